Source: an optimization exercise on an open RTL-to-GDS flow (aim: small area, a short achievable clock period and few clock cycles per item). Production flows keep margins and buffers that such runs may drop.
Where RTL was checked, it was by simulation tests only, not by an equivalence proof against the original.
Runs are listed by start time; runs that overlapped did not see each other's results, and the first one shown may already differ from the original design.
The series may have gaps, and a smaller design here may also do less where the tests do not look.
Only the layout flow was run in runs 2 to 5; the RTL was not checked for function there.

--- flow/run.sh ---
#!/bin/bash
# synth_recipe.tcl (not shown) runs the flow's synth.tcl, then flattens the netlist and writes it again
# the make line also repeats each setting of config.mk as NAME=value (left out here)
make -C /OpenROAD-flow-scripts/flow DESIGN_CONFIG=/design/flow/config.mk WORK_HOME=/design/flow/orfs CLKGATE_MAP_FILE= SYNTH_SCRIPT=/design/flow/synth_recipe.tcl finish
--- flow/config.mk ---
export PLATFORM = sky130hd
export DESIGN_NAME = fft_stage_engine
export DESIGN_NICKNAME = fft_stage_engine
export VERILOG_FILES = /design/flow/design.v
export SDC_FILE = /design/flow/constraint.sdc
export NUM_CORES = 4
export LEC_CHECK = 0
export CAP_MARGIN = 20
export CORE_MARGIN = 2
export CORE_UTILIZATION = 40
export SLEW_MARGIN = 20
--- flow/constraint.sdc ---
create_clock -name core_clock -period 5.5 [get_ports {clk}]
set_input_delay 1.1000 -clock core_clock [delete_from_list [all_inputs] [get_ports {clk}]]
set_output_delay 1.1000 -clock core_clock [all_outputs]
set_load 0.01 [all_outputs]
--- flow/design.v ---
package fft_pkg;
    localparam int unsigned MAX_IDX_W = 16;
endpackage
module fft_bfly2 #(
    parameter int unsigned DW = 16
) (
    input  logic [2*DW-1:0]     a,
    input  logic [2*DW-1:0]     b,
    output logic [2*(DW+1)-1:0] y0_c,
    output logic [2*(DW+1)-1:0] y1_c
);
    logic signed [DW:0] ar, ai, br, bi;
    assign ar = {a[2*DW-1], a[2*DW-1:DW]};
    assign ai = {a[DW-1],   a[DW-1:0]};
    assign br = {b[2*DW-1], b[2*DW-1:DW]};
    assign bi = {b[DW-1],   b[DW-1:0]};
    assign y0_c = {ar + br, ai + bi};
    assign y1_c = {ar - br, ai - bi};
endmodule
module fft_stage_engine #(
    parameter int unsigned N_PTS  = 32,
    parameter int unsigned N_BFLY = 4,
    parameter int unsigned DW     = 16
) (
    input  logic                 clk,
    input  logic                 reset,
    input  logic                 in_valid,
    output logic                 in_ready,
    input  logic [2*DW-1:0]      in_data,
    output logic                 out_valid,
    input  logic                 out_ready,
    output logic [2*(DW+1)-1:0]  out_data,
    output logic                 out_last,
    output logic                 busy,
    output logic                 done
);
    localparam int unsigned NS = 24;    
    localparam int unsigned AW = 5;    
    localparam int unsigned FW = 3;    
    localparam int unsigned NP = 6;    
    localparam int unsigned OW = 2 * (DW + 1);
    function automatic logic [4:0] wslot(input logic [2:0] f, input logic [4:0] s);
        case ({f, s})
            8'd0: wslot = 5'd0;
            8'd1: wslot = 5'd1;
            8'd2: wslot = 5'd2;
            8'd3: wslot = 5'd3;
            8'd4: wslot = 5'd4;
            8'd5: wslot = 5'd5;
            8'd6: wslot = 5'd6;
            8'd7: wslot = 5'd7;
            8'd8: wslot = 5'd8;
            8'd9: wslot = 5'd9;
            8'd10: wslot = 5'd10;
            8'd11: wslot = 5'd11;
            8'd12: wslot = 5'd12;
            8'd13: wslot = 5'd13;
            8'd14: wslot = 5'd14;
            8'd15: wslot = 5'd15;
            8'd16: wslot = 5'd16;
            8'd17: wslot = 5'd17;
            8'd18: wslot = 5'd18;
            8'd19: wslot = 5'd19;
            8'd20: wslot = 5'd20;
            8'd21: wslot = 5'd21;
            8'd22: wslot = 5'd22;
            8'd23: wslot = 5'd23;
            8'd24: wslot = 5'd0;
            8'd25: wslot = 5'd16;
            8'd26: wslot = 5'd8;
            8'd27: wslot = 5'd0;
            8'd28: wslot = 5'd4;
            8'd29: wslot = 5'd20;
            8'd30: wslot = 5'd12;
            8'd31: wslot = 5'd4;
            8'd32: wslot = 5'd2;
            8'd33: wslot = 5'd18;
            8'd34: wslot = 5'd10;
            8'd35: wslot = 5'd8;
            8'd36: wslot = 5'd6;
            8'd37: wslot = 5'd22;
            8'd38: wslot = 5'd14;
            8'd39: wslot = 5'd12;
            8'd40: wslot = 5'd1;
            8'd41: wslot = 5'd17;
            8'd42: wslot = 5'd9;
            8'd43: wslot = 5'd16;
            8'd44: wslot = 5'd5;
            8'd45: wslot = 5'd21;
            8'd46: wslot = 5'd13;
            8'd47: wslot = 5'd20;
            8'd48: wslot = 5'd3;
            8'd49: wslot = 5'd19;
            8'd50: wslot = 5'd11;
            8'd51: wslot = 5'd0;
            8'd52: wslot = 5'd7;
            8'd53: wslot = 5'd23;
            8'd54: wslot = 5'd15;
            8'd55: wslot = 5'd4;
            8'd56: wslot = 5'd2;
            8'd57: wslot = 5'd3;
            8'd58: wslot = 5'd1;
            8'd59: wslot = 5'd2;
            8'd60: wslot = 5'd6;
            8'd61: wslot = 5'd7;
            8'd62: wslot = 5'd5;
            8'd63: wslot = 5'd6;
            8'd64: wslot = 5'd10;
            8'd65: wslot = 5'd11;
            8'd66: wslot = 5'd9;
            8'd67: wslot = 5'd1;
            8'd68: wslot = 5'd14;
            8'd69: wslot = 5'd15;
            8'd70: wslot = 5'd13;
            8'd71: wslot = 5'd5;
            8'd72: wslot = 5'd18;
            8'd73: wslot = 5'd19;
            8'd74: wslot = 5'd17;
            8'd75: wslot = 5'd3;
            8'd76: wslot = 5'd22;
            8'd77: wslot = 5'd23;
            8'd78: wslot = 5'd21;
            8'd79: wslot = 5'd7;
            8'd80: wslot = 5'd8;
            8'd81: wslot = 5'd0;
            8'd82: wslot = 5'd16;
            8'd83: wslot = 5'd2;
            8'd84: wslot = 5'd12;
            8'd85: wslot = 5'd4;
            8'd86: wslot = 5'd20;
            8'd87: wslot = 5'd6;
            8'd88: wslot = 5'd10;
            8'd89: wslot = 5'd8;
            8'd90: wslot = 5'd18;
            8'd91: wslot = 5'd10;
            8'd92: wslot = 5'd14;
            8'd93: wslot = 5'd12;
            8'd94: wslot = 5'd22;
            8'd95: wslot = 5'd14;
            8'd96: wslot = 5'd9;
            8'd97: wslot = 5'd16;
            8'd98: wslot = 5'd17;
            8'd99: wslot = 5'd18;
            8'd100: wslot = 5'd13;
            8'd101: wslot = 5'd20;
            8'd102: wslot = 5'd21;
            8'd103: wslot = 5'd22;
            8'd104: wslot = 5'd11;
            8'd105: wslot = 5'd0;
            8'd106: wslot = 5'd19;
            8'd107: wslot = 5'd8;
            8'd108: wslot = 5'd15;
            8'd109: wslot = 5'd4;
            8'd110: wslot = 5'd23;
            8'd111: wslot = 5'd12;
            8'd112: wslot = 5'd1;
            8'd113: wslot = 5'd2;
            8'd114: wslot = 5'd3;
            8'd115: wslot = 5'd10;
            8'd116: wslot = 5'd5;
            8'd117: wslot = 5'd6;
            8'd118: wslot = 5'd7;
            8'd119: wslot = 5'd14;
            8'd120: wslot = 5'd9;
            8'd121: wslot = 5'd1;
            8'd122: wslot = 5'd11;
            8'd123: wslot = 5'd9;
            8'd124: wslot = 5'd13;
            8'd125: wslot = 5'd5;
            8'd126: wslot = 5'd15;
            8'd127: wslot = 5'd13;
            8'd128: wslot = 5'd17;
            8'd129: wslot = 5'd3;
            8'd130: wslot = 5'd19;
            8'd131: wslot = 5'd11;
            8'd132: wslot = 5'd21;
            8'd133: wslot = 5'd7;
            8'd134: wslot = 5'd23;
            8'd135: wslot = 5'd15;
            8'd136: wslot = 5'd16;
            8'd137: wslot = 5'd2;
            8'd138: wslot = 5'd0;
            8'd139: wslot = 5'd1;
            8'd140: wslot = 5'd20;
            8'd141: wslot = 5'd6;
            8'd142: wslot = 5'd4;
            8'd143: wslot = 5'd5;
            8'd144: wslot = 5'd18;
            8'd145: wslot = 5'd10;
            8'd146: wslot = 5'd8;
            8'd147: wslot = 5'd9;
            8'd148: wslot = 5'd22;
            8'd149: wslot = 5'd14;
            8'd150: wslot = 5'd12;
            8'd151: wslot = 5'd13;
            8'd152: wslot = 5'd17;
            8'd153: wslot = 5'd18;
            8'd154: wslot = 5'd16;
            8'd155: wslot = 5'd17;
            8'd156: wslot = 5'd21;
            8'd157: wslot = 5'd22;
            8'd158: wslot = 5'd20;
            8'd159: wslot = 5'd21;
            8'd160: wslot = 5'd19;
            8'd161: wslot = 5'd8;
            8'd162: wslot = 5'd0;
            8'd163: wslot = 5'd16;
            8'd164: wslot = 5'd23;
            8'd165: wslot = 5'd12;
            8'd166: wslot = 5'd4;
            8'd167: wslot = 5'd20;
            8'd168: wslot = 5'd3;
            8'd169: wslot = 5'd10;
            8'd170: wslot = 5'd2;
            8'd171: wslot = 5'd18;
            8'd172: wslot = 5'd7;
            8'd173: wslot = 5'd14;
            8'd174: wslot = 5'd6;
            8'd175: wslot = 5'd22;
            8'd176: wslot = 5'd11;
            8'd177: wslot = 5'd9;
            8'd178: wslot = 5'd1;
            8'd179: wslot = 5'd17;
            8'd180: wslot = 5'd15;
            8'd181: wslot = 5'd13;
            8'd182: wslot = 5'd5;
            8'd183: wslot = 5'd21;
            8'd184: wslot = 5'd19;
            8'd185: wslot = 5'd11;
            8'd186: wslot = 5'd3;
            8'd187: wslot = 5'd19;
            8'd188: wslot = 5'd23;
            8'd189: wslot = 5'd15;
            8'd190: wslot = 5'd7;
            8'd191: wslot = 5'd23;
            default: wslot = 5'd0;
        endcase
    endfunction
    function automatic logic [4:0] rslot(input logic [2:0] f, input logic [4:0] s);
        case ({f, s})
            8'd0: rslot = 5'd0;
            8'd1: rslot = 5'd16;
            8'd2: rslot = 5'd8;
            8'd3: rslot = 5'd0;
            8'd4: rslot = 5'd4;
            8'd5: rslot = 5'd20;
            8'd6: rslot = 5'd12;
            8'd7: rslot = 5'd4;
            8'd8: rslot = 5'd2;
            8'd9: rslot = 5'd18;
            8'd10: rslot = 5'd10;
            8'd11: rslot = 5'd8;
            8'd12: rslot = 5'd6;
            8'd13: rslot = 5'd22;
            8'd14: rslot = 5'd14;
            8'd15: rslot = 5'd12;
            8'd16: rslot = 5'd1;
            8'd17: rslot = 5'd17;
            8'd18: rslot = 5'd9;
            8'd19: rslot = 5'd16;
            8'd20: rslot = 5'd5;
            8'd21: rslot = 5'd21;
            8'd22: rslot = 5'd13;
            8'd23: rslot = 5'd20;
            8'd24: rslot = 5'd3;
            8'd25: rslot = 5'd19;
            8'd26: rslot = 5'd11;
            8'd27: rslot = 5'd0;
            8'd28: rslot = 5'd7;
            8'd29: rslot = 5'd23;
            8'd30: rslot = 5'd15;
            8'd31: rslot = 5'd4;
            8'd32: rslot = 5'd2;
            8'd33: rslot = 5'd3;
            8'd34: rslot = 5'd1;
            8'd35: rslot = 5'd2;
            8'd36: rslot = 5'd6;
            8'd37: rslot = 5'd7;
            8'd38: rslot = 5'd5;
            8'd39: rslot = 5'd6;
            8'd40: rslot = 5'd10;
            8'd41: rslot = 5'd11;
            8'd42: rslot = 5'd9;
            8'd43: rslot = 5'd1;
            8'd44: rslot = 5'd14;
            8'd45: rslot = 5'd15;
            8'd46: rslot = 5'd13;
            8'd47: rslot = 5'd5;
            8'd48: rslot = 5'd18;
            8'd49: rslot = 5'd19;
            8'd50: rslot = 5'd17;
            8'd51: rslot = 5'd3;
            8'd52: rslot = 5'd22;
            8'd53: rslot = 5'd23;
            8'd54: rslot = 5'd21;
            8'd55: rslot = 5'd7;
            8'd56: rslot = 5'd8;
            8'd57: rslot = 5'd0;
            8'd58: rslot = 5'd16;
            8'd59: rslot = 5'd2;
            8'd60: rslot = 5'd12;
            8'd61: rslot = 5'd4;
            8'd62: rslot = 5'd20;
            8'd63: rslot = 5'd6;
            8'd64: rslot = 5'd10;
            8'd65: rslot = 5'd8;
            8'd66: rslot = 5'd18;
            8'd67: rslot = 5'd10;
            8'd68: rslot = 5'd14;
            8'd69: rslot = 5'd12;
            8'd70: rslot = 5'd22;
            8'd71: rslot = 5'd14;
            8'd72: rslot = 5'd9;
            8'd73: rslot = 5'd16;
            8'd74: rslot = 5'd17;
            8'd75: rslot = 5'd18;
            8'd76: rslot = 5'd13;
            8'd77: rslot = 5'd20;
            8'd78: rslot = 5'd21;
            8'd79: rslot = 5'd22;
            8'd80: rslot = 5'd11;
            8'd81: rslot = 5'd0;
            8'd82: rslot = 5'd19;
            8'd83: rslot = 5'd8;
            8'd84: rslot = 5'd15;
            8'd85: rslot = 5'd4;
            8'd86: rslot = 5'd23;
            8'd87: rslot = 5'd12;
            8'd88: rslot = 5'd1;
            8'd89: rslot = 5'd2;
            8'd90: rslot = 5'd3;
            8'd91: rslot = 5'd10;
            8'd92: rslot = 5'd5;
            8'd93: rslot = 5'd6;
            8'd94: rslot = 5'd7;
            8'd95: rslot = 5'd14;
            8'd96: rslot = 5'd9;
            8'd97: rslot = 5'd1;
            8'd98: rslot = 5'd11;
            8'd99: rslot = 5'd9;
            8'd100: rslot = 5'd13;
            8'd101: rslot = 5'd5;
            8'd102: rslot = 5'd15;
            8'd103: rslot = 5'd13;
            8'd104: rslot = 5'd17;
            8'd105: rslot = 5'd3;
            8'd106: rslot = 5'd19;
            8'd107: rslot = 5'd11;
            8'd108: rslot = 5'd21;
            8'd109: rslot = 5'd7;
            8'd110: rslot = 5'd23;
            8'd111: rslot = 5'd15;
            8'd112: rslot = 5'd16;
            8'd113: rslot = 5'd2;
            8'd114: rslot = 5'd0;
            8'd115: rslot = 5'd1;
            8'd116: rslot = 5'd20;
            8'd117: rslot = 5'd6;
            8'd118: rslot = 5'd4;
            8'd119: rslot = 5'd5;
            8'd120: rslot = 5'd18;
            8'd121: rslot = 5'd10;
            8'd122: rslot = 5'd8;
            8'd123: rslot = 5'd9;
            8'd124: rslot = 5'd22;
            8'd125: rslot = 5'd14;
            8'd126: rslot = 5'd12;
            8'd127: rslot = 5'd13;
            8'd128: rslot = 5'd17;
            8'd129: rslot = 5'd18;
            8'd130: rslot = 5'd16;
            8'd131: rslot = 5'd17;
            8'd132: rslot = 5'd21;
            8'd133: rslot = 5'd22;
            8'd134: rslot = 5'd20;
            8'd135: rslot = 5'd21;
            8'd136: rslot = 5'd19;
            8'd137: rslot = 5'd8;
            8'd138: rslot = 5'd0;
            8'd139: rslot = 5'd16;
            8'd140: rslot = 5'd23;
            8'd141: rslot = 5'd12;
            8'd142: rslot = 5'd4;
            8'd143: rslot = 5'd20;
            8'd144: rslot = 5'd3;
            8'd145: rslot = 5'd10;
            8'd146: rslot = 5'd2;
            8'd147: rslot = 5'd18;
            8'd148: rslot = 5'd7;
            8'd149: rslot = 5'd14;
            8'd150: rslot = 5'd6;
            8'd151: rslot = 5'd22;
            8'd152: rslot = 5'd11;
            8'd153: rslot = 5'd9;
            8'd154: rslot = 5'd1;
            8'd155: rslot = 5'd17;
            8'd156: rslot = 5'd15;
            8'd157: rslot = 5'd13;
            8'd158: rslot = 5'd5;
            8'd159: rslot = 5'd21;
            8'd160: rslot = 5'd19;
            8'd161: rslot = 5'd11;
            8'd162: rslot = 5'd3;
            8'd163: rslot = 5'd19;
            8'd164: rslot = 5'd23;
            8'd165: rslot = 5'd15;
            8'd166: rslot = 5'd7;
            8'd167: rslot = 5'd23;
            8'd168: rslot = 5'd0;
            8'd169: rslot = 5'd1;
            8'd170: rslot = 5'd2;
            8'd171: rslot = 5'd3;
            8'd172: rslot = 5'd4;
            8'd173: rslot = 5'd5;
            8'd174: rslot = 5'd6;
            8'd175: rslot = 5'd7;
            8'd176: rslot = 5'd8;
            8'd177: rslot = 5'd9;
            8'd178: rslot = 5'd10;
            8'd179: rslot = 5'd11;
            8'd180: rslot = 5'd12;
            8'd181: rslot = 5'd13;
            8'd182: rslot = 5'd14;
            8'd183: rslot = 5'd15;
            8'd184: rslot = 5'd16;
            8'd185: rslot = 5'd17;
            8'd186: rslot = 5'd18;
            8'd187: rslot = 5'd19;
            8'd188: rslot = 5'd20;
            8'd189: rslot = 5'd21;
            8'd190: rslot = 5'd22;
            8'd191: rslot = 5'd23;
            default: rslot = 5'd0;
        endcase
    endfunction
    function automatic logic avail(input logic [4:0] s, input logic [4:0] d);
        case (s)
            5'd0: avail = (d >= 5'd1);
            5'd1: avail = (d >= 5'd16);
            5'd2: avail = (d >= 5'd7);
            5'd3: avail = (d >= 5'd22);
            5'd4: avail = (d >= 5'd1);
            5'd5: avail = (d >= 5'd16);
            5'd6: avail = (d >= 5'd7);
            5'd7: avail = (d >= 5'd22);
            5'd8: avail = 1'b1;
            5'd9: avail = (d >= 5'd10);
            5'd10: avail = (d >= 5'd1);
            5'd11: avail = (d >= 5'd16);
            5'd12: avail = 1'b1;
            5'd13: avail = (d >= 5'd10);
            5'd14: avail = (d >= 5'd1);
            5'd15: avail = (d >= 5'd16);
            5'd16: avail = 1'b1;
            5'd17: avail = (d >= 5'd1);
            5'd18: avail = 1'b1;
            5'd19: avail = (d >= 5'd7);
            5'd20: avail = 1'b1;
            5'd21: avail = (d >= 5'd1);
            5'd22: avail = 1'b1;
            5'd23: avail = (d >= 5'd7);
            5'd24: avail = 1'b1;
            5'd25: avail = 1'b1;
            5'd26: avail = 1'b1;
            5'd27: avail = (d >= 5'd1);
            5'd28: avail = 1'b1;
            5'd29: avail = 1'b1;
            5'd30: avail = 1'b1;
            5'd31: avail = (d >= 5'd1);
            default: avail = 1'b1;
        endcase
    endfunction
    logic [FW-1:0] wf, wf_n;
    logic [4:0]    ws, ws_n;
    logic [AW-1:0] waddr;
    logic [FW-1:0] rf, rf_n;
    logic [4:0]    rs, rs_n;
    logic [AW-1:0] raddr;
    logic [5-1:0]    d, d_n;
    logic [1:0]    nfr, nfr_n;
    logic [2*DW-1:0] mem [NS];
    logic          wr_fire, rd_fire, pair_fire, out_load, out_fire;
    logic          pv, pl;             
    logic [2*DW-1:0] ra, rb;
    logic          dv, dl;             
    logic [OW-1:0] dh;
    logic [OW-1:0] y0_c, y1_c;
    assign wf_n = (ws == 5'd31) ? ((wf == FW'(NP - 1)) ? '0 : wf + 1'b1) : wf;
    assign ws_n = ws + 1'b1;
    assign rf_n = (rs == 5'd31) ? ((rf == FW'(NP - 1)) ? '0 : rf + 1'b1) : rf;
    assign rs_n = rs + 1'b1;
    assign wr_fire   = in_valid && in_ready;
    assign out_load  = !out_valid || out_ready;
    assign out_fire  = out_valid && out_ready;
    assign pair_fire = pv && out_load && !dv;
    assign rd_fire   = avail(rs, d) && (!pv || pair_fire);
    always_comb begin
        d_n = d;
        if (wr_fire && !rd_fire) d_n = d + 1'b1;
        if (!wr_fire && rd_fire) d_n = d - 1'b1;
        nfr_n = nfr;
        if ((wr_fire && ws == 5'd31) && !(out_fire && out_last)) nfr_n = nfr + 1'b1;
        if (!(wr_fire && ws == 5'd31) && (out_fire && out_last)) nfr_n = nfr - 1'b1;
    end
    always_ff @(posedge clk) begin
        if (reset) begin
            wf        <= '0;
            ws        <= '0;
            waddr     <= wslot('0, '0);
            rf        <= '0;
            rs        <= '0;
            raddr     <= rslot('0, '0);
            d         <= '0;
            nfr       <= '0;
            in_ready  <= 1'b1;
            pv        <= 1'b0;
            dv        <= 1'b0;
            out_valid <= 1'b0;
            busy      <= 1'b0;
            done      <= 1'b0;
        end else begin
            if (wr_fire) begin
                wf    <= wf_n;
                ws    <= ws_n;
                waddr <= wslot(wf_n, ws_n);
            end
            if (rd_fire) begin
                rf    <= rf_n;
                rs    <= rs_n;
                raddr <= rslot(rf_n, rs_n);
            end
            d        <= d_n;
            nfr      <= nfr_n;
            in_ready <= (d_n < 5'(NS));
            if (rd_fire && rs[0]) pv <= 1'b1;
            else if (pair_fire)   pv <= 1'b0;
            if (pair_fire)        dv <= 1'b1;
            else if (out_load)    dv <= 1'b0;
            if (out_load) out_valid <= dv || pair_fire;
            busy <= (nfr_n != 2'd0);
            done <= out_fire && out_last;
        end
    end
    fft_bfly2 #(.DW(DW)) u_bfly (
        .a    (ra),
        .b    (rb),
        .y0_c (y0_c),
        .y1_c (y1_c)
    );
    always_ff @(posedge clk) begin
        if (wr_fire) mem[waddr] <= in_data;
        if (rd_fire) begin
            if (rs[0]) begin
                rb <= mem[raddr];
                pl <= (rs == 5'd31);
            end else begin
                ra <= mem[raddr];
            end
        end
        if (pair_fire) begin
            dh <= y1_c;
            dl <= pl;
        end
        if (out_load) begin
            if (dv) begin
                out_data <= dh;
                out_last <= dl;
            end else begin
                out_data <= y0_c;
                out_last <= 1'b0;
            end
        end
    end
endmodule
==> notes.md, run 1 <==
Die Y-Extent 321 um; fmax 238 MHz; Vias 20800; Final nets roughly 2500; critical path buffer and inverter count 2; I/O Buffers 74; Die ar. about 0.10 mm2; core area between 0.09 and 0.1 mm2; post-cts repair resize count 0; Cell Count, Final, Fillers Out 3767; met1 Resource Use GR 0.248; Clock Latency Late Sink 0.65 ns; Syn Area/Cell about 17 um2; initial DRC count about 1800; GRT met3 Usage 0.0261; CTS buffer count 96; Final setup viols 0; TritonRoute pass-1 iters 5; grt ovf 0; Worst Max-Slew Pin Slew 1.07 ns; chip width roughly 320 um; final period utilization 0.762; worst-path fanout max 15; worst setup path start rs[1]; Antenna Cells 0; Via-to-Cell Ratio between 5 and 6; skew final roughly 0.027 ns; worst path required time between 6 and 7 ns; Fin. Hold Viols 0; Synth Register Bits approximately 940; CTS Buffer Depth 3; share of layout cells above drive strength 1 0.196; DRC viols 0; crit path capture in_ready; Period minus WS final roughly 4.2 ns; fill count approximately 8400; ANT nets after route 0; r2r startpoint rs[1]; Site Rows about 120; CP Launch Type register; worst r2r path cells 16; Pins Over Slew Limit 0; GR Layer Usage met2 0.262; Synth Instances 2303; crit path kind register to register; RD Place Congestion approximately 0.84; final WL 86400 um; setup_tns 0 ns; Post-synth top cells 903 x edfxtp_1, 225 x mux4_2, 147 x nor2_1; fraction of registers with async set/reset 0; worst flop-to-flop path endpoint in_ready; GR Util All Layers 0.168; nature of the critical path endpoint register; placed insts 3587; sequential-to-total area share from yosys stat 0.694; HP Class register to register; clk slew on worst S/H paths roughly 0.06 ns; area share of the largest cell type after synthesis 0.675; clk root buf clkbuf_16; Final HPWL DP around 56000 um; num ports 75; count leader, synth edfxtp_1; final core utilization 0.457; prevailing post-synth register cell edfxtp_1; number of global-route vias before repair between 20000 and 25000; Worst EP arrival approximately 4.7 ns; CTS tree done; grt peak-use layer met2; Crit path max-delay family compound AO/OA/AOI/OAI gates; EDFF count, synth 903; Synth Cell Area approximately 0.040 mm2; Yosys warning count 1; largest net degree at the start of global routing 58; initial antenna violation count 1; postcts setup bufs 0; first-pass GRT wire length 131000 um; largest cells by area after synthesis edfxtp_1 67%, mux4_2 13%, ha_1 2.7%; Routed WL per cell 22.9 um; Worst slew margin 0.282; WP depth 16; RSZ-0062 raised after global routing false; worst path cell trace ha_1 > and3_1 > ha_1 > buf_4 > nor2b_1 > a32oi_2 > nor2_1 > o31a_1 > o31a_4 > inv_6 > ha_1 > nor2b_1 > nand2_1 > o32ai_1 > xnor2_1 > or3_1; internal reg-to-reg setup slack between 1 and 1.5 ns; # clock sinks between 900 and 1000; MaxCap Viol Count 0; area leader, netlist edfxtp_1; Initial Util 0.402; Worst path slowest cell dfxtp_1; synthesis-to-finish area growth 13.7%; # hold bufs at CTS 0; status no timing/DRC/antenna violations; H-tree depth 3; Crit path largest cell delay about 0.56 ns; Most common cell on crit path ha_1; Post-Syn Nets between 2000 and 2500; post-synth cell types 85
-- how the worst min path moves through the flow --
stage	cells after the start	start	end
3_5_place_dp	0	pl	dl
2_1_floorplan	0	pl	dl
3_3_place_gp	0	pl	dl
5_1_grt	0	pl	dl
4_1_cts	0	pl	dl
6_report	0	pl	dl
-- per-layer routing --
metal / up-vias / wire (um)
met5: - / 0
met4: 0 / 1560
met3: 118 / 5080
met2: 622 / 40000
met1: 10700 / 39700
li1: 9358 / -
-- per-stage QoR --
step                      hold WS (ns)  worst slack, ns  instance area (um2)
after global placement           0.414             1.35                42500
after global routing             0.441             1.05                45700
after floorplan                  0.400             1.69                40200
after CTS                        0.421             1.29                45600
after detailed placement         0.408             1.27                42500
final                            0.419             1.31                45700
-- registers in the layout, summed over array words and instances, names as in the netlist, 2 cells and up --
| signal | flops |
|---|---|
| rb | 32 |
| rf | 3 |
| wf | 3 |
| ra | 32 |
| nfr | 2 |
| rs | 5 |
| waddr | 5 |
| mem | 768 |
| raddr | 5 |
| ws | 5 |
| dh | 34 |
| d | 5 |
| out_data | 34 |
-- layout make-up --
cell class	instances	area [um2]	area share
Sequential cell	942	27900	0.611
Tap cell	1298	1620	0.0356
Clock inverter	49	479	0.0105
Inverter	92	350	0.00767
Clock buffer	125	2560	0.0561
Timing Repair Buffer	118	1210	0.0265
Multi-Input combinational cell	1143	11500	0.253
-- cells in the final DEF, fill, tap and decap left out, types with 65 or more instances in the layout --
| cell type | n |
|---|---|
| a21oi_1 | 100 |
| clkbuf_16 | 97 |
| clkdlybuf4s50_1 | 70 |
| edfxtp_1 | 903 |
| ha_1 | 88 |
| inv_1 | 89 |
| mux4_2 | 225 |
| nand2_1 | 85 |
| nor2_1 | 121 |
| o21ai_0 | 65 |
-- kinds of logic (layout without fill, tap and decap cells) --
group | count (synthesis) | after routing | synth area share
DFF | 942 | 942 | 0.694
adders and majority gates | 92 | 92 | 0.0294
AOI/OAI and AO/OA | 346 | 346 | 0.0579
muxes | 274 | 274 | 0.139
and+or+nand+nor | 366 | 366 | 0.0418
xor gates and xnor gates | 65 | 65 | 0.0147
buffers and inverters | 218 | 384 | 0.0233
-- worst register-to-register path, stage by stage, from the launching register on --
cell	delay, ns
dfxtp_1	0.56
ha_1	0.34
and3_1	0.22
ha_1	0.15
buf_4	0.20
nor2b_1	0.08
a32oi_2	0.25
nor2_1	0.08
o31a_1	0.32
o31a_4	0.46
inv_6	0.18
ha_1	0.18
nor2b_1	0.25
nand2_1	0.12
o32ai_1	0.28
xnor2_1	0.12
or3_1	0.31
Testbench counts, summed over its fixed seeds: cycles 6,344, frames 192.
Power of run 1 is not shown: the default activity estimate is doubtful for this run.
==> inputs of run 2 (changes only) <==
==> flow/design.v (replaced) <==
package fft_pkg;
    localparam int unsigned MAX_IDX_W = 16;
endpackage
module fft_bfly2 #(
    parameter int unsigned DW = 16
) (
    input  logic [2*DW-1:0]     a,
    input  logic [2*DW-1:0]     b,
    output logic [2*(DW+1)-1:0] y0_c,
    output logic [2*(DW+1)-1:0] y1_c
);
    logic signed [DW:0] ar, ai, br, bi;
    assign ar = {a[2*DW-1], a[2*DW-1:DW]};
    assign ai = {a[DW-1],   a[DW-1:0]};
    assign br = {b[2*DW-1], b[2*DW-1:DW]};
    assign bi = {b[DW-1],   b[DW-1:0]};
    assign y0_c = {ar + br, ai + bi};
    assign y1_c = {ar - br, ai - bi};
endmodule
module fft_stage_engine #(
    parameter int unsigned N_PTS  = 32,
    parameter int unsigned N_BFLY = 4,
    parameter int unsigned DW     = 16
) (
    input  logic                 clk,
    input  logic                 reset,
    input  logic                 in_valid,
    output logic                 in_ready,
    input  logic [2*DW-1:0]      in_data,
    output logic                 out_valid,
    input  logic                 out_ready,
    output logic [2*(DW+1)-1:0]  out_data,
    output logic                 out_last,
    output logic                 busy,
    output logic                 done
);
    localparam int unsigned NS = 24;    
    localparam int unsigned AW = 5;    
    localparam int unsigned FW = 3;    
    localparam int unsigned NP = 6;    
    localparam int unsigned DB = 5;    
    localparam int unsigned OW = 2 * (DW + 1);
    function automatic logic [4:0] wslot_next(input logic [2:0] f, input logic [4:0] s);
        case ({f, s})
            8'd0: wslot_next = 5'd1;
            8'd1: wslot_next = 5'd2;
            8'd2: wslot_next = 5'd3;
            8'd3: wslot_next = 5'd4;
            8'd4: wslot_next = 5'd5;
            8'd5: wslot_next = 5'd6;
            8'd6: wslot_next = 5'd7;
            8'd7: wslot_next = 5'd8;
            8'd8: wslot_next = 5'd9;
            8'd9: wslot_next = 5'd10;
            8'd10: wslot_next = 5'd11;
            8'd11: wslot_next = 5'd12;
            8'd12: wslot_next = 5'd13;
            8'd13: wslot_next = 5'd14;
            8'd14: wslot_next = 5'd15;
            8'd15: wslot_next = 5'd16;
            8'd16: wslot_next = 5'd17;
            8'd17: wslot_next = 5'd18;
            8'd18: wslot_next = 5'd19;
            8'd19: wslot_next = 5'd20;
            8'd20: wslot_next = 5'd21;
            8'd21: wslot_next = 5'd22;
            8'd22: wslot_next = 5'd23;
            8'd23: wslot_next = 5'd0;
            8'd24: wslot_next = 5'd16;
            8'd25: wslot_next = 5'd8;
            8'd26: wslot_next = 5'd0;
            8'd27: wslot_next = 5'd4;
            8'd28: wslot_next = 5'd20;
            8'd29: wslot_next = 5'd12;
            8'd30: wslot_next = 5'd4;
            8'd31: wslot_next = 5'd2;
            8'd32: wslot_next = 5'd18;
            8'd33: wslot_next = 5'd10;
            8'd34: wslot_next = 5'd8;
            8'd35: wslot_next = 5'd6;
            8'd36: wslot_next = 5'd22;
            8'd37: wslot_next = 5'd14;
            8'd38: wslot_next = 5'd12;
            8'd39: wslot_next = 5'd1;
            8'd40: wslot_next = 5'd17;
            8'd41: wslot_next = 5'd9;
            8'd42: wslot_next = 5'd16;
            8'd43: wslot_next = 5'd5;
            8'd44: wslot_next = 5'd21;
            8'd45: wslot_next = 5'd13;
            8'd46: wslot_next = 5'd20;
            8'd47: wslot_next = 5'd3;
            8'd48: wslot_next = 5'd19;
            8'd49: wslot_next = 5'd11;
            8'd50: wslot_next = 5'd0;
            8'd51: wslot_next = 5'd7;
            8'd52: wslot_next = 5'd23;
            8'd53: wslot_next = 5'd15;
            8'd54: wslot_next = 5'd4;
            8'd55: wslot_next = 5'd2;
            8'd56: wslot_next = 5'd3;
            8'd57: wslot_next = 5'd1;
            8'd58: wslot_next = 5'd2;
            8'd59: wslot_next = 5'd6;
            8'd60: wslot_next = 5'd7;
            8'd61: wslot_next = 5'd5;
            8'd62: wslot_next = 5'd6;
            8'd63: wslot_next = 5'd10;
            8'd64: wslot_next = 5'd11;
            8'd65: wslot_next = 5'd9;
            8'd66: wslot_next = 5'd1;
            8'd67: wslot_next = 5'd14;
            8'd68: wslot_next = 5'd15;
            8'd69: wslot_next = 5'd13;
            8'd70: wslot_next = 5'd5;
            8'd71: wslot_next = 5'd18;
            8'd72: wslot_next = 5'd19;
            8'd73: wslot_next = 5'd17;
            8'd74: wslot_next = 5'd3;
            8'd75: wslot_next = 5'd22;
            8'd76: wslot_next = 5'd23;
            8'd77: wslot_next = 5'd21;
            8'd78: wslot_next = 5'd7;
            8'd79: wslot_next = 5'd8;
            8'd80: wslot_next = 5'd0;
            8'd81: wslot_next = 5'd16;
            8'd82: wslot_next = 5'd2;
            8'd83: wslot_next = 5'd12;
            8'd84: wslot_next = 5'd4;
            8'd85: wslot_next = 5'd20;
            8'd86: wslot_next = 5'd6;
            8'd87: wslot_next = 5'd10;
            8'd88: wslot_next = 5'd8;
            8'd89: wslot_next = 5'd18;
            8'd90: wslot_next = 5'd10;
            8'd91: wslot_next = 5'd14;
            8'd92: wslot_next = 5'd12;
            8'd93: wslot_next = 5'd22;
            8'd94: wslot_next = 5'd14;
            8'd95: wslot_next = 5'd9;
            8'd96: wslot_next = 5'd16;
            8'd97: wslot_next = 5'd17;
            8'd98: wslot_next = 5'd18;
            8'd99: wslot_next = 5'd13;
            8'd100: wslot_next = 5'd20;
            8'd101: wslot_next = 5'd21;
            8'd102: wslot_next = 5'd22;
            8'd103: wslot_next = 5'd11;
            8'd104: wslot_next = 5'd0;
            8'd105: wslot_next = 5'd19;
            8'd106: wslot_next = 5'd8;
            8'd107: wslot_next = 5'd15;
            8'd108: wslot_next = 5'd4;
            8'd109: wslot_next = 5'd23;
            8'd110: wslot_next = 5'd12;
            8'd111: wslot_next = 5'd1;
            8'd112: wslot_next = 5'd2;
            8'd113: wslot_next = 5'd3;
            8'd114: wslot_next = 5'd10;
            8'd115: wslot_next = 5'd5;
            8'd116: wslot_next = 5'd6;
            8'd117: wslot_next = 5'd7;
            8'd118: wslot_next = 5'd14;
            8'd119: wslot_next = 5'd9;
            8'd120: wslot_next = 5'd1;
            8'd121: wslot_next = 5'd11;
            8'd122: wslot_next = 5'd9;
            8'd123: wslot_next = 5'd13;
            8'd124: wslot_next = 5'd5;
            8'd125: wslot_next = 5'd15;
            8'd126: wslot_next = 5'd13;
            8'd127: wslot_next = 5'd17;
            8'd128: wslot_next = 5'd3;
            8'd129: wslot_next = 5'd19;
            8'd130: wslot_next = 5'd11;
            8'd131: wslot_next = 5'd21;
            8'd132: wslot_next = 5'd7;
            8'd133: wslot_next = 5'd23;
            8'd134: wslot_next = 5'd15;
            8'd135: wslot_next = 5'd16;
            8'd136: wslot_next = 5'd2;
            8'd137: wslot_next = 5'd0;
            8'd138: wslot_next = 5'd1;
            8'd139: wslot_next = 5'd20;
            8'd140: wslot_next = 5'd6;
            8'd141: wslot_next = 5'd4;
            8'd142: wslot_next = 5'd5;
            8'd143: wslot_next = 5'd18;
            8'd144: wslot_next = 5'd10;
            8'd145: wslot_next = 5'd8;
            8'd146: wslot_next = 5'd9;
            8'd147: wslot_next = 5'd22;
            8'd148: wslot_next = 5'd14;
            8'd149: wslot_next = 5'd12;
            8'd150: wslot_next = 5'd13;
            8'd151: wslot_next = 5'd17;
            8'd152: wslot_next = 5'd18;
            8'd153: wslot_next = 5'd16;
            8'd154: wslot_next = 5'd17;
            8'd155: wslot_next = 5'd21;
            8'd156: wslot_next = 5'd22;
            8'd157: wslot_next = 5'd20;
            8'd158: wslot_next = 5'd21;
            8'd159: wslot_next = 5'd19;
            8'd160: wslot_next = 5'd8;
            8'd161: wslot_next = 5'd0;
            8'd162: wslot_next = 5'd16;
            8'd163: wslot_next = 5'd23;
            8'd164: wslot_next = 5'd12;
            8'd165: wslot_next = 5'd4;
            8'd166: wslot_next = 5'd20;
            8'd167: wslot_next = 5'd3;
            8'd168: wslot_next = 5'd10;
            8'd169: wslot_next = 5'd2;
            8'd170: wslot_next = 5'd18;
            8'd171: wslot_next = 5'd7;
            8'd172: wslot_next = 5'd14;
            8'd173: wslot_next = 5'd6;
            8'd174: wslot_next = 5'd22;
            8'd175: wslot_next = 5'd11;
            8'd176: wslot_next = 5'd9;
            8'd177: wslot_next = 5'd1;
            8'd178: wslot_next = 5'd17;
            8'd179: wslot_next = 5'd15;
            8'd180: wslot_next = 5'd13;
            8'd181: wslot_next = 5'd5;
            8'd182: wslot_next = 5'd21;
            8'd183: wslot_next = 5'd19;
            8'd184: wslot_next = 5'd11;
            8'd185: wslot_next = 5'd3;
            8'd186: wslot_next = 5'd19;
            8'd187: wslot_next = 5'd23;
            8'd188: wslot_next = 5'd15;
            8'd189: wslot_next = 5'd7;
            8'd190: wslot_next = 5'd23;
            8'd191: wslot_next = 5'd0;
            default: wslot_next = 5'd0;
        endcase
    endfunction
    function automatic logic [4:0] rslot_next(input logic [2:0] f, input logic [4:0] s);
        case ({f, s})
            8'd0: rslot_next = 5'd16;
            8'd1: rslot_next = 5'd8;
            8'd2: rslot_next = 5'd0;
            8'd3: rslot_next = 5'd4;
            8'd4: rslot_next = 5'd20;
            8'd5: rslot_next = 5'd12;
            8'd6: rslot_next = 5'd4;
            8'd7: rslot_next = 5'd2;
            8'd8: rslot_next = 5'd18;
            8'd9: rslot_next = 5'd10;
            8'd10: rslot_next = 5'd8;
            8'd11: rslot_next = 5'd6;
            8'd12: rslot_next = 5'd22;
            8'd13: rslot_next = 5'd14;
            8'd14: rslot_next = 5'd12;
            8'd15: rslot_next = 5'd1;
            8'd16: rslot_next = 5'd17;
            8'd17: rslot_next = 5'd9;
            8'd18: rslot_next = 5'd16;
            8'd19: rslot_next = 5'd5;
            8'd20: rslot_next = 5'd21;
            8'd21: rslot_next = 5'd13;
            8'd22: rslot_next = 5'd20;
            8'd23: rslot_next = 5'd3;
            8'd24: rslot_next = 5'd19;
            8'd25: rslot_next = 5'd11;
            8'd26: rslot_next = 5'd0;
            8'd27: rslot_next = 5'd7;
            8'd28: rslot_next = 5'd23;
            8'd29: rslot_next = 5'd15;
            8'd30: rslot_next = 5'd4;
            8'd31: rslot_next = 5'd2;
            8'd32: rslot_next = 5'd3;
            8'd33: rslot_next = 5'd1;
            8'd34: rslot_next = 5'd2;
            8'd35: rslot_next = 5'd6;
            8'd36: rslot_next = 5'd7;
            8'd37: rslot_next = 5'd5;
            8'd38: rslot_next = 5'd6;
            8'd39: rslot_next = 5'd10;
            8'd40: rslot_next = 5'd11;
            8'd41: rslot_next = 5'd9;
            8'd42: rslot_next = 5'd1;
            8'd43: rslot_next = 5'd14;
            8'd44: rslot_next = 5'd15;
            8'd45: rslot_next = 5'd13;
            8'd46: rslot_next = 5'd5;
            8'd47: rslot_next = 5'd18;
            8'd48: rslot_next = 5'd19;
            8'd49: rslot_next = 5'd17;
            8'd50: rslot_next = 5'd3;
            8'd51: rslot_next = 5'd22;
            8'd52: rslot_next = 5'd23;
            8'd53: rslot_next = 5'd21;
            8'd54: rslot_next = 5'd7;
            8'd55: rslot_next = 5'd8;
            8'd56: rslot_next = 5'd0;
            8'd57: rslot_next = 5'd16;
            8'd58: rslot_next = 5'd2;
            8'd59: rslot_next = 5'd12;
            8'd60: rslot_next = 5'd4;
            8'd61: rslot_next = 5'd20;
            8'd62: rslot_next = 5'd6;
            8'd63: rslot_next = 5'd10;
            8'd64: rslot_next = 5'd8;
            8'd65: rslot_next = 5'd18;
            8'd66: rslot_next = 5'd10;
            8'd67: rslot_next = 5'd14;
            8'd68: rslot_next = 5'd12;
            8'd69: rslot_next = 5'd22;
            8'd70: rslot_next = 5'd14;
            8'd71: rslot_next = 5'd9;
            8'd72: rslot_next = 5'd16;
            8'd73: rslot_next = 5'd17;
            8'd74: rslot_next = 5'd18;
            8'd75: rslot_next = 5'd13;
            8'd76: rslot_next = 5'd20;
            8'd77: rslot_next = 5'd21;
            8'd78: rslot_next = 5'd22;
            8'd79: rslot_next = 5'd11;
            8'd80: rslot_next = 5'd0;
            8'd81: rslot_next = 5'd19;
            8'd82: rslot_next = 5'd8;
            8'd83: rslot_next = 5'd15;
            8'd84: rslot_next = 5'd4;
            8'd85: rslot_next = 5'd23;
            8'd86: rslot_next = 5'd12;
            8'd87: rslot_next = 5'd1;
            8'd88: rslot_next = 5'd2;
            8'd89: rslot_next = 5'd3;
            8'd90: rslot_next = 5'd10;
            8'd91: rslot_next = 5'd5;
            8'd92: rslot_next = 5'd6;
            8'd93: rslot_next = 5'd7;
            8'd94: rslot_next = 5'd14;
            8'd95: rslot_next = 5'd9;
            8'd96: rslot_next = 5'd1;
            8'd97: rslot_next = 5'd11;
            8'd98: rslot_next = 5'd9;
            8'd99: rslot_next = 5'd13;
            8'd100: rslot_next = 5'd5;
            8'd101: rslot_next = 5'd15;
            8'd102: rslot_next = 5'd13;
            8'd103: rslot_next = 5'd17;
            8'd104: rslot_next = 5'd3;
            8'd105: rslot_next = 5'd19;
            8'd106: rslot_next = 5'd11;
            8'd107: rslot_next = 5'd21;
            8'd108: rslot_next = 5'd7;
            8'd109: rslot_next = 5'd23;
            8'd110: rslot_next = 5'd15;
            8'd111: rslot_next = 5'd16;
            8'd112: rslot_next = 5'd2;
            8'd113: rslot_next = 5'd0;
            8'd114: rslot_next = 5'd1;
            8'd115: rslot_next = 5'd20;
            8'd116: rslot_next = 5'd6;
            8'd117: rslot_next = 5'd4;
            8'd118: rslot_next = 5'd5;
            8'd119: rslot_next = 5'd18;
            8'd120: rslot_next = 5'd10;
            8'd121: rslot_next = 5'd8;
            8'd122: rslot_next = 5'd9;
            8'd123: rslot_next = 5'd22;
            8'd124: rslot_next = 5'd14;
            8'd125: rslot_next = 5'd12;
            8'd126: rslot_next = 5'd13;
            8'd127: rslot_next = 5'd17;
            8'd128: rslot_next = 5'd18;
            8'd129: rslot_next = 5'd16;
            8'd130: rslot_next = 5'd17;
            8'd131: rslot_next = 5'd21;
            8'd132: rslot_next = 5'd22;
            8'd133: rslot_next = 5'd20;
            8'd134: rslot_next = 5'd21;
            8'd135: rslot_next = 5'd19;
            8'd136: rslot_next = 5'd8;
            8'd137: rslot_next = 5'd0;
            8'd138: rslot_next = 5'd16;
            8'd139: rslot_next = 5'd23;
            8'd140: rslot_next = 5'd12;
            8'd141: rslot_next = 5'd4;
            8'd142: rslot_next = 5'd20;
            8'd143: rslot_next = 5'd3;
            8'd144: rslot_next = 5'd10;
            8'd145: rslot_next = 5'd2;
            8'd146: rslot_next = 5'd18;
            8'd147: rslot_next = 5'd7;
            8'd148: rslot_next = 5'd14;
            8'd149: rslot_next = 5'd6;
            8'd150: rslot_next = 5'd22;
            8'd151: rslot_next = 5'd11;
            8'd152: rslot_next = 5'd9;
            8'd153: rslot_next = 5'd1;
            8'd154: rslot_next = 5'd17;
            8'd155: rslot_next = 5'd15;
            8'd156: rslot_next = 5'd13;
            8'd157: rslot_next = 5'd5;
            8'd158: rslot_next = 5'd21;
            8'd159: rslot_next = 5'd19;
            8'd160: rslot_next = 5'd11;
            8'd161: rslot_next = 5'd3;
            8'd162: rslot_next = 5'd19;
            8'd163: rslot_next = 5'd23;
            8'd164: rslot_next = 5'd15;
            8'd165: rslot_next = 5'd7;
            8'd166: rslot_next = 5'd23;
            8'd167: rslot_next = 5'd0;
            8'd168: rslot_next = 5'd1;
            8'd169: rslot_next = 5'd2;
            8'd170: rslot_next = 5'd3;
            8'd171: rslot_next = 5'd4;
            8'd172: rslot_next = 5'd5;
            8'd173: rslot_next = 5'd6;
            8'd174: rslot_next = 5'd7;
            8'd175: rslot_next = 5'd8;
            8'd176: rslot_next = 5'd9;
            8'd177: rslot_next = 5'd10;
            8'd178: rslot_next = 5'd11;
            8'd179: rslot_next = 5'd12;
            8'd180: rslot_next = 5'd13;
            8'd181: rslot_next = 5'd14;
            8'd182: rslot_next = 5'd15;
            8'd183: rslot_next = 5'd16;
            8'd184: rslot_next = 5'd17;
            8'd185: rslot_next = 5'd18;
            8'd186: rslot_next = 5'd19;
            8'd187: rslot_next = 5'd20;
            8'd188: rslot_next = 5'd21;
            8'd189: rslot_next = 5'd22;
            8'd190: rslot_next = 5'd23;
            8'd191: rslot_next = 5'd0;
            default: rslot_next = 5'd0;
        endcase
    endfunction
    function automatic logic [4:0] thr(input logic [4:0] s);
        case (s)
            5'd0: thr = 5'd1;
            5'd1: thr = 5'd16;
            5'd2: thr = 5'd7;
            5'd3: thr = 5'd22;
            5'd4: thr = 5'd1;
            5'd5: thr = 5'd16;
            5'd6: thr = 5'd7;
            5'd7: thr = 5'd22;
            5'd8: thr = 5'd0;
            5'd9: thr = 5'd10;
            5'd10: thr = 5'd1;
            5'd11: thr = 5'd16;
            5'd12: thr = 5'd0;
            5'd13: thr = 5'd10;
            5'd14: thr = 5'd1;
            5'd15: thr = 5'd16;
            5'd16: thr = 5'd0;
            5'd17: thr = 5'd1;
            5'd18: thr = 5'd0;
            5'd19: thr = 5'd7;
            5'd20: thr = 5'd0;
            5'd21: thr = 5'd1;
            5'd22: thr = 5'd0;
            5'd23: thr = 5'd7;
            5'd24: thr = 5'd0;
            5'd25: thr = 5'd0;
            5'd26: thr = 5'd0;
            5'd27: thr = 5'd1;
            5'd28: thr = 5'd0;
            5'd29: thr = 5'd0;
            5'd30: thr = 5'd0;
            5'd31: thr = 5'd1;
            default: thr = 5'd0;
        endcase
    endfunction
    function automatic logic [4:0] thr_next(input logic [4:0] s);
        case (s)
            5'd0: thr_next = 5'd16;
            5'd1: thr_next = 5'd7;
            5'd2: thr_next = 5'd22;
            5'd3: thr_next = 5'd1;
            5'd4: thr_next = 5'd16;
            5'd5: thr_next = 5'd7;
            5'd6: thr_next = 5'd22;
            5'd7: thr_next = 5'd0;
            5'd8: thr_next = 5'd10;
            5'd9: thr_next = 5'd1;
            5'd10: thr_next = 5'd16;
            5'd11: thr_next = 5'd0;
            5'd12: thr_next = 5'd10;
            5'd13: thr_next = 5'd1;
            5'd14: thr_next = 5'd16;
            5'd15: thr_next = 5'd0;
            5'd16: thr_next = 5'd1;
            5'd17: thr_next = 5'd0;
            5'd18: thr_next = 5'd7;
            5'd19: thr_next = 5'd0;
            5'd20: thr_next = 5'd1;
            5'd21: thr_next = 5'd0;
            5'd22: thr_next = 5'd7;
            5'd23: thr_next = 5'd0;
            5'd24: thr_next = 5'd0;
            5'd25: thr_next = 5'd0;
            5'd26: thr_next = 5'd1;
            5'd27: thr_next = 5'd0;
            5'd28: thr_next = 5'd0;
            5'd29: thr_next = 5'd0;
            5'd30: thr_next = 5'd1;
            5'd31: thr_next = 5'd1;
            default: thr_next = 5'd0;
        endcase
    endfunction
    logic [FW-1:0] wf;
    logic [4:0]    ws;
    logic [AW-1:0] waddr;
    logic [FW-1:0] rf;
    logic [4:0]    rs;
    logic [AW-1:0] raddr;
    logic [DB-1:0] d;
    logic          av;
    logic [1:0]    nfr, nfr_n;
    logic [2*DW-1:0] mem [NS];
    logic          wr_fire, rd_fire, pair_fire, out_load, out_fire;
    logic          in_last, out_done;
    logic          pv, pl;             
    logic [2*DW-1:0] ra, rb;
    logic          dv, dl;             
    logic [OW-1:0] dh;
    logic [OW-1:0] y0_c, y1_c;
    logic          av_inc, av_dec, av_both, rdy_inc;
    assign av_inc  = ({1'b0, d} + 1'b1) >= {1'b0, thr(rs)};
    assign av_both = d >= thr_next(rs);
    assign av_dec  = d > thr_next(rs);
    assign rdy_inc = d < DB'(NS - 1);
    assign wr_fire   = in_valid && in_ready;
    assign out_load  = !out_valid || out_ready;
    assign out_fire  = out_valid && out_ready;
    assign pair_fire = pv && !dv && out_load;
    assign rd_fire   = av && (!pv || (!dv && out_load));
    assign in_last   = wr_fire && (ws == 5'd31);
    assign out_done  = out_fire && out_last;
    always_comb begin
        nfr_n = nfr;
        if (in_last && !out_done) nfr_n = nfr + 1'b1;
        if (!in_last && out_done) nfr_n = nfr - 1'b1;
    end
    always_ff @(posedge clk) begin
        if (reset) begin
            wf        <= '0;
            ws        <= '0;
            waddr     <= '0;
            rf        <= '0;
            rs        <= '0;
            raddr     <= AW'(0);
            d         <= '0;
            av        <= 1'b0;   
            nfr       <= '0;
            in_ready  <= 1'b1;
            pv        <= 1'b0;
            dv        <= 1'b0;
            out_valid <= 1'b0;
            busy      <= 1'b0;
            done      <= 1'b0;
        end else begin
            if (wr_fire) begin
                if (ws == 5'd31) wf <= (wf == FW'(NP - 1)) ? '0 : wf + 1'b1;
                ws    <= ws + 1'b1;
                waddr <= wslot_next(wf, ws);
            end
            if (rd_fire) begin
                if (rs == 5'd31) rf <= (rf == FW'(NP - 1)) ? '0 : rf + 1'b1;
                rs    <= rs + 1'b1;
                raddr <= rslot_next(rf, rs);
            end
            if (wr_fire && !rd_fire) d <= d + 1'b1;
            if (!wr_fire && rd_fire) d <= d - 1'b1;
            if (rd_fire) av <= wr_fire ? av_both : av_dec;
            else if (wr_fire) av <= av_inc;
            in_ready <= rd_fire || (in_ready && (!in_valid || rdy_inc));
            if (rd_fire && rs[0]) pv <= 1'b1;
            else if (pair_fire)   pv <= 1'b0;
            if (pair_fire)        dv <= 1'b1;
            else if (out_load)    dv <= 1'b0;
            if (out_load) out_valid <= dv || pv;
            nfr  <= nfr_n;
            busy <= (nfr_n != 2'd0);
            done <= out_done;
        end
    end
    fft_bfly2 #(.DW(DW)) u_bfly (
        .a    (ra),
        .b    (rb),
        .y0_c (y0_c),
        .y1_c (y1_c)
    );
    always_ff @(posedge clk) begin
        if (wr_fire) mem[waddr] <= in_data;
        if (rd_fire) begin
            if (rs[0]) begin
                rb <= mem[raddr];
                pl <= (rs == 5'd31);
            end else begin
                ra <= mem[raddr];
            end
        end
        if (pair_fire) begin
            dh <= y1_c;
            dl <= pl;
        end
        if (out_load) begin
            if (dv) begin
                out_data <= dh;
                out_last <= dl;
            end else begin
                out_data <= y0_c;
                out_last <= 1'b0;
            end
        end
    end
endmodule
--- a/flow/config.mk
+++ b/flow/config.mk
@@ -8,4 +8,5 @@
 export CAP_MARGIN = 20
 export CORE_MARGIN = 2
-export CORE_UTILIZATION = 40
+export CORE_UTILIZATION = 60
+export SETUP_SLACK_MARGIN = 3.3
 export SLEW_MARGIN = 20
==> run 2 against run 1 <==
Compared with the run above: largest cell class unchanged; die area shrank 32%; worst setup slack gained 1.4 ns; critical path type is now input port to register; clock skew shrank 0.0032 ns; hold slack gained 0.024 ns.
==> notes.md, run 2 <==
# clock sinks 953; CTS Buffer Depth 3; final WL 102000 um; clk root buf clkbuf_16; prevailing post-synth register cell edfxtp_1; Period minus WS final around 2.7 ns; Final HPWL DP 54300 um; Pins Over Slew Limit 0; Hold Slack 0.443 ns; I/O Buffers 74; Fin. Hold Viols 0; largest net degree at the start of global routing 57; Routed WL per cell 27.5 um; worst r2r path cells 9; TritonRoute pass-1 iters 5; nature of the critical path endpoint register; setup_tns 0 ns; fill count 3815; Worst EP arrival about 3.3 ns; Vias 23400; Crit path largest cell delay approximately 0.38 ns; critical path buffer and inverter count 2; worst flop-to-flop path endpoint out_data[32]; fraction of registers with async set/reset 0; internal reg-to-reg setup slack between 2 and 3 ns; Syn Area/Cell 17.1 um2; Worst Hold Path Cells 0; # hold bufs at CTS 0; H-tree depth 3; Worst Hold Launch pl; r2r startpoint rb[25]; largest cells by area after synthesis edfxtp_1 66%, mux4_2 13%, ha_1 3.2%; Hold EP dl; worst path cell trace buf_6 > and2b_2 > o21a_4 > nor2_4 > buf_6 > ha_4 > xor2_2 > ha_2 > a21oi_2 > nor2b_1 > o21ai_1 > a21oi_2 > a311oi_2 > or3_1 > a21oi_1; ANT nets after route 0; crit path kind input port to register; Site Rows 95; Crit path max-delay family simple AND/OR/NAND/NOR gates; clk slew on worst S/H paths ~0.060 ns; worst-path fanout max 3; CTS buffer count between 90 and 100; count leader, synth edfxtp_1; Die Y-Extent between 200 and 300 um; CP Launch Type input port; MaxCap Viol Count 0; Synth Instances 2386; sequential-to-total area share from yosys stat 0.688; Synth Register Bits roughly 950; commonest cells after routing, fill and taps aside 903 x edfxtp_1, 230 x mux4_2, 151 x buf_4; Worst slew margin 0.264; HP Class register to register; Worst Max-Slew Pin Slew 1.10 ns; Worst path slowest cell or3_1; num ports between 70 and 80; Final setup viols 0; Yosys warning count 1; dpl cell area about 0.043 mm2; status no timing/DRC/antenna violations; fmax 364 MHz; Reg with most FFs mem; core area just under 0.07 mm2; Clock Latency Late Sink roughly 0.66 ns; Final nets between 2000 and 3000; Post-synth top cells 903 x edfxtp_1, 230 x mux4_2, 145 x nor2_1; initial antenna violation count 1; worst path required time between 6 and 7 ns; number of global-route vias before repair 23000; skew final approximately 0.024 ns; grt ovf 0; Via-to-Cell Ratio between 6 and 7; CTS tree done; max reg flops roughly 770; share of layout cells above drive strength 1 0.370; Initial Util 0.607; Synth Cell Area 0.0409 mm2; final period utilization 0.499; chip width 265 um; biggest regs mem: 768 flops, dh: 34 flops, out_data: 34 flops; area leader, netlist edfxtp_1; DRC viols 0; Post-Syn Nets roughly 2500; post-synth cell types 75; first-pass GRT wire length 147000 um; area share of the largest cell type after synthesis 0.664; initial DRC count approximately 2600; RSZ-0062 raised after global routing true; EDFF count, synth around 900; GR Util All Layers 0.288; most common cell after layout, fill and taps aside edfxtp_1; Die ar. about 0.070 mm2; RD Place Congestion ~0.86; synthesis-to-finish area growth 25.1%; Final Instance Area 0.0511 mm2
[run 2: logic make-up (layout without fill, tap and decap cells)]
group	after synthesis	in the layout	synth area share
flops	953	953	0.688
buf+inv	225	646	0.0222
mux	293	293	0.143
simple gates	397	419	0.0462
compound gates	350	350	0.0542
fa+ha+maj	110	110	0.0344
other cells	0	1	0
xor+xnor	58	58	0.0124
[run 2: worst register-to-register path, delay by kind of cell (launching register included)]
kind,cells,cell delay [ns]
AO/OA/AOI/OAI,3,0.61
adder cells (fa/ha/maj),1,0.21
buffers and inverters,1,0.09
flip-flops,1,0.40
AND/OR/NAND/NOR,4,1.12
[run 2: how the worst max path moves through the flow]
stage	startpoint	endpoint	slack [ns]	depth (start not counted)
3_5_place_dp	out_ready	d[4]	1.24	15
4_1_cts	out_ready	d[4]	2.75	15
3_3_place_gp	out_ready	register	1.33	12
2_1_floorplan	out_ready	d[4]	2.19	15
6_report	out_ready	d[4]	2.76	15
5_1_grt	out_ready	d[4]	2.68	15
[run 2: final cells by class]
class,count,area (um2),share of cell area
Multi-Input combinational cell,1230,13900,0.271
Inverter,98,407,0.00796
Antenna cell,1,2.50,0.0000490
Clock inverter,67,734,0.0144
Timing Repair inverter,1,5.00,0.0000979
Timing Repair Buffer,371,4420,0.0864
Tap cell,873,1090,0.0214
Sequential cell,953,28200,0.551
Clock buffer,109,2430,0.0475
[run 2: per-stage QoR]
step,std cells,worst slack (ns),utilization
floorplan,2386,2.19,-
global placement,3232,1.33,0.636
detailed placement,3234,1.24,0.637
CTS,3629,2.75,0.740
global route,3703,2.68,0.760
finish,3703,2.76,0.760
[run 2: routing by layer]
layer | share of wire | vias to the layer above | track usage
met4 | 0.025 | 0 | 0.0844
met3 | 0.075 | 139 | 0.0499
met2 | 0.50 | 1001 | 0.465
met1 | 0.40 | 12100 | 0.409
li1 | - | 10200 | -
met5 | 0 | - | 0
[run 2: timing repair]
item                       in CTS  in global routing
gates cloned                   42                  3
resized for setup             509                123
setup endpoints to repair    1040                518
pin swaps                     125                 96
setup buffers                 177                 70
Power of run 2 is not shown: the default activity estimate is doubtful for this run.
==> inputs of run 3 (changes only) <==
--- a/flow/config.mk
+++ b/flow/config.mk
@@ -8,5 +8,4 @@
 export CAP_MARGIN = 20
 export CORE_MARGIN = 2
-export CORE_UTILIZATION = 60
-export SETUP_SLACK_MARGIN = 3.3
+export CORE_UTILIZATION = 40
 export SLEW_MARGIN = 20
==> run 3 against run 2 <==
Compared with the run above: still clean on timing, DRC and antenna; first-iteration DRC count decreased by 12%; synthesized area unchanged; routed wire length decreased by 13%; clock skew increased by 0.038 ns; critical endpoint unchanged; largest cell class unchanged.
==> notes.md, run 3 <==
status no timing/DRC/antenna violations; post-synthesis simple-gate area fraction 0.0462; final core utilization 0.458; largest net degree at the start of global routing 77; number of global-route vias before repair roughly 22000; post-cts repair resize count 0; worst r2r path cells 13; Die Y-Extent 324 um; Vias around 21000; count leader, synth edfxtp_1; largest cells by area after synthesis edfxtp_1 66%, mux4_2 13%, ha_1 3.2%; nature of the critical path endpoint register; # hold bufs at CTS 0; Routed WL per cell 22.5 um; area share of the largest cell type after synthesis 0.664; initial antenna violation count 2; Initial Util 0.402; Worst Hold Path Cells 0; Period minus WS final 3.78 ns; Final HPWL DP 57100 um; fmax 264 MHz; I/O Buffers 74; Syn Area/Cell 17.1 um2; CP Launch Type input port; initial DRC count around 2300; post-synthesis compound-gate area fraction 0.0542; core area just over 0.1 mm2; internal reg-to-reg setup slack roughly 2.3 ns; Clock Latency Late Sink 0.69 ns; adder-cell share of the synthesized area 0.0344; skew final between 0.06 and 0.07 ns; biggest regs mem: 768 flops, dh: 34 flops, out_data: 34 flops; fraction of registers with async set/reset 0; EDFF count, synth 903; Via-to-Cell Ratio approximately 5.4; Pins Over Slew Limit 0; GR Util All Layers 0.170; CTS buffer count 97; Synth Register Bits 953; Post-synth top cells 903 x edfxtp_1, 230 x mux4_2, 145 x nor2_1; Worst slew margin 0.258; num ports between 70 and 80; clk root buf clkbuf_16; grt ovf 0; area leader, netlist edfxtp_1; final period utilization 0.687; Synth Instances ~2400; worst setup path start in_valid; main combinational cell family by area after synthesis multiplexers; TritonRoute pass-1 iters 7; RD Place Congestion 0.845; Final setup viols 0; Hold EP dl; Worst EP arrival 4.30 ns; CTS Buffer Depth 3; Reg with most FFs mem; MaxCap Viol Count 0; worst path required time approximately 6.0 ns; clk slew on worst S/H paths roughly 0.060 ns; setup_tns 0 ns; Site Rows around 120; CTS tree done; Fin. Hold Viols 0; crit path kind input port to register; prevailing post-synth register cell edfxtp_1; synthesis-to-finish area growth 13.9%; Die ar. ~0.10 mm2; ANT nets after route 0; postcts setup bufs 0; chip width 324 um; sequential-to-total area share from yosys stat 0.688; Yosys warning count 1; first-pass GRT wire length between 100000 and 150000 um; Worst Max-Slew Pin Slew ~1.1 ns; DRC viols 0; commonest cells after routing, fill and taps aside 903 x edfxtp_1, 230 x mux4_2, 122 x a21oi_1; max reg flops approximately 770; share of layout cells above drive strength 1 0.190; Post-Syn Nets 2531; final WL 88200 um; Final nets about 2600; RSZ-0062 raised after global routing false; worst flop-to-flop path endpoint d[4]; worst-path fanout max 17; xor/xnor share of the synthesized area 0.0124; post-synth cell types 75; HP Class register to register; most common cell after layout, fill and taps aside edfxtp_1; r2r startpoint in_ready; post-synthesis mux area share 0.143; H-tree depth 3; Synth Cell Area between 0.04 and 0.05 mm2; Worst Hold Launch pl; # clock sinks approximately 950
## run 3: worst max-delay path by stage
| stage | endpoint | slack [ns] | cells after the start |
|---|---|---|---|
| detailed placement | d[4] | 1.14 | 14 |
| global route | d[4] | 1.47 | 14 |
| floorplan | d[4] | 1.71 | 15 |
| finish | d[4] | 1.72 | 14 |
| global placement | d[4] | 1.30 | 14 |
| CTS | d[4] | 1.82 | 14 |
## run 3: stage by stage
step,instance area [um2],worst slack [ns],hold slack [ns],std cells
after floorplan,40900,1.71,0.400,2386
after global placement,43300,1.30,0.436,3737
after detailed placement,43300,1.14,0.439,3737
after CTS,46500,1.82,0.463,3921
after global routing,46600,1.47,0.472,3925
final,46600,1.72,0.460,3926
## run 3: layout make-up
type / instances / area, um2
Antenna cell: 2 / 5.00
Clock buffer: 117 / 2500
Clock inverter: 67 / 743
Fill cell: 8638 / 55000
Inverter: 98 / 368
Multi-Input combinational cell: 1208 / 12000
Sequential cell: 953 / 28100
Tap cell: 1368 / 1710
Timing Repair Buffer: 113 / 1070
## run 3: critical path: stages
cell,delay (ns)
clkdlybuf4s50_1,0.45
and2_1,0.17
buf_4,0.19
inv_1,0.37
ha_1,0.43
xor2_1,0.12
ha_1,0.19
a21oi_1,0.27
nor2b_1,0.10
o21ai_0,0.17
a21oi_1,0.10
a311oi_1,0.39
or3_1,0.18
a21oi_1,0.06
## run 3: metal layers
metal	vias up	GRT usage	wire, um
met5	-	0	0
met4	0	0.0426	1290
met3	89	0.0257	4700
met2	543	0.264	40800
met1	11100	0.253	41400
li1	9626	-	-
## run 3: cell families after synthesis
kind of cell,count (synthesis)
XOR/XNOR,58
AO/OA/AOI/OAI,350
flip-flops,953
adder cells (fa/ha/maj),110
buffers and inverters,225
multiplexers,293
AND/OR/NAND/NOR,397
Power of run 3 is not shown: the default activity estimate is doubtful for this run.
==> inputs of run 4 (changes only) <==
--- a/flow/design.v
+++ b/flow/design.v
@@ -7,6 +7,6 @@
     input  logic [2*DW-1:0]     a,
     input  logic [2*DW-1:0]     b,
-    output logic [2*(DW+1)-1:0] y0_c,
-    output logic [2*(DW+1)-1:0] y1_c
+    input  logic                sub,
+    output logic [2*(DW+1)-1:0] y
 );
     logic signed [DW:0] ar, ai, br, bi;
@@ -15,6 +15,5 @@
     assign br = {b[2*DW-1], b[2*DW-1:DW]};
     assign bi = {b[DW-1],   b[DW-1:0]};
-    assign y0_c = {ar + br, ai + bi};
-    assign y1_c = {ar - br, ai - bi};
+    assign y = sub ? {ar - br, ai - bi} : {ar + br, ai + bi};
 endmodule
 module fft_stage_engine #(
@@ -472,39 +471,39 @@
         endcase
     endfunction
-    function automatic logic [4:0] thr_next(input logic [4:0] s);
+    function automatic logic [4:0] thr_next2(input logic [4:0] s);
         case (s)
-            5'd0: thr_next = 5'd16;
-            5'd1: thr_next = 5'd7;
-            5'd2: thr_next = 5'd22;
-            5'd3: thr_next = 5'd1;
-            5'd4: thr_next = 5'd16;
-            5'd5: thr_next = 5'd7;
-            5'd6: thr_next = 5'd22;
-            5'd7: thr_next = 5'd0;
-            5'd8: thr_next = 5'd10;
-            5'd9: thr_next = 5'd1;
-            5'd10: thr_next = 5'd16;
-            5'd11: thr_next = 5'd0;
-            5'd12: thr_next = 5'd10;
-            5'd13: thr_next = 5'd1;
-            5'd14: thr_next = 5'd16;
-            5'd15: thr_next = 5'd0;
-            5'd16: thr_next = 5'd1;
-            5'd17: thr_next = 5'd0;
-            5'd18: thr_next = 5'd7;
-            5'd19: thr_next = 5'd0;
-            5'd20: thr_next = 5'd1;
-            5'd21: thr_next = 5'd0;
-            5'd22: thr_next = 5'd7;
-            5'd23: thr_next = 5'd0;
-            5'd24: thr_next = 5'd0;
-            5'd25: thr_next = 5'd0;
-            5'd26: thr_next = 5'd1;
-            5'd27: thr_next = 5'd0;
-            5'd28: thr_next = 5'd0;
-            5'd29: thr_next = 5'd0;
-            5'd30: thr_next = 5'd1;
-            5'd31: thr_next = 5'd1;
-            default: thr_next = 5'd0;
+            5'd0: thr_next2 = 5'd7;
+            5'd1: thr_next2 = 5'd22;
+            5'd2: thr_next2 = 5'd1;
+            5'd3: thr_next2 = 5'd16;
+            5'd4: thr_next2 = 5'd7;
+            5'd5: thr_next2 = 5'd22;
+            5'd6: thr_next2 = 5'd0;
+            5'd7: thr_next2 = 5'd10;
+            5'd8: thr_next2 = 5'd1;
+            5'd9: thr_next2 = 5'd16;
+            5'd10: thr_next2 = 5'd0;
+            5'd11: thr_next2 = 5'd10;
+            5'd12: thr_next2 = 5'd1;
+            5'd13: thr_next2 = 5'd16;
+            5'd14: thr_next2 = 5'd0;
+            5'd15: thr_next2 = 5'd1;
+            5'd16: thr_next2 = 5'd0;
+            5'd17: thr_next2 = 5'd7;
+            5'd18: thr_next2 = 5'd0;
+            5'd19: thr_next2 = 5'd1;
+            5'd20: thr_next2 = 5'd0;
+            5'd21: thr_next2 = 5'd7;
+            5'd22: thr_next2 = 5'd0;
+            5'd23: thr_next2 = 5'd0;
+            5'd24: thr_next2 = 5'd0;
+            5'd25: thr_next2 = 5'd1;
+            5'd26: thr_next2 = 5'd0;
+            5'd27: thr_next2 = 5'd0;
+            5'd28: thr_next2 = 5'd0;
+            5'd29: thr_next2 = 5'd1;
+            5'd30: thr_next2 = 5'd1;
+            5'd31: thr_next2 = 5'd16;
+            default: thr_next2 = 5'd0;
         endcase
     endfunction
@@ -521,19 +520,32 @@
     logic          wr_fire, rd_fire, pair_fire, out_load, out_fire;
     logic          in_last, out_done;
+    logic          cv;                 
     logic          pv, pl;             
-    logic [2*DW-1:0] ra, rb;
-    logic          dv, dl;             
-    logic [OW-1:0] dh;
-    logic [OW-1:0] y0_c, y1_c;
+    logic          half;               
+    logic [2*DW-1:0] rc, ra, rb;
+    logic [OW-1:0] y_c;
+    logic [NS-1:0]   rsel;
+    logic [2*DW-1:0] rdat;
+    always_comb begin
+        rdat = '0;
+        for (int i = 0; i < NS; i++) begin
+            rsel[i] = (raddr == AW'(i));
+            rdat = rdat | ({2*DW{rsel[i]}} & mem[i]);
+        end
+    end
+    logic [DB-1:0] th0, th1;
     logic          av_inc, av_dec, av_both, rdy_inc;
-    assign av_inc  = ({1'b0, d} + 1'b1) >= {1'b0, thr(rs)};
-    assign av_both = d >= thr_next(rs);
-    assign av_dec  = d > thr_next(rs);
+    logic [DB-1:0] d_inc, d_dec;
+    assign d_inc   = d + 1'b1;
+    assign d_dec   = d - 1'b1;
+    assign av_inc  = ({1'b0, d} + 1'b1) >= {1'b0, th0};
+    assign av_both = d >= th1;
+    assign av_dec  = d > th1;
     assign rdy_inc = d < DB'(NS - 1);
     assign wr_fire   = in_valid && in_ready;
     assign out_load  = !out_valid || out_ready;
     assign out_fire  = out_valid && out_ready;
-    assign pair_fire = pv && !dv && out_load;
-    assign rd_fire   = av && (!pv || (!dv && out_load));
+    assign pair_fire = rs[0] && (!pv || (half && out_load));
+    assign rd_fire   = av && (!rs[0] || pair_fire);
     assign in_last   = wr_fire && (ws == 5'd31);
     assign out_done  = out_fire && out_last;
@@ -552,9 +564,11 @@
             raddr     <= AW'(0);
             d         <= '0;
+            th0       <= thr(5'd0);
+            th1       <= thr(5'd1);
             av        <= 1'b0;   
             nfr       <= '0;
             in_ready  <= 1'b1;
             pv        <= 1'b0;
-            dv        <= 1'b0;
+            half      <= 1'b0;
             out_valid <= 1'b0;
             busy      <= 1'b0;
@@ -570,15 +584,20 @@
                 rs    <= rs + 1'b1;
                 raddr <= rslot_next(rf, rs);
+                th0   <= th1;
+                th1   <= thr_next2(rs);
             end
-            if (wr_fire && !rd_fire) d <= d + 1'b1;
-            if (!wr_fire && rd_fire) d <= d - 1'b1;
+            case ({wr_fire, rd_fire})
+                2'b10:   d <= d_inc;
+                2'b01:   d <= d_dec;
+                default: d <= d;
+            endcase
             if (rd_fire) av <= wr_fire ? av_both : av_dec;
             else if (wr_fire) av <= av_inc;
             in_ready <= rd_fire || (in_ready && (!in_valid || rdy_inc));
-            if (rd_fire && rs[0]) pv <= 1'b1;
-            else if (pair_fire)   pv <= 1'b0;
-            if (pair_fire)        dv <= 1'b1;
-            else if (out_load)    dv <= 1'b0;
-            if (out_load) out_valid <= dv || pv;
+            if (rd_fire && rs[0])          pv <= 1'b1;
+            else if (out_load && half)     pv <= 1'b0;
+            if (rd_fire && rs[0])          half <= 1'b0;
+            else if (out_load && pv)       half <= !half;
+            if (out_load) out_valid <= pv;
             nfr  <= nfr_n;
             busy <= (nfr_n != 2'd0);
@@ -589,6 +608,6 @@
         .a    (ra),
         .b    (rb),
-        .y0_c (y0_c),
-        .y1_c (y1_c)
+        .sub  (half),
+        .y    (y_c)
     );
     always_ff @(posedge clk) begin
@@ -596,22 +615,14 @@
         if (rd_fire) begin
             if (rs[0]) begin
-                rb <= mem[raddr];
+                ra <= rc;
+                rb <= rdat;
                 pl <= (rs == 5'd31);
             end else begin
-                ra <= mem[raddr];
+                rc <= rdat;
             end
         end
-        if (pair_fire) begin
-            dh <= y1_c;
-            dl <= pl;
-        end
         if (out_load) begin
-            if (dv) begin
-                out_data <= dh;
-                out_last <= dl;
-            end else begin
-                out_data <= y0_c;
-                out_last <= 1'b0;
-            end
+            out_data <= y_c;
+            out_last <= half && pl;
         end
     end
--- a/flow/config.mk
+++ b/flow/config.mk
@@ -8,4 +8,7 @@
 export CAP_MARGIN = 20
 export CORE_MARGIN = 2
-export CORE_UTILIZATION = 40
+export CORE_UTILIZATION = 70
+export CTS_BUF_LIST = sky130_fd_sc_hd__clkbuf_8
+export CTS_CLUSTER_SIZE = 24
+export SETUP_SLACK_MARGIN = 3.3
 export SLEW_MARGIN = 20
==> run 4 against run 3 <==
Compared with the run above: still clean on timing, DRC and antenna; synthesized cell count is 3.6% higher; synthesized area fell by 6.7%; register-to-register slack about the same; non-clock buffer count increased by 344; clock-buffer cell count increased by 33; critical path type is now register to register.
==> notes.md, run 4 <==
Period minus WS final about 3.2 ns; setup_tns 0 ns; Synth Register Bits 950; grt ovf 0; Final setup viols 0; Worst slew margin 0.147; synthesis-to-finish area growth 26.6%; Worst EP arrival 3.76 ns; largest net degree at the start of global routing slightly below 70; share of layout cells above drive strength 1 0.335; Final HPWL DP about 60000 um; GR Util All Layers 0.442; clk root buf clkbuf_8; skew final between 0.05 and 0.06 ns; Via-to-Cell Ratio around 7.8; status no timing/DRC/antenna violations; worst path required time 6.07 ns; Die ar. 0.0563 mm2; MaxCap Viol Count 0; prevailing post-synth register cell edfxtp_1; num ports between 70 and 80; initial DRC count 6759; count leader, synth edfxtp_1; Synth Cell Area 0.0381 mm2; H-tree depth 4; TritonRoute pass-1 iters 15; EDFF count, synth 900; CTS Buffer Depth 3; CTS buffer count about 150; Synth Instances 2473; Reg with most FFs mem; Final nets just over 3000; RD Place Congestion about 0.89; Worst path slowest cell or4_4; sequential-to-total area share from yosys stat 0.735; critical path buffer and inverter count 1; Crit path largest cell delay roughly 0.6 ns; I/O Buffers 74; Worst Max-Slew Pin Slew around 1.3 ns; Clock Latency Late Sink between 0.8 and 0.9 ns; max reg flops 768; chip width 237 um; Die Y-Extent 237 um; Vias around 29000; largest cells by area after synthesis edfxtp_1 71%, a22oi_1 6.9%, dfxtp_1 2.6%; Initial Util 0.708; crit path kind register to register; CTS tree done; worst path cell trace or4_4 > nor2b_4 > nor2_2 > xnor2_1 > ha_2 > buf_6 > nor2_1 > or3_4 > a211oi_4 > o31ai_2 > o21ai_1 > xnor2_1; initial antenna violation count 19; Pins Over Slew Limit 0; CP Launch Type register; final WL between 100000 and 150000 um; final period utilization 0.581; fmax ~310 MHz; nature of the critical path endpoint register; Most common cell on crit path xnor2_1; Post-synth top cells 900 x edfxtp_1, 351 x a22oi_1, 153 x nand2_1; Site Rows 85; area leader, netlist edfxtp_1; area share of the largest cell type after synthesis 0.709; Fin. Hold Viols 0; commonest cells after routing, fill and taps aside 900 x edfxtp_1, 229 x a22oi_1, 202 x buf_4; Syn Area/Cell around 15 um2; Yosys warning count 1; DRC viols 0; ANT nets after route 0; Routed WL per cell 38.9 um; # clock sinks 950; post-synth cell types 85; core area about 0.054 mm2; worst-path fanout max 4; HP Class register to register; first-pass GRT wire length 175000 um; Post-Syn Nets approximately 2600; most common cell after layout, fill and taps aside edfxtp_1; Crit path max-delay family simple AND/OR/NAND/NOR gates; # hold bufs at CTS 0; clk slew on worst S/H paths 0.06 ns; fraction of registers with async set/reset 0; number of global-route vias before repair 26400; biggest regs mem: 768 flops, out_data: 34 flops; RSZ-0062 raised after global routing true
run 4: changes by cell type after synthesis, moves of 33 or more:
cell and change:
mux2i_1 -33, clkbuf_1 -41, mux4_2 -225, nand2_1 +73, a22oi_1 +351, inv_1 -43
a21oi_1 -39, ha_1 -35, nand4_1 +48
run 4: cells by family after synthesis:
kind of cell               Yosys count  share of synthesized area
and+or+nand+nor                    528                     0.0719
DFF                                950                      0.735
xor gates and xnor gates            74                     0.0170
adders and majority gates           73                     0.0245
buffers and inverters              183                     0.0238
muxes                               26                    0.00857
AOI/OAI and AO/OA                  639                      0.119
run 4: path summary, 6_finish.rpt:
kind	startpoint	end	slack, ns	depth (start not counted)
worst max-delay path	rb[0]	out_data[16]	2.31	12
worst min-delay path	rc[26]	ra[26]	0.41	0
worst max register to register	rb[0]	out_data[16]	2.31	12
worst min register to register	rc[26]	ra[26]	0.41	0
run 4: repair_timing:
item,CTS,global route
pin swaps,150,204
setup buffers,209,99
endpoints found under the setup margin,972,375
resized for setup,429,303
cloned,17,11
run 4: area by class of cell:
| type | count | area (um2) |
|---|---|---|
| multi-input combinational | 1348 | 11300 |
| antenna | 6 | 15.0 |
| fill | 1803 | 5560 |
| inverter | 57 | 255 |
| sequential | 950 | 28100 |
| clock inverter | 101 | 584 |
| timing repair buffer | 457 | 5030 |
| timing repair inverter | 1 | 6.26 |
| tap | 696 | 871 |
| clock buffer | 150 | 2060 |
run 4: stage by stage:
stage / setup WS, ns / utilization / hold slack (ns) / std cells / cell area, um2
2_1_floorplan: 2.56 / - / 0.400 / 2473 / 38600
3_3_place_gp: 1.32 / 0.742 / 0.402 / 3170 / 40000
3_5_place_dp: 1.34 / 0.744 / 0.405 / 3173 / 40000
4_1_cts: 2.42 / 0.852 / 0.410 / 3650 / 45800
5_1_grt: 2.22 / 0.896 / 0.418 / 3763 / 48200
6_report: 2.31 / 0.897 / 0.411 / 3766 / 48300
run 4: routing by layer:
| layer | GRT usage | routed length [um] |
|---|---|---|
| met3 | 0.190 | 27900 |
| met4 | 0.310 | 16100 |
| met1 | 0.537 | 41600 |
| met2 | 0.641 | 60400 |
| met5 | 0.00260 | 460 |
Power of run 4 is not shown: the default activity estimate is doubtful for this run.
==> inputs of run 5 (changes only) <==
--- a/flow/config.mk
+++ b/flow/config.mk
@@ -8,7 +8,5 @@
 export CAP_MARGIN = 20
 export CORE_MARGIN = 2
-export CORE_UTILIZATION = 70
-export CTS_BUF_LIST = sky130_fd_sc_hd__clkbuf_8
-export CTS_CLUSTER_SIZE = 24
+export CORE_UTILIZATION = 50
 export SETUP_SLACK_MARGIN = 3.3
 export SLEW_MARGIN = 20
==> run 5 against run 4 <==
Compared with the run above: still clean; first-iteration DRC count shrank 47%; sequential share of layout area is 1.8 points lower; routed wire length down 14%; die area grew 39%; via count shrank 12%; utilization down 24 points; hold slack got worse by 0.0013 ns; clock skew is 0.023 ns lower; sequential cell count stayed put; register-to-register slack improved by 0.09 ns; cell count increased by 7.0%; highest routed layer unchanged.
==> notes.md, run 5 <==
Worst slew margin 0.257; num ports 75; worst path required time 5.90 ns; MaxCap Viol Count 0; Yosys warning count 1; count leader, synth edfxtp_1; Synth Instances approximately 2500; Post-Syn Nets 2582; clk slew on worst S/H paths around 0.06 ns; HP Class register to register; Final setup viols 0; CTS buffer count 95; most common cell after layout, fill and taps aside edfxtp_1; GR Util All Layers 0.312; DRC viols 0; Via-to-Cell Ratio 6.42; I/O Buffers 74; Die Y-Extent 280 um; biggest regs mem: 768 flops, out_data: 34 flops; CTS Buffer Depth 3; RD Place Congestion 0.837; initial DRC count between 3000 and 4000; Syn Area/Cell roughly 15 um2; Vias ~26000; worst path cell trace or4_4 > nor2b_4 > nor2_4 > xnor2_2 > ha_4 > and2_4 > a32o_2 > a21oi_2 > o211ai_1 > a221oi_2 > xnor2_1; Die ar. slightly below 0.08 mm2; CP Launch Type register; chip width between 200 and 300 um; TritonRoute pass-1 iters 5; status no timing/DRC/antenna violations; crit path kind register to register; commonest cells after routing, fill and taps aside 900 x edfxtp_1, 240 x a22oi_1, 221 x buf_4; # clock sinks between 900 and 1000; sequential-to-total area share from yosys stat 0.735; largest net degree at the start of global routing just under 70; final WL between 100000 and 150000 um; setup_tns 0 ns; Routed WL per cell ~31 um; Synth Register Bits 950; prevailing post-synth register cell edfxtp_1; nature of the critical path endpoint register; grt ovf 0; Worst path slowest cell or4_4; EDFF count, synth 900; worst-path fanout max 6; Post-synth top cells 900 x edfxtp_1, 351 x a22oi_1, 153 x nand2_1; core area between 0.07 and 0.08 mm2; WP depth 11; CTS tree done; ANT nets after route 0; final setup margin between 2 and 2.5 ns; post-place setup slack between 1 and 1.5 ns; area share of the largest cell type after synthesis 0.709; Final HPWL DP 64200 um; initial antenna violation count 6; share of layout cells above drive strength 1 0.339; RSZ-0062 raised after global routing true; Initial Util 0.504; Reg with most FFs mem; clk root buf clkbuf_16; post-synth cell types between 80 and 90; critical path buffer and inverter count 0; skew final ~0.031 ns; final core utilization 0.657; Pins Over Slew Limit 0; Crit path largest cell delay 0.59 ns; final period utilization 0.565; fraction of registers with async set/reset 0; Crit path max-delay family simple AND/OR/NAND/NOR gates; synthesis-to-finish area growth 30.5%; number of global-route vias before repair 24500; H-tree depth 3; Fin. Hold Viols 0; Synth Cell Area ~0.038 mm2; Worst Hold Path Cells 0; Worst EP arrival between 3 and 4 ns; max reg flops about 770; area leader, netlist edfxtp_1; Period minus WS final ~3.1 ns; Worst Max-Slew Pin Slew around 1.1 ns; Clock Latency Late Sink approximately 0.67 ns; worst r2r path cells 11; largest cells by area after synthesis edfxtp_1 71%, a22oi_1 6.9%, dfxtp_1 2.6%; fmax approximately 320 MHz; first-pass GRT wire length between 150000 and 200000 um; Site Rows between 100 and 150; Final nets a little over 3000
## run 5: cell counts after synthesis
Identical to the previous run, type by type.
## run 5: what timing repair did
item                                    CTS  global route
hold buffers                              0             0
gates cloned                             27             8
gates resized for setup                 508           218
pin swaps                               182           168
setup buffers                           267            79
endpoints found under the setup margin  980           330
## run 5: area by class of cell
class / instances / area [um2]
Sequential cell: 950 / 28100
Fill cell: 5038 / 25900
Multi-Input combinational cell: 1353 / 11300
Timing Repair Buffer: 508 / 5650
Clock buffer: 115 / 2490
Tap cell: 978 / 1220
Clock inverter: 61 / 721
Inverter: 57 / 256
Antenna cell: 5 / 12.5
Timing Repair inverter: 1 / 6.26
## run 5: worst paths after layout
check,start,end,slack [ns]
worst max register to register,rb[0],out_data[15],2.39
worst min-delay path,rc[0],ra[0],0.41
worst min register to register,rc[0],ra[0],0.41
worst max-delay path,rb[0],out_data[15],2.39
## run 5: through the flow
stage,hold slack [ns],cell area (um2),std cells
floorplan,0.400,38600,2473
global placement,0.404,40400,3463
detailed placement,0.405,40500,3466
CTS,0.415,48000,3936
global route,0.424,49700,4024
finish,0.409,49700,4028
## run 5: per-layer routing
metal  up-vias  track usage  wire, um
li1      10900            -         -
met2      1698        0.490     58400
met5         -            0        26
met1     13000        0.418     46400
met3       342       0.0654     14400
met4         4        0.148      6970
## run 5: cells by family after synthesis
logic type / count (synthesis) / share of synthesized area
DFF: 950 / 0.735
AOI/OAI and AO/OA: 639 / 0.119
and+or+nand+nor: 528 / 0.0719
buffers and inverters: 183 / 0.0238
xor gates and xnor gates: 74 / 0.0170
adders and majority gates: 73 / 0.0245
muxes: 26 / 0.00857
Power of run 5 is not shown: the default activity estimate is doubtful for this run.
==> inputs of run 6 (changes only) <==
--- a/flow/design.v
+++ b/flow/design.v
@@ -7,13 +7,40 @@
     input  logic [2*DW-1:0]     a,
     input  logic [2*DW-1:0]     b,
-    input  logic                sub,
+    input  logic                ci,
     output logic [2*(DW+1)-1:0] y
 );
-    logic signed [DW:0] ar, ai, br, bi;
+    localparam int unsigned W  = DW + 1;
+    localparam int unsigned LV = $clog2(W);
+    function automatic logic [W-1:0] addsub(input logic [W-1:0] x, input logic [W-1:0] z,
+                                            input logic s);
+        logic [W-1:0] p, g, p0, gn, pn;
+        logic [W:0]   c;
+        integer i, l;
+        p0 = x ^ z;
+        g  = x & z;
+        p  = p0;
+        g[0] = g[0] | (p[0] & s);
+        for (l = 0; l < LV; l = l + 1) begin
+            gn = g;
+            pn = p;
+            for (i = 0; i < W; i = i + 1) begin
+                if (i >= (1 << l)) begin
+                    gn[i] = g[i] | (p[i] & g[i - (1 << l)]);
+                    pn[i] = p[i] & p[i - (1 << l)];
+                end
+            end
+            g = gn;
+            p = pn;
+        end
+        c[0] = s;
+        for (i = 0; i < W; i = i + 1) c[i+1] = g[i];
+        addsub = p0 ^ c[W-1:0];
+    endfunction
+    logic [W-1:0] ar, ai, br, bi;
     assign ar = {a[2*DW-1], a[2*DW-1:DW]};
     assign ai = {a[DW-1],   a[DW-1:0]};
     assign br = {b[2*DW-1], b[2*DW-1:DW]};
     assign bi = {b[DW-1],   b[DW-1:0]};
-    assign y = sub ? {ar - br, ai - bi} : {ar + br, ai + bi};
+    assign y = {addsub(ar, br, ci), addsub(ai, bi, ci)};
 endmodule
 module fft_stage_engine #(
@@ -434,4 +461,201 @@
         endcase
     endfunction
+    function automatic logic [4:0] rslot_next2(input logic [2:0] f, input logic [4:0] s);
+        case ({f, s})
+            8'd0: rslot_next2 = 5'd8;
+            8'd1: rslot_next2 = 5'd0;
+            8'd2: rslot_next2 = 5'd4;
+            8'd3: rslot_next2 = 5'd20;
+            8'd4: rslot_next2 = 5'd12;
+            8'd5: rslot_next2 = 5'd4;
+            8'd6: rslot_next2 = 5'd2;
+            8'd7: rslot_next2 = 5'd18;
+            8'd8: rslot_next2 = 5'd10;
+            8'd9: rslot_next2 = 5'd8;
+            8'd10: rslot_next2 = 5'd6;
+            8'd11: rslot_next2 = 5'd22;
+            8'd12: rslot_next2 = 5'd14;
+            8'd13: rslot_next2 = 5'd12;
+            8'd14: rslot_next2 = 5'd1;
+            8'd15: rslot_next2 = 5'd17;
+            8'd16: rslot_next2 = 5'd9;
+            8'd17: rslot_next2 = 5'd16;
+            8'd18: rslot_next2 = 5'd5;
+            8'd19: rslot_next2 = 5'd21;
+            8'd20: rslot_next2 = 5'd13;
+            8'd21: rslot_next2 = 5'd20;
+            8'd22: rslot_next2 = 5'd3;
+            8'd23: rslot_next2 = 5'd19;
+            8'd24: rslot_next2 = 5'd11;
+            8'd25: rslot_next2 = 5'd0;
+            8'd26: rslot_next2 = 5'd7;
+            8'd27: rslot_next2 = 5'd23;
+            8'd28: rslot_next2 = 5'd15;
+            8'd29: rslot_next2 = 5'd4;
+            8'd30: rslot_next2 = 5'd2;
+            8'd31: rslot_next2 = 5'd3;
+            8'd32: rslot_next2 = 5'd1;
+            8'd33: rslot_next2 = 5'd2;
+            8'd34: rslot_next2 = 5'd6;
+            8'd35: rslot_next2 = 5'd7;
+            8'd36: rslot_next2 = 5'd5;
+            8'd37: rslot_next2 = 5'd6;
+            8'd38: rslot_next2 = 5'd10;
+            8'd39: rslot_next2 = 5'd11;
+            8'd40: rslot_next2 = 5'd9;
+            8'd41: rslot_next2 = 5'd1;
+            8'd42: rslot_next2 = 5'd14;
+            8'd43: rslot_next2 = 5'd15;
+            8'd44: rslot_next2 = 5'd13;
+            8'd45: rslot_next2 = 5'd5;
+            8'd46: rslot_next2 = 5'd18;
+            8'd47: rslot_next2 = 5'd19;
+            8'd48: rslot_next2 = 5'd17;
+            8'd49: rslot_next2 = 5'd3;
+            8'd50: rslot_next2 = 5'd22;
+            8'd51: rslot_next2 = 5'd23;
+            8'd52: rslot_next2 = 5'd21;
+            8'd53: rslot_next2 = 5'd7;
+            8'd54: rslot_next2 = 5'd8;
+            8'd55: rslot_next2 = 5'd0;
+            8'd56: rslot_next2 = 5'd16;
+            8'd57: rslot_next2 = 5'd2;
+            8'd58: rslot_next2 = 5'd12;
+            8'd59: rslot_next2 = 5'd4;
+            8'd60: rslot_next2 = 5'd20;
+            8'd61: rslot_next2 = 5'd6;
+            8'd62: rslot_next2 = 5'd10;
+            8'd63: rslot_next2 = 5'd8;
+            8'd64: rslot_next2 = 5'd18;
+            8'd65: rslot_next2 = 5'd10;
+            8'd66: rslot_next2 = 5'd14;
+            8'd67: rslot_next2 = 5'd12;
+            8'd68: rslot_next2 = 5'd22;
+            8'd69: rslot_next2 = 5'd14;
+            8'd70: rslot_next2 = 5'd9;
+            8'd71: rslot_next2 = 5'd16;
+            8'd72: rslot_next2 = 5'd17;
+            8'd73: rslot_next2 = 5'd18;
+            8'd74: rslot_next2 = 5'd13;
+            8'd75: rslot_next2 = 5'd20;
+            8'd76: rslot_next2 = 5'd21;
+            8'd77: rslot_next2 = 5'd22;
+            8'd78: rslot_next2 = 5'd11;
+            8'd79: rslot_next2 = 5'd0;
+            8'd80: rslot_next2 = 5'd19;
+            8'd81: rslot_next2 = 5'd8;
+            8'd82: rslot_next2 = 5'd15;
+            8'd83: rslot_next2 = 5'd4;
+            8'd84: rslot_next2 = 5'd23;
+            8'd85: rslot_next2 = 5'd12;
+            8'd86: rslot_next2 = 5'd1;
+            8'd87: rslot_next2 = 5'd2;
+            8'd88: rslot_next2 = 5'd3;
+            8'd89: rslot_next2 = 5'd10;
+            8'd90: rslot_next2 = 5'd5;
+            8'd91: rslot_next2 = 5'd6;
+            8'd92: rslot_next2 = 5'd7;
+            8'd93: rslot_next2 = 5'd14;
+            8'd94: rslot_next2 = 5'd9;
+            8'd95: rslot_next2 = 5'd1;
+            8'd96: rslot_next2 = 5'd11;
+            8'd97: rslot_next2 = 5'd9;
+            8'd98: rslot_next2 = 5'd13;
+            8'd99: rslot_next2 = 5'd5;
+            8'd100: rslot_next2 = 5'd15;
+            8'd101: rslot_next2 = 5'd13;
+            8'd102: rslot_next2 = 5'd17;
+            8'd103: rslot_next2 = 5'd3;
+            8'd104: rslot_next2 = 5'd19;
+            8'd105: rslot_next2 = 5'd11;
+            8'd106: rslot_next2 = 5'd21;
+            8'd107: rslot_next2 = 5'd7;
+            8'd108: rslot_next2 = 5'd23;
+            8'd109: rslot_next2 = 5'd15;
+            8'd110: rslot_next2 = 5'd16;
+            8'd111: rslot_next2 = 5'd2;
+            8'd112: rslot_next2 = 5'd0;
+            8'd113: rslot_next2 = 5'd1;
+            8'd114: rslot_next2 = 5'd20;
+            8'd115: rslot_next2 = 5'd6;
+            8'd116: rslot_next2 = 5'd4;
+            8'd117: rslot_next2 = 5'd5;
+            8'd118: rslot_next2 = 5'd18;
+            8'd119: rslot_next2 = 5'd10;
+            8'd120: rslot_next2 = 5'd8;
+            8'd121: rslot_next2 = 5'd9;
+            8'd122: rslot_next2 = 5'd22;
+            8'd123: rslot_next2 = 5'd14;
+            8'd124: rslot_next2 = 5'd12;
+            8'd125: rslot_next2 = 5'd13;
+            8'd126: rslot_next2 = 5'd17;
+            8'd127: rslot_next2 = 5'd18;
+            8'd128: rslot_next2 = 5'd16;
+            8'd129: rslot_next2 = 5'd17;
+            8'd130: rslot_next2 = 5'd21;
+            8'd131: rslot_next2 = 5'd22;
+            8'd132: rslot_next2 = 5'd20;
+            8'd133: rslot_next2 = 5'd21;
+            8'd134: rslot_next2 = 5'd19;
+            8'd135: rslot_next2 = 5'd8;
+            8'd136: rslot_next2 = 5'd0;
+            8'd137: rslot_next2 = 5'd16;
+            8'd138: rslot_next2 = 5'd23;
+            8'd139: rslot_next2 = 5'd12;
+            8'd140: rslot_next2 = 5'd4;
+            8'd141: rslot_next2 = 5'd20;
+            8'd142: rslot_next2 = 5'd3;
+            8'd143: rslot_next2 = 5'd10;
+            8'd144: rslot_next2 = 5'd2;
+            8'd145: rslot_next2 = 5'd18;
+            8'd146: rslot_next2 = 5'd7;
+            8'd147: rslot_next2 = 5'd14;
+            8'd148: rslot_next2 = 5'd6;
+            8'd149: rslot_next2 = 5'd22;
+            8'd150: rslot_next2 = 5'd11;
+            8'd151: rslot_next2 = 5'd9;
+            8'd152: rslot_next2 = 5'd1;
+            8'd153: rslot_next2 = 5'd17;
+            8'd154: rslot_next2 = 5'd15;
+            8'd155: rslot_next2 = 5'd13;
+            8'd156: rslot_next2 = 5'd5;
+            8'd157: rslot_next2 = 5'd21;
+            8'd158: rslot_next2 = 5'd19;
+            8'd159: rslot_next2 = 5'd11;
+            8'd160: rslot_next2 = 5'd3;
+            8'd161: rslot_next2 = 5'd19;
+            8'd162: rslot_next2 = 5'd23;
+            8'd163: rslot_next2 = 5'd15;
+            8'd164: rslot_next2 = 5'd7;
+            8'd165: rslot_next2 = 5'd23;
+            8'd166: rslot_next2 = 5'd0;
+            8'd167: rslot_next2 = 5'd1;
+            8'd168: rslot_next2 = 5'd2;
+            8'd169: rslot_next2 = 5'd3;
+            8'd170: rslot_next2 = 5'd4;
+            8'd171: rslot_next2 = 5'd5;
+            8'd172: rslot_next2 = 5'd6;
+            8'd173: rslot_next2 = 5'd7;
+            8'd174: rslot_next2 = 5'd8;
+            8'd175: rslot_next2 = 5'd9;
+            8'd176: rslot_next2 = 5'd10;
+            8'd177: rslot_next2 = 5'd11;
+            8'd178: rslot_next2 = 5'd12;
+            8'd179: rslot_next2 = 5'd13;
+            8'd180: rslot_next2 = 5'd14;
+            8'd181: rslot_next2 = 5'd15;
+            8'd182: rslot_next2 = 5'd16;
+            8'd183: rslot_next2 = 5'd17;
+            8'd184: rslot_next2 = 5'd18;
+            8'd185: rslot_next2 = 5'd19;
+            8'd186: rslot_next2 = 5'd20;
+            8'd187: rslot_next2 = 5'd21;
+            8'd188: rslot_next2 = 5'd22;
+            8'd189: rslot_next2 = 5'd23;
+            8'd190: rslot_next2 = 5'd0;
+            8'd191: rslot_next2 = 5'd16;
+            default: rslot_next2 = 5'd0;
+        endcase
+    endfunction
     function automatic logic [4:0] thr(input logic [4:0] s);
         case (s)
@@ -513,6 +737,6 @@
     logic [FW-1:0] rf;
     logic [4:0]    rs;
-    logic [AW-1:0] raddr;
-    logic [DB-1:0] d;
+    logic [NS-1:0] rsel;               
+    logic [DB-1:0] d, dp, dm;
     logic          av;
     logic [1:0]    nfr, nfr_n;
@@ -525,21 +749,15 @@
     logic [2*DW-1:0] rc, ra, rb;
     logic [OW-1:0] y_c;
-    logic [NS-1:0]   rsel;
     logic [2*DW-1:0] rdat;
+    logic [AW-1:0]   rnext;
     always_comb begin
         rdat = '0;
-        for (int i = 0; i < NS; i++) begin
-            rsel[i] = (raddr == AW'(i));
-            rdat = rdat | ({2*DW{rsel[i]}} & mem[i]);
-        end
+        for (int i = 0; i < NS; i++) rdat = rdat | ({2*DW{rsel[i]}} & mem[i]);
     end
     logic [DB-1:0] th0, th1;
     logic          av_inc, av_dec, av_both, rdy_inc;
-    logic [DB-1:0] d_inc, d_dec;
-    assign d_inc   = d + 1'b1;
-    assign d_dec   = d - 1'b1;
-    assign av_inc  = ({1'b0, d} + 1'b1) >= {1'b0, th0};
+    assign av_inc  = dp >= th0;
     assign av_both = d >= th1;
-    assign av_dec  = d > th1;
+    assign av_dec  = dm >= th1;
     assign rdy_inc = d < DB'(NS - 1);
     assign wr_fire   = in_valid && in_ready;
@@ -562,6 +780,9 @@
             rf        <= '0;
             rs        <= '0;
-            raddr     <= AW'(0);
+            rsel      <= NS'(1) << 0;
+            rnext     <= rslot_next(FW'(0), 5'd0);
             d         <= '0;
+            dp        <= DB'(1);
+            dm        <= '1;
             th0       <= thr(5'd0);
             th1       <= thr(5'd1);
@@ -583,13 +804,19 @@
                 if (rs == 5'd31) rf <= (rf == FW'(NP - 1)) ? '0 : rf + 1'b1;
                 rs    <= rs + 1'b1;
-                raddr <= rslot_next(rf, rs);
+                for (int i = 0; i < NS; i++) rsel[i] <= (rnext == AW'(i));
+                rnext <= rslot_next2(rf, rs);
                 th0   <= th1;
                 th1   <= thr_next2(rs);
             end
-            case ({wr_fire, rd_fire})
-                2'b10:   d <= d_inc;
-                2'b01:   d <= d_dec;
-                default: d <= d;
-            endcase
+            if (wr_fire && !rd_fire) begin
+                d  <= dp;
+                dp <= dp + 1'b1;
+                dm <= d;
+            end
+            if (!wr_fire && rd_fire) begin
+                d  <= dm;
+                dp <= d;
+                dm <= dm - 1'b1;
+            end
             if (rd_fire) av <= wr_fire ? av_both : av_dec;
             else if (wr_fire) av <= av_inc;
@@ -608,5 +835,5 @@
         .a    (ra),
         .b    (rb),
-        .sub  (half),
+        .ci   (half),
         .y    (y_c)
     );
@@ -616,5 +843,4 @@
             if (rs[0]) begin
                 ra <= rc;
-                rb <= rdat;
                 pl <= (rs == 5'd31);
             end else begin
@@ -622,4 +848,6 @@
             end
         end
+        if (rd_fire && rs[0])            rb <= rdat;
+        else if (out_load && pv && !half) rb <= ~rb;
         if (out_load) begin
             out_data <= y_c;
--- a/flow/config.mk
+++ b/flow/config.mk
@@ -9,4 +9,6 @@
 export CORE_MARGIN = 2
 export CORE_UTILIZATION = 50
+export CTS_CLUSTER_DIAMETER = 60
+export CTS_CLUSTER_SIZE = 30
 export SETUP_SLACK_MARGIN = 3.3
 export SLEW_MARGIN = 20
==> run 6 against run 5 <==
Compared with the run above: sequential cell count grew 34; clock skew up 0.032 ns; sequential share of layout area rose by 6.8 points; first-iteration DRC count shrank 8.0%; register-to-register slack better by 0.61 ns; hold slack gained 0.014 ns; worst setup slack better by 0.61 ns; still clean on timing, DRC and antenna; cell count decreased by 5.3%; clock-buffer cell count fell by 50.
==> notes.md, run 6 <==
Reg with most FFs mem; Final setup viols 0; I/O Buffers 74; Routed WL per cell between 30 and 40 um; placed insts ~3600; Worst Max-Slew Pin Slew between 1 and 1.5 ns; Hold EP ra[9]; chip width 283 um; Die ar. roughly 0.08 mm2; CP Launch Type register; commonest cells after routing, fill and taps aside 900 x edfxtp_1, 378 x a22oi_1, 124 x buf_4; RSZ-0062 raised after global routing true; worst r2r path cells 7; Synth Instances 2552; grt ovf 0; Final HPWL DP about 67000 um; largest cells by area after synthesis edfxtp_1 70%, a22oi_1 7.5%, dfxtp_1 4.3%; Worst Hold Path Cells 0; r2r startpoint rb[18]; Clock Latency Late Sink between 0.7 and 0.8 ns; worst path cell trace ha_1 > o21a_1 > o31a_1 > o41a_1 > o21ai_2 > or4b_4 > o311ai_2; internal reg-to-reg setup slack about 3 ns; first-pass GRT wire length ~170000 um; area leader, netlist edfxtp_1; Fin. Hold Viols 0; Yosys warning count 2; area share of the largest cell type after synthesis 0.695; Die Y-Extent 283 um; MaxCap Viol Count 0; share of layout cells above drive strength 1 0.195; Period minus WS final 2.50 ns; Post-synth top cells 900 x edfxtp_1, 386 x a22oi_1, 131 x clkbuf_1; Via-to-Cell Ratio 6.48; fraction of registers with async set/reset 0; Syn Area/Cell 15.2 um2; crit path kind register to register; biggest regs mem: 768 flops, out_data: 34 flops; EDFF count, synth 900; Worst slew margin 0.278; Worst Hold Launch rc[9]; GR Util All Layers 0.293; worst-path fanout max 5; core area 0.0772 mm2; # clock sinks between 900 and 1000; Vias 24700; Final nets between 2000 and 3000; worst path required time around 6 ns; RD Place Congestion around 0.83; TritonRoute pass-1 iters 6; CTS Buffer Depth 3; Site Rows between 100 and 150; largest net degree at the start of global routing between 40 and 50; final WL 117000 um; initial DRC count approximately 3300; initial antenna violation count 3; number of global-route vias before repair 23600; synthesis-to-finish area growth 17.1%; Initial Util 0.503; DRC viols 0; setup_tns 0 ns; prevailing post-synth register cell edfxtp_1; CTS buffer count slightly above 60; nature of the critical path endpoint register; clk root buf clkbuf_16; status no timing/DRC/antenna violations; Synth Register Bits around 1000; Post-Syn Nets approximately 2700; post-synth cell types 76; clk slew on worst S/H paths approximately 0.090 ns; fmax between 400 and 500 MHz; Pins Over Slew Limit 0; CTS tree done; # hold bufs at CTS 0; Cell Count, Final, Fillers Out 3814; worst flop-to-flop path endpoint out_data[26]; H-tree depth 2; sequential-to-total area share from yosys stat 0.739; Crit path largest cell delay approximately 0.48 ns; final period utilization 0.454; skew final between 0.06 and 0.07 ns; num ports 75; most common cell after layout, fill and taps aside edfxtp_1; Worst path slowest cell or4b_4; count leader, synth edfxtp_1; ANT nets after route 0; HP Class register to register; Synth Cell Area 0.0389 mm2; Worst EP arrival a little over 3 ns; max reg flops about 770
run 6: changes by cell type in the layout (fill, tap and decap cells not counted), moves of 41 or more:
| cell | change |
|---|---|
| a22oi_1 | +138 |
| a22oi_2 | -103 |
| buf_4 | -97 |
| buf_6 | -89 |
| nand4_1 | +49 |
| clkbuf_16 | -41 |
run 6: kinds of logic (layout without fill, tap and decap cells):
| kind of cell | Yosys count | after routing | synth area share |
|---|---|---|---|
| compound gates | 690 | 693 | 0.127 |
| xor+xnor | 33 | 33 | 0.00744 |
| fa+ha+maj | 74 | 74 | 0.0246 |
| buf+inv | 243 | 450 | 0.0245 |
| flops | 984 | 984 | 0.739 |
| mux | 59 | 59 | 0.0173 |
| other cells | 0 | 1 | 0 |
| simple gates | 469 | 480 | 0.0604 |
run 6: worst max path at each step:
stage                    from            to  cells after the start  slack [ns]
floorplan           out_ready         rb[0]                      4        2.64
global placement     in_valid    mem[0][21]                      6        1.32
global route           rb[16]  out_data[33]                     10        2.87
detailed placement   in_valid    mem[0][14]                      6        1.24
CTS                    ra[16]  out_data[33]                     10        3.00
finish                 rb[18]  out_data[26]                      7        3.00
run 6: repair_timing:
| action | in CTS | in global routing |
|---|---|---|
| setup buffers | 94 | 20 |
| pin swaps | 60 | 44 |
| endpoints found under the setup margin | 1005 | 278 |
| endpoints found under the hold margin | 0 | 0 |
| cloned | 19 | 1 |
| resized for setup | 301 | 79 |
run 6: per-stage QoR:
stage | setup WS, ns | cell area, um2 | hold slack (ns) | util
final | 3.00 | 45500 | 0.423 | 0.589
after global routing | 2.87 | 45500 | 0.431 | 0.589
after CTS | 3.00 | 44900 | 0.425 | 0.582
after detailed placement | 1.24 | 41100 | 0.405 | 0.533
after global placement | 1.32 | 41100 | 0.401 | 0.532
after floorplan | 2.64 | 39300 | 0.400 | -
run 6: routing by layer:
metal / routed length, um / vias up / global-route usage
li1: - / 10500 / -
met1: 46400 / 12600 / 0.402
met2: 55200 / 1419 / 0.467
met3: 12400 / 200 / 0.0736
met4: 3440 / 2 / 0.0838
met5: 13 / - / 0
run 6: worst max-delay path, delay by kind of cell (launching register included):
family                   cells  cell delay [ns]
AO/OA/AOI/OAI                5             1.02
adder cells (fa/ha/maj)      1             0.39
flip-flops                   1             0.42
AND/OR/NAND/NOR              1             0.48
run 6: cell type report:
class                      count  area [um2]
timing repair buffer         254        2470
clock buffer                  65        1560
inverter                      79         330
fill                        5851       31700
antenna                        1        2.50
multi-input combinational   1339       10300
timing repair inverter         2        13.8
tap                         1040        1300
sequential                   984       28800
clock inverter                50         729
Testbench counts for the RTL of run 6, summed over its fixed seeds: cycles 6,344, frames 192.
Power of run 6 is not shown: the default activity estimate is doubtful for this run.
==> inputs of run 7 (changes only) <==
--- a/flow/design.v
+++ b/flow/design.v
@@ -6,5 +6,5 @@
 ) (
     input  logic [2*DW-1:0]     a,
-    input  logic [2*DW-1:0]     b,
+    input  logic [2*DW-1:0]     p,
     input  logic                ci,
     output logic [2*(DW+1)-1:0] y
@@ -12,35 +12,34 @@
     localparam int unsigned W  = DW + 1;
     localparam int unsigned LV = $clog2(W);
-    function automatic logic [W-1:0] addsub(input logic [W-1:0] x, input logic [W-1:0] z,
-                                            input logic s);
-        logic [W-1:0] p, g, p0, gn, pn;
+    function automatic logic [W-1:0] addp(input logic [W-1:0] x, input logic [W-1:0] q,
+                                          input logic s);
+        logic [W-1:0] pp, g, gn, pn;
         logic [W:0]   c;
         integer i, l;
-        p0 = x ^ z;
-        g  = x & z;
-        p  = p0;
-        g[0] = g[0] | (p[0] & s);
+        pp = q;
+        g  = x & ~q;
+        g[0] = g[0] | (pp[0] & s);
         for (l = 0; l < LV; l = l + 1) begin
             gn = g;
-            pn = p;
+            pn = pp;
             for (i = 0; i < W; i = i + 1) begin
                 if (i >= (1 << l)) begin
-                    gn[i] = g[i] | (p[i] & g[i - (1 << l)]);
-                    pn[i] = p[i] & p[i - (1 << l)];
+                    gn[i] = g[i] | (pp[i] & g[i - (1 << l)]);
+                    pn[i] = pp[i] & pp[i - (1 << l)];
                 end
             end
-            g = gn;
-            p = pn;
+            g  = gn;
+            pp = pn;
         end
         c[0] = s;
         for (i = 0; i < W; i = i + 1) c[i+1] = g[i];
-        addsub = p0 ^ c[W-1:0];
+        addp = q ^ c[W-1:0];
     endfunction
-    logic [W-1:0] ar, ai, br, bi;
+    logic [W-1:0] ar, ai, pr, pi;
     assign ar = {a[2*DW-1], a[2*DW-1:DW]};
     assign ai = {a[DW-1],   a[DW-1:0]};
-    assign br = {b[2*DW-1], b[2*DW-1:DW]};
-    assign bi = {b[DW-1],   b[DW-1:0]};
-    assign y = {addsub(ar, br, ci), addsub(ai, bi, ci)};
+    assign pr = {p[2*DW-1], p[2*DW-1:DW]};
+    assign pi = {p[DW-1],   p[DW-1:0]};
+    assign y = {addp(ar, pr, ci), addp(ai, pi, ci)};
 endmodule
 module fft_stage_engine #(
@@ -747,5 +746,5 @@
     logic          pv, pl;             
     logic          half;               
-    logic [2*DW-1:0] rc, ra, rb;
+    logic [2*DW-1:0] rc, ra, rb;       
     logic [OW-1:0] y_c;
     logic [2*DW-1:0] rdat;
@@ -834,5 +833,5 @@
     fft_bfly2 #(.DW(DW)) u_bfly (
         .a    (ra),
-        .b    (rb),
+        .p    (rb),
         .ci   (half),
         .y    (y_c)
@@ -848,5 +847,5 @@
             end
         end
-        if (rd_fire && rs[0])            rb <= rdat;
+        if (rd_fire && rs[0])            rb <= rc ^ rdat;
         else if (out_load && pv && !half) rb <= ~rb;
         if (out_load) begin
==> run 7 against run 6 <==
Compared with the run above: still clean on timing, DRC and antenna; critical path depth shrank 6; sequential cell count is the same; worst setup slack gained 0.17 ns.
==> notes.md, run 7 <==
final period utilization 0.423; worst-path fanout max 1; Clock Latency Late Sink between 0.6 and 0.7 ns; largest cells by area after synthesis edfxtp_1 70%, a22oi_1 6.4%, dfxtp_1 4.4%; Synth Instances 2541; chip width ~280 um; Worst EP arrival between 1 and 1.5 ns; Syn Area/Cell ~15 um2; clk slew on worst S/H paths 0.10 ns; Reg with most FFs mem; CTS tree done; main combinational cell family by area after synthesis compound AO/OA/AOI/OAI gates; Synth Cell Area roughly 0.038 mm2; CTS Buffer Depth 3; Worst path slowest cell edfxtp_1; number of global-route vias before repair 22900; Sequential cell area roughly 0.029 mm2; prevailing post-synth register cell edfxtp_1; Pins Over Slew Limit 0; most common cell after layout, fill and taps aside edfxtp_1; Antenna Cells 0; Final HPWL DP 62700 um; Die ar. 0.0790 mm2; CTS buffer count 60; Die Y-Extent ~280 um; Final setup viols 0; worst path cell trace buf_2; internal reg-to-reg setup slack ~3.3 ns; Worst slew margin 0.194; TritonRoute pass-1 iters 5; worst flop-to-flop path endpoint rnext[0]; Multi-input gate area around 0.0097 mm2; Post-synth top cells 900 x edfxtp_1, 326 x a22oi_1, 187 x nor2_1; Via-to-Cell Ratio around 6.4; area share of the largest cell type after synthesis 0.704; Fin. Hold Viols 0; MaxCap Viol Count 0; skew final about 0.047 ns; # hold bufs at CTS 0; first-pass GRT wire length approximately 160000 um; setup_tns 0 ns; Crit path max-delay family flip-flops; commonest cells after routing, fill and taps aside 900 x edfxtp_1, 310 x a22oi_1, 144 x nor2_1; crit path kind register to output port; Final Instance Area about 0.045 mm2; RD Place Congestion slightly above 0.8; synthesis-to-finish area growth 17.5%; worst r2r path cells 10; dpl cell area 0.0406 mm2; fraction of registers with async set/reset 0; DRC viols 0; Worst Hold Path Cells 2; final WL roughly 110000 um; critical path buffer and inverter count 1; post-synthesis mux area share 0.00877; EDFF count, synth 900; Worst Hold Launch th0[2]; final setup margin ~3.2 ns; Post-Syn Nets 2617; post-place setup slack roughly 1.5 ns; fmax around 430 MHz; Hold EP th0[2]; Hold Slack around 0.46 ns; CP Launch Type register; grt ovf 0; largest net degree at the start of global routing between 60 and 70; r2r startpoint rs[1]; ANT nets after route 0; count leader, synth edfxtp_1; share of layout cells above drive strength 1 0.200; status no timing/DRC/antenna violations; Initial Util 0.505; Site Rows ~100; xor/xnor share of the synthesized area 0.0167; num ports between 70 and 80; biggest regs mem: 768 flops, out_data: 34 flops; core area approximately 0.076 mm2; initial DRC count about 3200; nature of the critical path endpoint output port; Yosys warning count 2; Vias approximately 24000; fill count about 5800; post-synthesis compound-gate area fraction 0.128; max reg flops around 770; # clock sinks just under 1000; I/O Buffers 74; RSZ-0062 raised after global routing true; Synth Register Bits roughly 980; post-synthesis simple-gate area fraction 0.0637; adder-cell share of the synthesized area 0.0133; sequential-to-total area share from yosys stat 0.748; GR Util All Layers 0.283; Crit path largest cell delay between 0.3 and 0.4 ns; post-synth cell types 72; initial antenna violation count 0; H-tree depth 2; Final nets between 2000 and 3000; worst path required time 4.40 ns; HP Class register to register; clk root buf clkbuf_16; Worst Max-Slew Pin Slew ~1.2 ns; Period minus WS final between 2 and 2.5 ns; area leader, netlist edfxtp_1; Routed WL per cell around 30 um
==> run 7: cell count changes in the layout (fill, tap and decap cells not counted), sizes merged, moves of 28 or more <==
cell | previous run | this run
nor3 | 59 | 29
buf | 219 | 250
nor2 | 116 | 189
a22oi | 386 | 326
a221oi | 6 | 36
ha | 70 | 40
inv | 96 | 67
a22o | 15 | 43
xor2 | 12 | 52
a21oi | 70 | 110
==> run 7: cells by family after synthesis <==
group | Yosys count
AO/OA/AOI/OAI | 689
XOR/XNOR | 73
adder cells (fa/ha/maj) | 41
buffers and inverters | 211
flip-flops | 984
multiplexers | 31
AND/OR/NAND/NOR | 512
==> run 7: worst max path at each step <==
stage,cells past startpoint,slack [ns],endpoint,start
3_5_place_dp,5,1.53,mem[6][14],in_valid
3_3_place_gp,5,1.53,mem[6][15],in_valid
5_1_grt,1,3.13,out_data[16],out_data[16]
4_1_cts,1,3.15,out_data[16],out_data[16]
2_1_floorplan,5,2.56,mem[10][0],in_valid
6_report,1,3.17,out_data[15],out_data[15]
==> run 7: cell type report <==
type	count	share of cell area
clock buffer	62	0.0339
multi-input combinational	1349	0.215
clock inverter	52	0.0170
sequential	984	0.639
timing repair buffer	285	0.0621
tap	1030	0.0286
timing repair inverter	3	0.000416
inverter	43	0.00416
==> run 7: worst reg2reg max path: stages (launching register included) <==
cell	delay (ns)
dfxtp_4	0.42
clkinvlp_4	0.17
buf_4	0.18
ha_4	0.19
inv_1	0.12
nor2_1	0.06
a211oi_1	0.26
nor2_1	0.09
nor3_2	0.22
o21ai_2	0.11
a311oi_1	0.27
==> run 7: per-stage QoR <==
step / util / std cells
floorplan: - / 2541
global placement: 0.535 / 3538
detailed placement: 0.535 / 3538
CTS: 0.584 / 3765
global route: 0.594 / 3808
finish: 0.594 / 3808
==> run 7: metal layers <==
metal  vias up  track usage  routed length [um]
met2      1265        0.459               53700
met4         0       0.0688                2780
met5         -            0                   0
met3       168       0.0443               10500
li1      10400            -                   -
met1     12300        0.404               45700
==> run 7: timing repair <==
action	in CTS	in global routing
endpoints found under the hold margin	0	0
pin swaps	63	37
endpoints found under the setup margin	1003	231
setup buffers	105	41
cloned	8	2
resized for setup	316	88
Testbench counts for the RTL of run 7, summed over its fixed seeds: cycles 6,344, frames 192.
Power of run 7 is not shown: the default activity estimate is doubtful for this run.
==> inputs of run 8 (changes only) <==
==> flow/design.v (replaced) <==
package fft_pkg;
    localparam int unsigned MAX_IDX_W = 16;
endpackage
module fft_bfly2 #(
    parameter int unsigned DW = 16
) (
    input  logic [2*DW-1:0]     a,
    input  logic [2*DW-1:0]     p,
    input  logic                ci,
    output logic [2*(DW+1)-1:0] y
);
    localparam int unsigned W  = DW + 1;
    localparam int unsigned LV = $clog2(W);
    function automatic logic [W-1:0] addp(input logic [W-1:0] x, input logic [W-1:0] q,
                                          input logic s);
        logic [W-1:0] pp, g, gn, pn;
        logic [W:0]   c;
        integer i, l;
        pp = q;
        g  = x & ~q;
        g[0] = g[0] | (pp[0] & s);
        for (l = 0; l < LV; l = l + 1) begin
            gn = g;
            pn = pp;
            for (i = 0; i < W; i = i + 1) begin
                if (i >= (1 << l)) begin
                    gn[i] = g[i] | (pp[i] & g[i - (1 << l)]);
                    pn[i] = pp[i] & pp[i - (1 << l)];
                end
            end
            g  = gn;
            pp = pn;
        end
        c[0] = s;
        for (i = 0; i < W; i = i + 1) c[i+1] = g[i];
        addp = q ^ c[W-1:0];
    endfunction
    logic [W-1:0] ar, ai, pr, pi;
    assign ar = {a[2*DW-1], a[2*DW-1:DW]};
    assign ai = {a[DW-1],   a[DW-1:0]};
    assign pr = {p[2*DW-1], p[2*DW-1:DW]};
    assign pi = {p[DW-1],   p[DW-1:0]};
    assign y = {addp(ar, pr, ci), addp(ai, pi, ci)};
endmodule
module fft_stage_engine #(
    parameter int unsigned N_PTS  = 32,
    parameter int unsigned N_BFLY = 4,
    parameter int unsigned DW     = 16
) (
    input  logic                 clk,
    input  logic                 reset,
    input  logic                 in_valid,
    output logic                 in_ready,
    input  logic [2*DW-1:0]      in_data,
    output logic                 out_valid,
    input  logic                 out_ready,
    output logic [2*(DW+1)-1:0]  out_data,
    output logic                 out_last,
    output logic                 busy,
    output logic                 done
);
    localparam int unsigned NB = 12;     
    localparam int unsigned OW = 2 * (DW + 1);
    function automatic logic [3:0] wslot0(input logic [1:0] f, input logic [4:0] s);
        case ({f, s})
            7'd0: wslot0 = 4'd0;
            7'd1: wslot0 = 4'd1;
            7'd2: wslot0 = 4'd0;
            7'd3: wslot0 = 4'd2;
            7'd4: wslot0 = 4'd0;
            7'd5: wslot0 = 4'd3;
            7'd6: wslot0 = 4'd0;
            7'd7: wslot0 = 4'd4;
            7'd8: wslot0 = 4'd0;
            7'd9: wslot0 = 4'd5;
            7'd10: wslot0 = 4'd0;
            7'd11: wslot0 = 4'd6;
            7'd12: wslot0 = 4'd0;
            7'd13: wslot0 = 4'd7;
            7'd14: wslot0 = 4'd0;
            7'd15: wslot0 = 4'd0;
            7'd16: wslot0 = 4'd8;
            7'd17: wslot0 = 4'd0;
            7'd18: wslot0 = 4'd9;
            7'd19: wslot0 = 4'd0;
            7'd20: wslot0 = 4'd10;
            7'd21: wslot0 = 4'd0;
            7'd22: wslot0 = 4'd11;
            7'd23: wslot0 = 4'd0;
            7'd24: wslot0 = 4'd0;
            7'd25: wslot0 = 4'd0;
            7'd26: wslot0 = 4'd4;
            7'd27: wslot0 = 4'd0;
            7'd28: wslot0 = 4'd2;
            7'd29: wslot0 = 4'd0;
            7'd30: wslot0 = 4'd6;
            7'd31: wslot0 = 4'd1;
            7'd32: wslot0 = 4'd0;
            7'd33: wslot0 = 4'd5;
            7'd34: wslot0 = 4'd0;
            7'd35: wslot0 = 4'd3;
            7'd36: wslot0 = 4'd0;
            7'd37: wslot0 = 4'd7;
            7'd38: wslot0 = 4'd0;
            7'd39: wslot0 = 4'd8;
            7'd40: wslot0 = 4'd0;
            7'd41: wslot0 = 4'd0;
            7'd42: wslot0 = 4'd0;
            7'd43: wslot0 = 4'd10;
            7'd44: wslot0 = 4'd0;
            7'd45: wslot0 = 4'd2;
            7'd46: wslot0 = 4'd0;
            7'd47: wslot0 = 4'd0;
            7'd48: wslot0 = 4'd9;
            7'd49: wslot0 = 4'd0;
            7'd50: wslot0 = 4'd4;
            7'd51: wslot0 = 4'd0;
            7'd52: wslot0 = 4'd11;
            7'd53: wslot0 = 4'd0;
            7'd54: wslot0 = 4'd6;
            7'd55: wslot0 = 4'd0;
            7'd56: wslot0 = 4'd1;
            7'd57: wslot0 = 4'd0;
            7'd58: wslot0 = 4'd8;
            7'd59: wslot0 = 4'd0;
            7'd60: wslot0 = 4'd3;
            7'd61: wslot0 = 4'd0;
            7'd62: wslot0 = 4'd10;
            7'd63: wslot0 = 4'd5;
            7'd64: wslot0 = 4'd0;
            7'd65: wslot0 = 4'd0;
            7'd66: wslot0 = 4'd0;
            7'd67: wslot0 = 4'd7;
            7'd68: wslot0 = 4'd0;
            7'd69: wslot0 = 4'd2;
            7'd70: wslot0 = 4'd0;
            7'd71: wslot0 = 4'd9;
            7'd72: wslot0 = 4'd0;
            7'd73: wslot0 = 4'd1;
            7'd74: wslot0 = 4'd0;
            7'd75: wslot0 = 4'd11;
            7'd76: wslot0 = 4'd0;
            7'd77: wslot0 = 4'd3;
            7'd78: wslot0 = 4'd0;
            7'd79: wslot0 = 4'd0;
            7'd80: wslot0 = 4'd4;
            7'd81: wslot0 = 4'd0;
            7'd82: wslot0 = 4'd8;
            7'd83: wslot0 = 4'd0;
            7'd84: wslot0 = 4'd6;
            7'd85: wslot0 = 4'd0;
            7'd86: wslot0 = 4'd10;
            7'd87: wslot0 = 4'd0;
            7'd88: wslot0 = 4'd5;
            7'd89: wslot0 = 4'd0;
            7'd90: wslot0 = 4'd9;
            7'd91: wslot0 = 4'd0;
            7'd92: wslot0 = 4'd7;
            7'd93: wslot0 = 4'd0;
            7'd94: wslot0 = 4'd11;
            7'd95: wslot0 = 4'd0;
            default: wslot0 = 4'd0;
        endcase
    endfunction
    function automatic logic [3:0] wslot1(input logic [1:0] f, input logic [4:0] s);
        case ({f, s})
            7'd0: wslot1 = 4'd0;
            7'd1: wslot1 = 4'd0;
            7'd2: wslot1 = 4'd1;
            7'd3: wslot1 = 4'd0;
            7'd4: wslot1 = 4'd2;
            7'd5: wslot1 = 4'd0;
            7'd6: wslot1 = 4'd3;
            7'd7: wslot1 = 4'd0;
            7'd8: wslot1 = 4'd4;
            7'd9: wslot1 = 4'd0;
            7'd10: wslot1 = 4'd5;
            7'd11: wslot1 = 4'd0;
            7'd12: wslot1 = 4'd6;
            7'd13: wslot1 = 4'd0;
            7'd14: wslot1 = 4'd7;
            7'd15: wslot1 = 4'd8;
            7'd16: wslot1 = 4'd0;
            7'd17: wslot1 = 4'd9;
            7'd18: wslot1 = 4'd0;
            7'd19: wslot1 = 4'd10;
            7'd20: wslot1 = 4'd0;
            7'd21: wslot1 = 4'd11;
            7'd22: wslot1 = 4'd0;
            7'd23: wslot1 = 4'd8;
            7'd24: wslot1 = 4'd0;
            7'd25: wslot1 = 4'd8;
            7'd26: wslot1 = 4'd0;
            7'd27: wslot1 = 4'd10;
            7'd28: wslot1 = 4'd0;
            7'd29: wslot1 = 4'd10;
            7'd30: wslot1 = 4'd0;
            7'd31: wslot1 = 4'd0;
            7'd32: wslot1 = 4'd9;
            7'd33: wslot1 = 4'd0;
            7'd34: wslot1 = 4'd8;
            7'd35: wslot1 = 4'd0;
            7'd36: wslot1 = 4'd11;
            7'd37: wslot1 = 4'd0;
            7'd38: wslot1 = 4'd10;
            7'd39: wslot1 = 4'd0;
            7'd40: wslot1 = 4'd0;
            7'd41: wslot1 = 4'd0;
            7'd42: wslot1 = 4'd4;
            7'd43: wslot1 = 4'd0;
            7'd44: wslot1 = 4'd2;
            7'd45: wslot1 = 4'd0;
            7'd46: wslot1 = 4'd6;
            7'd47: wslot1 = 4'd1;
            7'd48: wslot1 = 4'd0;
            7'd49: wslot1 = 4'd5;
            7'd50: wslot1 = 4'd0;
            7'd51: wslot1 = 4'd3;
            7'd52: wslot1 = 4'd0;
            7'd53: wslot1 = 4'd7;
            7'd54: wslot1 = 4'd0;
            7'd55: wslot1 = 4'd1;
            7'd56: wslot1 = 4'd0;
            7'd57: wslot1 = 4'd1;
            7'd58: wslot1 = 4'd0;
            7'd59: wslot1 = 4'd3;
            7'd60: wslot1 = 4'd0;
            7'd61: wslot1 = 4'd3;
            7'd62: wslot1 = 4'd0;
            7'd63: wslot1 = 4'd0;
            7'd64: wslot1 = 4'd5;
            7'd65: wslot1 = 4'd0;
            7'd66: wslot1 = 4'd1;
            7'd67: wslot1 = 4'd0;
            7'd68: wslot1 = 4'd7;
            7'd69: wslot1 = 4'd0;
            7'd70: wslot1 = 4'd3;
            7'd71: wslot1 = 4'd0;
            7'd72: wslot1 = 4'd9;
            7'd73: wslot1 = 4'd0;
            7'd74: wslot1 = 4'd0;
            7'd75: wslot1 = 4'd0;
            7'd76: wslot1 = 4'd11;
            7'd77: wslot1 = 4'd0;
            7'd78: wslot1 = 4'd2;
            7'd79: wslot1 = 4'd8;
            7'd80: wslot1 = 4'd0;
            7'd81: wslot1 = 4'd4;
            7'd82: wslot1 = 4'd0;
            7'd83: wslot1 = 4'd10;
            7'd84: wslot1 = 4'd0;
            7'd85: wslot1 = 4'd6;
            7'd86: wslot1 = 4'd0;
            7'd87: wslot1 = 4'd8;
            7'd88: wslot1 = 4'd0;
            7'd89: wslot1 = 4'd8;
            7'd90: wslot1 = 4'd0;
            7'd91: wslot1 = 4'd10;
            7'd92: wslot1 = 4'd0;
            7'd93: wslot1 = 4'd10;
            7'd94: wslot1 = 4'd0;
            7'd95: wslot1 = 4'd0;
            7'd96: wslot1 = 4'd4;
            7'd97: wslot1 = 4'd0;
            7'd98: wslot1 = 4'd8;
            7'd99: wslot1 = 4'd0;
            7'd100: wslot1 = 4'd6;
            7'd101: wslot1 = 4'd0;
            7'd102: wslot1 = 4'd10;
            7'd103: wslot1 = 4'd0;
            7'd104: wslot1 = 4'd5;
            7'd105: wslot1 = 4'd0;
            7'd106: wslot1 = 4'd9;
            7'd107: wslot1 = 4'd0;
            7'd108: wslot1 = 4'd7;
            7'd109: wslot1 = 4'd0;
            7'd110: wslot1 = 4'd11;
            7'd111: wslot1 = 4'd1;
            7'd112: wslot1 = 4'd0;
            7'd113: wslot1 = 4'd0;
            7'd114: wslot1 = 4'd0;
            7'd115: wslot1 = 4'd3;
            7'd116: wslot1 = 4'd0;
            7'd117: wslot1 = 4'd2;
            7'd118: wslot1 = 4'd0;
            7'd119: wslot1 = 4'd1;
            7'd120: wslot1 = 4'd0;
            7'd121: wslot1 = 4'd1;
            7'd122: wslot1 = 4'd0;
            7'd123: wslot1 = 4'd3;
            7'd124: wslot1 = 4'd0;
            7'd125: wslot1 = 4'd3;
            7'd126: wslot1 = 4'd0;
            7'd127: wslot1 = 4'd0;
            default: wslot1 = 4'd0;
        endcase
    endfunction
    function automatic logic [3:0] rslot0(input logic [1:0] f, input logic [3:0] k);
        case ({f, k})
            6'd0: rslot0 = 4'd2;
            6'd1: rslot0 = 4'd6;
            6'd2: rslot0 = 4'd1;
            6'd3: rslot0 = 4'd5;
            6'd4: rslot0 = 4'd3;
            6'd5: rslot0 = 4'd7;
            6'd6: rslot0 = 4'd8;
            6'd7: rslot0 = 4'd0;
            6'd8: rslot0 = 4'd10;
            6'd9: rslot0 = 4'd2;
            6'd10: rslot0 = 4'd9;
            6'd11: rslot0 = 4'd4;
            6'd12: rslot0 = 4'd11;
            6'd13: rslot0 = 4'd6;
            6'd14: rslot0 = 4'd1;
            6'd15: rslot0 = 4'd8;
            6'd16: rslot0 = 4'd3;
            6'd17: rslot0 = 4'd10;
            6'd18: rslot0 = 4'd5;
            6'd19: rslot0 = 4'd0;
            6'd20: rslot0 = 4'd7;
            6'd21: rslot0 = 4'd2;
            6'd22: rslot0 = 4'd9;
            6'd23: rslot0 = 4'd1;
            6'd24: rslot0 = 4'd11;
            6'd25: rslot0 = 4'd3;
            6'd26: rslot0 = 4'd4;
            6'd27: rslot0 = 4'd8;
            6'd28: rslot0 = 4'd6;
            6'd29: rslot0 = 4'd10;
            6'd30: rslot0 = 4'd5;
            6'd31: rslot0 = 4'd9;
            6'd32: rslot0 = 4'd7;
            6'd33: rslot0 = 4'd11;
            6'd34: rslot0 = 4'd0;
            6'd35: rslot0 = 4'd1;
            6'd36: rslot0 = 4'd2;
            6'd37: rslot0 = 4'd3;
            6'd38: rslot0 = 4'd4;
            6'd39: rslot0 = 4'd5;
            6'd40: rslot0 = 4'd6;
            6'd41: rslot0 = 4'd7;
            6'd42: rslot0 = 4'd8;
            6'd43: rslot0 = 4'd9;
            6'd44: rslot0 = 4'd10;
            6'd45: rslot0 = 4'd11;
            6'd46: rslot0 = 4'd0;
            6'd47: rslot0 = 4'd4;
            default: rslot0 = 4'd0;
        endcase
    endfunction
    function automatic logic [3:0] rslot1(input logic [1:0] f, input logic [3:0] k);
        case ({f, k})
            6'd0: rslot1 = 4'd10;
            6'd1: rslot1 = 4'd10;
            6'd2: rslot1 = 4'd9;
            6'd3: rslot1 = 4'd8;
            6'd4: rslot1 = 4'd11;
            6'd5: rslot1 = 4'd10;
            6'd6: rslot1 = 4'd0;
            6'd7: rslot1 = 4'd4;
            6'd8: rslot1 = 4'd2;
            6'd9: rslot1 = 4'd6;
            6'd10: rslot1 = 4'd1;
            6'd11: rslot1 = 4'd5;
            6'd12: rslot1 = 4'd3;
            6'd13: rslot1 = 4'd7;
            6'd14: rslot1 = 4'd1;
            6'd15: rslot1 = 4'd1;
            6'd16: rslot1 = 4'd3;
            6'd17: rslot1 = 4'd3;
            6'd18: rslot1 = 4'd5;
            6'd19: rslot1 = 4'd1;
            6'd20: rslot1 = 4'd7;
            6'd21: rslot1 = 4'd3;
            6'd22: rslot1 = 4'd9;
            6'd23: rslot1 = 4'd0;
            6'd24: rslot1 = 4'd11;
            6'd25: rslot1 = 4'd2;
            6'd26: rslot1 = 4'd8;
            6'd27: rslot1 = 4'd4;
            6'd28: rslot1 = 4'd10;
            6'd29: rslot1 = 4'd6;
            6'd30: rslot1 = 4'd8;
            6'd31: rslot1 = 4'd8;
            6'd32: rslot1 = 4'd10;
            6'd33: rslot1 = 4'd10;
            6'd34: rslot1 = 4'd4;
            6'd35: rslot1 = 4'd8;
            6'd36: rslot1 = 4'd6;
            6'd37: rslot1 = 4'd10;
            6'd38: rslot1 = 4'd5;
            6'd39: rslot1 = 4'd9;
            6'd40: rslot1 = 4'd7;
            6'd41: rslot1 = 4'd11;
            6'd42: rslot1 = 4'd1;
            6'd43: rslot1 = 4'd0;
            6'd44: rslot1 = 4'd3;
            6'd45: rslot1 = 4'd2;
            6'd46: rslot1 = 4'd1;
            6'd47: rslot1 = 4'd1;
            6'd48: rslot1 = 4'd3;
            6'd49: rslot1 = 4'd3;
            6'd50: rslot1 = 4'd0;
            6'd51: rslot1 = 4'd1;
            6'd52: rslot1 = 4'd2;
            6'd53: rslot1 = 4'd3;
            6'd54: rslot1 = 4'd4;
            6'd55: rslot1 = 4'd5;
            6'd56: rslot1 = 4'd6;
            6'd57: rslot1 = 4'd7;
            6'd58: rslot1 = 4'd8;
            6'd59: rslot1 = 4'd9;
            6'd60: rslot1 = 4'd10;
            6'd61: rslot1 = 4'd11;
            6'd62: rslot1 = 4'd8;
            6'd63: rslot1 = 4'd8;
            default: rslot1 = 4'd0;
        endcase
    endfunction
    function automatic logic [5:0] thr_next(input logic [3:0] m);
        case (m)
            4'd0: thr_next = 6'd25;
            4'd1: thr_next = 6'd21;
            4'd2: thr_next = 6'd29;
            4'd3: thr_next = 6'd19;
            4'd4: thr_next = 6'd27;
            4'd5: thr_next = 6'd23;
            4'd6: thr_next = 6'd31;
            4'd7: thr_next = 6'd18;
            4'd8: thr_next = 6'd26;
            4'd9: thr_next = 6'd22;
            4'd10: thr_next = 6'd30;
            4'd11: thr_next = 6'd20;
            4'd12: thr_next = 6'd28;
            4'd13: thr_next = 6'd24;
            4'd14: thr_next = 6'd32;
            4'd15: thr_next = 6'd17;
            default: thr_next = 6'd0;
        endcase
    endfunction
    logic [4:0]    ws;
    logic          wfb;
    logic [1:0]    wf0, wf1;
    logic [3:0]    waddr;
    logic [3:0]    pm;
    logic          rfb;
    logic [1:0]    rf0, rf1;
    logic [NB-1:0] rsel0, rsel1;
    logic [3:0]    rn0, rn1;
    logic [5:0]    th;
    logic          av;
    logic [1:0]    nfr, nfr_n;
    logic [2*DW-1:0] mem0 [NB];
    logic [2*DW-1:0] mem1 [NB];
    logic          wr_fire, rd_fire, out_load, out_fire, in_last, out_done;
    logic          pv, pl;             
    logic          half;               
    logic [2*DW-1:0] ra, rb;           
    logic [2*DW-1:0] rx, ry;           
    logic [OW-1:0] y_c;
    logic [5:0]    lv;
    logic [4:0]    L;
    assign lv = {wfb, ws} - {rfb, pm, 1'b0};
    assign L  = lv[4:0];
    logic          rdy_w;
    assign av = (wfb != rfb) || ({1'b0, ws} >= th);
    assign rdy_w = ({1'b0, L} + 6'd1) <= (ws[0] ? 6'd22 : 6'd23);
    logic [4:0]    i1;
    logic [1:0]    f0n, f1n;
    logic [3:0]    waddr_n;
    assign i1 = ws + 1'b1;
    assign f0n = (ws == 5'd31) ? ((wf0 == 2'd3 - 2'd1) ? 2'd0 : wf0 + 1'b1) : wf0;
    assign f1n = (ws == 5'd31) ? ((wf1 == 2'd4 - 2'd1) ? 2'd0 : wf1 + 1'b1) : wf1;
    assign waddr_n = wslot0(wf0, ws) | wslot1(wf1, ws);
    always_comb begin
        rx = '0;
        ry = '0;
        for (int i = 0; i < NB; i++) begin
            rx = rx | ({2*DW{rsel0[i]}} & mem0[i]);
            ry = ry | ({2*DW{rsel1[i]}} & mem1[i]);
        end
    end
    assign wr_fire  = in_valid && in_ready;
    assign out_load = !out_valid || out_ready;
    assign out_fire = out_valid && out_ready;
    assign rd_fire  = av && (!pv || (half && out_load));
    assign in_last  = wr_fire && (ws == 5'd31);
    assign out_done = out_fire && out_last;
    always_comb begin
        nfr_n = nfr;
        if (in_last && !out_done) nfr_n = nfr + 1'b1;
        if (!in_last && out_done) nfr_n = nfr - 1'b1;
    end
    always_ff @(posedge clk) begin
        if (reset) begin
            ws        <= '0;
            wfb       <= 1'b0;
            wf0       <= '0;
            wf1       <= '0;
            waddr     <= 4'd0;
            pm        <= '0;
            rfb       <= 1'b0;
            rf0       <= '0;
            rf1       <= '0;
            rsel0     <= NB'(1) << 0;
            rsel1     <= NB'(1) << 8;
            rn0       <= 4'd4;
            rn1       <= 4'd8;
            th        <= 6'd17;
            nfr       <= '0;
            in_ready  <= 1'b1;
            pv        <= 1'b0;
            half      <= 1'b0;
            out_valid <= 1'b0;
            busy      <= 1'b0;
            done      <= 1'b0;
        end else begin
            if (wr_fire) begin
                ws    <= i1;
                if (ws == 5'd31) wfb <= !wfb;
                wf0   <= f0n;
                wf1   <= f1n;
                waddr <= waddr_n;
            end
            if (rd_fire) begin
                pm  <= pm + 1'b1;
                if (pm == 4'd15) begin
                    rfb <= !rfb;
                    rf0 <= (rf0 == 2'd3 - 2'd1) ? 2'd0 : rf0 + 1'b1;
                    rf1 <= (rf1 == 2'd4 - 2'd1) ? 2'd0 : rf1 + 1'b1;
                end
                for (int i = 0; i < NB; i++) begin
                    rsel0[i] <= (rn0 == 4'(i));
                    rsel1[i] <= (rn1 == 4'(i));
                end
                rn0 <= rslot0(rf0, pm);
                rn1 <= rslot1(rf1, pm);
                th  <= thr_next(pm);
            end
            in_ready <= rd_fire || (in_ready && (!in_valid || rdy_w));
            if (rd_fire)                   pv <= 1'b1;
            else if (out_load && half)     pv <= 1'b0;
            if (rd_fire)                   half <= 1'b0;
            else if (out_load && pv)       half <= !half;
            if (out_load) out_valid <= pv;
            nfr  <= nfr_n;
            busy <= (nfr_n != 2'd0);
            done <= out_done;
        end
    end
    fft_bfly2 #(.DW(DW)) u_bfly (
        .a    (ra),
        .p    (rb),
        .ci   (half),
        .y    (y_c)
    );
    always_ff @(posedge clk) begin
        if (wr_fire) begin
            if (ws[4] ^ ws[0]) mem1[waddr] <= in_data;
            else               mem0[waddr] <= in_data;
        end
        if (rd_fire) begin
            ra <= pm[3] ? ry : rx;
            pl <= (pm == 4'd15);
        end
        if (rd_fire)                      rb <= rx ^ ry;
        else if (out_load && pv && !half) rb <= ~rb;
        if (out_load) begin
            out_data <= y_c;
            out_last <= half && pl;
        end
    end
endmodule
--- a/flow/config.mk
+++ b/flow/config.mk
@@ -9,6 +9,6 @@
 export CORE_MARGIN = 2
 export CORE_UTILIZATION = 50
-export CTS_CLUSTER_DIAMETER = 60
-export CTS_CLUSTER_SIZE = 30
+export CTS_CLUSTER_DIAMETER = 100
+export CTS_CLUSTER_SIZE = 26
 export SETUP_SLACK_MARGIN = 3.3
 export SLEW_MARGIN = 20
==> run 8 against run 7 <==
Compared with the run above: still clean; register-to-register slack worse by 0.15 ns; cell count is 10% lower; critical path depth stayed put; die area is 4.3% lower; sequential share of layout area is 0.29 points lower; worst setup slack worse by 0.14 ns; routed wire length is 3.8% lower; utilization is 0.091 points higher; non-clock buffer count is 15 lower; largest cell class unchanged.
==> notes.md, run 8 <==
Crit path largest cell delay around 0.55 ns; share of layout cells above drive strength 1 0.238; Worst slew margin 0.258; Worst path slowest cell edfxtp_1; Syn Area/Cell around 16 um2; Clock Latency Late Sink between 0.6 and 0.7 ns; Die ar. 0.0756 mm2; first-pass GRT wire length about 150000 um; number of global-route vias before repair approximately 21000; Routed met1 length ~45000 um; Site Rows 99; fill count 5334; Vias 22300; Initial Util 0.504; Routed WL per cell between 30 and 40 um; worst path required time ~4.4 ns; Final nets 2524; Die Y-Extent around 270 um; highest routed layer met4; most common cell after layout, fill and taps aside edfxtp_1; Worst EP arrival around 1.4 ns; fraction of registers with async set/reset 0; TritonRoute pass-1 iters 8; met2 WL 52800 um; skew final 0.0290 ns; Worst Max-Slew Pin Slew approximately 1.1 ns; I/O Buffers between 70 and 80; CTS buffer count 42; DRC viols 0; grt ovf 0; routed wl met3 around 8000 um; HP Class register to register; Post-Syn Nets between 2000 and 2500; Worst Hold Launch th[3]; critical path buffer and inverter count 1; worst path cell trace buf_2; Final HPWL DP 63000 um; H-tree depth 2; worst setup path start out_data[17]; # clock sinks 937; Synth Instances around 2300; RSZ-0062 raised after global routing true; fmax between 400 and 500 MHz; Sequential cell area about 0.028 mm2; Synth Cell Area 0.0367 mm2; post-synth cell types between 70 and 80; CTS Buffer Depth 3; GR Util All Layers 0.277; EDFF count, synth just under 900; initial DRC count roughly 3100; Pins Over Slew Limit 0; commonest cells after routing, fill and taps aside 868 x edfxtp_1, 192 x a22o_1, 172 x a221oi_1; Via-to-Cell Ratio about 6.5; largest cells by area after synthesis edfxtp_1 71%, a221oi_1 4.6%, a22o_1 4.6%; core area about 0.073 mm2; worst-path fanout max 1; ANT nets after route 0; prevailing post-synth register cell edfxtp_1; clk slew on worst S/H paths approximately 0.10 ns; initial antenna violation count 0; Multi-input gate area just under 0.01 mm2; largest net degree at the start of global routing 70; chip width ~270 um; Crit path max-delay family flip-flops; CTS tree done; final period utilization 0.449; clk root buf clkbuf_16; crit path kind register to output port; area share of the largest cell type after synthesis 0.710; biggest regs mem0: 384 flops, mem1: 384 flops, out_data: 34 flops; Yosys warning count 4; setup_tns 0 ns; num ports 75; Period minus WS final ~2.5 ns; RD Place Congestion between 0.8 and 0.9; MaxCap Viol Count 0; Fin. Hold Viols 0; CP Launch Type register; Antenna Cells 0; area leader, netlist edfxtp_1; r2r startpoint ws[0]; synthesis-to-finish area growth 18.0%; sequential-to-total area share from yosys stat 0.748; nature of the critical path endpoint output port; Post-synth top cells 868 x edfxtp_1, 192 x a221oi_1, 192 x a22o_1; status no timing/DRC/antenna violations; Final setup viols 0; final WL roughly 110000 um; count leader, synth edfxtp_1; Synth Register Bits between 900 and 1000
## run 8: cell count changes after synthesis, moves of 16 or more
cell      change
a22o_1      +149
o21ai_0      -16
nand4_1      -87
buf_2        +25
a221oi_1    +156
a22oi_1     -323
clkbuf_1     -48
mux2i_1      +25
and3_1       +65
edfxtp_1     -32
nand2_1      -22
nor2_1       -73
## run 8: through the flow
stage / hold slack (ns) / std cells / utilization / setup slack (ns) / cell area [um2]
6_report: 0.500 / 3429 / 0.595 / 3.03 / 43300
5_1_grt: 0.529 / 3429 / 0.595 / 3.00 / 43300
4_1_cts: 0.473 / 3361 / 0.574 / 3.04 / 41800
3_5_place_dp: 0.454 / 3221 / 0.540 / 1.43 / 39300
3_3_place_gp: 0.440 / 3198 / 0.532 / 1.49 / 38700
2_1_floorplan: 0.432 / 2287 / - / 2.81 / 37300
## run 8: final cells by class
cell class,count,area share
Multi-Input combinational cell,1174,0.227
Clock buffer,49,0.0254
Clock inverter,8,0.00217
Inverter,29,0.00350
Timing Repair inverter,3,0.00110
Sequential cell,937,0.636
Tap cell,959,0.0277
Timing Repair Buffer,270,0.0769
## run 8: final timing paths
| check | end | slack, ns | cells after the start |
|---|---|---|---|
| min | th[3] | 0.50 | 2 |
| max | out_data[17] | 3.03 | 1 |
| max reg2reg | rb[18] | 3.15 | 11 |
| min reg2reg | th[3] | 0.50 | 2 |
## run 8: worst reg2reg max path, cell delays in order (launching register included)
cell and delay, ns:
dfxtp_4 0.37, inv_4 0.08, ha_4 0.19, nand2b_4 0.14
a211oi_2 0.26, o21bai_2 0.14, a21oi_4 0.29, buf_6 0.15
buf_6 0.12, clkbuf_16 0.16, o21ai_4 0.08, buf_12 0.16
## run 8: cell families after synthesis
kind of cell	after synthesis	synth area share
and+or+nand+nor	391	0.0533
muxes	54	0.0161
AOI/OAI and AO/OA	615	0.133
buffers and inverters	181	0.0204
xor gates and xnor gates	78	0.0186
adders and majority gates	31	0.0108
DFF	937	0.748
## run 8: timing repair
item                                    CTS  global route
resized for setup                       305           162
endpoints found under the setup margin  996           342
setup buffers                            72            49
cloned                                   11            19
pin swaps                                39            61
endpoints found under the hold margin     0             0
hold buffers                              0             0
## run 8: metal layers
metal,track usage,up-vias
met5,0,-
met4,0.0650,0
met3,0.0368,128
met2,0.452,1033
met1,0.400,11600
li1,-,9518
Testbench counts for the RTL of run 8, summed over its fixed seeds: cycles 6,344, frames 192.
Power of run 8 is not shown: the default activity estimate is doubtful for this run.
==> inputs of run 9 (changes only) <==
--- a/flow/config.mk
+++ b/flow/config.mk
@@ -8,5 +8,5 @@
 export CAP_MARGIN = 20
 export CORE_MARGIN = 2
-export CORE_UTILIZATION = 50
+export CORE_UTILIZATION = 65
 export CTS_CLUSTER_DIAMETER = 100
 export CTS_CLUSTER_SIZE = 26
==> run 9 against run 8 <==
Compared with the run above: global-route usage rose by 6.5 points; utilization rose by 16 points; die area decreased by 23%; worst setup slack improved by 0.18 ns.
==> notes.md, run 9 <==
Initial Util 0.654; GR Util All Layers 0.342; Fin. Hold Viols 0; fmax ~440 MHz; Final Instance Area approximately 0.042 mm2; grt ovf 0; r2r startpoint ws[0]; commonest cells after routing, fill and taps aside 868 x edfxtp_1, 192 x a22o_1, 174 x a221oi_1; Worst EP arrival roughly 2.8 ns; Final HPWL DP roughly 57000 um; Antenna Cells 0; # clock sinks roughly 940; I/O Buffers 74; Final nets 2527; Hold EP th[5]; Synth Register Bits 937; main combinational cell family by area after synthesis compound AO/OA/AOI/OAI gates; Syn Area/Cell about 16 um2; Routed WL per cell between 30 and 40 um; Clock Latency Late Sink ~0.65 ns; post-synthesis mux area share 0.0161; most common cell after layout, fill and taps aside edfxtp_1; worst path cell trace inv_4 > ha_4 > nand2b_4 > a211oi_4 > o21bai_2 > a21oi_4 > buf_4 > buf_12 > buf_16 > or4_4 > a21oi_2; Worst slew margin 0.258; Die Y-Extent approximately 240 um; internal reg-to-reg setup slack 3.21 ns; MaxCap Viol Count 0; critical path buffer and inverter count 4; Pins Over Slew Limit 0; CTS buffer count 42; area share of the largest cell type after synthesis 0.710; Die ar. approximately 0.058 mm2; Crit path largest cell delay around 0.48 ns; core area between 0.05 and 0.06 mm2; synthesis-to-finish area growth 15.7%; H-tree depth 2; Post-Syn Nets roughly 2400; worst r2r path cells 11; Vias 22400; worst path required time between 6 and 7 ns; setup_tns 0 ns; Post-synth top cells 868 x edfxtp_1, 192 x a221oi_1, 192 x a22o_1; CTS tree done; Site Rows 87; ANT nets after route 0; worst flop-to-flop path endpoint rsel0[1]; Synth Instances 2287; post-synthesis compound-gate area fraction 0.133; CP Launch Type register; num ports between 70 and 80; Worst Max-Slew Pin Slew 1.11 ns; Final setup viols 0; Period minus WS final ~2.3 ns; largest net degree at the start of global routing 70; xor/xnor share of the synthesized area 0.0186; final WL 101000 um; chip width around 240 um; first-pass GRT wire length about 150000 um; DRC viols 0; nature of the critical path endpoint register; TritonRoute pass-1 iters 8; fraction of registers with async set/reset 0; fill count between 3000 and 4000; HP Class register to register; clk root buf clkbuf_16; share of layout cells above drive strength 1 0.215; worst-path fanout max 6; biggest regs mem0: 384 flops, mem1: 384 flops, out_data: 34 flops; crit path kind register to register; Via-to-Cell Ratio 6.95; initial antenna violation count 3; clk slew on worst S/H paths around 0.1 ns; sequential-to-total area share from yosys stat 0.748; Crit path max-delay family simple AND/OR/NAND/NOR gates; Synth Cell Area approximately 0.037 mm2; area leader, netlist edfxtp_1; Yosys warning count 4; RSZ-0062 raised after global routing true; CTS Buffer Depth 3; status no timing/DRC/antenna violations; number of global-route vias before repair 21200; final period utilization 0.417; Worst Hold Path Cells 2; RD Place Congestion between 0.8 and 0.9; initial DRC count about 3400; post-synthesis simple-gate area fraction 0.0533; # hold bufs at CTS 0; post-synth cell types 76; EDFF count, synth 868; dpl cell area 0.0388 mm2; Worst path slowest cell or4_4; count leader, synth edfxtp_1; skew final between 0.03 and 0.04 ns; prevailing post-synth register cell edfxtp_1; largest cells by area after synthesis edfxtp_1 71%, a221oi_1 4.6%, a22o_1 4.6%; Worst Hold Launch th[5]; adder-cell share of the synthesized area 0.0108
==> run 9: cell types whose count changed in the layout (fill, tap and decap cells not counted), sizes merged <==
cell,delta
nor2,+9
clkinv,-4
bufinv,-1
inv,-1
buf,+10
clkbuf,-2
clkdlybuf4s15,-1
bufbuf,-1
clkdlybuf4s50,-5
==> run 9: per-layer routing <==
layer | GRT usage | vias up | share of wire
li1 | - | 9554 | -
met1 | 0.488 | 11300 | 0.38
met2 | 0.519 | 1441 | 0.46
met3 | 0.0907 | 179 | 0.13
met4 | 0.120 | 0 | 0.038
met5 | 0 | - | 0
==> run 9: how the worst max path moves through the flow <==
stage | slack (ns) | end | cells past startpoint | from
after global placement | 1.75 | rb[29] | 7 | out_ready
after CTS | 3.20 | out_last | 1 | out_last
final | 3.21 | rsel0[1] | 11 | ws[0]
after detailed placement | 1.67 | rb[29] | 7 | out_ready
after global routing | 3.14 | rsel0[1] | 11 | ws[0]
after floorplan | 2.81 | rb[0] | 4 | out_ready
==> run 9: kinds of logic (layout without fill, tap and decap cells) <==
family	Yosys count	in the layout
buffers and inverters	181	354
adders and majority gates	31	31
AOI/OAI and AO/OA	615	616
and+or+nand+nor	391	404
DFF	937	937
muxes	54	54
xor gates and xnor gates	78	78
==> run 9: what timing repair did <==
action                     4_1_cts  5_1_grt
hold endpoints to repair         0        0
pin swaps                       62       28
resized for setup              310       75
setup endpoints to repair     1033      241
gates cloned                    23        4
setup buffers                   95       33
==> run 9: layout make-up <==
| class | count | area, um2 | share of cell area |
|---|---|---|---|
| Tap cell | 756 | 946 | 0.0223 |
| Clock buffer | 54 | 1130 | 0.0266 |
| Timing Repair inverter | 1 | 5.00 | 0.000118 |
| Sequential cell | 937 | 27500 | 0.648 |
| Multi-Input combinational cell | 1183 | 9670 | 0.228 |
| Clock inverter | 4 | 85.1 | 0.00200 |
| Inverter | 29 | 140 | 0.00330 |
| Timing Repair Buffer | 266 | 2990 | 0.0704 |
==> run 9: stage by stage <==
| step | utilization | hold slack [ns] | worst slack, ns | instances |
|---|---|---|---|---|
| global placement | 0.688 | 0.460 | 1.75 | 3006 |
| detailed placement | 0.692 | 0.454 | 1.67 | 3017 |
| CTS | 0.745 | 0.471 | 3.20 | 3193 |
| floorplan | - | 0.432 | 2.81 | 2287 |
| global route | 0.757 | 0.531 | 3.14 | 3230 |
| finish | 0.757 | 0.489 | 3.21 | 3230 |
==> run 9: worst reg2reg max path, delay by kind of cell, from the launching register on <==
kind,cells,cell delay [ns]
AOI/OAI and AO/OA,4,0.49
adders and majority gates,1,0.25
and+or+nand+nor,2,0.61
DFF,1,0.40
buffers and inverters,4,0.49
Power of run 9 is not shown: the default activity estimate is doubtful for this run.
==> inputs of run 10 (changes only) <==
--- a/flow/design.v
+++ b/flow/design.v
@@ -298,52 +298,52 @@
     function automatic logic [3:0] rslot0(input logic [1:0] f, input logic [3:0] k);
         case ({f, k})
-            6'd0: rslot0 = 4'd2;
-            6'd1: rslot0 = 4'd6;
-            6'd2: rslot0 = 4'd1;
-            6'd3: rslot0 = 4'd5;
-            6'd4: rslot0 = 4'd3;
-            6'd5: rslot0 = 4'd7;
-            6'd6: rslot0 = 4'd8;
-            6'd7: rslot0 = 4'd0;
-            6'd8: rslot0 = 4'd10;
-            6'd9: rslot0 = 4'd2;
-            6'd10: rslot0 = 4'd9;
-            6'd11: rslot0 = 4'd4;
-            6'd12: rslot0 = 4'd11;
-            6'd13: rslot0 = 4'd6;
-            6'd14: rslot0 = 4'd1;
-            6'd15: rslot0 = 4'd8;
-            6'd16: rslot0 = 4'd3;
-            6'd17: rslot0 = 4'd10;
-            6'd18: rslot0 = 4'd5;
-            6'd19: rslot0 = 4'd0;
-            6'd20: rslot0 = 4'd7;
-            6'd21: rslot0 = 4'd2;
-            6'd22: rslot0 = 4'd9;
-            6'd23: rslot0 = 4'd1;
-            6'd24: rslot0 = 4'd11;
-            6'd25: rslot0 = 4'd3;
-            6'd26: rslot0 = 4'd4;
-            6'd27: rslot0 = 4'd8;
-            6'd28: rslot0 = 4'd6;
-            6'd29: rslot0 = 4'd10;
-            6'd30: rslot0 = 4'd5;
-            6'd31: rslot0 = 4'd9;
-            6'd32: rslot0 = 4'd7;
-            6'd33: rslot0 = 4'd11;
-            6'd34: rslot0 = 4'd0;
-            6'd35: rslot0 = 4'd1;
-            6'd36: rslot0 = 4'd2;
-            6'd37: rslot0 = 4'd3;
-            6'd38: rslot0 = 4'd4;
-            6'd39: rslot0 = 4'd5;
-            6'd40: rslot0 = 4'd6;
-            6'd41: rslot0 = 4'd7;
-            6'd42: rslot0 = 4'd8;
-            6'd43: rslot0 = 4'd9;
-            6'd44: rslot0 = 4'd10;
-            6'd45: rslot0 = 4'd11;
-            6'd46: rslot0 = 4'd0;
-            6'd47: rslot0 = 4'd4;
+            6'd0: rslot0 = 4'd4;
+            6'd1: rslot0 = 4'd2;
+            6'd2: rslot0 = 4'd6;
+            6'd3: rslot0 = 4'd1;
+            6'd4: rslot0 = 4'd5;
+            6'd5: rslot0 = 4'd3;
+            6'd6: rslot0 = 4'd7;
+            6'd7: rslot0 = 4'd8;
+            6'd8: rslot0 = 4'd0;
+            6'd9: rslot0 = 4'd10;
+            6'd10: rslot0 = 4'd2;
+            6'd11: rslot0 = 4'd9;
+            6'd12: rslot0 = 4'd4;
+            6'd13: rslot0 = 4'd11;
+            6'd14: rslot0 = 4'd6;
+            6'd15: rslot0 = 4'd1;
+            6'd16: rslot0 = 4'd8;
+            6'd17: rslot0 = 4'd3;
+            6'd18: rslot0 = 4'd10;
+            6'd19: rslot0 = 4'd5;
+            6'd20: rslot0 = 4'd0;
+            6'd21: rslot0 = 4'd7;
+            6'd22: rslot0 = 4'd2;
+            6'd23: rslot0 = 4'd9;
+            6'd24: rslot0 = 4'd1;
+            6'd25: rslot0 = 4'd11;
+            6'd26: rslot0 = 4'd3;
+            6'd27: rslot0 = 4'd4;
+            6'd28: rslot0 = 4'd8;
+            6'd29: rslot0 = 4'd6;
+            6'd30: rslot0 = 4'd10;
+            6'd31: rslot0 = 4'd5;
+            6'd32: rslot0 = 4'd9;
+            6'd33: rslot0 = 4'd7;
+            6'd34: rslot0 = 4'd11;
+            6'd35: rslot0 = 4'd0;
+            6'd36: rslot0 = 4'd1;
+            6'd37: rslot0 = 4'd2;
+            6'd38: rslot0 = 4'd3;
+            6'd39: rslot0 = 4'd4;
+            6'd40: rslot0 = 4'd5;
+            6'd41: rslot0 = 4'd6;
+            6'd42: rslot0 = 4'd7;
+            6'd43: rslot0 = 4'd8;
+            6'd44: rslot0 = 4'd9;
+            6'd45: rslot0 = 4'd10;
+            6'd46: rslot0 = 4'd11;
+            6'd47: rslot0 = 4'd0;
             default: rslot0 = 4'd0;
         endcase
@@ -351,67 +351,67 @@
     function automatic logic [3:0] rslot1(input logic [1:0] f, input logic [3:0] k);
         case ({f, k})
-            6'd0: rslot1 = 4'd10;
+            6'd0: rslot1 = 4'd8;
             6'd1: rslot1 = 4'd10;
-            6'd2: rslot1 = 4'd9;
-            6'd3: rslot1 = 4'd8;
-            6'd4: rslot1 = 4'd11;
-            6'd5: rslot1 = 4'd10;
-            6'd6: rslot1 = 4'd0;
-            6'd7: rslot1 = 4'd4;
-            6'd8: rslot1 = 4'd2;
-            6'd9: rslot1 = 4'd6;
-            6'd10: rslot1 = 4'd1;
-            6'd11: rslot1 = 4'd5;
-            6'd12: rslot1 = 4'd3;
-            6'd13: rslot1 = 4'd7;
-            6'd14: rslot1 = 4'd1;
+            6'd2: rslot1 = 4'd10;
+            6'd3: rslot1 = 4'd9;
+            6'd4: rslot1 = 4'd8;
+            6'd5: rslot1 = 4'd11;
+            6'd6: rslot1 = 4'd10;
+            6'd7: rslot1 = 4'd0;
+            6'd8: rslot1 = 4'd4;
+            6'd9: rslot1 = 4'd2;
+            6'd10: rslot1 = 4'd6;
+            6'd11: rslot1 = 4'd1;
+            6'd12: rslot1 = 4'd5;
+            6'd13: rslot1 = 4'd3;
+            6'd14: rslot1 = 4'd7;
             6'd15: rslot1 = 4'd1;
-            6'd16: rslot1 = 4'd3;
+            6'd16: rslot1 = 4'd1;
             6'd17: rslot1 = 4'd3;
-            6'd18: rslot1 = 4'd5;
-            6'd19: rslot1 = 4'd1;
-            6'd20: rslot1 = 4'd7;
-            6'd21: rslot1 = 4'd3;
-            6'd22: rslot1 = 4'd9;
-            6'd23: rslot1 = 4'd0;
-            6'd24: rslot1 = 4'd11;
-            6'd25: rslot1 = 4'd2;
-            6'd26: rslot1 = 4'd8;
-            6'd27: rslot1 = 4'd4;
-            6'd28: rslot1 = 4'd10;
-            6'd29: rslot1 = 4'd6;
-            6'd30: rslot1 = 4'd8;
+            6'd18: rslot1 = 4'd3;
+            6'd19: rslot1 = 4'd5;
+            6'd20: rslot1 = 4'd1;
+            6'd21: rslot1 = 4'd7;
+            6'd22: rslot1 = 4'd3;
+            6'd23: rslot1 = 4'd9;
+            6'd24: rslot1 = 4'd0;
+            6'd25: rslot1 = 4'd11;
+            6'd26: rslot1 = 4'd2;
+            6'd27: rslot1 = 4'd8;
+            6'd28: rslot1 = 4'd4;
+            6'd29: rslot1 = 4'd10;
+            6'd30: rslot1 = 4'd6;
             6'd31: rslot1 = 4'd8;
-            6'd32: rslot1 = 4'd10;
+            6'd32: rslot1 = 4'd8;
             6'd33: rslot1 = 4'd10;
-            6'd34: rslot1 = 4'd4;
-            6'd35: rslot1 = 4'd8;
-            6'd36: rslot1 = 4'd6;
-            6'd37: rslot1 = 4'd10;
-            6'd38: rslot1 = 4'd5;
-            6'd39: rslot1 = 4'd9;
-            6'd40: rslot1 = 4'd7;
-            6'd41: rslot1 = 4'd11;
-            6'd42: rslot1 = 4'd1;
-            6'd43: rslot1 = 4'd0;
-            6'd44: rslot1 = 4'd3;
-            6'd45: rslot1 = 4'd2;
-            6'd46: rslot1 = 4'd1;
+            6'd34: rslot1 = 4'd10;
+            6'd35: rslot1 = 4'd4;
+            6'd36: rslot1 = 4'd8;
+            6'd37: rslot1 = 4'd6;
+            6'd38: rslot1 = 4'd10;
+            6'd39: rslot1 = 4'd5;
+            6'd40: rslot1 = 4'd9;
+            6'd41: rslot1 = 4'd7;
+            6'd42: rslot1 = 4'd11;
+            6'd43: rslot1 = 4'd1;
+            6'd44: rslot1 = 4'd0;
+            6'd45: rslot1 = 4'd3;
+            6'd46: rslot1 = 4'd2;
             6'd47: rslot1 = 4'd1;
-            6'd48: rslot1 = 4'd3;
+            6'd48: rslot1 = 4'd1;
             6'd49: rslot1 = 4'd3;
-            6'd50: rslot1 = 4'd0;
-            6'd51: rslot1 = 4'd1;
-            6'd52: rslot1 = 4'd2;
-            6'd53: rslot1 = 4'd3;
-            6'd54: rslot1 = 4'd4;
-            6'd55: rslot1 = 4'd5;
-            6'd56: rslot1 = 4'd6;
-            6'd57: rslot1 = 4'd7;
-            6'd58: rslot1 = 4'd8;
-            6'd59: rslot1 = 4'd9;
-            6'd60: rslot1 = 4'd10;
-            6'd61: rslot1 = 4'd11;
-            6'd62: rslot1 = 4'd8;
+            6'd50: rslot1 = 4'd3;
+            6'd51: rslot1 = 4'd0;
+            6'd52: rslot1 = 4'd1;
+            6'd53: rslot1 = 4'd2;
+            6'd54: rslot1 = 4'd3;
+            6'd55: rslot1 = 4'd4;
+            6'd56: rslot1 = 4'd5;
+            6'd57: rslot1 = 4'd6;
+            6'd58: rslot1 = 4'd7;
+            6'd59: rslot1 = 4'd8;
+            6'd60: rslot1 = 4'd9;
+            6'd61: rslot1 = 4'd10;
+            6'd62: rslot1 = 4'd11;
             6'd63: rslot1 = 4'd8;
             default: rslot1 = 4'd0;
@@ -447,5 +447,7 @@
     logic [1:0]    rf0, rf1;
     logic [NB-1:0] rsel0, rsel1;
-    logic [3:0]    rn0, rn1;
+    logic [3:0]    rn0, rn1;           
+    assign rn0 = rslot0(rf0, pm);
+    assign rn1 = rslot1(rf1, pm);
     logic [5:0]    th;
     logic          av;
@@ -505,6 +507,4 @@
             rsel0     <= NB'(1) << 0;
             rsel1     <= NB'(1) << 8;
-            rn0       <= 4'd4;
-            rn1       <= 4'd8;
             th        <= 6'd17;
             nfr       <= '0;
@@ -534,6 +534,4 @@
                     rsel1[i] <= (rn1 == 4'(i));
                 end
-                rn0 <= rslot0(rf0, pm);
-                rn1 <= rslot1(rf1, pm);
                 th  <= thr_next(pm);
             end
==> run 10 against run 9 <==
Compared with the run above: still clean on timing, DRC and antenna; first-iteration DRC count shrank 0.77%; clock skew is 0.010 ns lower; routed wire length is 1.8% lower; worst setup slack got worse by 0.061 ns; register-to-register slack got worse by 0.06 ns; sequential share of layout area rose by 0.33 points; utilization grew 0.21 points; sequential cell count shrank 8; clock-buffer cell count down 1; non-clock buffer count increased by 3; synthesized cell count is 0.87% lower; critical endpoint is now rsel1[6].
==> notes.md, run 10 <==
H-tree depth 2; Crit path largest cell delay approximately 0.51 ns; Post-synth top cells 868 x edfxtp_1, 196 x a221oi_1, 194 x a22o_1; Synth Register Bits 929; share of layout cells above drive strength 1 0.201; clk slew on worst S/H paths about 0.10 ns; chip width roughly 240 um; post-synthesis compound-gate area fraction 0.132; grt ovf 0; Syn Area/Cell approximately 16 um2; area leader, netlist edfxtp_1; I/O Buffers 74; Crit path max-delay family compound AO/OA/AOI/OAI gates; CTS tree done; ANT nets after route 0; RSZ-0062 raised after global routing true; final period utilization 0.428; Fin. Hold Viols 0; worst r2r path cells 8; commonest cells after routing, fill and taps aside 868 x edfxtp_1, 194 x a22o_1, 183 x a221oi_1; clk root buf clkbuf_16; HP Class register to register; Routed WL per cell between 30 and 40 um; most common cell after layout, fill and taps aside edfxtp_1; num ports 75; main combinational cell family by area after synthesis compound AO/OA/AOI/OAI gates; status no timing/DRC/antenna violations; CTS buffer count 42; DRC viols 0; Worst path slowest cell or4b_1; Synth Cell Area 0.0365 mm2; Synth Instances between 2000 and 2500; RD Place Congestion approximately 0.85; EDFF count, synth just under 900; Sequential cell area approximately 0.027 mm2; initial antenna violation count 0; Die ar. about 0.058 mm2; Worst EP arrival 2.90 ns; MaxCap Viol Count 0; Final setup viols 0; CTS Buffer Depth 3; Period minus WS final 2.35 ns; Final Instance Area 0.0420 mm2; number of global-route vias before repair 21000; Vias between 20000 and 25000; largest net degree at the start of global routing 44; Site Rows 86; worst-path fanout max 12; skew final about 0.027 ns; adder-cell share of the synthesized area 0.00913; final WL around 100000 um; post-synthesis simple-gate area fraction 0.0550; fmax about 430 MHz; xor/xnor share of the synthesized area 0.0190; CP Launch Type register; Initial Util 0.659; biggest regs mem0: 384 flops, mem1: 384 flops, out_data: 34 flops; critical path buffer and inverter count 3; Final HPWL DP approximately 55000 um; count leader, synth edfxtp_1; Worst Max-Slew Pin Slew roughly 1.2 ns; WP depth 8; Via-to-Cell Ratio 6.94; initial DRC count roughly 3400; dpl cell area around 0.038 mm2; first-pass GRT wire length between 100000 and 150000 um; Worst Hold Path Cells 2; synthesis-to-finish area growth 15.2%; prevailing post-synth register cell edfxtp_1; core area 0.0553 mm2; area share of the largest cell type after synthesis 0.715; Most common cell on crit path buf_4; Worst slew margin 0.226; Clock Latency Late Sink about 0.63 ns; Multi-input gate area 0.00942 mm2; Yosys warning count 4; largest cells by area after synthesis edfxtp_1 71%, a221oi_1 4.7%, a22o_1 4.7%; # clock sinks approximately 930; nature of the critical path endpoint register; Die Y-Extent roughly 240 um; post-synth cell types 85; GR Util All Layers 0.344; setup_tns 0 ns; Final nets 2506; worst path cell trace buf_4 > buf_4 > o311ai_1 > o211ai_1 > o31a_1 > buf_6 > or4b_1 > a21oi_1; crit path kind register to register; Pins Over Slew Limit 0; fill count roughly 3200; worst path required time slightly above 6 ns; sequential-to-total area share from yosys stat 0.748; TritonRoute pass-1 iters 6; fraction of registers with async set/reset 0; post-synthesis mux area share 0.0155; Post-Syn Nets about 2300
-- run 10: cell types whose count changed in the layout (fill, tap and decap cells not counted), moves of 7 or more --
| cell | change |
|---|---|
| nor3_1 | -7 |
| a21oi_2 | -22 |
| buf_4 | +8 |
| a21oi_1 | +14 |
| or3_1 | -10 |
| a221oi_1 | +9 |
| nor2_1 | -11 |
| a211oi_1 | -7 |
| dfxtp_1 | -8 |
| o21ai_1 | +7 |
-- run 10: cell type report --
cell class,count,area share
Tap cell,748,0.0223
Clock buffer,53,0.0260
Inverter,33,0.00357
Multi-Input combinational cell,1166,0.224
Sequential cell,929,0.651
Clock inverter,5,0.00173
Timing Repair Buffer,269,0.0704
Timing Repair inverter,3,0.000804
Antenna cell,1,0.0000596
-- run 10: worst min-delay path, cell delays in order, from the launching register on --
cell	delay, ns
dfxtp_1	0.32
nand2_1	0.05
a21oi_1	0.05
-- run 10: path summary, 6_finish.rpt --
check	startpoint	to	slack, ns
setup reg to reg	pm[2]	rsel1[6]	3.15
hold / removal	th[1]	th[1]	0.47
hold reg to reg	th[1]	th[1]	0.47
setup / recovery	pm[2]	rsel1[6]	3.15
-- run 10: timing repair --
item                       in CTS  in global routing
hold buffers                    0                  0
setup buffers                  96                 38
hold endpoints to repair        0                  0
setup endpoints to repair     984                476
pin swaps                      42                 41
resized for setup             283                 94
gates cloned                   25                  3
-- run 10: kinds of logic after synthesis --
group	after synthesis
AND/OR/NAND/NOR	385
flip-flops	929
adder cells (fa/ha/maj)	26
AO/OA/AOI/OAI	608
multiplexers	54
XOR/XNOR	79
buffers and inverters	186
-- run 10: metal layers --
layer / track usage / vias up / share of wire
met3: 0.0781 / 180 / 0.12
met4: 0.112 / 0 / 0.038
met2: 0.538 / 1442 / 0.46
li1: - / 9491 / -
met5: 0 / - / 0
met1: 0.489 / 11100 / 0.38
-- run 10: through the flow --
| step | setup WS [ns] | std cells | hold slack, ns | utilization |
|---|---|---|---|---|
| after floorplan | 2.97 | 2267 | 0.432 | - |
| after global placement | 1.77 | 2981 | 0.442 | 0.691 |
| after global routing | 3.08 | 3206 | 0.502 | 0.759 |
| after CTS | 3.22 | 3165 | 0.469 | 0.745 |
| after detailed placement | 1.69 | 2986 | 0.454 | 0.694 |
| final | 3.15 | 3207 | 0.470 | 0.759 |
Testbench counts for the RTL of run 10, summed over its fixed seeds: cycles 6,344, frames 192.
Power of run 10 is not shown: the default activity estimate is doubtful for this run.
==> inputs of run 11 (changes only) <==
--- a/flow/design.v
+++ b/flow/design.v
@@ -418,25 +418,4 @@
         endcase
     endfunction
-    function automatic logic [5:0] thr_next(input logic [3:0] m);
-        case (m)
-            4'd0: thr_next = 6'd25;
-            4'd1: thr_next = 6'd21;
-            4'd2: thr_next = 6'd29;
-            4'd3: thr_next = 6'd19;
-            4'd4: thr_next = 6'd27;
-            4'd5: thr_next = 6'd23;
-            4'd6: thr_next = 6'd31;
-            4'd7: thr_next = 6'd18;
-            4'd8: thr_next = 6'd26;
-            4'd9: thr_next = 6'd22;
-            4'd10: thr_next = 6'd30;
-            4'd11: thr_next = 6'd20;
-            4'd12: thr_next = 6'd28;
-            4'd13: thr_next = 6'd24;
-            4'd14: thr_next = 6'd32;
-            4'd15: thr_next = 6'd17;
-            default: thr_next = 6'd0;
-        endcase
-    endfunction
     logic [4:0]    ws;
     logic          wfb;
@@ -450,5 +429,4 @@
     assign rn0 = rslot0(rf0, pm);
     assign rn1 = rslot1(rf1, pm);
-    logic [5:0]    th;
     logic          av;
     logic [1:0]    nfr, nfr_n;
@@ -466,5 +444,5 @@
     assign L  = lv[4:0];
     logic          rdy_w;
-    assign av = (wfb != rfb) || ({1'b0, ws} >= th);
+    assign av = (wfb != rfb) || ({1'b0, ws} >= ({2'b0, pm[0], pm[1], pm[2], pm[3]} + 6'd17));
     assign rdy_w = ({1'b0, L} + 6'd1) <= (ws[0] ? 6'd22 : 6'd23);
     logic [4:0]    i1;
@@ -507,5 +485,4 @@
             rsel0     <= NB'(1) << 0;
             rsel1     <= NB'(1) << 8;
-            th        <= 6'd17;
             nfr       <= '0;
             in_ready  <= 1'b1;
@@ -534,5 +511,4 @@
                     rsel1[i] <= (rn1 == 4'(i));
                 end
-                th  <= thr_next(pm);
             end
             in_ready <= rd_fire || (in_ready && (!in_valid || rdy_w));
==> run 11 against run 10 <==
Compared with the run above: hold slack better by 0.074 ns; synthesized cell count is 3.8% lower; utilization is 0.23 points lower; synthesized area is 1.7% lower; still clean on timing, DRC and antenna; clock skew is 0.0082 ns lower; largest cell class unchanged; maximum frequency is 0.22% lower; cell count is 3.5% lower.
==> notes.md, run 11 <==
status no timing/DRC/antenna violations; biggest regs mem0: 384 flops, mem1: 384 flops, out_data: 34 flops; CTS buffer count between 40 and 50; internal reg-to-reg setup slack 3.14 ns; Most common cell on crit path a21oi_2; sequential-to-total area share from yosys stat 0.758; Syn Area/Cell roughly 16 um2; I/O Buffers 74; Vias between 20000 and 25000; CTS Buffer Depth 3; Worst Max-Slew Pin Slew 1.15 ns; Crit path max-delay family compound AO/OA/AOI/OAI gates; fraction of registers with async set/reset 0; MaxCap Viol Count 0; H-tree depth 2; setup_tns 0 ns; worst setup path start pm[3]; initial antenna violation count 1; Final nets 2447; grt ovf 0; TritonRoute pass-1 iters 5; clk slew on worst S/H paths approximately 0.10 ns; post-synthesis simple-gate area fraction 0.0454; Antenna Cells 0; Die ar. 0.0571 mm2; Final setup viols 0; core area about 0.055 mm2; critical path buffer and inverter count 2; EDFF count, synth 868; RD Place Congestion between 0.8 and 0.9; fmax about 420 MHz; post-synth cell types 66; Pins Over Slew Limit 0; area share of the largest cell type after synthesis 0.727; num ports 75; largest net degree at the start of global routing 38; post-synthesis compound-gate area fraction 0.133; worst path cell trace ha_4 > xnor2_1 > ha_1 > a21oi_2 > o21ai_2 > a21oi_2 > nand2b_4 > buf_6 > buf_12 > nor2_4 > and2_4 > a32o_1; Via-to-Cell Ratio slightly below 7; final period utilization 0.429; post-synthesis mux area share 0.0162; share of layout cells above drive strength 1 0.208; initial DRC count 2718; Worst Hold Launch waddr[0]; Initial Util 0.655; first-pass GRT wire length approximately 140000 um; Worst path slowest cell dfxtp_4; Post-synth top cells 868 x edfxtp_1, 207 x a22o_1, 193 x a221oi_1; Post-Syn Nets approximately 2200; CP Launch Type register; area leader, netlist edfxtp_1; Routed WL per cell 30.8 um; HP Class register to register; Worst EP arrival around 2.9 ns; nature of the critical path endpoint register; Synth Register Bits ~920; main combinational cell family by area after synthesis compound AO/OA/AOI/OAI gates; Synth Cell Area approximately 0.036 mm2; largest cells by area after synthesis edfxtp_1 73%, a22o_1 5.1%, a221oi_1 4.7%; Crit path largest cell delay between 0.3 and 0.4 ns; xor/xnor share of the synthesized area 0.0198; Worst Hold Path Cells 2; Clock Latency Late Sink ~0.62 ns; synthesis-to-finish area growth 15.7%; most common cell after layout, fill and taps aside edfxtp_1; prevailing post-synth register cell edfxtp_1; r2r startpoint pm[3]; skew final 0.0189 ns; crit path kind register to register; worst flop-to-flop path endpoint rsel0[9]; adder-cell share of the synthesized area 0.00998; GR Util All Layers 0.331; commonest cells after routing, fill and taps aside 868 x edfxtp_1, 207 x a22o_1, 189 x a221oi_1; number of global-route vias before repair around 21000; Hold EP waddr[0]; worst-path fanout max 4; Worst slew margin 0.231; chip width 239 um; final WL between 90000 and 100000 um; Final HPWL DP about 54000 um; worst r2r path cells 12; worst path required time 6.02 ns; Fin. Hold Viols 0; ANT nets after route 0; clk root buf clkbuf_16; Period minus WS final approximately 2.4 ns; # clock sinks approximately 920; Die Y-Extent 239 um; count leader, synth edfxtp_1; Site Rows 86; CTS tree done; DRC viols 0; Yosys warning count 4; Synth Instances 2181; RSZ-0062 raised after global routing true
run 11: changes by cell type in the layout (fill, tap and decap cells not counted), moves of 9 or more:
cell / change
and3_4: -15
inv_1: -10
a22o_1: +13
and3_1: +29
buf_4: +13
nor2_4: +11
nand2b_1: -10
and3_2: -13
a221oi_2: -9
nand3b_1: -13
run 11: logic make-up (layout without fill, tap and decap cells):
logic type | Yosys count | count (layout)
AOI/OAI and AO/OA | 592 | 592
xor gates and xnor gates | 81 | 81
adders and majority gates | 28 | 28
buffers and inverters | 163 | 358
DFF | 923 | 923
muxes | 53 | 53
and+or+nand+nor | 341 | 355
run 11: metal layers:
layer / track usage / vias up / share of wire
met4: 0.0936 / 0 / 0.030
met2: 0.535 / 1251 / 0.48
li1: - / 9193 / -
met5: 0 / - / 0
met1: 0.462 / 10900 / 0.38
met3: 0.0692 / 171 / 0.11
run 11: final cells by class:
class / instances / area [um2]
Clock buffer: 45 / 1040
Sequential cell: 923 / 27200
Clock inverter: 5 / 55.1
Multi-Input combinational cell: 1109 / 9090
Tap cell: 704 / 881
Timing Repair Buffer: 284 / 3080
Timing Repair inverter: 1 / 7.51
Inverter: 23 / 114
Fill cell: 3194 / 13300
run 11: timing repair:
action	CTS	global route
hold buffers	0	0
cloned	23	8
pin swaps	44	36
setup buffers	94	41
gates resized for setup	292	105
endpoints found under the setup margin	969	460
run 11: worst max-delay path by stage:
stage / end / slack [ns] / cells past startpoint
2_1_floorplan: rsel0[11] / 2.72 / 9
3_3_place_gp: rb[26] / 1.65 / 8
3_5_place_dp: rb[23] / 1.58 / 8
4_1_cts: rsel0[9] / 3.13 / 12
5_1_grt: rb[8] / 3.05 / 12
6_report: rsel0[9] / 3.14 / 12
run 11: through the flow:
step,cell area [um2],utilization,setup slack (ns),cells,hold WS [ns]
6_report,41500,0.757,3.14,3094,0.544
3_5_place_dp,37800,0.691,1.58,2878,0.510
2_1_floorplan,36300,-,2.72,2181,0.462
3_3_place_gp,37700,0.688,1.65,2871,0.506
4_1_cts,40500,0.739,3.13,3045,0.531
5_1_grt,41500,0.757,3.05,3094,0.584
run 11: worst register-to-register path, cell delays in order (launching register included):
cell and delay [ns]:
dfxtp_4 0.38, ha_4 0.16, xnor2_1 0.12, ha_1 0.30
a21oi_2 0.14, o21ai_2 0.07, a21oi_2 0.19, nand2b_4 0.21
buf_6 0.14, buf_12 0.10, nor2_4 0.03, and2_4 0.17
a32o_1 0.24
Testbench counts for the RTL of run 11, summed over its fixed seeds: cycles 6,344, frames 192.
Power of run 11 is not shown: the default activity estimate is doubtful for this run.
==> inputs of run 12 (changes only) <==
--- a/flow/design.v
+++ b/flow/design.v
@@ -298,52 +298,52 @@
     function automatic logic [3:0] rslot0(input logic [1:0] f, input logic [3:0] k);
         case ({f, k})
-            6'd0: rslot0 = 4'd4;
-            6'd1: rslot0 = 4'd2;
-            6'd2: rslot0 = 4'd6;
-            6'd3: rslot0 = 4'd1;
-            6'd4: rslot0 = 4'd5;
-            6'd5: rslot0 = 4'd3;
-            6'd6: rslot0 = 4'd7;
-            6'd7: rslot0 = 4'd8;
-            6'd8: rslot0 = 4'd0;
-            6'd9: rslot0 = 4'd10;
-            6'd10: rslot0 = 4'd2;
-            6'd11: rslot0 = 4'd9;
-            6'd12: rslot0 = 4'd4;
-            6'd13: rslot0 = 4'd11;
-            6'd14: rslot0 = 4'd6;
-            6'd15: rslot0 = 4'd1;
-            6'd16: rslot0 = 4'd8;
-            6'd17: rslot0 = 4'd3;
-            6'd18: rslot0 = 4'd10;
-            6'd19: rslot0 = 4'd5;
-            6'd20: rslot0 = 4'd0;
-            6'd21: rslot0 = 4'd7;
-            6'd22: rslot0 = 4'd2;
-            6'd23: rslot0 = 4'd9;
-            6'd24: rslot0 = 4'd1;
-            6'd25: rslot0 = 4'd11;
-            6'd26: rslot0 = 4'd3;
-            6'd27: rslot0 = 4'd4;
-            6'd28: rslot0 = 4'd8;
-            6'd29: rslot0 = 4'd6;
-            6'd30: rslot0 = 4'd10;
-            6'd31: rslot0 = 4'd5;
-            6'd32: rslot0 = 4'd9;
-            6'd33: rslot0 = 4'd7;
-            6'd34: rslot0 = 4'd11;
-            6'd35: rslot0 = 4'd0;
-            6'd36: rslot0 = 4'd1;
-            6'd37: rslot0 = 4'd2;
-            6'd38: rslot0 = 4'd3;
-            6'd39: rslot0 = 4'd4;
-            6'd40: rslot0 = 4'd5;
-            6'd41: rslot0 = 4'd6;
-            6'd42: rslot0 = 4'd7;
-            6'd43: rslot0 = 4'd8;
-            6'd44: rslot0 = 4'd9;
-            6'd45: rslot0 = 4'd10;
-            6'd46: rslot0 = 4'd11;
-            6'd47: rslot0 = 4'd0;
+            6'd0: rslot0 = 4'd2;
+            6'd1: rslot0 = 4'd6;
+            6'd2: rslot0 = 4'd1;
+            6'd3: rslot0 = 4'd5;
+            6'd4: rslot0 = 4'd3;
+            6'd5: rslot0 = 4'd7;
+            6'd6: rslot0 = 4'd8;
+            6'd7: rslot0 = 4'd0;
+            6'd8: rslot0 = 4'd10;
+            6'd9: rslot0 = 4'd2;
+            6'd10: rslot0 = 4'd9;
+            6'd11: rslot0 = 4'd4;
+            6'd12: rslot0 = 4'd11;
+            6'd13: rslot0 = 4'd6;
+            6'd14: rslot0 = 4'd1;
+            6'd15: rslot0 = 4'd8;
+            6'd16: rslot0 = 4'd3;
+            6'd17: rslot0 = 4'd10;
+            6'd18: rslot0 = 4'd5;
+            6'd19: rslot0 = 4'd0;
+            6'd20: rslot0 = 4'd7;
+            6'd21: rslot0 = 4'd2;
+            6'd22: rslot0 = 4'd9;
+            6'd23: rslot0 = 4'd1;
+            6'd24: rslot0 = 4'd11;
+            6'd25: rslot0 = 4'd3;
+            6'd26: rslot0 = 4'd4;
+            6'd27: rslot0 = 4'd8;
+            6'd28: rslot0 = 4'd6;
+            6'd29: rslot0 = 4'd10;
+            6'd30: rslot0 = 4'd5;
+            6'd31: rslot0 = 4'd9;
+            6'd32: rslot0 = 4'd7;
+            6'd33: rslot0 = 4'd11;
+            6'd34: rslot0 = 4'd0;
+            6'd35: rslot0 = 4'd1;
+            6'd36: rslot0 = 4'd2;
+            6'd37: rslot0 = 4'd3;
+            6'd38: rslot0 = 4'd4;
+            6'd39: rslot0 = 4'd5;
+            6'd40: rslot0 = 4'd6;
+            6'd41: rslot0 = 4'd7;
+            6'd42: rslot0 = 4'd8;
+            6'd43: rslot0 = 4'd9;
+            6'd44: rslot0 = 4'd10;
+            6'd45: rslot0 = 4'd11;
+            6'd46: rslot0 = 4'd0;
+            6'd47: rslot0 = 4'd4;
             default: rslot0 = 4'd0;
         endcase
@@ -351,67 +351,67 @@
     function automatic logic [3:0] rslot1(input logic [1:0] f, input logic [3:0] k);
         case ({f, k})
-            6'd0: rslot1 = 4'd8;
+            6'd0: rslot1 = 4'd10;
             6'd1: rslot1 = 4'd10;
-            6'd2: rslot1 = 4'd10;
-            6'd3: rslot1 = 4'd9;
-            6'd4: rslot1 = 4'd8;
-            6'd5: rslot1 = 4'd11;
-            6'd6: rslot1 = 4'd10;
-            6'd7: rslot1 = 4'd0;
-            6'd8: rslot1 = 4'd4;
-            6'd9: rslot1 = 4'd2;
-            6'd10: rslot1 = 4'd6;
-            6'd11: rslot1 = 4'd1;
-            6'd12: rslot1 = 4'd5;
-            6'd13: rslot1 = 4'd3;
-            6'd14: rslot1 = 4'd7;
+            6'd2: rslot1 = 4'd9;
+            6'd3: rslot1 = 4'd8;
+            6'd4: rslot1 = 4'd11;
+            6'd5: rslot1 = 4'd10;
+            6'd6: rslot1 = 4'd0;
+            6'd7: rslot1 = 4'd4;
+            6'd8: rslot1 = 4'd2;
+            6'd9: rslot1 = 4'd6;
+            6'd10: rslot1 = 4'd1;
+            6'd11: rslot1 = 4'd5;
+            6'd12: rslot1 = 4'd3;
+            6'd13: rslot1 = 4'd7;
+            6'd14: rslot1 = 4'd1;
             6'd15: rslot1 = 4'd1;
-            6'd16: rslot1 = 4'd1;
+            6'd16: rslot1 = 4'd3;
             6'd17: rslot1 = 4'd3;
-            6'd18: rslot1 = 4'd3;
-            6'd19: rslot1 = 4'd5;
-            6'd20: rslot1 = 4'd1;
-            6'd21: rslot1 = 4'd7;
-            6'd22: rslot1 = 4'd3;
-            6'd23: rslot1 = 4'd9;
-            6'd24: rslot1 = 4'd0;
-            6'd25: rslot1 = 4'd11;
-            6'd26: rslot1 = 4'd2;
-            6'd27: rslot1 = 4'd8;
-            6'd28: rslot1 = 4'd4;
-            6'd29: rslot1 = 4'd10;
-            6'd30: rslot1 = 4'd6;
+            6'd18: rslot1 = 4'd5;
+            6'd19: rslot1 = 4'd1;
+            6'd20: rslot1 = 4'd7;
+            6'd21: rslot1 = 4'd3;
+            6'd22: rslot1 = 4'd9;
+            6'd23: rslot1 = 4'd0;
+            6'd24: rslot1 = 4'd11;
+            6'd25: rslot1 = 4'd2;
+            6'd26: rslot1 = 4'd8;
+            6'd27: rslot1 = 4'd4;
+            6'd28: rslot1 = 4'd10;
+            6'd29: rslot1 = 4'd6;
+            6'd30: rslot1 = 4'd8;
             6'd31: rslot1 = 4'd8;
-            6'd32: rslot1 = 4'd8;
+            6'd32: rslot1 = 4'd10;
             6'd33: rslot1 = 4'd10;
-            6'd34: rslot1 = 4'd10;
-            6'd35: rslot1 = 4'd4;
-            6'd36: rslot1 = 4'd8;
-            6'd37: rslot1 = 4'd6;
-            6'd38: rslot1 = 4'd10;
-            6'd39: rslot1 = 4'd5;
-            6'd40: rslot1 = 4'd9;
-            6'd41: rslot1 = 4'd7;
-            6'd42: rslot1 = 4'd11;
-            6'd43: rslot1 = 4'd1;
-            6'd44: rslot1 = 4'd0;
-            6'd45: rslot1 = 4'd3;
-            6'd46: rslot1 = 4'd2;
+            6'd34: rslot1 = 4'd4;
+            6'd35: rslot1 = 4'd8;
+            6'd36: rslot1 = 4'd6;
+            6'd37: rslot1 = 4'd10;
+            6'd38: rslot1 = 4'd5;
+            6'd39: rslot1 = 4'd9;
+            6'd40: rslot1 = 4'd7;
+            6'd41: rslot1 = 4'd11;
+            6'd42: rslot1 = 4'd1;
+            6'd43: rslot1 = 4'd0;
+            6'd44: rslot1 = 4'd3;
+            6'd45: rslot1 = 4'd2;
+            6'd46: rslot1 = 4'd1;
             6'd47: rslot1 = 4'd1;
-            6'd48: rslot1 = 4'd1;
+            6'd48: rslot1 = 4'd3;
             6'd49: rslot1 = 4'd3;
-            6'd50: rslot1 = 4'd3;
-            6'd51: rslot1 = 4'd0;
-            6'd52: rslot1 = 4'd1;
-            6'd53: rslot1 = 4'd2;
-            6'd54: rslot1 = 4'd3;
-            6'd55: rslot1 = 4'd4;
-            6'd56: rslot1 = 4'd5;
-            6'd57: rslot1 = 4'd6;
-            6'd58: rslot1 = 4'd7;
-            6'd59: rslot1 = 4'd8;
-            6'd60: rslot1 = 4'd9;
-            6'd61: rslot1 = 4'd10;
-            6'd62: rslot1 = 4'd11;
+            6'd50: rslot1 = 4'd0;
+            6'd51: rslot1 = 4'd1;
+            6'd52: rslot1 = 4'd2;
+            6'd53: rslot1 = 4'd3;
+            6'd54: rslot1 = 4'd4;
+            6'd55: rslot1 = 4'd5;
+            6'd56: rslot1 = 4'd6;
+            6'd57: rslot1 = 4'd7;
+            6'd58: rslot1 = 4'd8;
+            6'd59: rslot1 = 4'd9;
+            6'd60: rslot1 = 4'd10;
+            6'd61: rslot1 = 4'd11;
+            6'd62: rslot1 = 4'd8;
             6'd63: rslot1 = 4'd8;
             default: rslot1 = 4'd0;
@@ -427,6 +427,4 @@
     logic [NB-1:0] rsel0, rsel1;
     logic [3:0]    rn0, rn1;           
-    assign rn0 = rslot0(rf0, pm);
-    assign rn1 = rslot1(rf1, pm);
     logic          av;
     logic [1:0]    nfr, nfr_n;
@@ -485,4 +483,6 @@
             rsel0     <= NB'(1) << 0;
             rsel1     <= NB'(1) << 8;
+            rn0       <= 4'd4;
+            rn1       <= 4'd8;
             nfr       <= '0;
             in_ready  <= 1'b1;
@@ -511,4 +511,6 @@
                     rsel1[i] <= (rn1 == 4'(i));
                 end
+                rn0 <= rslot0(rf0, pm);
+                rn1 <= rslot1(rf1, pm);
             end
             in_ready <= rd_fire || (in_ready && (!in_valid || rdy_w));
==> run 12 against run 11 <==
Compared with the run above: worst setup slack lost 0.13 ns; via count rose by 2.5%; largest cell class unchanged; synthesized cell count increased by 3.3%; non-clock buffer count decreased by 39; cell count up 3.2%; first-iteration DRC count decreased by 6.6%; utilization decreased by 0.63 points; routed wire length is 3.7% higher; hold slack worse by 0.012 ns.
==> notes.md, run 12 <==
critical path buffer and inverter count 2; num ports 75; Fin. Hold Viols 0; Worst EP arrival 3.02 ns; GR Util All Layers 0.345; count leader, synth edfxtp_1; prevailing post-synth register cell edfxtp_1; worst r2r path cells 12; Synth Cell Area 0.0364 mm2; Crit path largest cell delay between 0.4 and 0.5 ns; EDFF count, synth 868; largest cells by area after synthesis edfxtp_1 72%, a221oi_1 4.7%, a22o_1 4.6%; grt ovf 0; Worst Max-Slew Pin Slew between 1 and 1.5 ns; nature of the critical path endpoint register; Final nets about 2500; Post-Syn Nets about 2300; number of global-route vias before repair roughly 21000; CTS buffer count 42; r2r startpoint pm[1]; worst path required time between 6 and 7 ns; Routed WL per cell roughly 31 um; worst setup path start pm[1]; setup_tns 0 ns; ANT nets after route 0; TritonRoute pass-1 iters 5; Syn Area/Cell 16.2 um2; Yosys warning count 4; RD Place Congestion between 0.8 and 0.9; Final Instance Area 0.0415 mm2; I/O Buffers 74; CTS tree done; DRC viols 0; Period minus WS final between 2 and 2.5 ns; crit path kind register to register; Hold EP waddr[1]; most common cell after layout, fill and taps aside edfxtp_1; Initial Util 0.659; final WL between 90000 and 100000 um; synthesis-to-finish area growth 13.9%; H-tree depth 2; Clock Latency Late Sink around 0.64 ns; MaxCap Viol Count 0; sequential-to-total area share from yosys stat 0.750; final setup margin about 3.0 ns; Crit path max-delay family compound AO/OA/AOI/OAI gates; Final setup viols 0; core area around 0.055 mm2; fmax 402 MHz; Worst Hold Launch waddr[1]; Worst slew margin 0.252; clk root buf clkbuf_16; post-place setup slack 1.67 ns; status no timing/DRC/antenna violations; placed insts ~3000; Die Y-Extent 241 um; Pins Over Slew Limit 0; Via-to-Cell Ratio just under 7; area share of the largest cell type after synthesis 0.715; Die ar. between 0.05 and 0.06 mm2; dpl cell area around 0.038 mm2; worst flop-to-flop path endpoint rsel0[3]; skew final 0.0498 ns; HP Class register to register; Site Rows between 80 and 90; clk slew on worst S/H paths about 0.11 ns; initial antenna violation count 0; initial DRC count around 2500; CTS Buffer Depth 3; fraction of registers with async set/reset 0; # clock sinks 931; Post-synth top cells 868 x edfxtp_1, 195 x a221oi_1, 192 x a22o_1; post-synth cell types 74; commonest cells after routing, fill and taps aside 868 x edfxtp_1, 194 x a221oi_1, 192 x a22o_1; area leader, netlist edfxtp_1; fill count between 3000 and 4000; Final HPWL DP between 50000 and 60000 um; Synth Register Bits roughly 930; final period utilization 0.452; Antenna Cells 0; biggest regs mem0: 384 flops, mem1: 384 flops, out_data: 34 flops; Cell Count, Final, Fillers Out roughly 3200; largest net degree at the start of global routing 64; first-pass GRT wire length between 100000 and 150000 um; Vias 22000; RSZ-0062 raised after global routing true; chip width roughly 240 um; worst-path fanout max 8; worst path cell trace ha_4 > nand2_2 > xnor2_2 > ha_1 > o21a_1 > o21ai_2 > o21bai_4 > a21oi_4 > buf_12 > buf_12 > or4_4 > a21oi_2; Synth Instances approximately 2300; Worst path slowest cell or4_4; internal reg-to-reg setup slack 3.01 ns; share of layout cells above drive strength 1 0.183; CP Launch Type register; Most common cell on crit path buf_12; Worst Hold Path Cells 2
-- run 12: cell count changes in the layout (fill, tap and decap cells not counted), sizes merged, moves of 13 or more --
cell,previous run,this run
o21ai,33,67
buf,243,210
or3,0,16
a22o,207,192
nand2b,12,25
inv,24,41
nor2,133,89
or4,0,13
nand2,76,119
-- run 12: repair_timing --
item / in CTS / in global routing
cloned: 34 / 2
resized for setup: 273 / 96
setup endpoints to repair: 973 / 343
pin swaps: 63 / 42
hold buffers: 0 / 0
setup buffers: 93 / 19
-- run 12: worst max-delay path by stage --
stage / endpoint / slack, ns / cells after the start
after CTS: rsel1[2] / 3.01 / 12
after detailed placement: mem1[7][7] / 1.67 / 6
after floorplan: rb[0] / 2.65 / 8
after global placement: mem1[7][13] / 1.74 / 6
after global routing: rsel0[3] / 2.93 / 11
final: rsel0[3] / 3.01 / 12
-- run 12: through the flow --
| stage | hold WS [ns] | util |
|---|---|---|
| 2_1_floorplan | 0.465 | - |
| 3_3_place_gp | 0.484 | 0.690 |
| 3_5_place_dp | 0.494 | 0.691 |
| 4_1_cts | 0.526 | 0.739 |
| 5_1_grt | 0.570 | 0.751 |
| 6_report | 0.532 | 0.751 |
-- run 12: logic make-up (layout without fill, tap and decap cells) --
| logic type | Yosys count | in the layout | synth area share |
|---|---|---|---|
| buffers and inverters | 171 | 345 | 0.0206 |
| muxes | 50 | 50 | 0.0146 |
| AOI/OAI and AO/OA | 613 | 615 | 0.132 |
| xor gates and xnor gates | 82 | 82 | 0.0197 |
| DFF | 931 | 931 | 0.750 |
| adders and majority gates | 33 | 33 | 0.0115 |
| and+or+nand+nor | 373 | 389 | 0.0513 |
-- run 12: final cells by class --
class | instances | area (um2) | area share
Inverter | 28 | 128 | 0.00307
Timing Repair Buffer | 245 | 2460 | 0.0594
Tap cell | 748 | 936 | 0.0225
Clock inverter | 6 | 68.8 | 0.00166
Timing Repair inverter | 11 | 188 | 0.00452
Multi-Input combinational cell | 1169 | 9260 | 0.223
Clock buffer | 55 | 1120 | 0.0270
Sequential cell | 931 | 27400 | 0.659
-- run 12: metal layers --
metal | track usage | routed length (um) | vias to the layer above | share of wire
met4 | 0.121 | 3220 | 0 | 0.033
met1 | 0.469 | 37200 | 11100 | 0.38
met5 | 0 | 0 | - | 0
li1 | - | - | 9449 | -
met3 | 0.0810 | 11000 | 178 | 0.11
met2 | 0.555 | 47400 | 1266 | 0.48
-- run 12: tightest hold or removal path, delay by kind of cell, from the launching register on --
| family | cells | cell delay, ns |
|---|---|---|
| compound gates | 1 | 0.06 |
| flops | 1 | 0.37 |
| simple gates | 1 | 0.07 |
Testbench counts for the RTL of run 12, summed over its fixed seeds: cycles 6,344, frames 192.
Power of run 12 is not shown: the default activity estimate is doubtful for this run.
==> inputs of run 13 (changes only) <==
--- a/flow/design.v
+++ b/flow/design.v
@@ -298,52 +298,52 @@
     function automatic logic [3:0] rslot0(input logic [1:0] f, input logic [3:0] k);
         case ({f, k})
-            6'd0: rslot0 = 4'd2;
-            6'd1: rslot0 = 4'd6;
-            6'd2: rslot0 = 4'd1;
-            6'd3: rslot0 = 4'd5;
-            6'd4: rslot0 = 4'd3;
-            6'd5: rslot0 = 4'd7;
-            6'd6: rslot0 = 4'd8;
-            6'd7: rslot0 = 4'd0;
-            6'd8: rslot0 = 4'd10;
-            6'd9: rslot0 = 4'd2;
-            6'd10: rslot0 = 4'd9;
-            6'd11: rslot0 = 4'd4;
-            6'd12: rslot0 = 4'd11;
-            6'd13: rslot0 = 4'd6;
-            6'd14: rslot0 = 4'd1;
-            6'd15: rslot0 = 4'd8;
-            6'd16: rslot0 = 4'd3;
-            6'd17: rslot0 = 4'd10;
-            6'd18: rslot0 = 4'd5;
-            6'd19: rslot0 = 4'd0;
-            6'd20: rslot0 = 4'd7;
-            6'd21: rslot0 = 4'd2;
-            6'd22: rslot0 = 4'd9;
-            6'd23: rslot0 = 4'd1;
-            6'd24: rslot0 = 4'd11;
-            6'd25: rslot0 = 4'd3;
-            6'd26: rslot0 = 4'd4;
-            6'd27: rslot0 = 4'd8;
-            6'd28: rslot0 = 4'd6;
-            6'd29: rslot0 = 4'd10;
-            6'd30: rslot0 = 4'd5;
-            6'd31: rslot0 = 4'd9;
-            6'd32: rslot0 = 4'd7;
-            6'd33: rslot0 = 4'd11;
-            6'd34: rslot0 = 4'd0;
-            6'd35: rslot0 = 4'd1;
-            6'd36: rslot0 = 4'd2;
-            6'd37: rslot0 = 4'd3;
-            6'd38: rslot0 = 4'd4;
-            6'd39: rslot0 = 4'd5;
-            6'd40: rslot0 = 4'd6;
-            6'd41: rslot0 = 4'd7;
-            6'd42: rslot0 = 4'd8;
-            6'd43: rslot0 = 4'd9;
-            6'd44: rslot0 = 4'd10;
-            6'd45: rslot0 = 4'd11;
-            6'd46: rslot0 = 4'd0;
-            6'd47: rslot0 = 4'd4;
+            6'd0: rslot0 = 4'd4;
+            6'd1: rslot0 = 4'd2;
+            6'd2: rslot0 = 4'd6;
+            6'd3: rslot0 = 4'd1;
+            6'd4: rslot0 = 4'd5;
+            6'd5: rslot0 = 4'd3;
+            6'd6: rslot0 = 4'd7;
+            6'd7: rslot0 = 4'd8;
+            6'd8: rslot0 = 4'd0;
+            6'd9: rslot0 = 4'd10;
+            6'd10: rslot0 = 4'd2;
+            6'd11: rslot0 = 4'd9;
+            6'd12: rslot0 = 4'd4;
+            6'd13: rslot0 = 4'd11;
+            6'd14: rslot0 = 4'd6;
+            6'd15: rslot0 = 4'd1;
+            6'd16: rslot0 = 4'd8;
+            6'd17: rslot0 = 4'd3;
+            6'd18: rslot0 = 4'd10;
+            6'd19: rslot0 = 4'd5;
+            6'd20: rslot0 = 4'd0;
+            6'd21: rslot0 = 4'd7;
+            6'd22: rslot0 = 4'd2;
+            6'd23: rslot0 = 4'd9;
+            6'd24: rslot0 = 4'd1;
+            6'd25: rslot0 = 4'd11;
+            6'd26: rslot0 = 4'd3;
+            6'd27: rslot0 = 4'd4;
+            6'd28: rslot0 = 4'd8;
+            6'd29: rslot0 = 4'd6;
+            6'd30: rslot0 = 4'd10;
+            6'd31: rslot0 = 4'd5;
+            6'd32: rslot0 = 4'd9;
+            6'd33: rslot0 = 4'd7;
+            6'd34: rslot0 = 4'd11;
+            6'd35: rslot0 = 4'd0;
+            6'd36: rslot0 = 4'd1;
+            6'd37: rslot0 = 4'd2;
+            6'd38: rslot0 = 4'd3;
+            6'd39: rslot0 = 4'd4;
+            6'd40: rslot0 = 4'd5;
+            6'd41: rslot0 = 4'd6;
+            6'd42: rslot0 = 4'd7;
+            6'd43: rslot0 = 4'd8;
+            6'd44: rslot0 = 4'd9;
+            6'd45: rslot0 = 4'd10;
+            6'd46: rslot0 = 4'd11;
+            6'd47: rslot0 = 4'd0;
             default: rslot0 = 4'd0;
         endcase
@@ -351,67 +351,67 @@
     function automatic logic [3:0] rslot1(input logic [1:0] f, input logic [3:0] k);
         case ({f, k})
-            6'd0: rslot1 = 4'd10;
+            6'd0: rslot1 = 4'd8;
             6'd1: rslot1 = 4'd10;
-            6'd2: rslot1 = 4'd9;
-            6'd3: rslot1 = 4'd8;
-            6'd4: rslot1 = 4'd11;
-            6'd5: rslot1 = 4'd10;
-            6'd6: rslot1 = 4'd0;
-            6'd7: rslot1 = 4'd4;
-            6'd8: rslot1 = 4'd2;
-            6'd9: rslot1 = 4'd6;
-            6'd10: rslot1 = 4'd1;
-            6'd11: rslot1 = 4'd5;
-            6'd12: rslot1 = 4'd3;
-            6'd13: rslot1 = 4'd7;
-            6'd14: rslot1 = 4'd1;
+            6'd2: rslot1 = 4'd10;
+            6'd3: rslot1 = 4'd9;
+            6'd4: rslot1 = 4'd8;
+            6'd5: rslot1 = 4'd11;
+            6'd6: rslot1 = 4'd10;
+            6'd7: rslot1 = 4'd0;
+            6'd8: rslot1 = 4'd4;
+            6'd9: rslot1 = 4'd2;
+            6'd10: rslot1 = 4'd6;
+            6'd11: rslot1 = 4'd1;
+            6'd12: rslot1 = 4'd5;
+            6'd13: rslot1 = 4'd3;
+            6'd14: rslot1 = 4'd7;
             6'd15: rslot1 = 4'd1;
-            6'd16: rslot1 = 4'd3;
+            6'd16: rslot1 = 4'd1;
             6'd17: rslot1 = 4'd3;
-            6'd18: rslot1 = 4'd5;
-            6'd19: rslot1 = 4'd1;
-            6'd20: rslot1 = 4'd7;
-            6'd21: rslot1 = 4'd3;
-            6'd22: rslot1 = 4'd9;
-            6'd23: rslot1 = 4'd0;
-            6'd24: rslot1 = 4'd11;
-            6'd25: rslot1 = 4'd2;
-            6'd26: rslot1 = 4'd8;
-            6'd27: rslot1 = 4'd4;
-            6'd28: rslot1 = 4'd10;
-            6'd29: rslot1 = 4'd6;
-            6'd30: rslot1 = 4'd8;
+            6'd18: rslot1 = 4'd3;
+            6'd19: rslot1 = 4'd5;
+            6'd20: rslot1 = 4'd1;
+            6'd21: rslot1 = 4'd7;
+            6'd22: rslot1 = 4'd3;
+            6'd23: rslot1 = 4'd9;
+            6'd24: rslot1 = 4'd0;
+            6'd25: rslot1 = 4'd11;
+            6'd26: rslot1 = 4'd2;
+            6'd27: rslot1 = 4'd8;
+            6'd28: rslot1 = 4'd4;
+            6'd29: rslot1 = 4'd10;
+            6'd30: rslot1 = 4'd6;
             6'd31: rslot1 = 4'd8;
-            6'd32: rslot1 = 4'd10;
+            6'd32: rslot1 = 4'd8;
             6'd33: rslot1 = 4'd10;
-            6'd34: rslot1 = 4'd4;
-            6'd35: rslot1 = 4'd8;
-            6'd36: rslot1 = 4'd6;
-            6'd37: rslot1 = 4'd10;
-            6'd38: rslot1 = 4'd5;
-            6'd39: rslot1 = 4'd9;
-            6'd40: rslot1 = 4'd7;
-            6'd41: rslot1 = 4'd11;
-            6'd42: rslot1 = 4'd1;
-            6'd43: rslot1 = 4'd0;
-            6'd44: rslot1 = 4'd3;
-            6'd45: rslot1 = 4'd2;
-            6'd46: rslot1 = 4'd1;
+            6'd34: rslot1 = 4'd10;
+            6'd35: rslot1 = 4'd4;
+            6'd36: rslot1 = 4'd8;
+            6'd37: rslot1 = 4'd6;
+            6'd38: rslot1 = 4'd10;
+            6'd39: rslot1 = 4'd5;
+            6'd40: rslot1 = 4'd9;
+            6'd41: rslot1 = 4'd7;
+            6'd42: rslot1 = 4'd11;
+            6'd43: rslot1 = 4'd1;
+            6'd44: rslot1 = 4'd0;
+            6'd45: rslot1 = 4'd3;
+            6'd46: rslot1 = 4'd2;
             6'd47: rslot1 = 4'd1;
-            6'd48: rslot1 = 4'd3;
+            6'd48: rslot1 = 4'd1;
             6'd49: rslot1 = 4'd3;
-            6'd50: rslot1 = 4'd0;
-            6'd51: rslot1 = 4'd1;
-            6'd52: rslot1 = 4'd2;
-            6'd53: rslot1 = 4'd3;
-            6'd54: rslot1 = 4'd4;
-            6'd55: rslot1 = 4'd5;
-            6'd56: rslot1 = 4'd6;
-            6'd57: rslot1 = 4'd7;
-            6'd58: rslot1 = 4'd8;
-            6'd59: rslot1 = 4'd9;
-            6'd60: rslot1 = 4'd10;
-            6'd61: rslot1 = 4'd11;
-            6'd62: rslot1 = 4'd8;
+            6'd50: rslot1 = 4'd3;
+            6'd51: rslot1 = 4'd0;
+            6'd52: rslot1 = 4'd1;
+            6'd53: rslot1 = 4'd2;
+            6'd54: rslot1 = 4'd3;
+            6'd55: rslot1 = 4'd4;
+            6'd56: rslot1 = 4'd5;
+            6'd57: rslot1 = 4'd6;
+            6'd58: rslot1 = 4'd7;
+            6'd59: rslot1 = 4'd8;
+            6'd60: rslot1 = 4'd9;
+            6'd61: rslot1 = 4'd10;
+            6'd62: rslot1 = 4'd11;
             6'd63: rslot1 = 4'd8;
             default: rslot1 = 4'd0;
@@ -427,4 +427,6 @@
     logic [NB-1:0] rsel0, rsel1;
     logic [3:0]    rn0, rn1;           
+    assign rn0 = rslot0(rf0, pm);
+    assign rn1 = rslot1(rf1, pm);
     logic          av;
     logic [1:0]    nfr, nfr_n;
@@ -442,5 +444,5 @@
     assign L  = lv[4:0];
     logic          rdy_w;
-    assign av = (wfb != rfb) || ({1'b0, ws} >= ({2'b0, pm[0], pm[1], pm[2], pm[3]} + 6'd17));
+    assign av = (wfb != rfb) || (ws[4] && (ws[3:0] > {pm[0], pm[1], pm[2], pm[3]}));
     assign rdy_w = ({1'b0, L} + 6'd1) <= (ws[0] ? 6'd22 : 6'd23);
     logic [4:0]    i1;
@@ -483,6 +485,4 @@
             rsel0     <= NB'(1) << 0;
             rsel1     <= NB'(1) << 8;
-            rn0       <= 4'd4;
-            rn1       <= 4'd8;
             nfr       <= '0;
             in_ready  <= 1'b1;
@@ -511,6 +511,4 @@
                     rsel1[i] <= (rn1 == 4'(i));
                 end
-                rn0 <= rslot0(rf0, pm);
-                rn1 <= rslot1(rf1, pm);
             end
             in_ready <= rd_fire || (in_ready && (!in_valid || rdy_w));
==> run 13 against run 12 <==
Compared with the run above: routed wire length down 0.42%; highest routed layer unchanged; critical path depth down 2; critical endpoint is now rb[12]; via count is 1.7% lower; maximum frequency increased by 6.4%; cell count is 4.5% lower; sequential cell count is 8 lower; hold slack gained 0.016 ns; clock-buffer cell count is 1 higher.
==> notes.md, run 13 <==
area share of the largest cell type after synthesis 0.729; commonest cells after routing, fill and taps aside 868 x edfxtp_1, 198 x a22o_1, 183 x a221oi_1; MaxCap Viol Count 0; Pins Over Slew Limit 0; Worst EP arrival ~2.7 ns; RSZ-0062 raised after global routing true; worst r2r path cells 10; main combinational cell family by area after synthesis compound AO/OA/AOI/OAI gates; status no timing/DRC/antenna violations; prevailing post-synth register cell edfxtp_1; ANT nets after route 0; first-pass GRT wire length 142000 um; post-place setup slack roughly 1.7 ns; worst setup path start ws[0]; fraction of registers with async set/reset 0; skew final between 0.03 and 0.04 ns; initial DRC count around 3200; xor/xnor share of the synthesized area 0.0203; fill count 3133; worst path cell trace clkinvlp_4 > buf_6 > ha_4 > a41oi_4 > o221ai_4 > buf_12 > buf_12 > buf_6 > o21ai_4 > clkbuf_16; worst flop-to-flop path endpoint rb[12]; chip width 239 um; Syn Area/Cell 16.5 um2; Clock Latency Late Sink just over 0.6 ns; Vias around 22000; count leader, synth edfxtp_1; grt ovf 0; fmax approximately 430 MHz; DRC viols 0; Crit path largest cell delay approximately 0.4 ns; Post-Syn Nets 2233; final setup margin 3.16 ns; worst-path fanout max 8; Antenna Cells 0; # hold bufs at CTS 0; Fin. Hold Viols 0; GR Util All Layers 0.347; Initial Util 0.660; Synth Instances roughly 2200; crit path kind register to register; Worst Hold Path Cells 2; internal reg-to-reg setup slack about 3.2 ns; post-synthesis compound-gate area fraction 0.132; initial antenna violation count 1; H-tree depth 2; Die ar. ~0.057 mm2; Synth Register Bits 923; clk root buf clkbuf_16; Routed WL per cell roughly 32 um; Period minus WS final between 2 and 2.5 ns; core area between 0.05 and 0.06 mm2; sequential-to-total area share from yosys stat 0.760; post-synthesis simple-gate area fraction 0.0455; I/O Buffers 74; largest cells by area after synthesis edfxtp_1 73%, a22o_1 4.9%, a221oi_1 4.7%; Hold Slack 0.548 ns; biggest regs mem0: 384 flops, mem1: 384 flops, out_data: 34 flops; Final HPWL DP about 57000 um; CP Launch Type register; Worst slew margin 0.207; RD Place Congestion around 0.84; largest net degree at the start of global routing 41; most common cell after layout, fill and taps aside edfxtp_1; CTS Buffer Depth 3; worst path required time 5.85 ns; Via-to-Cell Ratio around 7; clk slew on worst S/H paths ~0.11 ns; share of layout cells above drive strength 1 0.203; synthesis-to-finish area growth 15.1%; Crit path max-delay family buffers and inverters; Die Y-Extent roughly 240 um; Worst path slowest cell dfxtp_4; Worst Max-Slew Pin Slew ~1.2 ns; number of global-route vias before repair approximately 21000; EDFF count, synth ~870; post-synth cell types 64; TritonRoute pass-1 iters 6; Synth Cell Area roughly 0.036 mm2; Worst Hold Launch ws[1]; final core utilization 0.760; final WL roughly 98000 um; nature of the critical path endpoint register; Site Rows between 80 and 90; num ports 75; Final nets around 2400; crit path capture rb[12]; CTS tree done; critical path buffer and inverter count 6; adder-cell share of the synthesized area 0.00861; post-synthesis mux area share 0.0161; Post-synth top cells 868 x edfxtp_1, 198 x a22o_1, 193 x a221oi_1; Yosys warning count 4; Final setup viols 0; HP Class register to register; area leader, netlist edfxtp_1; final period utilization 0.425; setup_tns 0 ns; CTS buffer count 42; # clock sinks around 900; WP depth 10; r2r startpoint ws[0]
==> run 13: what timing repair did <==
action	in CTS	in global routing
pin swaps	42	46
setup endpoints to repair	983	370
setup buffers	85	28
cloned	15	6
gates resized for setup	279	155
==> run 13: how the worst min path moves through the flow <==
stage	end
floorplan	waddr[1]
global placement	busy
detailed placement	out_valid
CTS	ws[1]
global route	ws[1]
finish	ws[1]
==> run 13: cells by family (layout without fill, tap and decap cells) <==
| family | after synthesis | in the layout |
|---|---|---|
| AOI/OAI and AO/OA | 588 | 589 |
| xor gates and xnor gates | 83 | 83 |
| adders and majority gates | 24 | 24 |
| buffers and inverters | 168 | 339 |
| DFF | 923 | 923 |
| muxes | 53 | 53 |
| and+or+nand+nor | 334 | 343 |
==> run 13: metal layers <==
layer | share of wire | vias to the layer above | GRT usage
li1 | - | 9118 | -
met3 | 0.11 | 171 | 0.0764
met2 | 0.46 | 1387 | 0.535
met1 | 0.39 | 11000 | 0.504
met4 | 0.036 | 0 | 0.110
met5 | 0 | - | 0
==> run 13: tightest hold or removal path: stages (launching register included) <==
cell	delay, ns
dfxtp_4	0.39
nand2_1	0.07
a21oi_1	0.06
==> run 13: cell type report <==
| type | count | area [um2] | area share |
|---|---|---|---|
| clock buffer | 56 | 1100 | 0.0268 |
| inverter | 29 | 159 | 0.00386 |
| timing repair buffer | 243 | 2570 | 0.0624 |
| multi-input combinational | 1092 | 9090 | 0.221 |
| clock inverter | 5 | 80.1 | 0.00195 |
| sequential | 923 | 27200 | 0.661 |
| timing repair inverter | 6 | 73.8 | 0.00179 |
| tap | 696 | 871 | 0.0212 |
==> run 13: through the flow <==
step | std cells | instance area (um2)
after floorplan | 2173 | 36100
after global placement | 2846 | 37500
after detailed placement | 2855 | 37700
after CTS | 3016 | 40200
after global routing | 3050 | 41200
final | 3050 | 41200
Testbench counts for the RTL of run 13, summed over its fixed seeds: cycles 6,344, frames 192.
Power of run 13 is not shown: the default activity estimate is doubtful for this run.
==> inputs of run 14 (changes only) <==
--- a/flow/design.v
+++ b/flow/design.v
@@ -444,5 +444,8 @@
     assign L  = lv[4:0];
     logic          rdy_w;
-    assign av = (wfb != rfb) || (ws[4] && (ws[3:0] > {pm[0], pm[1], pm[2], pm[3]}));
+    function automatic logic avail(input logic wb, input logic [4:0] w,
+                                   input logic rb_, input logic [3:0] m);
+        avail = (wb != rb_) || (w[4] && (w[3:0] > {m[0], m[1], m[2], m[3]}));
+    endfunction
     assign rdy_w = ({1'b0, L} + 6'd1) <= (ws[0] ? 6'd22 : 6'd23);
     logic [4:0]    i1;
@@ -450,4 +453,13 @@
     logic [3:0]    waddr_n;
     assign i1 = ws + 1'b1;
+    logic          wfb1, rfb1;
+    logic [3:0]    pm1;
+    logic          av_w, av_r, av_wr;
+    assign wfb1  = wfb ^ (ws == 5'd31);
+    assign rfb1  = rfb ^ (pm == 4'd15);
+    assign pm1   = pm + 1'b1;
+    assign av_w  = avail(wfb1, i1, rfb, pm);
+    assign av_r  = avail(wfb, ws, rfb1, pm1);
+    assign av_wr = avail(wfb1, i1, rfb1, pm1);
     assign f0n = (ws == 5'd31) ? ((wf0 == 2'd3 - 2'd1) ? 2'd0 : wf0 + 1'b1) : wf0;
     assign f1n = (ws == 5'd31) ? ((wf1 == 2'd4 - 2'd1) ? 2'd0 : wf1 + 1'b1) : wf1;
@@ -485,4 +497,5 @@
             rsel0     <= NB'(1) << 0;
             rsel1     <= NB'(1) << 8;
+            av        <= 1'b0;
             nfr       <= '0;
             in_ready  <= 1'b1;
@@ -512,4 +525,10 @@
                 end
             end
+            case ({wr_fire, rd_fire})
+                2'b10:   av <= av_w;
+                2'b01:   av <= av_r;
+                2'b11:   av <= av_wr;
+                default: av <= av;
+            endcase
             in_ready <= rd_fire || (in_ready && (!in_valid || rdy_w));
             if (rd_fire)                   pv <= 1'b1;
==> run 14 against run 13 <==
Compared with the run above: still clean on timing, DRC and antenna; synthesized area is 1.4% higher; clock skew fell by 0.0098 ns; maximum frequency up 3.6%; utilization down 1.3 points; synthesized cell count up 3.0%; routed wire length shrank 0.33%; final area hardly changed; cell count is 2.8% higher; worst setup slack improved by 0.081 ns; critical path type is now register to output port; critical endpoint is now out_last; largest cell class unchanged.
==> notes.md, run 14 <==
post-synthesis mux area share 0.0165; synthesis-to-finish area growth 13.5%; post-synthesis simple-gate area fraction 0.0531; GR Util All Layers 0.342; worst r2r path cells 10; Initial Util 0.658; area leader, netlist edfxtp_1; fmax between 400 and 500 MHz; Via-to-Cell Ratio between 6 and 7; MaxCap Viol Count 0; TritonRoute pass-1 iters 5; setup_tns 0 ns; Pins Over Slew Limit 0; Multi-input gate area roughly 0.0093 mm2; Routed WL per cell ~31 um; Antenna Cells 0; Sequential cell area about 0.027 mm2; # clock sinks between 900 and 1000; Final nets roughly 2400; Final HPWL DP ~57000 um; Worst EP arrival ~1.2 ns; prevailing post-synth register cell edfxtp_1; RD Place Congestion ~0.87; final period utilization 0.410; Vias about 22000; Syn Area/Cell between 15 and 20 um2; r2r startpoint ws[0]; critical path buffer and inverter count 1; clk root buf clkbuf_16; clk slew on worst S/H paths approximately 0.1 ns; WP depth 1; Post-Syn Nets roughly 2300; biggest regs mem0: 384 flops, mem1: 384 flops, out_data: 34 flops; sequential-to-total area share from yosys stat 0.750; num ports 75; xor/xnor share of the synthesized area 0.0200; largest net degree at the start of global routing 59; Site Rows 86; Worst Max-Slew Pin Slew 1.18 ns; Post-synth top cells 868 x edfxtp_1, 193 x a221oi_1, 192 x a22o_1; CTS tree done; final WL 98100 um; worst path required time between 4 and 5 ns; ANT nets after route 0; number of global-route vias before repair around 21000; count leader, synth edfxtp_1; post-synthesis compound-gate area fraction 0.130; Die ar. ~0.058 mm2; Period minus WS final between 2 and 2.5 ns; first-pass GRT wire length between 100000 and 150000 um; nature of the critical path endpoint output port; chip width between 200 and 250 um; Synth Instances about 2200; Worst slew margin 0.209; initial antenna violation count 1; skew final 0.0241 ns; Yosys warning count 4; Worst Hold Path Cells 1; worst-path fanout max 2; fill count 3348; DRC viols 0; Synth Cell Area around 0.036 mm2; commonest cells after routing, fill and taps aside 868 x edfxtp_1, 192 x a22o_1, 175 x a221oi_1; main combinational cell family by area after synthesis compound AO/OA/AOI/OAI gates; largest cells by area after synthesis edfxtp_1 72%, a221oi_1 4.7%, a22o_1 4.6%; core area roughly 0.055 mm2; crit path kind register to output port; adder-cell share of the synthesized area 0.0116; post-synth cell types 74; status no timing/DRC/antenna violations; Clock Latency Late Sink around 0.62 ns; # hold bufs at CTS 0; CTS Buffer Depth 3; CP Launch Type register; initial DRC count around 3300; Die Y-Extent about 240 um; Synth Register Bits 924; Crit path largest cell delay a little under 0.4 ns; I/O Buffers 74; Worst Hold Launch pl; H-tree depth 2; HP Class register to register; worst setup path start out_last; most common cell after layout, fill and taps aside edfxtp_1; Final setup viols 0; share of layout cells above drive strength 1 0.180; fraction of registers with async set/reset 0; Crit path max-delay family flip-flops; worst path cell trace buf_2; Fin. Hold Viols 0; CTS buffer count 41; RSZ-0062 raised after global routing true; Worst path slowest cell edfxtp_1; area share of the largest cell type after synthesis 0.719; EDFF count, synth between 800 and 900; grt ovf 0
-- run 14: cell types whose count changed in the layout (fill, tap and decap cells not counted), moves of 7 or more --
cell      delta
nand3b_1    +22
a32o_1       -7
buf_6       -16
nor2_1      +19
nor2_4      -10
o31ai_1      +8
a221oi_1     -8
a21oi_1     +10
ha_1        +12
-- run 14: layout make-up --
type / count / area share
flip-flops and latches: 924 / 0.662
multi-input cells: 1152 / 0.226
repair buffers: 221 / 0.0569
clock buffers: 56 / 0.0273
well taps: 748 / 0.0227
inverters: 28 / 0.00347
clock inverters: 4 / 0.00125
repair inverters: 1 / 0.000122
-- run 14: worst paths after layout --
check / to / slack [ns]
max reg2reg: av / 3.25
min: out_last / 0.55
min reg2reg: out_last / 0.55
max: out_last / 3.24
-- run 14: what timing repair did --
action / in CTS / in global routing
gates resized for setup: 278 / 84
cloned: 12 / 4
endpoints found under the setup margin: 1003 / 343
setup buffers: 67 / 18
pin swaps: 36 / 18
-- run 14: cell families (layout without fill, tap and decap cells) --
| family | Yosys count | in the layout |
|---|---|---|
| compound gates | 596 | 596 |
| flops | 924 | 924 |
| simple gates | 377 | 386 |
| fa+ha+maj | 33 | 33 |
| xor+xnor | 83 | 83 |
| mux | 54 | 54 |
| buf+inv | 171 | 310 |
-- run 14: stage by stage --
stage               setup slack (ns)  hold WS (ns)  cell area, um2  std cells   util
floorplan                       2.99         0.481           36600       2238      -
finish                          3.24         0.554           41100       3134  0.747
detailed placement              1.68         0.527           38300       2973  0.696
CTS                             3.21         0.546           40600       3112  0.737
global route                    3.15         0.570           41100       3134  0.747
global placement                1.75         0.518           37900       2955  0.688
-- run 14: metal layers --
layer | share of wire | global-route usage | vias up
met5 | 0 | 0 | -
met2 | 0.46 | 0.525 | 1384
met3 | 0.11 | 0.0613 | 177
met1 | 0.39 | 0.496 | 11000
li1 | - | - | 9289
met4 | 0.038 | 0.128 | 0
Testbench counts for the RTL of run 14, summed over its fixed seeds: cycles 6,344, frames 192.
Power of run 14 is not shown: the default activity estimate is doubtful for this run.

[static timing again, ports no longer ideal]
Ports are ideal in the flow. The routed layouts listed here were re-timed in OpenROAD.
Step 1 sets driving cells, clkbuf_16 on the clock port and buf_2 on the other inputs (assumed; they add their load-dependent delay and slew).
Step 2 moves the port delays by t, midway between the first and last clock arrival at a register: inputs arrive t later, outputs are due t later. That takes back most of the time a late clock gives input paths.
Three values: ideal ports, drivers, drivers and shift; two values: the first two.
run | t, ns | setup slack, ns | worst register clock-pin slew, ns
run 1 | 0.704 | 1.307 / 1.307 / 1.307 | 0.06 / 0.06
run 2 | 0.714 | 2.755 / 2.776 / 2.062 | 0.07 / 0.07
run 3 | 0.720 | 1.719 / 1.761 / 1.041 | 0.06 / 0.06
run 4 | 0.887 | 2.307 / 2.307 / 2.064 | 0.10 / 0.10
run 5 | 0.728 | 2.393 / 2.393 / 2.379 | 0.07 / 0.07
run 6 | 0.746 | 3.004 / 3.004 / 2.618 | 0.10 / 0.10
run 7 | 0.736 | 3.173 / 3.108 / 2.625 | 0.11 / 0.11
run 8 | 0.680 | 3.030 / 2.966 / 2.583 | 0.11 / 0.11
run 9 | 0.690 | 3.208 / 3.144 / 2.589 | 0.10 / 0.10
run 10 | 0.674 | 3.147 / 3.147 / 2.612 | 0.11 / 0.11
run 11 | 0.673 | 3.142 / 3.142 / 2.555 | 0.11 / 0.11
run 12 | 0.680 | 3.015 / 3.015 / 2.561 | 0.11 / 0.11
run 13 | 0.667 | 3.163 / 3.152 / 2.651 | 0.11 / 0.11
run 14 | 0.670 | 3.244 / 3.178 / 2.690 | 0.11 / 0.11
After both steps setup and hold are still met in every run listed. For run 2, which loses most, drivers alone change the setup slack by +0.021 ns; drivers and shift together by -0.693 ns.
